Source: an optimization exercise on an open RTL-to-GDS flow (aim: small area). Production flows keep margins and buffers that such runs may drop.
RTL that was checked went through simulation tests only; none was proved equivalent to the original.
Runs are listed by start time; runs that overlapped did not see each other's results, and the first one shown may already differ from the original design.
The series may have gaps, and a smaller design here may also do less where the tests do not look.
For runs 3, 6 and 8, only the layout was checked, not whether the RTL still works.
Power is estimated from default activity; no workload was simulated.

--- design/flow/constraint.sdc ---
create_clock -name core_clock -period 6.0 [get_ports {clk}]
set_input_delay 1.2000 -clock core_clock [delete_from_list [all_inputs] [get_ports {clk}]]
set_output_delay 1.2000 -clock core_clock [all_outputs]
set_load 0.01 [all_outputs]
--- design/flow/run.sh ---
#!/bin/bash
# synth_recipe.tcl (not shown) runs the flow's synth.tcl, then flattens the netlist and writes it again
# the make line also repeats each setting of config.mk as NAME=value (left out here)
make -C /OpenROAD-flow-scripts/flow DESIGN_CONFIG=/design/flow/config.mk WORK_HOME=/design/flow/orfs CLKGATE_MAP_FILE= SYNTH_SCRIPT=/design/flow/synth_recipe.tcl finish
--- design/flow/design.v ---
`timescale 1ns/10ps
package dbg_pkg;
  localparam int BYTE_W    = 8;    
  localparam int WORD_W    = 32;   
  localparam int PC_W      = 8;    
  localparam int REG_IDX_W = 5;    
  localparam int FRAME_BYTES = 56;
  localparam int IF_BASE  = 0;    
  localparam int ID_BASE  = 6;    
  localparam int EX_BASE  = 29;   
  localparam int MEM_BASE = 45;   
  typedef logic [$clog2(FRAME_BYTES)-1:0] frame_idx_t;
  typedef logic [FRAME_BYTES-1:0][BYTE_W-1:0] frame_t;
  typedef union packed
  {
    logic [WORD_W-1:0]                    word;    
    logic [WORD_W/BYTE_W-1:0][BYTE_W-1:0] bytes;   
  } word_bytes_u;
endpackage
`timescale 1ns/10ps
module snapshot_capture
(
  input  logic                            clk,
  input  logic                            rst_n,
  input  logic [dbg_pkg::PC_W-1:0]        current_pc,
  input  logic [dbg_pkg::PC_W-1:0]        pc_if,
  input  logic [dbg_pkg::WORD_W-1:0]      instr_if,
  input  logic [dbg_pkg::WORD_W-1:0]      data_a_id,
  input  logic [dbg_pkg::WORD_W-1:0]      data_b_id,
  input  logic [dbg_pkg::WORD_W-1:0]      sign_ext_id,
  input  logic [dbg_pkg::PC_W-1:0]        jump_dest_id,
  input  logic [dbg_pkg::REG_IDX_W-1:0]   reg_dest_r_id,
  input  logic [dbg_pkg::REG_IDX_W-1:0]   reg_dest_l_id,
  input  logic                            reg_dst_id,
  input  logic                            alu_src_id,
  input  logic                            mem_to_reg_id,
  input  logic                            reg_write_id,
  input  logic                            mem_read_id,
  input  logic                            mem_write_id,
  input  logic                            branch_id,
  input  logic [1:0]                      alu_op_id,
  input  logic [dbg_pkg::WORD_W-1:0]      result_ie,
  input  logic [dbg_pkg::WORD_W-1:0]      reg2_ie,
  input  logic [dbg_pkg::PC_W-1:0]        jump_dest_ie,
  input  logic                            zero_ie,
  input  logic [dbg_pkg::REG_IDX_W-1:0]   reg_dest_ie,
  input  logic                            mem_to_reg_ie,
  input  logic                            reg_write_ie,
  input  logic                            mem_read_ie,
  input  logic                            mem_write_ie,
  input  logic                            branch_ie,
  input  logic [dbg_pkg::WORD_W-1:0]      mem_data_mem,
  input  logic [dbg_pkg::WORD_W-1:0]      alu_result_mem,
  input  logic [dbg_pkg::REG_IDX_W-1:0]   reg_dest_mem,
  input  logic                            mem_to_reg_mem,
  input  logic                            reg_write_mem,
  input  logic              take,    
  output logic [dbg_pkg::FRAME_BYTES*dbg_pkg::BYTE_W-1:0] frame   
);
  localparam int WORD_BYTES = dbg_pkg::WORD_W / dbg_pkg::BYTE_W;
  logic [dbg_pkg::FRAME_BYTES*dbg_pkg::BYTE_W-1:0] packed_frame;   
  function automatic logic [dbg_pkg::WORD_W-1:0] msb_first(input logic [dbg_pkg::WORD_W-1:0] value);
    for (int i = 0; i < WORD_BYTES; i++)
    begin
      msb_first[i*dbg_pkg::BYTE_W +: dbg_pkg::BYTE_W] = value[(WORD_BYTES - 1 - i)*dbg_pkg::BYTE_W +: dbg_pkg::BYTE_W];
    end
  endfunction
  always_comb
  begin
    packed_frame = '0;   
    packed_frame[(dbg_pkg::IF_BASE)*dbg_pkg::BYTE_W +: dbg_pkg::BYTE_W]     = dbg_pkg::BYTE_W'(current_pc);   
    packed_frame[(dbg_pkg::IF_BASE + 1)*dbg_pkg::BYTE_W +: dbg_pkg::BYTE_W] = dbg_pkg::BYTE_W'(pc_if);        
    packed_frame[(dbg_pkg::IF_BASE + 2)*dbg_pkg::BYTE_W +: dbg_pkg::WORD_W] = msb_first(instr_if);
    packed_frame[(dbg_pkg::ID_BASE)*dbg_pkg::BYTE_W +: dbg_pkg::WORD_W] = msb_first(data_a_id);
    packed_frame[(dbg_pkg::ID_BASE + 4)*dbg_pkg::BYTE_W +: dbg_pkg::WORD_W] = msb_first(data_b_id);
    packed_frame[(dbg_pkg::ID_BASE + 8)*dbg_pkg::BYTE_W +: dbg_pkg::WORD_W] = msb_first(sign_ext_id);
    packed_frame[(dbg_pkg::ID_BASE + 12)*dbg_pkg::BYTE_W +: dbg_pkg::BYTE_W] = dbg_pkg::BYTE_W'(jump_dest_id);
    packed_frame[(dbg_pkg::ID_BASE + 13)*dbg_pkg::BYTE_W +: dbg_pkg::BYTE_W] = dbg_pkg::BYTE_W'(reg_dest_r_id);   
    packed_frame[(dbg_pkg::ID_BASE + 14)*dbg_pkg::BYTE_W +: dbg_pkg::BYTE_W] = dbg_pkg::BYTE_W'(reg_dest_l_id);   
    packed_frame[(dbg_pkg::ID_BASE + 15)*dbg_pkg::BYTE_W +: dbg_pkg::BYTE_W] = dbg_pkg::BYTE_W'(reg_dst_id);
    packed_frame[(dbg_pkg::ID_BASE + 16)*dbg_pkg::BYTE_W +: dbg_pkg::BYTE_W] = dbg_pkg::BYTE_W'(alu_src_id);
    packed_frame[(dbg_pkg::ID_BASE + 17)*dbg_pkg::BYTE_W +: dbg_pkg::BYTE_W] = dbg_pkg::BYTE_W'(mem_to_reg_id);
    packed_frame[(dbg_pkg::ID_BASE + 18)*dbg_pkg::BYTE_W +: dbg_pkg::BYTE_W] = dbg_pkg::BYTE_W'(reg_write_id);
    packed_frame[(dbg_pkg::ID_BASE + 19)*dbg_pkg::BYTE_W +: dbg_pkg::BYTE_W] = dbg_pkg::BYTE_W'(mem_read_id);
    packed_frame[(dbg_pkg::ID_BASE + 20)*dbg_pkg::BYTE_W +: dbg_pkg::BYTE_W] = dbg_pkg::BYTE_W'(mem_write_id);
    packed_frame[(dbg_pkg::ID_BASE + 21)*dbg_pkg::BYTE_W +: dbg_pkg::BYTE_W] = dbg_pkg::BYTE_W'(branch_id);
    packed_frame[(dbg_pkg::ID_BASE + 22)*dbg_pkg::BYTE_W +: dbg_pkg::BYTE_W] = dbg_pkg::BYTE_W'(alu_op_id);   
    packed_frame[(dbg_pkg::EX_BASE)*dbg_pkg::BYTE_W +: dbg_pkg::WORD_W] = msb_first(result_ie);
    packed_frame[(dbg_pkg::EX_BASE + 4)*dbg_pkg::BYTE_W +: dbg_pkg::WORD_W] = msb_first(reg2_ie);   
    packed_frame[(dbg_pkg::EX_BASE + 8)*dbg_pkg::BYTE_W +: dbg_pkg::BYTE_W]  = dbg_pkg::BYTE_W'(jump_dest_ie);
    packed_frame[(dbg_pkg::EX_BASE + 9)*dbg_pkg::BYTE_W +: dbg_pkg::BYTE_W]  = dbg_pkg::BYTE_W'(zero_ie);
    packed_frame[(dbg_pkg::EX_BASE + 10)*dbg_pkg::BYTE_W +: dbg_pkg::BYTE_W] = dbg_pkg::BYTE_W'(reg_dest_ie);
    packed_frame[(dbg_pkg::EX_BASE + 11)*dbg_pkg::BYTE_W +: dbg_pkg::BYTE_W] = dbg_pkg::BYTE_W'(mem_to_reg_ie);
    packed_frame[(dbg_pkg::EX_BASE + 12)*dbg_pkg::BYTE_W +: dbg_pkg::BYTE_W] = dbg_pkg::BYTE_W'(reg_write_ie);
    packed_frame[(dbg_pkg::EX_BASE + 13)*dbg_pkg::BYTE_W +: dbg_pkg::BYTE_W] = dbg_pkg::BYTE_W'(mem_read_ie);
    packed_frame[(dbg_pkg::EX_BASE + 14)*dbg_pkg::BYTE_W +: dbg_pkg::BYTE_W] = dbg_pkg::BYTE_W'(mem_write_ie);
    packed_frame[(dbg_pkg::EX_BASE + 15)*dbg_pkg::BYTE_W +: dbg_pkg::BYTE_W] = dbg_pkg::BYTE_W'(branch_ie);
    packed_frame[(dbg_pkg::MEM_BASE)*dbg_pkg::BYTE_W +: dbg_pkg::WORD_W] = msb_first(mem_data_mem);
    packed_frame[(dbg_pkg::MEM_BASE + 4)*dbg_pkg::BYTE_W +: dbg_pkg::WORD_W] = msb_first(alu_result_mem);
    packed_frame[(dbg_pkg::MEM_BASE + 8)*dbg_pkg::BYTE_W +: dbg_pkg::BYTE_W]  = dbg_pkg::BYTE_W'(reg_dest_mem);
    packed_frame[(dbg_pkg::MEM_BASE + 9)*dbg_pkg::BYTE_W +: dbg_pkg::BYTE_W]  = dbg_pkg::BYTE_W'(mem_to_reg_mem);
    packed_frame[(dbg_pkg::MEM_BASE + 10)*dbg_pkg::BYTE_W +: dbg_pkg::BYTE_W] = dbg_pkg::BYTE_W'(reg_write_mem);   
  end
  always_ff @(posedge clk)
  begin
    if (!rst_n)
    begin
      frame <= '0;
    end
    else if (take)
    begin
      frame <= packed_frame;   
    end
  end
endmodule
`timescale 1ns/10ps
module byte_readout
(
  input  logic                      clk,
  input  logic                      rst_n,
  input  logic                      capture,       
  input  logic                      advance,       
  input  logic [dbg_pkg::FRAME_BYTES*dbg_pkg::BYTE_W-1:0] frame,   
  output logic                      take,          
  output logic [dbg_pkg::BYTE_W-1:0] read_data,
  output logic                      frame_full,
  output logic                      frame_empty
);
  localparam dbg_pkg::frame_idx_t LAST_IDX = dbg_pkg::frame_idx_t'(dbg_pkg::FRAME_BYTES - 1);
  logic       held;      
  dbg_pkg::frame_idx_t rd_idx;    
  logic       adv_ok;    
  assign take   = capture && !held;    
  assign adv_ok = advance && held;     
  always_ff @(posedge clk)
  begin
    if (!rst_n)
    begin
      held   <= 1'b0;
      rd_idx <= '0;
    end
    else if (take)
    begin
      held   <= 1'b1;
      rd_idx <= '0;   
    end
    else if (adv_ok)
    begin
      if (rd_idx == LAST_IDX)
      begin
        held   <= 1'b0;   
        rd_idx <= '0;
      end
      else
      begin
        rd_idx <= rd_idx + dbg_pkg::frame_idx_t'(1);
      end
    end
  end
  assign read_data   = frame[rd_idx*dbg_pkg::BYTE_W +: dbg_pkg::BYTE_W];              
  assign frame_full  = held && (rd_idx == '0);     
  assign frame_empty = !held;
endmodule
`timescale 1ns/10ps
module pipe_snapshot_top
(
  input  logic                            clk,
  input  logic                            rst_n,
  input  logic                            capture,
  input  logic                            advance,
  input  logic [dbg_pkg::PC_W-1:0]        current_pc,
  input  logic [dbg_pkg::PC_W-1:0]        pc_if,
  input  logic [dbg_pkg::WORD_W-1:0]      instr_if,
  input  logic [dbg_pkg::WORD_W-1:0]      data_a_id,
  input  logic [dbg_pkg::WORD_W-1:0]      data_b_id,
  input  logic [dbg_pkg::WORD_W-1:0]      sign_ext_id,
  input  logic [dbg_pkg::PC_W-1:0]        jump_dest_id,
  input  logic [dbg_pkg::REG_IDX_W-1:0]   reg_dest_r_id,
  input  logic [dbg_pkg::REG_IDX_W-1:0]   reg_dest_l_id,
  input  logic                            reg_dst_id,
  input  logic                            alu_src_id,
  input  logic                            mem_to_reg_id,
  input  logic                            reg_write_id,
  input  logic                            mem_read_id,
  input  logic                            mem_write_id,
  input  logic                            branch_id,
  input  logic [1:0]                      alu_op_id,
  input  logic [dbg_pkg::WORD_W-1:0]      result_ie,
  input  logic [dbg_pkg::WORD_W-1:0]      reg2_ie,
  input  logic [dbg_pkg::PC_W-1:0]        jump_dest_ie,
  input  logic                            zero_ie,
  input  logic [dbg_pkg::REG_IDX_W-1:0]   reg_dest_ie,
  input  logic                            mem_to_reg_ie,
  input  logic                            reg_write_ie,
  input  logic                            mem_read_ie,
  input  logic                            mem_write_ie,
  input  logic                            branch_ie,
  input  logic [dbg_pkg::WORD_W-1:0]      mem_data_mem,
  input  logic [dbg_pkg::WORD_W-1:0]      alu_result_mem,
  input  logic [dbg_pkg::REG_IDX_W-1:0]   reg_dest_mem,
  input  logic                            mem_to_reg_mem,
  input  logic                            reg_write_mem,
  output logic [dbg_pkg::BYTE_W-1:0]      read_data,
  output logic                            frame_full,
  output logic                            frame_empty
);
  logic   take;    
  logic [dbg_pkg::FRAME_BYTES*dbg_pkg::BYTE_W-1:0] frame;   
  snapshot_capture snapshot_capture_inst
  (
    .clk    (clk),
    .rst_n  (rst_n),
    .current_pc     (current_pc),
    .pc_if          (pc_if),
    .instr_if       (instr_if),
    .data_a_id      (data_a_id),
    .data_b_id      (data_b_id),
    .sign_ext_id    (sign_ext_id),
    .jump_dest_id   (jump_dest_id),
    .reg_dest_r_id  (reg_dest_r_id),
    .reg_dest_l_id  (reg_dest_l_id),
    .reg_dst_id     (reg_dst_id),
    .alu_src_id     (alu_src_id),
    .mem_to_reg_id  (mem_to_reg_id),
    .reg_write_id   (reg_write_id),
    .mem_read_id    (mem_read_id),
    .mem_write_id   (mem_write_id),
    .branch_id      (branch_id),
    .alu_op_id      (alu_op_id),
    .result_ie      (result_ie),
    .reg2_ie        (reg2_ie),
    .jump_dest_ie   (jump_dest_ie),
    .zero_ie        (zero_ie),
    .reg_dest_ie    (reg_dest_ie),
    .mem_to_reg_ie  (mem_to_reg_ie),
    .reg_write_ie   (reg_write_ie),
    .mem_read_ie    (mem_read_ie),
    .mem_write_ie   (mem_write_ie),
    .branch_ie      (branch_ie),
    .mem_data_mem   (mem_data_mem),
    .alu_result_mem (alu_result_mem),
    .reg_dest_mem   (reg_dest_mem),
    .mem_to_reg_mem (mem_to_reg_mem),
    .reg_write_mem  (reg_write_mem),
    .take   (take),
    .frame  (frame)
  );
  byte_readout byte_readout_inst
  (
    .clk         (clk),
    .rst_n       (rst_n),
    .capture     (capture),
    .advance     (advance),
    .frame       (frame),
    .take        (take),
    .read_data   (read_data),
    .frame_full  (frame_full),
    .frame_empty (frame_empty)
  );
endmodule
--- design/flow/config.mk ---
export PLATFORM = sky130hd
export DESIGN_NAME = pipe_snapshot_top
export DESIGN_NICKNAME = pipe_snapshot_top
export VERILOG_FILES = /design/flow/design.v
export SDC_FILE = /design/flow/constraint.sdc
export NUM_CORES = 4
export LEC_CHECK = 0
export CAP_MARGIN = 20
export CORE_MARGIN = 2
export CORE_UTILIZATION = 40
export SLEW_MARGIN = 20
==> results.txt, run 1 <==
DRT Pass-1 Iters=5; Via Count=13100; Hold Path End=snapshot_capture_inst.frame[89]; gr usage total=0.246; reg2reg end=snapshot_capture_inst.frame[109]; top cells by area, synth=dfxtp_1 44%, nand2_1 17%, a21boi_0 16%; Post-synth top flop=dfxtp_1; clock-pin slew on the worst setup and hold paths=0.06 ns; GRT overflow=0; H-tree Lvls=2; Cells after DPL=2468; status=finished clean; area of the core=0.0375 mm²; HP Class=register to register; Max Cap Viol=0; die area=0.0395 mm²; Post-synth EDFFs=0; worst reg2reg setup slack=3.40 ns; Final Non-Filler Cells=2535; antenna-violating nets left=0; Clock Path Buffers=3; Syn Inst Count=1749; Setup Buffers After CTS=0; Worst-Margin Slew=1.05 ns; Final min period=5.08 ns; worst rel slew slack=0.300; drt drc=0; largest family of logic cells by synthesized area=compound AO/OA/AOI/OAI gates; Critical R2R Launch=byte_readout_inst.held; Filler cells=3562; CP max stage delay=0.99 ns; Area growth, synth to finish=31.6%; Ports=339; Syn Std Cell Area=0.0152 mm²; post-synthesis compound-gate area fraction=0.212; critical-path cell with the highest stage delay=dfxtp_4; Final GP Congestion=0.910; Worst EP required=4.80 ns; most frequent cell after synthesis=nand2_1; Max Clock Skew=0.0157 ns; Via density=5.16; count of cell types in the netlist=64; clock latency at the later pin of the worst-skew pair=0.53 ns; Port Buf Inserts=338; Seq/Total Area, Yosys=0.438; post-synthesis simple-gate area fraction=0.188; PwrDens=275 mW/mm²; placed wire-length estimate=36300 µm; cts repair resizes=0; # setup viols final=0; Mean Syn Cell Area=8.67 µm²; TritonCTS Buffers=37; CTS tree=done; Clock Root Buffer=clkbuf_16; net count reported at finish=2327; CTS Sinks=332; peak supply drop=0.144 mV; CP max FO=50; RSZ-0062 raised after global routing=no; Yosys top cell by area=dfxtp_1; synth warn=2; Rows=71; CP Launch Type=register; Die X-Extent=199 µm; Post-Route WL=49700 µm; number of global-route vias before repair=12800; Starting Density=0.404; post-synthesis register bit count=332; Fmax=197 MHz; first-pass GRT wire length=73800 µm; Die Ht=199 µm; ANT cells=0; CP Cell Sequence=buf_4, mux4_2, nand2_1, a311oi_1, o21ai_1, o31ai_1, clkdlybuf4s50_1; WP data arrival=3.88 ns; fin crit share=0.847; final hold viol count=0; HP Start=snapshot_capture_inst.frame[89]; xor and xnor area share after synthesis=0.00289; CTS Hold Buffers Added=0; max-slew violations=0; initial antenna violation count=0; mux share of post-synthesis cell area=0.109; reg2reg path depth=5; setup TNS=0 ns; Critical Path End Type=output port; Hold Path Depth=2; Setup CP Type=register to output port; routed len/inst=19.6 µm; Synth Net Count=2080; Synth top area share=0.438; ys async rst share=0; most frequent cells after synthesis=681 x nand2_1, 332 x dfxtp_1, 326 x a21boi_0, 102 x clkbuf_1, 43 x mux4_2; largest net degree at the start of global routing=124; 1st-iter DRT viols=953; Adder-Cell Fraction of Synth Area=0.00165; P_leak=7.09 nW; fraction of layout cells with a size suffix above 1=0.0741
stage by stage:
step | utilization | power, W | hold WS (ns) | worst slack (ns) | cell area, µm²
after floorplan | - | 0.00279 | 0.439 | 3.17 | 15200
after global placement | 0.498 | 0.00317 | 0.450 | 1.51 | 18700
final | 0.532 | 0.00548 | 0.458 | 0.919 | 20000
after CTS | 0.532 | 0.00552 | 0.463 | 0.900 | 20000
after global routing | 0.532 | 0.00569 | 0.482 | 0.737 | 20000
after detailed placement | 0.498 | 0.00317 | 0.458 | 1.47 | 18700
final cells by class:
type / count / area, µm² / area share
Timing Repair Buffer: 353 / 3550 / 0.178
Clock inverter: 9 / 124 / 0.00621
Clock buffer: 58 / 1160 / 0.0581
Inverter: 5 / 18.8 / 0.000940
Tap cell: 511 / 639 / 0.0320
Sequential cell: 332 / 6660 / 0.334
Multi-Input combinational cell: 1267 / 7810 / 0.391
logic make-up (layout without fill, tap and decap cells):
family | count (synthesis) | after routing
AOI/OAI and AO/OA | 425 | 425
xor gates and xnor gates | 5 | 5
adders and majority gates | 2 | 2
buffers and inverters | 150 | 425
DFF | 332 | 332
muxes | 102 | 102
and+or+nand+nor | 733 | 733
critical path, delay by kind of cell (launching register included):
family	cells	cell delay, ns
DFF	1	0.99
and+or+nand+nor	1	0.09
AOI/OAI and AO/OA	3	0.48
buffers and inverters	2	1.17
muxes	1	0.59
layout by cell type, fill, tap and decap left out, types with 4 or more instances in the layout:
cell type        netlist  routed
a21boi_0             326     326
a21oi_1               15      15
a221oi_1               9       9
a221oi_2               4       4
a22oi_1               12      12
buf_12                 1       4
buf_4                 10      11
clkbuf_1             102       9
clkbuf_16              0      40
clkbuf_8               0      10
clkdlybuf4s50_1        0     337
clkinv_2               0       5
dfxtp_1              332     328
mux2_1                 8       8
mux2_2                 9       9
mux2i_1               36      36
mux4_1                 4       4
mux4_2                43      43
nand2_1              681     680
nand2b_1               4       4
nand3_1                7       7
nand4_1                5       5
nor2_1                16      15
nor2b_1                6       5
o211ai_1               5       5
o21ai_0                6       6
o21ai_1                5       5
o221ai_1               9       9
o22ai_1                5       5
o31ai_1                4       4
xnor2_1                4       4
how the worst max path moves through the flow:
stage / from / end / slack, ns
after global placement: byte_readout_inst.rd_idx[0] / read_data[5] / 1.51
final: byte_readout_inst.rd_idx[0] / read_data[7] / 0.92
after CTS: byte_readout_inst.rd_idx[0] / read_data[6] / 0.90
after floorplan: byte_readout_inst.rd_idx[0] / read_data[5] / 3.17
after global routing: byte_readout_inst.rd_idx[0] / read_data[6] / 0.74
after detailed placement: byte_readout_inst.rd_idx[0] / read_data[6] / 1.47
where the power goes:
group	total [W]	switching [W]	internal, W	leakage (nW)
clock	0.00236	0.000901	0.00146	0.635
combinational	0.000691	0.000322	0.000369	3.72
sequential	0.00243	0.0000942	0.00234	2.73
total	0.00548	0.00132	0.00416	7.09
layer usage:
| layer | wire length, µm | up-vias | track usage | share of wire |
|---|---|---|---|---|
| met5 | 0 | - | 0 | 0 |
| met1 | 22200 | 6182 | 0.336 | 0.45 |
| met2 | 23400 | 420 | 0.406 | 0.47 |
| met4 | 979 | 0 | 0.0619 | 0.020 |
| met3 | 3190 | 57 | 0.0392 | 0.064 |
| li1 | - | 6425 | - | - |
state kept, by name, summed over array words and instances (netlist names):
register,flops
byte_readout_inst.held,1
snapshot_capture_inst.frame,325
byte_readout_inst.rd_idx,6
==> run 2, diff against run 1 <==
--- a/design/flow/design.v
+++ b/design/flow/design.v
@@ -103,11 +103,7 @@
   end
   always_ff @(posedge clk)
   begin
-    if (!rst_n)
-    begin
-      frame <= '0;
-    end
-    else if (take)
+    if (take)
     begin
       frame <= packed_frame;   
     end
@@ -126,38 +122,39 @@
   output logic                      frame_full,
   output logic                      frame_empty
 );
-  localparam dbg_pkg::frame_idx_t LAST_IDX = dbg_pkg::frame_idx_t'(dbg_pkg::FRAME_BYTES - 1);
   logic       held;      
   dbg_pkg::frame_idx_t rd_idx;    
-  logic       adv_ok;    
-  assign take   = capture && !held;    
-  assign adv_ok = advance && held;     
+  logic       last;      
+  logic [dbg_pkg::FRAME_BYTES-1:0] sel;   
+  assign take = capture && !held;    
+  assign last = rd_idx[5] && rd_idx[4] && rd_idx[2] && rd_idx[1] && rd_idx[0];
   always_ff @(posedge clk)
   begin
     if (!rst_n)
-    begin
-      held   <= 1'b0;
+      held <= 1'b0;
+    else if (take)
+      held <= 1'b1;
+    else if (advance && last)
+      held <= 1'b0;   
+  end
+  always_ff @(posedge clk)
+  begin
+    if (take)
       rd_idx <= '0;
-    end
-    else if (take)
-    begin
-      held   <= 1'b1;
-      rd_idx <= '0;   
-    end
-    else if (adv_ok)
-    begin
-      if (rd_idx == LAST_IDX)
-      begin
-        held   <= 1'b0;   
-        rd_idx <= '0;
-      end
-      else
-      begin
-        rd_idx <= rd_idx + dbg_pkg::frame_idx_t'(1);
-      end
-    end
-  end
-  assign read_data   = frame[rd_idx*dbg_pkg::BYTE_W +: dbg_pkg::BYTE_W];              
+    else if (advance)
+      rd_idx <= rd_idx + dbg_pkg::frame_idx_t'(1);
+  end
+  always_comb
+  begin
+    for (int k = 0; k < dbg_pkg::FRAME_BYTES; k++)
+      sel[k] = (rd_idx == dbg_pkg::frame_idx_t'(k));
+  end
+  always_comb
+  begin
+    read_data = '0;
+    for (int k = 0; k < dbg_pkg::FRAME_BYTES; k++)
+      read_data = read_data | ({dbg_pkg::BYTE_W{sel[k]}} & frame[k*dbg_pkg::BYTE_W +: dbg_pkg::BYTE_W]);
+  end
   assign frame_full  = held && (rd_idx == '0);     
   assign frame_empty = !held;
 endmodule
==> run 2 against run 1 <==
Against the previous run:
- routed wire length is 14% lower
- clock power decreased by 12%
- largest power group unchanged
- critical endpoint is now read_data[1]
- critical path type unchanged
- sequential share of layout area increased by 21 points
- utilization up 2.7 points
- worst hold slack better by 0.13 ns
- setup slack got worse by 0.081 ns
- global-route usage increased by 0.40 points
- synthesized cell count down 51%
- flip-flop and latch count did not move
- critical path depth grew 1
- combinational power up 13%
- still clean on timing, DRC and antenna
==> results.txt, run 2 <==
Most flops, register=snapshot_capture_inst.frame; status=finished clean; Max Cap Viol=0; met3 wire len=4240 µm; most frequent cells after synthesis=325 x edfxtp_1, 200 x nand3_1, 54 x nand4_1, 48 x clkbuf_1, 21 x nand2_1; Max Clock Skew=0.00913 ns; Post-synth EDFFs=325; 1st-iter DRT viols=1116; routed len/inst=25.8 µm; Final min period=5.16 ns; biggest regs=snapshot_capture_inst.frame: 325 flops, byte_readout_inst.rd_idx: 6 flops, byte_readout_inst.held: 1 flops; Via density=5.65; Worst EP required=4.80 ns; Via Count=9378; ANT cells=0; HP Class=register to register; Post-synth top flop=edfxtp_1; GRT overflow=0; P_leak=6.06 nW; TritonCTS Buffers=36; Clock Path Buffers=3; cts repair resizes=0; die area=0.0340 mm²; Hold Path Depth=2; max reg flops=325; CP Launch Type=register; Yosys top cell by area=edfxtp_1; drt drc=0; Hold Path End=byte_readout_inst.rd_idx[1]; Syn Std Cell Area=0.0130 mm²; Synth top area share=0.749; CP max stage delay=0.81 ns; area of the core=0.0323 mm²; final hold viol count=0; fin crit share=0.860; first-pass GRT wire length=60300 µm; setup TNS=0 ns; max-slew violations=0; most common cell after layout, fill and taps aside=clkdlybuf4s50_1; placed wire-length estimate=29200 µm; Mean Syn Cell Area=15.1 µm²; pre-CTS WS=1.34 ns; Critical Path End Type=output port; Clock Root Buffer=clkbuf_16; post-synthesis register bit count=332; Ports=339; reg2reg end=snapshot_capture_inst.frame[234]; Seq/Total Area, Yosys=0.760; Syn Inst Count=860; Worst-Margin Slew=1.03 ns; CTS tree=done; Final GP Congestion=0.856; synth warn=2; DRT Pass-1 Iters=6; Synth Net Count=1193; Area growth, synth to finish=38.8%; gr usage total=0.250; worst reg2reg setup slack=3.94 ns; met1 wire length=16900 µm; Setup CP Type=register to output port; min setup slack post-route=0.839 ns; Fmax=194 MHz; Setup Buffers After CTS=0; Die Ht=184 µm; count of cell types in the netlist=55; Post-Route WL=42900 µm; initial antenna violation count=1; most frequent cells in the layout=338 x clkdlybuf4s50_1, 325 x edfxtp_1, 200 x nand3_1, 54 x nand4_1, 37 x clkbuf_16; H-tree Lvls=2; largest net degree at the start of global routing=118; fraction of layout cells with a size suffix above 1=0.0821; CP max FO=16; # setup viols final=0; antenna-violating nets left=0; critical-path cell with the highest stage delay=nor3b_2; top routing layer used=met5; ys async rst share=0; worst rel slew slack=0.315; peak supply drop=0.189 mV; HP Start=byte_readout_inst.rd_idx[1]; most frequent cell after synthesis=edfxtp_1; clock-pin slew on the worst setup and hold paths=0.06 ns; PwrDens=312 mW/mm²; WL met2=20200 µm; RSZ-0062 raised after global routing=no; reg2reg path depth=2; Rows=66; Die X-Extent=184 µm; Pwr Total=0.00564 W; Critical R2R Launch=byte_readout_inst.held; net count reported at finish=1525; clock latency at the later pin of the worst-skew pair=0.52 ns; WP data arrival=3.96 ns; CTS Hold Buffers Added=0; CTS Sinks=332; Port Buf Inserts=338; Starting Density=0.403; Filler cells=2598; top cells by area, synth=edfxtp_1 75%, nand3_1 7.7%, nand4_1 2.6%; CP Cell Sequence=inv_1, ha_2, nor3b_2, and2_0, a32oi_1, and4_1, nand4_1, clkdlybuf4s50_1; number of global-route vias before repair=9336
## run 2: metal layers
layer / vias up / track usage
met5: - / 0
met4: 2 / 0.0986
met3: 89 / 0.0510
met2: 620 / 0.399
met1: 4550 / 0.337
li1: 4117 / -
## run 2: final cells by class
class | count | area, µm² | share of cell area
flip-flops and latches | 332 | 9900 | 0.548
repair buffers | 363 | 3610 | 0.200
inverters | 7 | 26.3 | 0.00145
multi-input cells | 452 | 2890 | 0.160
well taps | 442 | 553 | 0.0306
clock buffers | 44 | 952 | 0.0527
clock inverters | 20 | 148 | 0.00817
## run 2: critical path: cells and delay by family (launching register included)
family          cells  cell delay, ns
buf+inv             2            0.66
fa+ha+maj           1            0.44
compound gates      1            0.10
simple gates        4            1.86
flops               1            0.36
## run 2: worst max path at each step
stage	startpoint	endpoint	slack, ns
3_3_place_gp	byte_readout_inst.rd_idx[0]	read_data[0]	1.49
6_report	byte_readout_inst.rd_idx[0]	read_data[1]	0.84
2_1_floorplan	capture	snapshot_capture_inst.frame[0]	1.85
4_1_cts	byte_readout_inst.rd_idx[0]	read_data[0]	0.78
3_5_place_dp	byte_readout_inst.rd_idx[0]	read_data[0]	1.34
5_1_grt	byte_readout_inst.rd_idx[0]	read_data[7]	0.71
## run 2: per-stage QoR
step                      hold slack (ns)  utilization  area [µm²]  std cells
after floorplan                     0.533            -       13000        860
after global placement              0.557        0.526       17000       1596
after detailed placement            0.574        0.526       17000       1596
after CTS                           0.585        0.560       18100       1660
after global routing                0.629        0.560       18100       1660
final                               0.587        0.560       18100       1660
## run 2: kinds of logic after synthesis
| logic type | synth area share |
|---|---|
| compound gates | 0.0462 |
| buf+inv | 0.0251 |
| fa+ha+maj | 0.00384 |
| simple gates | 0.151 |
| flops | 0.760 |
| mux | 0.0110 |
| xor+xnor | 0.00269 |
## run 2: report_power, final
part / switching, W / internal [W] / total (W) / leakage [nW]
Clock: 0.000871 / 0.00121 / 0.00208 / 0.537
Sequential: 0.0000526 / 0.00272 / 0.00278 / 3.17
Combinational: 0.000436 / 0.000344 / 0.000780 / 2.36
==> run 3, diff against run 2 <==
--- a/design/flow/design.v
+++ b/design/flow/design.v
@@ -125,7 +125,6 @@
   logic       held;      
   dbg_pkg::frame_idx_t rd_idx;    
   logic       last;      
-  logic [dbg_pkg::FRAME_BYTES-1:0] sel;   
   assign take = capture && !held;    
   assign last = rd_idx[5] && rd_idx[4] && rd_idx[2] && rd_idx[1] && rd_idx[0];
   always_ff @(posedge clk)
@@ -144,16 +143,21 @@
     else if (advance)
       rd_idx <= rd_idx + dbg_pkg::frame_idx_t'(1);
   end
+  logic [7:0] lo;    
+  logic [6:0] hi;    
+  logic [6:0][dbg_pkg::BYTE_W-1:0] grp;   
   always_comb
   begin
-    for (int k = 0; k < dbg_pkg::FRAME_BYTES; k++)
-      sel[k] = (rd_idx == dbg_pkg::frame_idx_t'(k));
-  end
-  always_comb
-  begin
+    for (int l = 0; l < 8; l++) lo[l] = (rd_idx[2:0] == 3'(l));
+    for (int h = 0; h < 7; h++) hi[h] = (rd_idx[5:3] == 3'(h));
     read_data = '0;
-    for (int k = 0; k < dbg_pkg::FRAME_BYTES; k++)
-      read_data = read_data | ({dbg_pkg::BYTE_W{sel[k]}} & frame[k*dbg_pkg::BYTE_W +: dbg_pkg::BYTE_W]);
+    for (int h = 0; h < 7; h++)
+    begin
+      grp[h] = '0;
+      for (int l = 0; l < 8; l++)
+        grp[h] = grp[h] | ({dbg_pkg::BYTE_W{lo[l]}} & frame[(8*h+l)*dbg_pkg::BYTE_W +: dbg_pkg::BYTE_W]);
+      read_data = read_data | ({dbg_pkg::BYTE_W{hi[h]}} & grp[h]);
+    end
   end
   assign frame_full  = held && (rd_idx == '0);     
   assign frame_empty = !held;
==> design/flow/flow/run.sh (new file) <==
#!/bin/bash
# Standard ORFS layout with smaller port buffers and a lighter clock tree.
set -euo pipefail
export BUFFER_PORTS_ARGS="-buffer_cell sky130_fd_sc_hd__buf_1"
export CTS_ARGS="-sink_clustering_enable -repair_clock_nets -dont_use_dummy_load -buf_list {sky130_fd_sc_hd__clkbuf_4 sky130_fd_sc_hd__clkbuf_8} -root_buf sky130_fd_sc_hd__clkbuf_8 -sink_clustering_size 20 -sink_clustering_max_diameter 60"
bash standard.sh > standard.log 2>&1
==> design/flow/standard.sh (new file) <==
#!/bin/bash
# synth_recipe.tcl (not shown) runs the flow's synth.tcl, then flattens the netlist and writes it again
# the make line also repeats each setting of config.mk as NAME=value (left out here)
make -C /OpenROAD-flow-scripts/flow DESIGN_CONFIG=/design/flow/config.mk WORK_HOME=/design/flow/orfs CLKGATE_MAP_FILE= SYNTH_SCRIPT=/design/flow/synth_recipe.tcl "${@:-finish}"
removed: design/flow/run.sh
==> run 3 against run 2 <==
Against the previous run:
- die area decreased by 4.8%
- first-iteration DRC count decreased by 12%
- critical path depth increased by 1
- synthesized cell count decreased by 20%
- clock skew increased by 0.052 ns
- final cell count decreased by 14%
- worst hold slack improved by 0.0048 ns
- largest cell class unchanged
- sequential share of layout area increased by 14 points
- setup slack improved by 0.077 ns
- sequential power about the same
==> results.txt, run 3 <==
status=finished clean; Cell Int Power=0.00342 W; initial antenna violation count=0; sw frac=0.265; Clock Root Buffer=clkbuf_8; clock share of power=0.242; Starting Density=0.406; drt drc=0; TritonCTS Buffers=29; clock latency at the later pin of the worst-skew pair=0.60 ns; WP depth=9; top cells by area, synth=edfxtp_1 79%, a222oi_1 5.3%, mux2_2 2.1%; P_leak=4.51 nW; Register Area=0.00990 mm²; DRT Pass-1 Iters=6; Flop pwr share=0.594; met3 wire len=3270 µm; CTS Sinks=332; final hold viol count=0; CTS Hold Buffers Added=0; Post-synth top flop=edfxtp_1; routed len/inst=24.1 µm; largest net degree at the start of global routing=153; Via Count=7794; Seq/Total Area, Yosys=0.799; net count reported at finish=1362; Critical path buffers and inverters=3; cts repair resizes=0; Max Cap Viol=0; area of the core=0.0305 mm²; count of cell types in the netlist=47; WP data arrival=3.88 ns; HP Class=register to register; Fmax=197 MHz; Area growth, synth to finish=17.0%; GRT overflow=0; first-pass GRT wire length=49500 µm; most frequent cell after synthesis=edfxtp_1; Critical Path End Type=output port; critical-path cell with the highest stage delay=dfxtp_4; Mean Syn Cell Area=17.9 µm²; Worst EP required=4.80 ns; antenna-violating nets left=0; CP Cell Sequence=inv_1, buf_4, ha_2, a22o_1, a221o_1, o21ai_1, o31ai_1, or4_1, buf_1; Worst-Margin Slew=0.978 ns; # setup viols final=0; most frequent cells after synthesis=325 x edfxtp_1, 65 x a222oi_1, 63 x nand2_1, 29 x clkbuf_1, 23 x mux2_2; combinational power share=0.164; 1st-iter DRT viols=979; Hold Path Depth=2; fin crit share=0.847; CP max stage delay=0.92 ns; Port Buf Inserts=338; Post-synth EDFFs=325; ys async rst share=0; Setup CP Type=register to output port; CP max FO=65; Yosys top cell by area=edfxtp_1; CP Launch Type=register; Filler cells=2657; worst rel slew slack=0.346; Syn Std Cell Area=0.0124 mm²; Die Ht=180 µm; Die X-Extent=180 µm; RSZ-0062 raised after global routing=no; Final Non-Filler Cells=1422; switching pwr=0.00123 W; clock-pin slew on the worst setup and hold paths=0.07 ns; pre-CTS WS=1.46 ns; Most flops, register=snapshot_capture_inst.frame; max reg flops=325; fraction of layout cells with a size suffix above 1=0.0712; most frequent cells in the layout=338 x buf_1, 325 x edfxtp_1, 65 x a222oi_1, 63 x nand2_1, 29 x clkbuf_8; Final GP Congestion=0.801; PwrDens=321 mW/mm²; setup TNS=0 ns; biggest regs=snapshot_capture_inst.frame: 325 flops, byte_readout_inst.rd_idx: 6 flops, byte_readout_inst.held: 1 flops; die area=0.0324 mm²; placed wire-length estimate=23600 µm; synth warn=2; Post-Route WL=34300 µm; min setup slack post-route=0.915 ns; Max Clock Skew=0.0609 ns; Rows=64; top routing layer used=met4; post-synthesis register bit count=332; number of global-route vias before repair=7924; met1 wire length=14100 µm; Synth top area share=0.788; Clock Path Buffers=3; delay-heaviest family, CP=flip-flops; Via density=5.48; Final min period=5.08 ns; H-tree Lvls=1; gr usage total=0.206; Multi-input gate area=0.00228 mm²; CTS tree=done; Cells after DPL=1392; Synth Net Count=1027; max-slew violations=0; Ports=339; Syn Inst Count=692; peak supply drop=0.209 mV; WL met2=16100 µm; reg2reg path depth=2; Setup Buffers After CTS=0; most common cell after layout, fill and taps aside=buf_1
-- run 3: cell count changes in the layout (fill, tap and decap cells not counted), sizes merged, moves of 11 or more --
cell	delta
clkdlybuf4s50	-338
buf	+325
nand3	-191
a222oi	+61
nand4	-50
nand2	+42
mux2	+17
and3	-15
clkbuf	-15
clkinv	-15
a221oi	+14
a32oi	-13
a21oi	+11
-- run 3: logic make-up after synthesis --
group | count (synthesis) | share of synthesized area
AO/OA/AOI/OAI | 154 | 0.106
XOR/XNOR | 4 | 0.00283
adder cells (fa/ha/maj) | 6 | 0.00606
buffers and inverters | 52 | 0.0184
flip-flops | 332 | 0.799
multiplexers | 30 | 0.0270
AND/OR/NAND/NOR | 114 | 0.0408
-- run 3: layer usage --
metal	up-vias	GRT usage
li1	3540	-
met1	3799	0.283
met2	405	0.332
met3	50	0.0521
met4	0	0.0481
met5	-	0
-- run 3: final timing paths --
| kind | startpoint | end | slack [ns] |
|---|---|---|---|
| min | byte_readout_inst.rd_idx[0] | byte_readout_inst.rd_idx[0] | 0.59 |
| max reg2reg | byte_readout_inst.held | snapshot_capture_inst.frame[176] | 3.88 |
| min reg2reg | byte_readout_inst.rd_idx[0] | byte_readout_inst.rd_idx[0] | 0.59 |
| max | byte_readout_inst.rd_idx[2] | read_data[5] | 0.92 |
-- run 3: worst min-delay path: stages, from the launching register on --
cell and delay, ns:
dfxtp_1 0.36, xnor2_1 0.15, nor2_1 0.04
-- run 3: final cells by class --
| class | instances | share of cell area |
|---|---|---|
| sequential | 332 | 0.683 |
| multi-input combinational | 308 | 0.158 |
| timing repair buffer | 350 | 0.0955 |
| tap | 396 | 0.0342 |
| clock buffer | 29 | 0.0275 |
| inverter | 6 | 0.00155 |
| antenna | 1 | 0.000173 |
-- run 3: per-stage QoR --
step | util | power, W | hold slack [ns] | instance area (µm²)
global route | 0.475 | 0.00486 | 0.626 | 14500
detailed placement | 0.462 | 0.00360 | 0.580 | 14100
global placement | 0.462 | 0.00359 | 0.557 | 14100
CTS | 0.475 | 0.00471 | 0.596 | 14500
finish | 0.475 | 0.00466 | 0.592 | 14500
floorplan | - | 0.00327 | 0.528 | 12400
-- run 3: power groups by stage --
stage          clock, W  combinational (W)  sequential, W
3_5_place_dp          0           0.000778        0.00282
3_3_place_gp          0           0.000773        0.00282
2_1_floorplan         0           0.000479        0.00279
4_1_cts         0.00116           0.000782        0.00277
5_1_grt         0.00124           0.000843        0.00278
6_report        0.00113           0.000765        0.00277
==> run 4, diff against run 3 <==
--- a/design/flow/design.v
+++ b/design/flow/design.v
@@ -110,6 +110,20 @@
   end
 endmodule
 `timescale 1ns/10ps
+module rd_aoi222
+(
+  input  logic a1, a2, b1, b2, c1, c2,
+  output logic y
+);
+  assign y = ~((a1 & a2) | (b1 & b2) | (c1 & c2));
+endmodule
+module rd_aoi22
+(
+  input  logic a1, a2, b1, b2,
+  output logic y
+);
+  assign y = ~((a1 & a2) | (b1 & b2));
+endmodule
 module byte_readout
 (
   input  logic                      clk,
@@ -125,6 +139,7 @@
   logic       held;      
   dbg_pkg::frame_idx_t rd_idx;    
   logic       last;      
+  logic [dbg_pkg::FRAME_BYTES-1:0] sel;   
   assign take = capture && !held;    
   assign last = rd_idx[5] && rd_idx[4] && rd_idx[2] && rd_idx[1] && rd_idx[0];
   always_ff @(posedge clk)
@@ -143,22 +158,138 @@
     else if (advance)
       rd_idx <= rd_idx + dbg_pkg::frame_idx_t'(1);
   end
-  logic [7:0] lo;    
-  logic [6:0] hi;    
-  logic [6:0][dbg_pkg::BYTE_W-1:0] grp;   
   always_comb
   begin
-    for (int l = 0; l < 8; l++) lo[l] = (rd_idx[2:0] == 3'(l));
-    for (int h = 0; h < 7; h++) hi[h] = (rd_idx[5:3] == 3'(h));
-    read_data = '0;
-    for (int h = 0; h < 7; h++)
-    begin
-      grp[h] = '0;
-      for (int l = 0; l < 8; l++)
-        grp[h] = grp[h] | ({dbg_pkg::BYTE_W{lo[l]}} & frame[(8*h+l)*dbg_pkg::BYTE_W +: dbg_pkg::BYTE_W]);
-      read_data = read_data | ({dbg_pkg::BYTE_W{hi[h]}} & grp[h]);
-    end
+    for (int k = 0; k < dbg_pkg::FRAME_BYTES; k++)
+      sel[k] = (rd_idx == dbg_pkg::frame_idx_t'(k));
   end
+  logic [18:0] t0;   
+  logic [13:0] t1;   
+  logic [13:0] t2;   
+  logic [13:0] t3;   
+  logic [13:0] t4;   
+  logic [11:0] t5;   
+  logic [11:0] t6;   
+  logic [11:0] t7;   
+  rd_aoi222 u_b0_0 (.a1(sel[0]), .a2(frame[0]), .b1(sel[1]), .b2(frame[8]), .c1(sel[2]), .c2(frame[16]), .y(t0[0]));
+  rd_aoi222 u_b0_1 (.a1(sel[3]), .a2(frame[24]), .b1(sel[4]), .b2(frame[32]), .c1(sel[5]), .c2(frame[40]), .y(t0[1]));
+  rd_aoi222 u_b0_2 (.a1(sel[6]), .a2(frame[48]), .b1(sel[7]), .b2(frame[56]), .c1(sel[8]), .c2(frame[64]), .y(t0[2]));
+  rd_aoi222 u_b0_3 (.a1(sel[9]), .a2(frame[72]), .b1(sel[10]), .b2(frame[80]), .c1(sel[11]), .c2(frame[88]), .y(t0[3]));
+  rd_aoi222 u_b0_4 (.a1(sel[12]), .a2(frame[96]), .b1(sel[13]), .b2(frame[104]), .c1(sel[14]), .c2(frame[112]), .y(t0[4]));
+  rd_aoi222 u_b0_5 (.a1(sel[15]), .a2(frame[120]), .b1(sel[16]), .b2(frame[128]), .c1(sel[17]), .c2(frame[136]), .y(t0[5]));
+  rd_aoi222 u_b0_6 (.a1(sel[18]), .a2(frame[144]), .b1(sel[19]), .b2(frame[152]), .c1(sel[20]), .c2(frame[160]), .y(t0[6]));
+  rd_aoi222 u_b0_7 (.a1(sel[21]), .a2(frame[168]), .b1(sel[22]), .b2(frame[176]), .c1(sel[23]), .c2(frame[184]), .y(t0[7]));
+  rd_aoi222 u_b0_8 (.a1(sel[24]), .a2(frame[192]), .b1(sel[25]), .b2(frame[200]), .c1(sel[26]), .c2(frame[208]), .y(t0[8]));
+  rd_aoi222 u_b0_9 (.a1(sel[27]), .a2(frame[216]), .b1(sel[28]), .b2(frame[224]), .c1(sel[29]), .c2(frame[232]), .y(t0[9]));
+  rd_aoi222 u_b0_10 (.a1(sel[30]), .a2(frame[240]), .b1(sel[31]), .b2(frame[248]), .c1(sel[32]), .c2(frame[256]), .y(t0[10]));
+  rd_aoi222 u_b0_11 (.a1(sel[33]), .a2(frame[264]), .b1(sel[34]), .b2(frame[272]), .c1(sel[35]), .c2(frame[280]), .y(t0[11]));
+  rd_aoi222 u_b0_12 (.a1(sel[36]), .a2(frame[288]), .b1(sel[37]), .b2(frame[296]), .c1(sel[38]), .c2(frame[304]), .y(t0[12]));
+  rd_aoi222 u_b0_13 (.a1(sel[39]), .a2(frame[312]), .b1(sel[40]), .b2(frame[320]), .c1(sel[41]), .c2(frame[328]), .y(t0[13]));
+  rd_aoi222 u_b0_14 (.a1(sel[42]), .a2(frame[336]), .b1(sel[43]), .b2(frame[344]), .c1(sel[44]), .c2(frame[352]), .y(t0[14]));
+  rd_aoi222 u_b0_15 (.a1(sel[45]), .a2(frame[360]), .b1(sel[46]), .b2(frame[368]), .c1(sel[47]), .c2(frame[376]), .y(t0[15]));
+  rd_aoi222 u_b0_16 (.a1(sel[48]), .a2(frame[384]), .b1(sel[49]), .b2(frame[392]), .c1(sel[50]), .c2(frame[400]), .y(t0[16]));
+  rd_aoi222 u_b0_17 (.a1(sel[51]), .a2(frame[408]), .b1(sel[52]), .b2(frame[416]), .c1(sel[53]), .c2(frame[424]), .y(t0[17]));
+  rd_aoi22 u_b0_18 (.a1(sel[54]), .a2(frame[432]), .b1(sel[55]), .b2(frame[440]), .y(t0[18]));
+  assign read_data[0] = ~&t0;
+  rd_aoi222 u_b1_0 (.a1(sel[0]), .a2(frame[1]), .b1(sel[1]), .b2(frame[9]), .c1(sel[2]), .c2(frame[17]), .y(t1[0]));
+  rd_aoi222 u_b1_1 (.a1(sel[3]), .a2(frame[25]), .b1(sel[4]), .b2(frame[33]), .c1(sel[5]), .c2(frame[41]), .y(t1[1]));
+  rd_aoi222 u_b1_2 (.a1(sel[6]), .a2(frame[49]), .b1(sel[7]), .b2(frame[57]), .c1(sel[8]), .c2(frame[65]), .y(t1[2]));
+  rd_aoi222 u_b1_3 (.a1(sel[9]), .a2(frame[73]), .b1(sel[10]), .b2(frame[81]), .c1(sel[11]), .c2(frame[89]), .y(t1[3]));
+  rd_aoi222 u_b1_4 (.a1(sel[12]), .a2(frame[97]), .b1(sel[13]), .b2(frame[105]), .c1(sel[14]), .c2(frame[113]), .y(t1[4]));
+  rd_aoi222 u_b1_5 (.a1(sel[15]), .a2(frame[121]), .b1(sel[16]), .b2(frame[129]), .c1(sel[17]), .c2(frame[137]), .y(t1[5]));
+  rd_aoi222 u_b1_6 (.a1(sel[18]), .a2(frame[145]), .b1(sel[19]), .b2(frame[153]), .c1(sel[20]), .c2(frame[161]), .y(t1[6]));
+  rd_aoi222 u_b1_7 (.a1(sel[28]), .a2(frame[225]), .b1(sel[29]), .b2(frame[233]), .c1(sel[30]), .c2(frame[241]), .y(t1[7]));
+  rd_aoi222 u_b1_8 (.a1(sel[31]), .a2(frame[249]), .b1(sel[32]), .b2(frame[257]), .c1(sel[33]), .c2(frame[265]), .y(t1[8]));
+  rd_aoi222 u_b1_9 (.a1(sel[34]), .a2(frame[273]), .b1(sel[35]), .b2(frame[281]), .c1(sel[36]), .c2(frame[289]), .y(t1[9]));
+  rd_aoi222 u_b1_10 (.a1(sel[37]), .a2(frame[297]), .b1(sel[39]), .b2(frame[313]), .c1(sel[45]), .c2(frame[361]), .y(t1[10]));
+  rd_aoi222 u_b1_11 (.a1(sel[46]), .a2(frame[369]), .b1(sel[47]), .b2(frame[377]), .c1(sel[48]), .c2(frame[385]), .y(t1[11]));
+  rd_aoi222 u_b1_12 (.a1(sel[49]), .a2(frame[393]), .b1(sel[50]), .b2(frame[401]), .c1(sel[51]), .c2(frame[409]), .y(t1[12]));
+  rd_aoi22 u_b1_13 (.a1(sel[52]), .a2(frame[417]), .b1(sel[53]), .b2(frame[425]), .y(t1[13]));
+  assign read_data[1] = ~&t1;
+  rd_aoi222 u_b2_0 (.a1(sel[0]), .a2(frame[2]), .b1(sel[1]), .b2(frame[10]), .c1(sel[2]), .c2(frame[18]), .y(t2[0]));
+  rd_aoi222 u_b2_1 (.a1(sel[3]), .a2(frame[26]), .b1(sel[4]), .b2(frame[34]), .c1(sel[5]), .c2(frame[42]), .y(t2[1]));
+  rd_aoi222 u_b2_2 (.a1(sel[6]), .a2(frame[50]), .b1(sel[7]), .b2(frame[58]), .c1(sel[8]), .c2(frame[66]), .y(t2[2]));
+  rd_aoi222 u_b2_3 (.a1(sel[9]), .a2(frame[74]), .b1(sel[10]), .b2(frame[82]), .c1(sel[11]), .c2(frame[90]), .y(t2[3]));
+  rd_aoi222 u_b2_4 (.a1(sel[12]), .a2(frame[98]), .b1(sel[13]), .b2(frame[106]), .c1(sel[14]), .c2(frame[114]), .y(t2[4]));
+  rd_aoi222 u_b2_5 (.a1(sel[15]), .a2(frame[122]), .b1(sel[16]), .b2(frame[130]), .c1(sel[17]), .c2(frame[138]), .y(t2[5]));
+  rd_aoi222 u_b2_6 (.a1(sel[18]), .a2(frame[146]), .b1(sel[19]), .b2(frame[154]), .c1(sel[20]), .c2(frame[162]), .y(t2[6]));
+  rd_aoi222 u_b2_7 (.a1(sel[29]), .a2(frame[234]), .b1(sel[30]), .b2(frame[242]), .c1(sel[31]), .c2(frame[250]), .y(t2[7]));
+  rd_aoi222 u_b2_8 (.a1(sel[32]), .a2(frame[258]), .b1(sel[33]), .b2(frame[266]), .c1(sel[34]), .c2(frame[274]), .y(t2[8]));
+  rd_aoi222 u_b2_9 (.a1(sel[35]), .a2(frame[282]), .b1(sel[36]), .b2(frame[290]), .c1(sel[37]), .c2(frame[298]), .y(t2[9]));
+  rd_aoi222 u_b2_10 (.a1(sel[39]), .a2(frame[314]), .b1(sel[45]), .b2(frame[362]), .c1(sel[46]), .c2(frame[370]), .y(t2[10]));
+  rd_aoi222 u_b2_11 (.a1(sel[47]), .a2(frame[378]), .b1(sel[48]), .b2(frame[386]), .c1(sel[49]), .c2(frame[394]), .y(t2[11]));
+  rd_aoi222 u_b2_12 (.a1(sel[50]), .a2(frame[402]), .b1(sel[51]), .b2(frame[410]), .c1(sel[52]), .c2(frame[418]), .y(t2[12]));
+  assign t2[13] = ~(sel[53] & frame[426]);
+  assign read_data[2] = ~&t2;
+  rd_aoi222 u_b3_0 (.a1(sel[0]), .a2(frame[3]), .b1(sel[1]), .b2(frame[11]), .c1(sel[2]), .c2(frame[19]), .y(t3[0]));
+  rd_aoi222 u_b3_1 (.a1(sel[3]), .a2(frame[27]), .b1(sel[4]), .b2(frame[35]), .c1(sel[5]), .c2(frame[43]), .y(t3[1]));
+  rd_aoi222 u_b3_2 (.a1(sel[6]), .a2(frame[51]), .b1(sel[7]), .b2(frame[59]), .c1(sel[8]), .c2(frame[67]), .y(t3[2]));
+  rd_aoi222 u_b3_3 (.a1(sel[9]), .a2(frame[75]), .b1(sel[10]), .b2(frame[83]), .c1(sel[11]), .c2(frame[91]), .y(t3[3]));
+  rd_aoi222 u_b3_4 (.a1(sel[12]), .a2(frame[99]), .b1(sel[13]), .b2(frame[107]), .c1(sel[14]), .c2(frame[115]), .y(t3[4]));
+  rd_aoi222 u_b3_5 (.a1(sel[15]), .a2(frame[123]), .b1(sel[16]), .b2(frame[131]), .c1(sel[17]), .c2(frame[139]), .y(t3[5]));
+  rd_aoi222 u_b3_6 (.a1(sel[18]), .a2(frame[147]), .b1(sel[19]), .b2(frame[155]), .c1(sel[20]), .c2(frame[163]), .y(t3[6]));
+  rd_aoi222 u_b3_7 (.a1(sel[29]), .a2(frame[235]), .b1(sel[30]), .b2(frame[243]), .c1(sel[31]), .c2(frame[251]), .y(t3[7]));
+  rd_aoi222 u_b3_8 (.a1(sel[32]), .a2(frame[259]), .b1(sel[33]), .b2(frame[267]), .c1(sel[34]), .c2(frame[275]), .y(t3[8]));
+  rd_aoi222 u_b3_9 (.a1(sel[35]), .a2(frame[283]), .b1(sel[36]), .b2(frame[291]), .c1(sel[37]), .c2(frame[299]), .y(t3[9]));
+  rd_aoi222 u_b3_10 (.a1(sel[39]), .a2(frame[315]), .b1(sel[45]), .b2(frame[363]), .c1(sel[46]), .c2(frame[371]), .y(t3[10]));
+  rd_aoi222 u_b3_11 (.a1(sel[47]), .a2(frame[379]), .b1(sel[48]), .b2(frame[387]), .c1(sel[49]), .c2(frame[395]), .y(t3[11]));
+  rd_aoi222 u_b3_12 (.a1(sel[50]), .a2(frame[403]), .b1(sel[51]), .b2(frame[411]), .c1(sel[52]), .c2(frame[419]), .y(t3[12]));
+  assign t3[13] = ~(sel[53] & frame[427]);
+  assign read_data[3] = ~&t3;
+  rd_aoi222 u_b4_0 (.a1(sel[0]), .a2(frame[4]), .b1(sel[1]), .b2(frame[12]), .c1(sel[2]), .c2(frame[20]), .y(t4[0]));
+  rd_aoi222 u_b4_1 (.a1(sel[3]), .a2(frame[28]), .b1(sel[4]), .b2(frame[36]), .c1(sel[5]), .c2(frame[44]), .y(t4[1]));
+  rd_aoi222 u_b4_2 (.a1(sel[6]), .a2(frame[52]), .b1(sel[7]), .b2(frame[60]), .c1(sel[8]), .c2(frame[68]), .y(t4[2]));
+  rd_aoi222 u_b4_3 (.a1(sel[9]), .a2(frame[76]), .b1(sel[10]), .b2(frame[84]), .c1(sel[11]), .c2(frame[92]), .y(t4[3]));
+  rd_aoi222 u_b4_4 (.a1(sel[12]), .a2(frame[100]), .b1(sel[13]), .b2(frame[108]), .c1(sel[14]), .c2(frame[116]), .y(t4[4]));
+  rd_aoi222 u_b4_5 (.a1(sel[15]), .a2(frame[124]), .b1(sel[16]), .b2(frame[132]), .c1(sel[17]), .c2(frame[140]), .y(t4[5]));
+  rd_aoi222 u_b4_6 (.a1(sel[18]), .a2(frame[148]), .b1(sel[19]), .b2(frame[156]), .c1(sel[20]), .c2(frame[164]), .y(t4[6]));
+  rd_aoi222 u_b4_7 (.a1(sel[29]), .a2(frame[236]), .b1(sel[30]), .b2(frame[244]), .c1(sel[31]), .c2(frame[252]), .y(t4[7]));
+  rd_aoi222 u_b4_8 (.a1(sel[32]), .a2(frame[260]), .b1(sel[33]), .b2(frame[268]), .c1(sel[34]), .c2(frame[276]), .y(t4[8]));
+  rd_aoi222 u_b4_9 (.a1(sel[35]), .a2(frame[284]), .b1(sel[36]), .b2(frame[292]), .c1(sel[37]), .c2(frame[300]), .y(t4[9]));
+  rd_aoi222 u_b4_10 (.a1(sel[39]), .a2(frame[316]), .b1(sel[45]), .b2(frame[364]), .c1(sel[46]), .c2(frame[372]), .y(t4[10]));
+  rd_aoi222 u_b4_11 (.a1(sel[47]), .a2(frame[380]), .b1(sel[48]), .b2(frame[388]), .c1(sel[49]), .c2(frame[396]), .y(t4[11]));
+  rd_aoi222 u_b4_12 (.a1(sel[50]), .a2(frame[404]), .b1(sel[51]), .b2(frame[412]), .c1(sel[52]), .c2(frame[420]), .y(t4[12]));
+  assign t4[13] = ~(sel[53] & frame[428]);
+  assign read_data[4] = ~&t4;
+  rd_aoi222 u_b5_0 (.a1(sel[0]), .a2(frame[5]), .b1(sel[1]), .b2(frame[13]), .c1(sel[2]), .c2(frame[21]), .y(t5[0]));
+  rd_aoi222 u_b5_1 (.a1(sel[3]), .a2(frame[29]), .b1(sel[4]), .b2(frame[37]), .c1(sel[5]), .c2(frame[45]), .y(t5[1]));
+  rd_aoi222 u_b5_2 (.a1(sel[6]), .a2(frame[53]), .b1(sel[7]), .b2(frame[61]), .c1(sel[8]), .c2(frame[69]), .y(t5[2]));
+  rd_aoi222 u_b5_3 (.a1(sel[9]), .a2(frame[77]), .b1(sel[10]), .b2(frame[85]), .c1(sel[11]), .c2(frame[93]), .y(t5[3]));
+  rd_aoi222 u_b5_4 (.a1(sel[12]), .a2(frame[101]), .b1(sel[13]), .b2(frame[109]), .c1(sel[14]), .c2(frame[117]), .y(t5[4]));
+  rd_aoi222 u_b5_5 (.a1(sel[15]), .a2(frame[125]), .b1(sel[16]), .b2(frame[133]), .c1(sel[17]), .c2(frame[141]), .y(t5[5]));
+  rd_aoi222 u_b5_6 (.a1(sel[18]), .a2(frame[149]), .b1(sel[29]), .b2(frame[237]), .c1(sel[30]), .c2(frame[245]), .y(t5[6]));
+  rd_aoi222 u_b5_7 (.a1(sel[31]), .a2(frame[253]), .b1(sel[32]), .b2(frame[261]), .c1(sel[33]), .c2(frame[269]), .y(t5[7]));
+  rd_aoi222 u_b5_8 (.a1(sel[34]), .a2(frame[277]), .b1(sel[35]), .b2(frame[285]), .c1(sel[36]), .c2(frame[293]), .y(t5[8]));
+  rd_aoi222 u_b5_9 (.a1(sel[37]), .a2(frame[301]), .b1(sel[45]), .b2(frame[365]), .c1(sel[46]), .c2(frame[373]), .y(t5[9]));
+  rd_aoi222 u_b5_10 (.a1(sel[47]), .a2(frame[381]), .b1(sel[48]), .b2(frame[389]), .c1(sel[49]), .c2(frame[397]), .y(t5[10]));
+  rd_aoi222 u_b5_11 (.a1(sel[50]), .a2(frame[405]), .b1(sel[51]), .b2(frame[413]), .c1(sel[52]), .c2(frame[421]), .y(t5[11]));
+  assign read_data[5] = ~&t5;
+  rd_aoi222 u_b6_0 (.a1(sel[0]), .a2(frame[6]), .b1(sel[1]), .b2(frame[14]), .c1(sel[2]), .c2(frame[22]), .y(t6[0]));
+  rd_aoi222 u_b6_1 (.a1(sel[3]), .a2(frame[30]), .b1(sel[4]), .b2(frame[38]), .c1(sel[5]), .c2(frame[46]), .y(t6[1]));
+  rd_aoi222 u_b6_2 (.a1(sel[6]), .a2(frame[54]), .b1(sel[7]), .b2(frame[62]), .c1(sel[8]), .c2(frame[70]), .y(t6[2]));
+  rd_aoi222 u_b6_3 (.a1(sel[9]), .a2(frame[78]), .b1(sel[10]), .b2(frame[86]), .c1(sel[11]), .c2(frame[94]), .y(t6[3]));
+  rd_aoi222 u_b6_4 (.a1(sel[12]), .a2(frame[102]), .b1(sel[13]), .b2(frame[110]), .c1(sel[14]), .c2(frame[118]), .y(t6[4]));
+  rd_aoi222 u_b6_5 (.a1(sel[15]), .a2(frame[126]), .b1(sel[16]), .b2(frame[134]), .c1(sel[17]), .c2(frame[142]), .y(t6[5]));
+  rd_aoi222 u_b6_6 (.a1(sel[18]), .a2(frame[150]), .b1(sel[29]), .b2(frame[238]), .c1(sel[30]), .c2(frame[246]), .y(t6[6]));
+  rd_aoi222 u_b6_7 (.a1(sel[31]), .a2(frame[254]), .b1(sel[32]), .b2(frame[262]), .c1(sel[33]), .c2(frame[270]), .y(t6[7]));
+  rd_aoi222 u_b6_8 (.a1(sel[34]), .a2(frame[278]), .b1(sel[35]), .b2(frame[286]), .c1(sel[36]), .c2(frame[294]), .y(t6[8]));
+  rd_aoi222 u_b6_9 (.a1(sel[37]), .a2(frame[302]), .b1(sel[45]), .b2(frame[366]), .c1(sel[46]), .c2(frame[374]), .y(t6[9]));
+  rd_aoi222 u_b6_10 (.a1(sel[47]), .a2(frame[382]), .b1(sel[48]), .b2(frame[390]), .c1(sel[49]), .c2(frame[398]), .y(t6[10]));
+  rd_aoi222 u_b6_11 (.a1(sel[50]), .a2(frame[406]), .b1(sel[51]), .b2(frame[414]), .c1(sel[52]), .c2(frame[422]), .y(t6[11]));
+  assign read_data[6] = ~&t6;
+  rd_aoi222 u_b7_0 (.a1(sel[0]), .a2(frame[7]), .b1(sel[1]), .b2(frame[15]), .c1(sel[2]), .c2(frame[23]), .y(t7[0]));
+  rd_aoi222 u_b7_1 (.a1(sel[3]), .a2(frame[31]), .b1(sel[4]), .b2(frame[39]), .c1(sel[5]), .c2(frame[47]), .y(t7[1]));
+  rd_aoi222 u_b7_2 (.a1(sel[6]), .a2(frame[55]), .b1(sel[7]), .b2(frame[63]), .c1(sel[8]), .c2(frame[71]), .y(t7[2]));
+  rd_aoi222 u_b7_3 (.a1(sel[9]), .a2(frame[79]), .b1(sel[10]), .b2(frame[87]), .c1(sel[11]), .c2(frame[95]), .y(t7[3]));
+  rd_aoi222 u_b7_4 (.a1(sel[12]), .a2(frame[103]), .b1(sel[13]), .b2(frame[111]), .c1(sel[14]), .c2(frame[119]), .y(t7[4]));
+  rd_aoi222 u_b7_5 (.a1(sel[15]), .a2(frame[127]), .b1(sel[16]), .b2(frame[135]), .c1(sel[17]), .c2(frame[143]), .y(t7[5]));
+  rd_aoi222 u_b7_6 (.a1(sel[18]), .a2(frame[151]), .b1(sel[29]), .b2(frame[239]), .c1(sel[30]), .c2(frame[247]), .y(t7[6]));
+  rd_aoi222 u_b7_7 (.a1(sel[31]), .a2(frame[255]), .b1(sel[32]), .b2(frame[263]), .c1(sel[33]), .c2(frame[271]), .y(t7[7]));
+  rd_aoi222 u_b7_8 (.a1(sel[34]), .a2(frame[279]), .b1(sel[35]), .b2(frame[287]), .c1(sel[36]), .c2(frame[295]), .y(t7[8]));
+  rd_aoi222 u_b7_9 (.a1(sel[37]), .a2(frame[303]), .b1(sel[45]), .b2(frame[367]), .c1(sel[46]), .c2(frame[375]), .y(t7[9]));
+  rd_aoi222 u_b7_10 (.a1(sel[47]), .a2(frame[383]), .b1(sel[48]), .b2(frame[391]), .c1(sel[49]), .c2(frame[399]), .y(t7[10]));
+  rd_aoi222 u_b7_11 (.a1(sel[50]), .a2(frame[407]), .b1(sel[51]), .b2(frame[415]), .c1(sel[52]), .c2(frame[423]), .y(t7[11]));
+  assign read_data[7] = ~&t7;
   assign frame_full  = held && (rd_idx == '0);     
   assign frame_empty = !held;
 endmodule
--- a/design/flow/config.mk
+++ b/design/flow/config.mk
@@ -9,3 +9,4 @@
 export CORE_MARGIN = 2
 export CORE_UTILIZATION = 40
 export SLEW_MARGIN = 20
+export SYNTH_HIERARCHICAL = 1
==> run 4 against run 3 <==
Against the previous run:
- final cell count shrank 4.9%
- fmax up 5.3%
- critical path depth unchanged
- flip-flop and latch count did not move
- critical path type unchanged
- clock power about the same
- worst hold slack worse by 0.080 ns
- setup slack gained 0.26 ns
==> results.txt, run 4 <==
status=finished clean; clock-pin slew on the worst setup and hold paths=0.07 ns; Max Clock Skew=0.0824 ns; net count reported at finish=1299; Critical path buffers and inverters=2; WP depth=9; CP dominant cell by count=nand4_1; most frequent cells in the layout=338 x buf_1, 325 x edfxtp_1, 106 x a222oi_1, 62 x nor2_1, 29 x clkbuf_8; Setup crit start=byte_readout_inst.rd_idx[0]; reg2reg end=snapshot_capture_inst.frame[244]; worst setup path end=read_data[0]; CTS tree=done; CTS Sinks=332; critical-path cell with the highest stage delay=a222oi_1; cts repair resizes=0; P_leak=4.36 nW; max-slew violations=0; Rows=62; gr usage total=0.218; GRT overflow=0; setup TNS=0 ns; Via Count=7547; TritonCTS Buffers=29; Synth Net Count=935; area of the core=0.0289 mm²; Die Ht=176 µm; Fmax=207 MHz; final hold viol count=0; CP Cell Sequence=inv_1, ha_1, nand3_1, nor2_1, a222oi_1, nand4_1, nor4_1, nand4_1, buf_1; CP max stage delay=0.77 ns; most common cell after layout, fill and taps aside=buf_1; Port Buf Inserts=338; # setup viols final=0; Clock Path Buffers=3; antenna-violating nets left=0; CP Launch Type=register; synth warn=8; peak supply drop=0.206 mV; clock latency at the later pin of the worst-skew pair=0.60 ns; fraction of layout cells with a size suffix above 1=0.0394; 1st-iter DRT viols=1039; delay-heaviest family, CP=simple AND/OR/NAND/NOR gates; Max Cap Viol=0; Ports=339; CTS Hold Buffers Added=0; Setup Buffers After CTS=0; Die X-Extent=176 µm; Setup CP Type=register to output port; worst reg2reg setup slack=4.16 ns; Final min period=4.83 ns; WP data arrival=3.63 ns; number of global-route vias before repair=7756; HP Class=register to register; Worst EP required=4.80 ns; placed wire-length estimate=26600 µm; dpl cell area=0.0136 mm²; DRT Pass-1 Iters=6; Critical R2R Launch=byte_readout_inst.held; Syn Inst Count=602; die area=0.0309 mm²; Most flops, register=snapshot_capture_inst.frame; biggest regs=snapshot_capture_inst.frame: 325 flops, byte_readout_inst.rd_idx: 6 flops, byte_readout_inst.held: 1 flops; reg2reg path depth=2; RSZ-0062 raised after global routing=no; Filler cells=2514; largest net degree at the start of global routing=130; Finished Cell Area=0.0140 mm²; Syn Std Cell Area=0.0118 mm²; initial antenna violation count=9; Starting Density=0.409; routed len/inst=25.5 µm; Worst-Margin Slew=1.03 ns; worst rel slew slack=0.311; PwrDens=302 mW/mm²; Min Hold Slack=0.511 ns; fin crit share=0.805; Final GP Congestion=0.870; first-pass GRT wire length=48100 µm; Clock Root Buffer=clkbuf_8; CP max FO=8; Area growth, synth to finish=18.6%; Critical Path End Type=output port; drt drc=0; Via density=5.58; Post-Route WL=34600 µm; Mean Syn Cell Area=19.6 µm²; max reg flops=325; H-tree Lvls=1
==> run 4: cell count changes in the layout (fill, tap and decap cells not counted), sizes merged, moves of 14 or more <==
cell	before	now
nor2	17	62
mux2	27	0
a222oi	65	106
nand4	4	26
a221oi	15	0
a22oi	16	2
a21oi	16	2
nand2	63	19
==> run 4: worst min path at each step <==
stage / end / start / depth (start not counted)
final: byte_readout_inst.held / byte_readout_inst.held / 1
after CTS: byte_readout_inst.held / byte_readout_inst.held / 1
after floorplan: byte_readout_inst.held / byte_readout_inst.held / 1
after global routing: byte_readout_inst.held / byte_readout_inst.held / 1
after global placement: byte_readout_inst.held / byte_readout_inst.held / 1
after detailed placement: byte_readout_inst.held / byte_readout_inst.held / 1
==> run 4: per-layer routing <==
layer  up-vias  global-route usage  wire, µm
met5         -                   0        35
met4         6              0.0971      1520
met3        91              0.0740      3850
met2       473               0.348     16100
met1      3616               0.271     13100
li1       3361                   -         -
==> run 4: cell type report <==
type | count | area, µm² | area share
timing repair buffer | 342 | 1350 | 0.0963
antenna | 5 | 12.5 | 0.000894
multi-input combinational | 254 | 1830 | 0.131
sequential | 332 | 9900 | 0.707
inverter | 7 | 26.3 | 0.00188
tap | 384 | 480 | 0.0343
clock buffer | 29 | 399 | 0.0285
==> run 4: report_power, final <==
part / switching [W] / leakage (nW) / total [W] / internal (W)
registers: 0.0000541 / 3.15 / 0.00276 / 0.00270
clock network: 0.000678 / 0.209 / 0.00111 / 0.000429
logic: 0.000247 / 1.00 / 0.000371 / 0.000124
total: 0.000979 / 4.36 / 0.00423 / 0.00325
==> run 4: through the flow <==
stage	worst slack, ns	instances	power [W]	utilization
floorplan	2.64	602	0.00295	-
global placement	1.78	1318	0.00317	0.470
detailed placement	1.80	1319	0.00318	0.471
CTS	1.19	1348	0.00427	0.485
global route	0.945	1352	0.00439	0.485
finish	1.17	1353	0.00423	0.485
==> run 5, diff against run 4 <==
==> design/flow/flow/run.sh (replaced) <==
#!/bin/bash
# Standard ORFS layout with smaller port buffers and a lighter clock tree.
set -euo pipefail
export BUFFER_PORTS_ARGS="-buffer_cell sky130_fd_sc_hd__buf_1"
export CTS_ARGS="-sink_clustering_enable -repair_clock_nets -dont_use_dummy_load -buf_list {sky130_fd_sc_hd__clkbuf_4 sky130_fd_sc_hd__clkbuf_8 sky130_fd_sc_hd__clkbuf_16} -root_buf sky130_fd_sc_hd__clkbuf_8 -sink_clustering_size 30 -sink_clustering_max_diameter 100"
bash standard.sh > standard.log 2>&1
--- a/design/flow/config.mk
+++ b/design/flow/config.mk
@@ -7,6 +7,6 @@
 export LEC_CHECK = 0
 export CAP_MARGIN = 20
 export CORE_MARGIN = 2
-export CORE_UTILIZATION = 40
+export CORE_UTILIZATION = 60
 export SLEW_MARGIN = 20
 export SYNTH_HIERARCHICAL = 1
==> run 5 against run 4 <==
Against the previous run:
- still clean
- non-clock buffer count decreased by 1
- die area decreased by 33%
- synthesized cell count unchanged
- critical path type unchanged
- critical endpoint is now read_data[6]
- largest cell class unchanged
==> results.txt, run 5 <==
status=finished clean; Finished Core Util=0.708; Critical R2R Launch=byte_readout_inst.held; Via Count=7511; Clock Root Buffer=clkbuf_8; RSZ-0062 raised after global routing=no; Most flops, register=snapshot_capture_inst.frame; CTS tree=done; GRT overflow=0; clock latency at the later pin of the worst-skew pair=0.55 ns; CP max stage delay=0.64 ns; clock-pin slew on the worst setup and hold paths=0.11 ns; Syn Inst Count=602; worst reg2reg setup slack=4.03 ns; Die X-Extent=144 µm; reg2reg path depth=2; ANT cells=0; combinational power share=0.089; most frequent cells in the layout=338 x buf_1, 325 x edfxtp_1, 106 x a222oi_1, 62 x nor2_1, 25 x nand4_1; placed wire-length estimate=23100 µm; largest net degree at the start of global routing=195; Die Ht=144 µm; routed len/inst=25.2 µm; final hold viol count=0; sw frac=0.224; Setup Buffers After CTS=0; fraction of layout cells with a size suffix above 1=0.0242; max-slew violations=0; peak supply drop=0.330 mV; most common cell after layout, fill and taps aside=buf_1; CP Cell Sequence=inv_1, ha_1, nand2_1, nor2_1, a222oi_1, nand4_1, or3_1, buf_1; Clock Path Buffers=3; Cell Int Power=0.00323 W; Filler cells=1310; Critical Path End Type=output port; fin crit share=0.764; Final Non-Filler Cells=1214; number of global-route vias before repair=7484; Register Area=0.00990 mm²; Synth Net Count=935; die area=0.0208 mm²; Setup CP Type=register to output port; Min Hold Slack=0.522 ns; first-pass GRT wire length=42900 µm; HP Start=byte_readout_inst.held; 1st-iter DRT viols=990; drt drc=0; # setup viols final=0; Multi-input gate area=0.00183 mm²; DRT Pass-1 Iters=6; antenna-violating nets left=0; CTS Sinks=332; Hold Path Depth=1; switching pwr=0.000932 W; critical-path cell with the highest stage delay=a222oi_1; biggest regs=snapshot_capture_inst.frame: 325 flops, byte_readout_inst.rd_idx: 6 flops, byte_readout_inst.held: 1 flops; Flop pwr share=0.661; Critical path buffers and inverters=2; worst rel slew slack=0.286; max reg flops=325; delay-heaviest family, CP=simple AND/OR/NAND/NOR gates; synth warn=8; initial antenna violation count=0; Worst EP required=4.80 ns; CTS Hold Buffers Added=0; Max Cap Viol=0; CP Launch Type=register; Max Clock Skew=0.0643 ns; TritonCTS Buffers=15; area of the core=0.0194 mm²; Rows=51; PwrDens=303 mW/mm²; Via density=6.19; H-tree Lvls=1; gr usage total=0.286; P_leak=4.31 nW; Post-Route WL=30600 µm; Pwr Total=0.00416 W; Starting Density=0.609; Cells after DPL=1199; net count reported at finish=1284; CP max FO=8; Mean Syn Cell Area=19.6 µm²; Syn Std Cell Area=0.0118 mm²; Fmax=218 MHz; Setup crit start=byte_readout_inst.rd_idx[0]; setup TNS=0 ns; Hold Path End=byte_readout_inst.held; cts repair resizes=0; HP Class=register to register; clock share of power=0.250; Final min period=4.58 ns; Ports=339; Final GP Congestion=0.919; reg2reg end=snapshot_capture_inst.frame[374]; Area growth, synth to finish=16.3%; Worst-Margin Slew=1.07 ns; Port Buf Inserts=338; WP data arrival=3.38 ns
## run 5: worst reg2reg max path: cells and delay by family, from the launching register on
| kind | cells | cell delay [ns] |
|---|---|---|
| flip-flops | 1 | 0.37 |
| buffers and inverters | 1 | 0.63 |
| AND/OR/NAND/NOR | 1 | 0.29 |
## run 5: worst max-delay path by stage
stage	slack, ns	endpoint	depth (start not counted)
detailed placement	2.06	read_data[4]	9
finish	1.42	read_data[6]	8
global route	1.24	read_data[4]	7
CTS	1.41	read_data[2]	9
floorplan	2.64	snapshot_capture_inst.frame[0]	2
global placement	2.03	read_data[1]	7
## run 5: metrics by stage
stage	setup WS (ns)	instance area [µm²]
after CTS	1.41	13700
after global placement	2.03	13400
after detailed placement	2.06	13400
final	1.42	13700
after global routing	1.24	13700
after floorplan	2.64	11800
## run 5: power groups by stage
stage	clock network, W	registers, W	logic (W)
6_report	0.00104	0.00275	0.000372
3_3_place_gp	0	0.00280	0.000358
2_1_floorplan	0	0.00278	0.000170
5_1_grt	0.00113	0.00276	0.000399
4_1_cts	0.00106	0.00275	0.000370
3_5_place_dp	0	0.00280	0.000366
## run 5: final cells by class
cell class,instances,area share
Sequential cell,332,0.721
Multi-Input combinational cell,254,0.133
Timing Repair Buffer,341,0.0949
Clock buffer,15,0.0249
Tap cell,265,0.0241
Inverter,7,0.00191
## run 5: metal layers
metal | track usage | vias to the layer above | part of all wire
met5 | 0 | - | 0
met4 | 0.0961 | 0 | 0.034
met3 | 0.0523 | 57 | 0.11
met2 | 0.475 | 443 | 0.49
met1 | 0.390 | 3676 | 0.38
li1 | - | 3335 | -
==> run 6, diff against run 5 <==
--- a/design/flow/design.v
+++ b/design/flow/design.v
@@ -137,11 +137,11 @@
   output logic                      frame_empty
 );
   logic       held;      
-  dbg_pkg::frame_idx_t rd_idx;    
+  logic [5:0] rd_idx;    
   logic       last;      
   logic [dbg_pkg::FRAME_BYTES-1:0] sel;   
   assign take = capture && !held;    
-  assign last = rd_idx[5] && rd_idx[4] && rd_idx[2] && rd_idx[1] && rd_idx[0];
+  assign last = !rd_idx[2] && !rd_idx[3] && !rd_idx[4] && !rd_idx[5];
   always_ff @(posedge clk)
   begin
     if (!rst_n)
@@ -154,15 +154,66 @@
   always_ff @(posedge clk)
   begin
     if (take)
-      rd_idx <= '0;
+      rd_idx <= 6'd12;
     else if (advance)
-      rd_idx <= rd_idx + dbg_pkg::frame_idx_t'(1);
-  end
-  always_comb
-  begin
-    for (int k = 0; k < dbg_pkg::FRAME_BYTES; k++)
-      sel[k] = (rd_idx == dbg_pkg::frame_idx_t'(k));
+      rd_idx <= {rd_idx[4:0], rd_idx[5] ^ rd_idx[4]};
   end
+  assign sel[0] = (rd_idx == 6'd12);
+  assign sel[1] = (rd_idx == 6'd24);
+  assign sel[2] = (rd_idx == 6'd49);
+  assign sel[3] = (rd_idx == 6'd34);
+  assign sel[4] = (rd_idx == 6'd5);
+  assign sel[5] = (rd_idx == 6'd10);
+  assign sel[6] = (rd_idx == 6'd20);
+  assign sel[7] = (rd_idx == 6'd41);
+  assign sel[8] = (rd_idx == 6'd19);
+  assign sel[9] = (rd_idx == 6'd39);
+  assign sel[10] = (rd_idx == 6'd15);
+  assign sel[11] = (rd_idx == 6'd30);
+  assign sel[12] = (rd_idx == 6'd61);
+  assign sel[13] = (rd_idx == 6'd58);
+  assign sel[14] = (rd_idx == 6'd52);
+  assign sel[15] = (rd_idx == 6'd40);
+  assign sel[16] = (rd_idx == 6'd17);
+  assign sel[17] = (rd_idx == 6'd35);
+  assign sel[18] = (rd_idx == 6'd7);
+  assign sel[19] = (rd_idx == 6'd14);
+  assign sel[20] = (rd_idx == 6'd28);
+  assign sel[21] = (rd_idx == 6'd57);
+  assign sel[22] = (rd_idx == 6'd50);
+  assign sel[23] = (rd_idx == 6'd36);
+  assign sel[24] = (rd_idx == 6'd9);
+  assign sel[25] = (rd_idx == 6'd18);
+  assign sel[26] = (rd_idx == 6'd37);
+  assign sel[27] = (rd_idx == 6'd11);
+  assign sel[28] = (rd_idx == 6'd22);
+  assign sel[29] = (rd_idx == 6'd45);
+  assign sel[30] = (rd_idx == 6'd27);
+  assign sel[31] = (rd_idx == 6'd55);
+  assign sel[32] = (rd_idx == 6'd46);
+  assign sel[33] = (rd_idx == 6'd29);
+  assign sel[34] = (rd_idx == 6'd59);
+  assign sel[35] = (rd_idx == 6'd54);
+  assign sel[36] = (rd_idx == 6'd44);
+  assign sel[37] = (rd_idx == 6'd25);
+  assign sel[38] = (rd_idx == 6'd51);
+  assign sel[39] = (rd_idx == 6'd38);
+  assign sel[40] = (rd_idx == 6'd13);
+  assign sel[41] = (rd_idx == 6'd26);
+  assign sel[42] = (rd_idx == 6'd53);
+  assign sel[43] = (rd_idx == 6'd42);
+  assign sel[44] = (rd_idx == 6'd21);
+  assign sel[45] = (rd_idx == 6'd43);
+  assign sel[46] = (rd_idx == 6'd23);
+  assign sel[47] = (rd_idx == 6'd47);
+  assign sel[48] = (rd_idx == 6'd31);
+  assign sel[49] = (rd_idx == 6'd63);
+  assign sel[50] = (rd_idx == 6'd62);
+  assign sel[51] = (rd_idx == 6'd60);
+  assign sel[52] = (rd_idx == 6'd56);
+  assign sel[53] = (rd_idx == 6'd48);
+  assign sel[54] = (rd_idx == 6'd32);
+  assign sel[55] = (rd_idx == 6'd1);
   logic [18:0] t0;   
   logic [13:0] t1;   
   logic [13:0] t2;   
@@ -290,7 +341,7 @@
   rd_aoi222 u_b7_10 (.a1(sel[47]), .a2(frame[383]), .b1(sel[48]), .b2(frame[391]), .c1(sel[49]), .c2(frame[399]), .y(t7[10]));
   rd_aoi222 u_b7_11 (.a1(sel[50]), .a2(frame[407]), .b1(sel[51]), .b2(frame[415]), .c1(sel[52]), .c2(frame[423]), .y(t7[11]));
   assign read_data[7] = ~&t7;
-  assign frame_full  = held && (rd_idx == '0);     
+  assign frame_full  = held && !rd_idx[0] && !rd_idx[1] && !rd_idx[4] && !rd_idx[5];     
   assign frame_empty = !held;
 endmodule
 `timescale 1ns/10ps
==> run 6 against run 5 <==
Against the previous run:
- critical path type unchanged
- fmax down 4.1%
- clock-buffer cell count is the same
- critical endpoint unchanged
- sequential share of layout area is 0.53 points lower
==> results.txt, run 6 <==
HP Start=byte_readout_inst.rd_idx[4]; most frequent cells in the layout=338 x buf_1, 325 x edfxtp_1, 106 x a222oi_1, 41 x and3_1, 23 x nand4_1; Synth Net Count=927; Mean Syn Cell Area=20.0 µm²; RSZ-0062 raised after global routing=no; Rows=51; pre-CTS WS=1.95 ns; Min Hold Slack=0.574 ns; GR Layer Usage met3=0.0806; PwrDens=299 mW/mm²; Worst EP required=4.80 ns; Finished Core Util=0.711; min setup slack post-route=1.22 ns; critical-path cell with the highest stage delay=a222oi_1; Register Area=0.00990 mm²; Pwr Total=0.00414 W; Area growth, synth to finish=16.3%; peak supply drop=0.311 mV; Clock Path Buffers=3; antenna-violating nets left=0; TritonCTS Buffers=15; status=finished clean; Syn Inst Count=594; WP data arrival=3.58 ns; Filler cells=1327; P_leak=4.52 nW; max-slew violations=0; sw frac=0.221; clock latency at the later pin of the worst-skew pair=0.55 ns; setup TNS=0 ns; Max Clock Skew=0.0399 ns; area of the core=0.0195 mm²; fraction of layout cells with a size suffix above 1=0.0245; worst reg2reg setup slack=3.70 ns; M2 GR Usage=0.482; Cell Int Power=0.00323 W; max reg flops=325; 1st-iter DRT viols=1351; cts repair resizes=0; Via Count=7622; worst rel slew slack=0.455; CP Launch Type=register; clock-pin slew on the worst setup and hold paths=0.12 ns; CTS Hold Buffers Added=0; met1 Use GR=0.374; Port Buf Inserts=338; Final GP Congestion=0.925; Critical R2R Launch=byte_readout_inst.held; Die Ht=145 µm; number of global-route vias before repair=7538; reg2reg path depth=3; Critical Path End Type=output port; combinational power share=0.081; GR peak layer=met2; Clock Root Buffer=clkbuf_8; fin crit share=0.796; Syn Std Cell Area=0.0119 mm²; first-pass GRT wire length=43500 µm; largest net degree at the start of global routing=156; Fmax=209 MHz; clock share of power=0.253; Starting Density=0.611; final hold viol count=0; synth warn=8; Hold Path End=byte_readout_inst.rd_idx[5]; Ports=339; Setup CP Type=register to output port; routed len/inst=26.1 µm; biggest regs=snapshot_capture_inst.frame: 325 flops, byte_readout_inst.rd_idx: 6 flops, byte_readout_inst.held: 1 flops; HP Class=register to register; Final min period=4.78 ns; Via density=6.31; placed wire-length estimate=23600 µm; Post-Route WL=31500 µm; Flop pwr share=0.666; reg2reg end=snapshot_capture_inst.frame[83]; die area=0.0210 mm²; gr usage total=0.291; Hold Path Depth=2; CTS tree=done; Worst-Margin Slew=0.814 ns; # setup viols final=0; Multi-input gate area=0.00192 mm²; CP max stage delay=0.63 ns; Die X-Extent=145 µm; CP Cell Sequence=and2b_1, and3_1, a222oi_1, nand4_1, or3_1, buf_1; Setup Buffers After CTS=0; switching pwr=0.000917 W; Most flops, register=snapshot_capture_inst.frame; delay-heaviest family, CP=simple AND/OR/NAND/NOR gates; Max Cap Viol=0; drt drc=0; net count reported at finish=1273; CP max FO=15; Critical path buffers and inverters=1; GRT overflow=0; DRT Pass-1 Iters=9; initial antenna violation count=0; most common cell after layout, fill and taps aside=buf_1; CTS Sinks=332; H-tree Lvls=1
==> run 6: how the worst max path moves through the flow <==
stage / slack, ns / from / depth (start not counted) / to
after floorplan: 1.86 / capture / 2 / snapshot_capture_inst.frame[0]
after global placement: 2.11 / byte_readout_inst.rd_idx[2] / 7 / read_data[6]
after detailed placement: 1.95 / byte_readout_inst.rd_idx[1] / 6 / read_data[6]
after CTS: 1.34 / byte_readout_inst.rd_idx[1] / 6 / read_data[6]
after global routing: 1.22 / byte_readout_inst.rd_idx[1] / 6 / read_data[6]
final: 1.22 / byte_readout_inst.rd_idx[1] / 6 / read_data[6]
==> run 6: worst register-to-register path, cell delays in order, from the launching register on <==
cell	delay, ns
dfxtp_1	0.39
nor2b_4	0.18
buf_4	0.65
buf_4	0.70
==> run 6: metal layers <==
metal  wire (µm)  up-vias  share of wire
met3        3850       68           0.12
met4        1080        0          0.034
met1       11100     3696           0.35
met5           0        -              0
li1            -     3336              -
met2       15500      522           0.49
==> run 6: power groups by stage <==
stage	Sequential (W)	Combinational [W]	Clock (W)
after floorplan	0.00280	0.000164	0
after global placement	0.00281	0.000318	0
after detailed placement	0.00281	0.000330	0
after CTS	0.00276	0.000332	0.00107
after global routing	0.00277	0.000363	0.00114
final	0.00276	0.000335	0.00105
==> run 6: stage by stage <==
step	cells	instance area (µm²)
4_1_cts	1203	13800
5_1_grt	1203	13800
3_3_place_gp	1188	13500
3_5_place_dp	1188	13500
2_1_floorplan	594	11900
6_report	1207	13800
==> run 6: final cells by class <==
class,count,share of cell area
clock buffer,15,0.0247
inverter,7,0.00190
multi-input combinational,242,0.139
tap,265,0.0240
timing repair buffer,342,0.0948
sequential,332,0.715
antenna,4,0.000723
==> run 7, diff against run 6 <==
==> design/flow/design.v: back to that of run 4 <==
--- a/design/flow/config.mk
+++ b/design/flow/config.mk
@@ -7,6 +7,6 @@
 export LEC_CHECK = 0
 export CAP_MARGIN = 20
 export CORE_MARGIN = 2
-export CORE_UTILIZATION = 60
+export CORE_UTILIZATION = 75
 export SLEW_MARGIN = 20
 export SYNTH_HIERARCHICAL = 1
==> run 7 against run 6 <==
Against the previous run:
- cell area fell by 1.2%
- first-iteration DRC count rose by 41%
- still clean
- largest cell class unchanged
- combinational power rose by about 10%
- synthesized cell count rose by 1.3%
- sequential power barely moved
- critical endpoint is now read_data[4]
- routed wire length rose by 7.4%
- sequential share of layout area rose by 0.86 points
- largest power group unchanged
- highest routed layer is now met5
- critical path type unchanged
- via count rose by 8.6%
- utilization rose by 18 points
- final cell count fell by 4.0%
==> results.txt, run 7 <==
Cell Int Power=0.00323 W; Finished Cell Area=0.0137 mm²; CP Cell Sequence=nand2b_1, nor2_1, a222oi_1, nand4_1, nor4_1, o21ai_0, buf_1; HP Start=byte_readout_inst.rd_idx[1]; antenna-violating nets left=0; worst rel slew slack=0.243; CP max FO=16; cts repair resizes=0; Syn Std Cell Area=0.0118 mm²; # setup viols final=0; Filler cells=606; Rows=45; clock-pin slew on the worst setup and hold paths=0.11 ns; CTS tree=done; Fmax=197 MHz; Final min period=5.07 ns; CTS Hold Buffers Added=0; Die Ht=129 µm; max reg flops=325; CP max stage delay=0.61 ns; GRT overflow=0; synth warn=8; Critical R2R Launch=byte_readout_inst.held; HP Class=register to register; clock share of power=0.253; Setup Buffers After CTS=0; largest net degree at the start of global routing=187; CTS Sinks=332; Synth Net Count=935; first-pass GRT wire length=47600 µm; Final GP Congestion=0.935; Syn Inst Count=602; net count reported at finish=1283; gr usage total=0.399; Clock Root Buffer=clkbuf_8; area of the core=0.0153 mm²; final hold viol count=0; PwrDens=306 mW/mm²; combinational power share=0.088; Via density=7.14; dpl cell area=0.0133 mm²; Clock Path Buffers=3; RSZ-0062 raised after global routing=no; biggest regs=snapshot_capture_inst.frame: 325 flops, byte_readout_inst.rd_idx: 6 flops, byte_readout_inst.held: 1 flops; sw frac=0.228; H-tree Lvls=1; peak supply drop=0.283 mV; fin crit share=0.845; Area growth, synth to finish=15.8%; number of global-route vias before repair=8031; status=finished clean; max-slew violations=0; Min Hold Slack=0.596 ns; CP Launch Type=register; ANT cells=0; Most flops, register=snapshot_capture_inst.frame; TritonCTS Buffers=15; placed wire-length estimate=23800 µm; Cells after DPL=1144; Port Buf Inserts=338; drt drc=0; fraction of layout cells with a size suffix above 1=0.0232; Via Count=8280; Critical Path End Type=output port; pre-CTS WS=1.65 ns; Die X-Extent=129 µm; die area=0.0168 mm²; DRT Pass-1 Iters=8; Max Clock Skew=0.0525 ns; most frequent cells in the layout=338 x buf_1, 325 x edfxtp_1, 106 x a222oi_1, 62 x nor2_1, 25 x nand4_1; WP data arrival=3.87 ns; switching pwr=0.000954 W; Worst EP required=4.80 ns; Final Non-Filler Cells=1159; routed len/inst=29.2 µm; clock latency at the later pin of the worst-skew pair=0.58 ns; min setup slack post-route=0.930 ns; Flop pwr share=0.659; Max Cap Viol=0; critical-path cell with the highest stage delay=a222oi_1; Starting Density=0.771; initial antenna violation count=1; Ports=339; most common cell after layout, fill and taps aside=buf_1; Setup CP Type=register to output port; Setup crit start=byte_readout_inst.rd_idx[5]; Mean Syn Cell Area=19.6 µm²; setup TNS=0 ns; Post-Route WL=33800 µm; P_leak=4.31 nW; Worst-Margin Slew=1.13 ns; 1st-iter DRT viols=1910
## run 7: routing by layer
metal / vias up / wire, µm / track usage
li1: 3333 / - / -
met1: 3888 / 10400 / 0.510
met2: 914 / 16900 / 0.670
met3: 143 / 4670 / 0.0929
met4: 2 / 1800 / 0.175
met5: - / 8 / 0
## run 7: cell type report
class	instances	area, µm²	share of cell area
Sequential cell	332	9900	0.724
Multi-Input combinational cell	254	1830	0.134
Tap cell	211	264	0.0193
Inverter	7	26.3	0.00192
Clock buffer	15	342	0.0250
Timing Repair Buffer	340	1310	0.0957
## run 7: metrics by stage
step | power [W] | utilization
after floorplan | 0.00295 | -
after global placement | 0.00313 | 0.871
after detailed placement | 0.00316 | 0.871
after CTS | 0.00415 | 0.893
after global routing | 0.00425 | 0.893
final | 0.00418 | 0.893
## run 7: critical path: cells and delay by family, from the launching register on
| kind | cells | cell delay (ns) |
|---|---|---|
| AO/OA/AOI/OAI | 2 | 0.92 |
| buffers and inverters | 1 | 0.20 |
| flip-flops | 1 | 0.45 |
| AND/OR/NAND/NOR | 4 | 1.70 |
## run 7: final timing paths
check / to / slack (ns) / cells past startpoint
setup / recovery: read_data[4] / 0.93 / 7
hold / removal: byte_readout_inst.rd_idx[1] / 0.60 / 2
hold reg to reg: byte_readout_inst.rd_idx[1] / 0.60 / 2
setup reg to reg: snapshot_capture_inst.frame[380] / 4.18 / 2
## run 7: power groups by stage
stage	logic, W	registers (W)	clock network, W
floorplan	0.000170	0.00278	0
global placement	0.000337	0.00280	0
detailed placement	0.000355	0.00280	0
CTS	0.000359	0.00275	0.00104
global route	0.000393	0.00277	0.00109
finish	0.000369	0.00276	0.00106
==> run 8, diff against run 7 <==
--- a/design/flow/design.v
+++ b/design/flow/design.v
@@ -117,12 +117,12 @@
 );
   assign y = ~((a1 & a2) | (b1 & b2) | (c1 & c2));
 endmodule
-module rd_aoi22
+module rd_nor2
 (
-  input  logic a1, a2, b1, b2,
+  input  logic a, b,
   output logic y
 );
-  assign y = ~((a1 & a2) | (b1 & b2));
+  assign y = ~(a | b);
 endmodule
 module byte_readout
 (
@@ -137,8 +137,10 @@
   output logic                      frame_empty
 );
   logic       held;      
-  dbg_pkg::frame_idx_t rd_idx;    
+  logic [5:0] rd_idx;      
   logic       last;      
+  logic [7:0] lo_n;      
+  logic [6:0] hi_n;      
   logic [dbg_pkg::FRAME_BYTES-1:0] sel;   
   assign take = capture && !held;    
   assign last = rd_idx[5] && rd_idx[4] && rd_idx[2] && rd_idx[1] && rd_idx[0];
@@ -156,18 +158,84 @@
     if (take)
       rd_idx <= '0;
     else if (advance)
-      rd_idx <= rd_idx + dbg_pkg::frame_idx_t'(1);
+      rd_idx <= rd_idx + 6'd1;
   end
-  always_comb
-  begin
-    for (int k = 0; k < dbg_pkg::FRAME_BYTES; k++)
-      sel[k] = (rd_idx == dbg_pkg::frame_idx_t'(k));
-  end
-  logic [18:0] t0;   
-  logic [13:0] t1;   
-  logic [13:0] t2;   
-  logic [13:0] t3;   
-  logic [13:0] t4;   
+  assign lo_n[0] = !(rd_idx[2:0] == 3'd0);
+  assign lo_n[1] = !(rd_idx[2:0] == 3'd1);
+  assign lo_n[2] = !(rd_idx[2:0] == 3'd2);
+  assign lo_n[3] = !(rd_idx[2:0] == 3'd3);
+  assign lo_n[4] = !(rd_idx[2:0] == 3'd4);
+  assign lo_n[5] = !(rd_idx[2:0] == 3'd5);
+  assign lo_n[6] = !(rd_idx[2:0] == 3'd6);
+  assign lo_n[7] = !(rd_idx[2:0] == 3'd7);
+  assign hi_n[0] = !(!rd_idx[5] && !rd_idx[4] && !rd_idx[3]);
+  assign hi_n[1] = !(!rd_idx[5] && !rd_idx[4] &&  rd_idx[3]);
+  assign hi_n[2] = !(!rd_idx[5] &&  rd_idx[4] && !rd_idx[3]);
+  assign hi_n[3] = !( rd_idx[4] &&  rd_idx[3]);
+  assign hi_n[4] = !( rd_idx[5] && !rd_idx[4] && !rd_idx[3]);
+  assign hi_n[5] = !( rd_idx[5] &&  rd_idx[3]);
+  assign hi_n[6] = !( rd_idx[5] &&  rd_idx[4]);
+  rd_nor2 u_sel0 (.a(lo_n[0]), .b(hi_n[0]), .y(sel[0]));
+  rd_nor2 u_sel1 (.a(lo_n[1]), .b(hi_n[0]), .y(sel[1]));
+  rd_nor2 u_sel2 (.a(lo_n[2]), .b(hi_n[0]), .y(sel[2]));
+  rd_nor2 u_sel3 (.a(lo_n[3]), .b(hi_n[0]), .y(sel[3]));
+  rd_nor2 u_sel4 (.a(lo_n[4]), .b(hi_n[0]), .y(sel[4]));
+  rd_nor2 u_sel5 (.a(lo_n[5]), .b(hi_n[0]), .y(sel[5]));
+  rd_nor2 u_sel6 (.a(lo_n[6]), .b(hi_n[0]), .y(sel[6]));
+  rd_nor2 u_sel7 (.a(lo_n[7]), .b(hi_n[0]), .y(sel[7]));
+  rd_nor2 u_sel8 (.a(lo_n[0]), .b(hi_n[1]), .y(sel[8]));
+  rd_nor2 u_sel9 (.a(lo_n[1]), .b(hi_n[1]), .y(sel[9]));
+  rd_nor2 u_sel10 (.a(lo_n[2]), .b(hi_n[1]), .y(sel[10]));
+  rd_nor2 u_sel11 (.a(lo_n[3]), .b(hi_n[1]), .y(sel[11]));
+  rd_nor2 u_sel12 (.a(lo_n[4]), .b(hi_n[1]), .y(sel[12]));
+  rd_nor2 u_sel13 (.a(lo_n[5]), .b(hi_n[1]), .y(sel[13]));
+  rd_nor2 u_sel14 (.a(lo_n[6]), .b(hi_n[1]), .y(sel[14]));
+  rd_nor2 u_sel15 (.a(lo_n[7]), .b(hi_n[1]), .y(sel[15]));
+  rd_nor2 u_sel16 (.a(lo_n[0]), .b(hi_n[2]), .y(sel[16]));
+  rd_nor2 u_sel17 (.a(lo_n[1]), .b(hi_n[2]), .y(sel[17]));
+  rd_nor2 u_sel18 (.a(lo_n[2]), .b(hi_n[2]), .y(sel[18]));
+  rd_nor2 u_sel19 (.a(lo_n[3]), .b(hi_n[2]), .y(sel[19]));
+  rd_nor2 u_sel20 (.a(lo_n[4]), .b(hi_n[2]), .y(sel[20]));
+  rd_nor2 u_sel21 (.a(lo_n[5]), .b(hi_n[2]), .y(sel[21]));
+  rd_nor2 u_sel22 (.a(lo_n[6]), .b(hi_n[2]), .y(sel[22]));
+  rd_nor2 u_sel23 (.a(lo_n[7]), .b(hi_n[2]), .y(sel[23]));
+  rd_nor2 u_sel24 (.a(lo_n[0]), .b(hi_n[3]), .y(sel[24]));
+  rd_nor2 u_sel25 (.a(lo_n[1]), .b(hi_n[3]), .y(sel[25]));
+  rd_nor2 u_sel26 (.a(lo_n[2]), .b(hi_n[3]), .y(sel[26]));
+  rd_nor2 u_sel27 (.a(lo_n[3]), .b(hi_n[3]), .y(sel[27]));
+  rd_nor2 u_sel28 (.a(lo_n[4]), .b(hi_n[3]), .y(sel[28]));
+  rd_nor2 u_sel29 (.a(lo_n[5]), .b(hi_n[3]), .y(sel[29]));
+  rd_nor2 u_sel30 (.a(lo_n[6]), .b(hi_n[3]), .y(sel[30]));
+  rd_nor2 u_sel31 (.a(lo_n[7]), .b(hi_n[3]), .y(sel[31]));
+  rd_nor2 u_sel32 (.a(lo_n[0]), .b(hi_n[4]), .y(sel[32]));
+  rd_nor2 u_sel33 (.a(lo_n[1]), .b(hi_n[4]), .y(sel[33]));
+  rd_nor2 u_sel34 (.a(lo_n[2]), .b(hi_n[4]), .y(sel[34]));
+  rd_nor2 u_sel35 (.a(lo_n[3]), .b(hi_n[4]), .y(sel[35]));
+  rd_nor2 u_sel36 (.a(lo_n[4]), .b(hi_n[4]), .y(sel[36]));
+  rd_nor2 u_sel37 (.a(lo_n[5]), .b(hi_n[4]), .y(sel[37]));
+  rd_nor2 u_sel38 (.a(lo_n[6]), .b(hi_n[4]), .y(sel[38]));
+  rd_nor2 u_sel39 (.a(lo_n[7]), .b(hi_n[4]), .y(sel[39]));
+  rd_nor2 u_sel40 (.a(lo_n[0]), .b(hi_n[5]), .y(sel[40]));
+  rd_nor2 u_sel41 (.a(lo_n[1]), .b(hi_n[5]), .y(sel[41]));
+  rd_nor2 u_sel42 (.a(lo_n[2]), .b(hi_n[5]), .y(sel[42]));
+  rd_nor2 u_sel43 (.a(lo_n[3]), .b(hi_n[5]), .y(sel[43]));
+  rd_nor2 u_sel44 (.a(lo_n[4]), .b(hi_n[5]), .y(sel[44]));
+  rd_nor2 u_sel45 (.a(lo_n[5]), .b(hi_n[5]), .y(sel[45]));
+  rd_nor2 u_sel46 (.a(lo_n[6]), .b(hi_n[5]), .y(sel[46]));
+  rd_nor2 u_sel47 (.a(lo_n[7]), .b(hi_n[5]), .y(sel[47]));
+  rd_nor2 u_sel48 (.a(lo_n[0]), .b(hi_n[6]), .y(sel[48]));
+  rd_nor2 u_sel49 (.a(lo_n[1]), .b(hi_n[6]), .y(sel[49]));
+  rd_nor2 u_sel50 (.a(lo_n[2]), .b(hi_n[6]), .y(sel[50]));
+  rd_nor2 u_sel51 (.a(lo_n[3]), .b(hi_n[6]), .y(sel[51]));
+  rd_nor2 u_sel52 (.a(lo_n[4]), .b(hi_n[6]), .y(sel[52]));
+  rd_nor2 u_sel53 (.a(lo_n[5]), .b(hi_n[6]), .y(sel[53]));
+  rd_nor2 u_sel54 (.a(lo_n[6]), .b(hi_n[6]), .y(sel[54]));
+  rd_nor2 u_sel55 (.a(lo_n[7]), .b(hi_n[6]), .y(sel[55]));
+  logic [17:0] t0;   
+  logic [12:0] t1;   
+  logic [12:0] t2;   
+  logic [12:0] t3;   
+  logic [12:0] t4;   
   logic [11:0] t5;   
   logic [11:0] t6;   
   logic [11:0] t7;   
@@ -189,8 +257,7 @@
   rd_aoi222 u_b0_15 (.a1(sel[45]), .a2(frame[360]), .b1(sel[46]), .b2(frame[368]), .c1(sel[47]), .c2(frame[376]), .y(t0[15]));
   rd_aoi222 u_b0_16 (.a1(sel[48]), .a2(frame[384]), .b1(sel[49]), .b2(frame[392]), .c1(sel[50]), .c2(frame[400]), .y(t0[16]));
   rd_aoi222 u_b0_17 (.a1(sel[51]), .a2(frame[408]), .b1(sel[52]), .b2(frame[416]), .c1(sel[53]), .c2(frame[424]), .y(t0[17]));
-  rd_aoi22 u_b0_18 (.a1(sel[54]), .a2(frame[432]), .b1(sel[55]), .b2(frame[440]), .y(t0[18]));
-  assign read_data[0] = ~&t0;
+  assign read_data[0] = ~&t0 | (sel[54] & frame[432]) | (sel[55] & frame[440]);
   rd_aoi222 u_b1_0 (.a1(sel[0]), .a2(frame[1]), .b1(sel[1]), .b2(frame[9]), .c1(sel[2]), .c2(frame[17]), .y(t1[0]));
   rd_aoi222 u_b1_1 (.a1(sel[3]), .a2(frame[25]), .b1(sel[4]), .b2(frame[33]), .c1(sel[5]), .c2(frame[41]), .y(t1[1]));
   rd_aoi222 u_b1_2 (.a1(sel[6]), .a2(frame[49]), .b1(sel[7]), .b2(frame[57]), .c1(sel[8]), .c2(frame[65]), .y(t1[2]));
@@ -204,8 +271,7 @@
   rd_aoi222 u_b1_10 (.a1(sel[37]), .a2(frame[297]), .b1(sel[39]), .b2(frame[313]), .c1(sel[45]), .c2(frame[361]), .y(t1[10]));
   rd_aoi222 u_b1_11 (.a1(sel[46]), .a2(frame[369]), .b1(sel[47]), .b2(frame[377]), .c1(sel[48]), .c2(frame[385]), .y(t1[11]));
   rd_aoi222 u_b1_12 (.a1(sel[49]), .a2(frame[393]), .b1(sel[50]), .b2(frame[401]), .c1(sel[51]), .c2(frame[409]), .y(t1[12]));
-  rd_aoi22 u_b1_13 (.a1(sel[52]), .a2(frame[417]), .b1(sel[53]), .b2(frame[425]), .y(t1[13]));
-  assign read_data[1] = ~&t1;
+  assign read_data[1] = ~&t1 | (sel[52] & frame[417]) | (sel[53] & frame[425]);
   rd_aoi222 u_b2_0 (.a1(sel[0]), .a2(frame[2]), .b1(sel[1]), .b2(frame[10]), .c1(sel[2]), .c2(frame[18]), .y(t2[0]));
   rd_aoi222 u_b2_1 (.a1(sel[3]), .a2(frame[26]), .b1(sel[4]), .b2(frame[34]), .c1(sel[5]), .c2(frame[42]), .y(t2[1]));
   rd_aoi222 u_b2_2 (.a1(sel[6]), .a2(frame[50]), .b1(sel[7]), .b2(frame[58]), .c1(sel[8]), .c2(frame[66]), .y(t2[2]));
@@ -219,8 +285,7 @@
   rd_aoi222 u_b2_10 (.a1(sel[39]), .a2(frame[314]), .b1(sel[45]), .b2(frame[362]), .c1(sel[46]), .c2(frame[370]), .y(t2[10]));
   rd_aoi222 u_b2_11 (.a1(sel[47]), .a2(frame[378]), .b1(sel[48]), .b2(frame[386]), .c1(sel[49]), .c2(frame[394]), .y(t2[11]));
   rd_aoi222 u_b2_12 (.a1(sel[50]), .a2(frame[402]), .b1(sel[51]), .b2(frame[410]), .c1(sel[52]), .c2(frame[418]), .y(t2[12]));
-  assign t2[13] = ~(sel[53] & frame[426]);
-  assign read_data[2] = ~&t2;
+  assign read_data[2] = ~&t2 | (sel[53] & frame[426]);
   rd_aoi222 u_b3_0 (.a1(sel[0]), .a2(frame[3]), .b1(sel[1]), .b2(frame[11]), .c1(sel[2]), .c2(frame[19]), .y(t3[0]));
   rd_aoi222 u_b3_1 (.a1(sel[3]), .a2(frame[27]), .b1(sel[4]), .b2(frame[35]), .c1(sel[5]), .c2(frame[43]), .y(t3[1]));
   rd_aoi222 u_b3_2 (.a1(sel[6]), .a2(frame[51]), .b1(sel[7]), .b2(frame[59]), .c1(sel[8]), .c2(frame[67]), .y(t3[2]));
@@ -234,8 +299,7 @@
   rd_aoi222 u_b3_10 (.a1(sel[39]), .a2(frame[315]), .b1(sel[45]), .b2(frame[363]), .c1(sel[46]), .c2(frame[371]), .y(t3[10]));
   rd_aoi222 u_b3_11 (.a1(sel[47]), .a2(frame[379]), .b1(sel[48]), .b2(frame[387]), .c1(sel[49]), .c2(frame[395]), .y(t3[11]));
   rd_aoi222 u_b3_12 (.a1(sel[50]), .a2(frame[403]), .b1(sel[51]), .b2(frame[411]), .c1(sel[52]), .c2(frame[419]), .y(t3[12]));
-  assign t3[13] = ~(sel[53] & frame[427]);
-  assign read_data[3] = ~&t3;
+  assign read_data[3] = ~&t3 | (sel[53] & frame[427]);
   rd_aoi222 u_b4_0 (.a1(sel[0]), .a2(frame[4]), .b1(sel[1]), .b2(frame[12]), .c1(sel[2]), .c2(frame[20]), .y(t4[0]));
   rd_aoi222 u_b4_1 (.a1(sel[3]), .a2(frame[28]), .b1(sel[4]), .b2(frame[36]), .c1(sel[5]), .c2(frame[44]), .y(t4[1]));
   rd_aoi222 u_b4_2 (.a1(sel[6]), .a2(frame[52]), .b1(sel[7]), .b2(frame[60]), .c1(sel[8]), .c2(frame[68]), .y(t4[2]));
@@ -249,8 +313,7 @@
   rd_aoi222 u_b4_10 (.a1(sel[39]), .a2(frame[316]), .b1(sel[45]), .b2(frame[364]), .c1(sel[46]), .c2(frame[372]), .y(t4[10]));
   rd_aoi222 u_b4_11 (.a1(sel[47]), .a2(frame[380]), .b1(sel[48]), .b2(frame[388]), .c1(sel[49]), .c2(frame[396]), .y(t4[11]));
   rd_aoi222 u_b4_12 (.a1(sel[50]), .a2(frame[404]), .b1(sel[51]), .b2(frame[412]), .c1(sel[52]), .c2(frame[420]), .y(t4[12]));
-  assign t4[13] = ~(sel[53] & frame[428]);
-  assign read_data[4] = ~&t4;
+  assign read_data[4] = ~&t4 | (sel[53] & frame[428]);
   rd_aoi222 u_b5_0 (.a1(sel[0]), .a2(frame[5]), .b1(sel[1]), .b2(frame[13]), .c1(sel[2]), .c2(frame[21]), .y(t5[0]));
   rd_aoi222 u_b5_1 (.a1(sel[3]), .a2(frame[29]), .b1(sel[4]), .b2(frame[37]), .c1(sel[5]), .c2(frame[45]), .y(t5[1]));
   rd_aoi222 u_b5_2 (.a1(sel[6]), .a2(frame[53]), .b1(sel[7]), .b2(frame[61]), .c1(sel[8]), .c2(frame[69]), .y(t5[2]));
--- a/design/flow/config.mk
+++ b/design/flow/config.mk
@@ -7,6 +7,6 @@
 export LEC_CHECK = 0
 export CAP_MARGIN = 20
 export CORE_MARGIN = 2
-export CORE_UTILIZATION = 75
+export CORE_UTILIZATION = 60
 export SLEW_MARGIN = 20
 export SYNTH_HIERARCHICAL = 1
==> run 8 against run 7 <==
Against the previous run:
- still clean
- routed wire length decreased by 10%
- non-clock buffer count grew 1
- die area is 23% higher
- largest cell class unchanged
- highest routed layer is now met4
==> results.txt, run 8 <==
Rows=51; Final min period=4.69 ns; final hold viol count=0; Via density=6.25; max-slew violations=0; setup TNS=0 ns; # setup viols final=0; Cells after DPL=1190; Clock Path Buffers=3; Worst-Margin Slew=1.03 ns; synth warn=8; Die Ht=144 µm; Mean Syn Cell Area=20.0 µm²; min setup slack post-route=1.31 ns; Via Count=7553; CP Cell Sequence=inv_1, ha_1, nand2_1, nor2_1, a222oi_1, nand4_1, or4_1, buf_1; fin crit share=0.781; DRT Pass-1 Iters=8; cts repair resizes=0; 1st-iter DRT viols=1171; Setup CP Type=register to output port; Most flops, register=snapshot_capture_inst.frame; Critical path buffers and inverters=2; GRT overflow=0; clock-pin slew on the worst setup and hold paths=0.11 ns; Port Buf Inserts=338; Fmax=213 MHz; routed len/inst=25.1 µm; Finished Cell Area=0.0137 mm²; most common cell after layout, fill and taps aside=buf_1; Finished Core Util=0.709; Max Cap Viol=0; gr usage total=0.283; CP max FO=8; dpl cell area=0.0134 mm²; net count reported at finish=1277; most frequent cells in the layout=338 x buf_1, 325 x edfxtp_1, 106 x a222oi_1, 64 x nor2_1, 23 x nand4_1; Post-Route WL=30400 µm; HP Class=register to register; worst rel slew slack=0.312; antenna-violating nets left=0; largest net degree at the start of global routing=189; critical-path cell with the highest stage delay=a222oi_1; Final Non-Filler Cells=1209; CTS tree=done; Synth Net Count=922; Starting Density=0.607; die area=0.0207 mm²; pre-CTS WS=2.03 ns; placed wire-length estimate=23200 µm; number of global-route vias before repair=7358; Final GP Congestion=0.867; P_leak=4.27 nW; CTS Sinks=332; biggest regs=snapshot_capture_inst.frame: 325 flops, byte_readout_inst.rd_idx: 6 flops, byte_readout_inst.held: 1 flops; PwrDens=303 mW/mm²; initial antenna violation count=0; WP data arrival=3.49 ns; Worst EP required=4.80 ns; Ports=339; Critical Path End Type=output port; status=finished clean; TritonCTS Buffers=15; clock latency at the later pin of the worst-skew pair=0.58 ns; RSZ-0062 raised after global routing=no; max reg flops=325; first-pass GRT wire length=41900 µm; delay-heaviest family, CP=simple AND/OR/NAND/NOR gates; H-tree Lvls=1; drt drc=0; CP Launch Type=register; Setup Buffers After CTS=0; area of the core=0.0193 mm²; CP max stage delay=0.69 ns; fraction of layout cells with a size suffix above 1=0.0223; Syn Inst Count=587; Clock Root Buffer=clkbuf_8; Area growth, synth to finish=16.9%; Syn Std Cell Area=0.0117 mm²; CTS Hold Buffers Added=0; Die X-Extent=144 µm; peak supply drop=0.235 mV; Max Clock Skew=0.0515 ns
==> run 8: area by class of cell <==
type | count | area [µm²]
Sequential cell | 332 | 9900
Fill cell | 1318 | 5620
Multi-Input combinational cell | 246 | 1800
Timing Repair Buffer | 341 | 1310
Clock buffer | 15 | 342
Tap cell | 265 | 332
Inverter | 6 | 22.5
Antenna cell | 4 | 10.0
==> run 8: path summary, 6_finish.rpt <==
kind                               start                               end  slack, ns  cells after the start
min               byte_readout_inst.held            byte_readout_inst.held       0.52                      1
max          byte_readout_inst.rd_idx[1]                      read_data[1]       1.31                      8
min reg2reg       byte_readout_inst.held            byte_readout_inst.held       0.52                      1
max reg2reg       byte_readout_inst.held  snapshot_capture_inst.frame[256]       3.66                      3
==> run 8: where the power goes <==
group	total, W	switching (W)	internal [W]	leakage (nW)
combinational	0.000374	0.000252	0.000122	0.946
sequential	0.00275	0.0000496	0.00270	3.15
clock	0.00103	0.000621	0.000405	0.169
total	0.00415	0.000923	0.00323	4.27
==> run 8: per-layer routing <==
metal	part of all wire	track usage	up-vias
met1	0.36	0.375	3692
met5	0	0	-
met4	0.028	0.0826	0
li1	-	-	3314
met2	0.50	0.473	496
met3	0.12	0.0670	51
==> run 8: through the flow <==
| step | hold slack (ns) | power [W] |
|---|---|---|
| floorplan | 0.443 | 0.00296 |
| global placement | 0.489 | 0.00316 |
| detailed placement | 0.497 | 0.00317 |
| CTS | 0.520 | 0.00417 |
| global route | 0.553 | 0.00427 |
| finish | 0.519 | 0.00415 |
==> run 9, diff against run 8 <==
--- a/design/flow/design.v
+++ b/design/flow/design.v
@@ -137,13 +137,13 @@
   output logic                      frame_empty
 );
   logic       held;      
-  logic [5:0] rd_idx;      
+  logic [5:0] rd_idx;    
   logic       last;      
   logic [7:0] lo_n;      
-  logic [6:0] hi_n;      
+  logic [7:0] hi_n;      
   logic [dbg_pkg::FRAME_BYTES-1:0] sel;   
   assign take = capture && !held;    
-  assign last = rd_idx[5] && rd_idx[4] && rd_idx[2] && rd_idx[1] && rd_idx[0];
+  assign last = !rd_idx[2] && !rd_idx[3] && !rd_idx[4] && !rd_idx[5];
   always_ff @(posedge clk)
   begin
     if (!rst_n)
@@ -156,9 +156,9 @@
   always_ff @(posedge clk)
   begin
     if (take)
-      rd_idx <= '0;
+      rd_idx <= 6'd12;
     else if (advance)
-      rd_idx <= rd_idx + 6'd1;
+      rd_idx <= {rd_idx[4:0], rd_idx[5] ^ rd_idx[4]};
   end
   assign lo_n[0] = !(rd_idx[2:0] == 3'd0);
   assign lo_n[1] = !(rd_idx[2:0] == 3'd1);
@@ -168,69 +168,70 @@
   assign lo_n[5] = !(rd_idx[2:0] == 3'd5);
   assign lo_n[6] = !(rd_idx[2:0] == 3'd6);
   assign lo_n[7] = !(rd_idx[2:0] == 3'd7);
-  assign hi_n[0] = !(!rd_idx[5] && !rd_idx[4] && !rd_idx[3]);
-  assign hi_n[1] = !(!rd_idx[5] && !rd_idx[4] &&  rd_idx[3]);
-  assign hi_n[2] = !(!rd_idx[5] &&  rd_idx[4] && !rd_idx[3]);
-  assign hi_n[3] = !( rd_idx[4] &&  rd_idx[3]);
-  assign hi_n[4] = !( rd_idx[5] && !rd_idx[4] && !rd_idx[3]);
-  assign hi_n[5] = !( rd_idx[5] &&  rd_idx[3]);
-  assign hi_n[6] = !( rd_idx[5] &&  rd_idx[4]);
-  rd_nor2 u_sel0 (.a(lo_n[0]), .b(hi_n[0]), .y(sel[0]));
-  rd_nor2 u_sel1 (.a(lo_n[1]), .b(hi_n[0]), .y(sel[1]));
-  rd_nor2 u_sel2 (.a(lo_n[2]), .b(hi_n[0]), .y(sel[2]));
-  rd_nor2 u_sel3 (.a(lo_n[3]), .b(hi_n[0]), .y(sel[3]));
-  rd_nor2 u_sel4 (.a(lo_n[4]), .b(hi_n[0]), .y(sel[4]));
-  rd_nor2 u_sel5 (.a(lo_n[5]), .b(hi_n[0]), .y(sel[5]));
-  rd_nor2 u_sel6 (.a(lo_n[6]), .b(hi_n[0]), .y(sel[6]));
-  rd_nor2 u_sel7 (.a(lo_n[7]), .b(hi_n[0]), .y(sel[7]));
-  rd_nor2 u_sel8 (.a(lo_n[0]), .b(hi_n[1]), .y(sel[8]));
-  rd_nor2 u_sel9 (.a(lo_n[1]), .b(hi_n[1]), .y(sel[9]));
-  rd_nor2 u_sel10 (.a(lo_n[2]), .b(hi_n[1]), .y(sel[10]));
-  rd_nor2 u_sel11 (.a(lo_n[3]), .b(hi_n[1]), .y(sel[11]));
-  rd_nor2 u_sel12 (.a(lo_n[4]), .b(hi_n[1]), .y(sel[12]));
-  rd_nor2 u_sel13 (.a(lo_n[5]), .b(hi_n[1]), .y(sel[13]));
-  rd_nor2 u_sel14 (.a(lo_n[6]), .b(hi_n[1]), .y(sel[14]));
-  rd_nor2 u_sel15 (.a(lo_n[7]), .b(hi_n[1]), .y(sel[15]));
-  rd_nor2 u_sel16 (.a(lo_n[0]), .b(hi_n[2]), .y(sel[16]));
-  rd_nor2 u_sel17 (.a(lo_n[1]), .b(hi_n[2]), .y(sel[17]));
-  rd_nor2 u_sel18 (.a(lo_n[2]), .b(hi_n[2]), .y(sel[18]));
-  rd_nor2 u_sel19 (.a(lo_n[3]), .b(hi_n[2]), .y(sel[19]));
-  rd_nor2 u_sel20 (.a(lo_n[4]), .b(hi_n[2]), .y(sel[20]));
-  rd_nor2 u_sel21 (.a(lo_n[5]), .b(hi_n[2]), .y(sel[21]));
-  rd_nor2 u_sel22 (.a(lo_n[6]), .b(hi_n[2]), .y(sel[22]));
-  rd_nor2 u_sel23 (.a(lo_n[7]), .b(hi_n[2]), .y(sel[23]));
-  rd_nor2 u_sel24 (.a(lo_n[0]), .b(hi_n[3]), .y(sel[24]));
-  rd_nor2 u_sel25 (.a(lo_n[1]), .b(hi_n[3]), .y(sel[25]));
-  rd_nor2 u_sel26 (.a(lo_n[2]), .b(hi_n[3]), .y(sel[26]));
-  rd_nor2 u_sel27 (.a(lo_n[3]), .b(hi_n[3]), .y(sel[27]));
-  rd_nor2 u_sel28 (.a(lo_n[4]), .b(hi_n[3]), .y(sel[28]));
-  rd_nor2 u_sel29 (.a(lo_n[5]), .b(hi_n[3]), .y(sel[29]));
-  rd_nor2 u_sel30 (.a(lo_n[6]), .b(hi_n[3]), .y(sel[30]));
-  rd_nor2 u_sel31 (.a(lo_n[7]), .b(hi_n[3]), .y(sel[31]));
-  rd_nor2 u_sel32 (.a(lo_n[0]), .b(hi_n[4]), .y(sel[32]));
-  rd_nor2 u_sel33 (.a(lo_n[1]), .b(hi_n[4]), .y(sel[33]));
-  rd_nor2 u_sel34 (.a(lo_n[2]), .b(hi_n[4]), .y(sel[34]));
-  rd_nor2 u_sel35 (.a(lo_n[3]), .b(hi_n[4]), .y(sel[35]));
-  rd_nor2 u_sel36 (.a(lo_n[4]), .b(hi_n[4]), .y(sel[36]));
-  rd_nor2 u_sel37 (.a(lo_n[5]), .b(hi_n[4]), .y(sel[37]));
-  rd_nor2 u_sel38 (.a(lo_n[6]), .b(hi_n[4]), .y(sel[38]));
-  rd_nor2 u_sel39 (.a(lo_n[7]), .b(hi_n[4]), .y(sel[39]));
-  rd_nor2 u_sel40 (.a(lo_n[0]), .b(hi_n[5]), .y(sel[40]));
-  rd_nor2 u_sel41 (.a(lo_n[1]), .b(hi_n[5]), .y(sel[41]));
-  rd_nor2 u_sel42 (.a(lo_n[2]), .b(hi_n[5]), .y(sel[42]));
-  rd_nor2 u_sel43 (.a(lo_n[3]), .b(hi_n[5]), .y(sel[43]));
-  rd_nor2 u_sel44 (.a(lo_n[4]), .b(hi_n[5]), .y(sel[44]));
-  rd_nor2 u_sel45 (.a(lo_n[5]), .b(hi_n[5]), .y(sel[45]));
-  rd_nor2 u_sel46 (.a(lo_n[6]), .b(hi_n[5]), .y(sel[46]));
+  assign hi_n[0] = !(rd_idx[5:3] == 3'd0);
+  assign hi_n[1] = !(rd_idx[5:3] == 3'd1);
+  assign hi_n[2] = !(rd_idx[5:3] == 3'd2);
+  assign hi_n[3] = !(rd_idx[5:3] == 3'd3);
+  assign hi_n[4] = !(rd_idx[5:3] == 3'd4);
+  assign hi_n[5] = !(rd_idx[5:3] == 3'd5);
+  assign hi_n[6] = !(rd_idx[5:3] == 3'd6);
+  assign hi_n[7] = !(rd_idx[5:3] == 3'd7);
+  rd_nor2 u_sel0 (.a(lo_n[4]), .b(hi_n[1]), .y(sel[0]));
+  rd_nor2 u_sel1 (.a(lo_n[0]), .b(hi_n[3]), .y(sel[1]));
+  rd_nor2 u_sel2 (.a(lo_n[1]), .b(hi_n[6]), .y(sel[2]));
+  rd_nor2 u_sel3 (.a(lo_n[2]), .b(hi_n[4]), .y(sel[3]));
+  rd_nor2 u_sel4 (.a(lo_n[5]), .b(hi_n[0]), .y(sel[4]));
+  rd_nor2 u_sel5 (.a(lo_n[2]), .b(hi_n[1]), .y(sel[5]));
+  rd_nor2 u_sel6 (.a(lo_n[4]), .b(hi_n[2]), .y(sel[6]));
+  rd_nor2 u_sel7 (.a(lo_n[1]), .b(hi_n[5]), .y(sel[7]));
+  rd_nor2 u_sel8 (.a(lo_n[3]), .b(hi_n[2]), .y(sel[8]));
+  rd_nor2 u_sel9 (.a(lo_n[7]), .b(hi_n[4]), .y(sel[9]));
+  rd_nor2 u_sel10 (.a(lo_n[7]), .b(hi_n[1]), .y(sel[10]));
+  rd_nor2 u_sel11 (.a(lo_n[6]), .b(hi_n[3]), .y(sel[11]));
+  rd_nor2 u_sel12 (.a(lo_n[5]), .b(hi_n[7]), .y(sel[12]));
+  rd_nor2 u_sel13 (.a(lo_n[2]), .b(hi_n[7]), .y(sel[13]));
+  rd_nor2 u_sel14 (.a(lo_n[4]), .b(hi_n[6]), .y(sel[14]));
+  rd_nor2 u_sel15 (.a(lo_n[0]), .b(hi_n[5]), .y(sel[15]));
+  rd_nor2 u_sel16 (.a(lo_n[1]), .b(hi_n[2]), .y(sel[16]));
+  rd_nor2 u_sel17 (.a(lo_n[3]), .b(hi_n[4]), .y(sel[17]));
+  rd_nor2 u_sel18 (.a(lo_n[7]), .b(hi_n[0]), .y(sel[18]));
+  rd_nor2 u_sel19 (.a(lo_n[6]), .b(hi_n[1]), .y(sel[19]));
+  rd_nor2 u_sel20 (.a(lo_n[4]), .b(hi_n[3]), .y(sel[20]));
+  rd_nor2 u_sel21 (.a(lo_n[1]), .b(hi_n[7]), .y(sel[21]));
+  rd_nor2 u_sel22 (.a(lo_n[2]), .b(hi_n[6]), .y(sel[22]));
+  rd_nor2 u_sel23 (.a(lo_n[4]), .b(hi_n[4]), .y(sel[23]));
+  rd_nor2 u_sel24 (.a(lo_n[1]), .b(hi_n[1]), .y(sel[24]));
+  rd_nor2 u_sel25 (.a(lo_n[2]), .b(hi_n[2]), .y(sel[25]));
+  rd_nor2 u_sel26 (.a(lo_n[5]), .b(hi_n[4]), .y(sel[26]));
+  rd_nor2 u_sel27 (.a(lo_n[3]), .b(hi_n[1]), .y(sel[27]));
+  rd_nor2 u_sel28 (.a(lo_n[6]), .b(hi_n[2]), .y(sel[28]));
+  rd_nor2 u_sel29 (.a(lo_n[5]), .b(hi_n[5]), .y(sel[29]));
+  rd_nor2 u_sel30 (.a(lo_n[3]), .b(hi_n[3]), .y(sel[30]));
+  rd_nor2 u_sel31 (.a(lo_n[7]), .b(hi_n[6]), .y(sel[31]));
+  rd_nor2 u_sel32 (.a(lo_n[6]), .b(hi_n[5]), .y(sel[32]));
+  rd_nor2 u_sel33 (.a(lo_n[5]), .b(hi_n[3]), .y(sel[33]));
+  rd_nor2 u_sel34 (.a(lo_n[3]), .b(hi_n[7]), .y(sel[34]));
+  rd_nor2 u_sel35 (.a(lo_n[6]), .b(hi_n[6]), .y(sel[35]));
+  rd_nor2 u_sel36 (.a(lo_n[4]), .b(hi_n[5]), .y(sel[36]));
+  rd_nor2 u_sel37 (.a(lo_n[1]), .b(hi_n[3]), .y(sel[37]));
+  rd_nor2 u_sel38 (.a(lo_n[3]), .b(hi_n[6]), .y(sel[38]));
+  rd_nor2 u_sel39 (.a(lo_n[6]), .b(hi_n[4]), .y(sel[39]));
+  rd_nor2 u_sel40 (.a(lo_n[5]), .b(hi_n[1]), .y(sel[40]));
+  rd_nor2 u_sel41 (.a(lo_n[2]), .b(hi_n[3]), .y(sel[41]));
+  rd_nor2 u_sel42 (.a(lo_n[5]), .b(hi_n[6]), .y(sel[42]));
+  rd_nor2 u_sel43 (.a(lo_n[2]), .b(hi_n[5]), .y(sel[43]));
+  rd_nor2 u_sel44 (.a(lo_n[5]), .b(hi_n[2]), .y(sel[44]));
+  rd_nor2 u_sel45 (.a(lo_n[3]), .b(hi_n[5]), .y(sel[45]));
+  rd_nor2 u_sel46 (.a(lo_n[7]), .b(hi_n[2]), .y(sel[46]));
   rd_nor2 u_sel47 (.a(lo_n[7]), .b(hi_n[5]), .y(sel[47]));
-  rd_nor2 u_sel48 (.a(lo_n[0]), .b(hi_n[6]), .y(sel[48]));
-  rd_nor2 u_sel49 (.a(lo_n[1]), .b(hi_n[6]), .y(sel[49]));
-  rd_nor2 u_sel50 (.a(lo_n[2]), .b(hi_n[6]), .y(sel[50]));
-  rd_nor2 u_sel51 (.a(lo_n[3]), .b(hi_n[6]), .y(sel[51]));
-  rd_nor2 u_sel52 (.a(lo_n[4]), .b(hi_n[6]), .y(sel[52]));
-  rd_nor2 u_sel53 (.a(lo_n[5]), .b(hi_n[6]), .y(sel[53]));
-  rd_nor2 u_sel54 (.a(lo_n[6]), .b(hi_n[6]), .y(sel[54]));
-  rd_nor2 u_sel55 (.a(lo_n[7]), .b(hi_n[6]), .y(sel[55]));
+  rd_nor2 u_sel48 (.a(lo_n[7]), .b(hi_n[3]), .y(sel[48]));
+  rd_nor2 u_sel49 (.a(lo_n[7]), .b(hi_n[7]), .y(sel[49]));
+  rd_nor2 u_sel50 (.a(lo_n[6]), .b(hi_n[7]), .y(sel[50]));
+  rd_nor2 u_sel51 (.a(lo_n[4]), .b(hi_n[7]), .y(sel[51]));
+  rd_nor2 u_sel52 (.a(lo_n[0]), .b(hi_n[7]), .y(sel[52]));
+  rd_nor2 u_sel53 (.a(lo_n[0]), .b(hi_n[6]), .y(sel[53]));
+  rd_nor2 u_sel54 (.a(lo_n[0]), .b(hi_n[4]), .y(sel[54]));
+  rd_nor2 u_sel55 (.a(lo_n[1]), .b(hi_n[0]), .y(sel[55]));
   logic [17:0] t0;   
   logic [12:0] t1;   
   logic [12:0] t2;   
@@ -353,7 +354,7 @@
   rd_aoi222 u_b7_10 (.a1(sel[47]), .a2(frame[383]), .b1(sel[48]), .b2(frame[391]), .c1(sel[49]), .c2(frame[399]), .y(t7[10]));
   rd_aoi222 u_b7_11 (.a1(sel[50]), .a2(frame[407]), .b1(sel[51]), .b2(frame[415]), .c1(sel[52]), .c2(frame[423]), .y(t7[11]));
   assign read_data[7] = ~&t7;
-  assign frame_full  = held && (rd_idx == '0);     
+  assign frame_full  = held && !rd_idx[0] && !rd_idx[1] && !rd_idx[4] && !rd_idx[5];     
   assign frame_empty = !held;
 endmodule
 `timescale 1ns/10ps
==> run 9 against run 8 <==
Against the previous run:
- still clean on timing, DRC and antenna
- setup slack better by 0.067 ns
- sequential share of layout area rose by 0.17 points
- register-to-register slack about the same
- via count down 0.20%
- die area about the same
- cell area fell by 0.24%
- critical path depth decreased by 2
- sequential power hardly changed
- clock power hardly changed
- critical path type unchanged
- largest cell class unchanged
- largest power group unchanged
==> results.txt, run 9 <==
1st-iter DRT viols=1080; sw frac=0.219; combinational power share=0.081; fin crit share=0.770; most common cell after layout, fill and taps aside=buf_1; synth warn=8; Syn Std Cell Area=0.0117 mm²; DRT Pass-1 Iters=8; final hold viol count=0; Final GP Congestion=0.958; Via Count=7538; CP Launch Type=register; Ports=339; Fmax=216 MHz; Cell Int Power=0.00323 W; die area=0.0207 mm²; Syn Inst Count=582; switching pwr=0.000904 W; Setup Buffers After CTS=0; Die Ht=144 µm; max-slew violations=0; area of the core=0.0193 mm²; Critical Path End Type=output port; Hold Path Depth=2; routed len/inst=26.0 µm; Flop pwr share=0.668; first-pass GRT wire length=42900 µm; clock share of power=0.250; clock-pin slew on the worst setup and hold paths=0.11 ns; Most flops, register=snapshot_capture_inst.frame; P_leak=4.24 nW; HP Class=register to register; Rows=51; peak supply drop=0.254 mV; Setup CP Type=register to output port; Critical R2R Launch=byte_readout_inst.held; CTS Sinks=332; gr usage total=0.291; worst rel slew slack=0.244; Hold Path End=byte_readout_inst.held; RSZ-0062 raised after global routing=no; Min Hold Slack=0.599 ns; most frequent cells in the layout=338 x buf_1, 325 x edfxtp_1, 106 x a222oi_1, 63 x nor2_1, 22 x nand4_1; Area growth, synth to finish=16.8%; net count reported at finish=1262; Pwr Total=0.00413 W; Max Cap Viol=0; reg2reg path depth=5; drt drc=0; Via density=6.30; PwrDens=302 mW/mm²; clock latency at the later pin of the worst-skew pair=0.53 ns; WP data arrival=3.42 ns; placed wire-length estimate=23000 µm; Die X-Extent=144 µm; Worst EP required=4.80 ns; reg2reg end=snapshot_capture_inst.frame[131]; Synth Net Count=911; fraction of layout cells with a size suffix above 1=0.0290; Worst-Margin Slew=1.13 ns; Clock Root Buffer=clkbuf_8; Clock Path Buffers=3; HP Start=byte_readout_inst.held; GRT overflow=0; Starting Density=0.606; Max Clock Skew=0.0356 ns; biggest regs=snapshot_capture_inst.frame: 325 flops, byte_readout_inst.rd_idx: 6 flops, byte_readout_inst.held: 1 flops; Port Buf Inserts=338; Final min period=4.62 ns; CTS tree=done; TritonCTS Buffers=15; cts repair resizes=0; antenna-violating nets left=0; Mean Syn Cell Area=20.1 µm²; Finished Core Util=0.708; initial antenna violation count=3; worst reg2reg setup slack=3.67 ns; largest net degree at the start of global routing=216; CTS Hold Buffers Added=0; status=finished clean; # setup viols final=0; H-tree Lvls=1; Post-Route WL=31200 µm; number of global-route vias before repair=7277; CP max FO=11; max reg flops=325
[run 9: changes by cell type in the layout (fill, tap and decap cells not counted), moves of 2 or more]
cell	delta
a21oi_1	-2
diode_2	-3
ha_1	-6
inv_1	-5
mux2i_1	+3
nand2_1	-7
nand3_1	+2
nand3b_1	+6
or3b_2	+3
xor2_1	-2
[run 9: final cells by class]
class,instances,area [µm²]
Multi-Input combinational cell,241,1790
Fill cell,1316,5660
Timing Repair Buffer,341,1300
Antenna cell,1,2.50
Tap cell,265,332
Sequential cell,332,9900
Inverter,2,11.3
Clock buffer,15,342
[run 9: how the worst max path moves through the flow]
stage,startpoint,endpoint,slack (ns),cells past startpoint
3_3_place_gp,byte_readout_inst.rd_idx[4],read_data[3],2.08,6
5_1_grt,byte_readout_inst.rd_idx[4],read_data[3],1.26,6
4_1_cts,byte_readout_inst.rd_idx[4],read_data[3],1.43,6
6_report,byte_readout_inst.rd_idx[4],read_data[3],1.38,6
2_1_floorplan,capture,snapshot_capture_inst.frame[0],-0.56,2
3_5_place_dp,byte_readout_inst.rd_idx[4],read_data[3],2.06,6
[run 9: power by group through the flow]
stage / Clock, W / Combinational [W] / Sequential, W
after floorplan: 0 / 0.000168 / 0.00281
after global placement: 0 / 0.000323 / 0.00281
after detailed placement: 0 / 0.000331 / 0.00282
after CTS: 0.00104 / 0.000334 / 0.00276
after global routing: 0.00111 / 0.000361 / 0.00278
final: 0.00103 / 0.000336 / 0.00276
[run 9: critical path, stage by stage, from the launching register on]
cell,delay (ns)
dfxtp_1,0.53
nand3b_1,0.33
nor2_1,0.25
a222oi_1,0.68
nand4_1,0.33
or4_1,0.56
buf_1,0.16
[run 9: metrics by stage]
stage	cells	TNS [ns]	worst slack (ns)	cell area [µm²]
after floorplan	582	-181.02	-0.556	11700
after global placement	1181	0	2.08	13300
after detailed placement	1181	0	2.06	13300
after CTS	1196	0	1.43	13700
after global routing	1197	0	1.26	13700
final	1197	0	1.38	13700
[run 9: per-layer routing]
layer	wire length (µm)	part of all wire	GRT usage
met4	1020	0.033	0.0944
met5	13	0.00042	0
met1	11300	0.36	0.392
met3	3740	0.12	0.0620
met2	15100	0.48	0.482
==> run 10, diff against run 9 <==
--- a/design/flow/design.v
+++ b/design/flow/design.v
@@ -124,6 +124,20 @@
 );
   assign y = ~(a | b);
 endmodule
+module rd_nand3
+(
+  input  logic a, b, c,
+  output logic y
+);
+  assign y = ~(a & b & c);
+endmodule
+module rd_nand4
+(
+  input  logic a, b, c, d,
+  output logic y
+);
+  assign y = ~(a & b & c & d);
+endmodule
 module byte_readout
 (
   input  logic                      clk,
@@ -160,22 +174,24 @@
     else if (advance)
       rd_idx <= {rd_idx[4:0], rd_idx[5] ^ rd_idx[4]};
   end
-  assign lo_n[0] = !(rd_idx[2:0] == 3'd0);
-  assign lo_n[1] = !(rd_idx[2:0] == 3'd1);
-  assign lo_n[2] = !(rd_idx[2:0] == 3'd2);
-  assign lo_n[3] = !(rd_idx[2:0] == 3'd3);
-  assign lo_n[4] = !(rd_idx[2:0] == 3'd4);
-  assign lo_n[5] = !(rd_idx[2:0] == 3'd5);
-  assign lo_n[6] = !(rd_idx[2:0] == 3'd6);
-  assign lo_n[7] = !(rd_idx[2:0] == 3'd7);
-  assign hi_n[0] = !(rd_idx[5:3] == 3'd0);
-  assign hi_n[1] = !(rd_idx[5:3] == 3'd1);
-  assign hi_n[2] = !(rd_idx[5:3] == 3'd2);
-  assign hi_n[3] = !(rd_idx[5:3] == 3'd3);
-  assign hi_n[4] = !(rd_idx[5:3] == 3'd4);
-  assign hi_n[5] = !(rd_idx[5:3] == 3'd5);
-  assign hi_n[6] = !(rd_idx[5:3] == 3'd6);
-  assign hi_n[7] = !(rd_idx[5:3] == 3'd7);
+  logic [5:0] rd_n;      
+  assign rd_n = ~rd_idx;
+  rd_nand3 u_lo0 (.a(rd_n[0]), .b(rd_n[1]), .c(rd_n[2]), .y(lo_n[0]));
+  rd_nand3 u_lo1 (.a(rd_idx[0]), .b(rd_n[1]), .c(rd_n[2]), .y(lo_n[1]));
+  rd_nand3 u_lo2 (.a(rd_n[0]), .b(rd_idx[1]), .c(rd_n[2]), .y(lo_n[2]));
+  rd_nand3 u_lo3 (.a(rd_idx[0]), .b(rd_idx[1]), .c(rd_n[2]), .y(lo_n[3]));
+  rd_nand3 u_lo4 (.a(rd_n[0]), .b(rd_n[1]), .c(rd_idx[2]), .y(lo_n[4]));
+  rd_nand3 u_lo5 (.a(rd_idx[0]), .b(rd_n[1]), .c(rd_idx[2]), .y(lo_n[5]));
+  rd_nand3 u_lo6 (.a(rd_n[0]), .b(rd_idx[1]), .c(rd_idx[2]), .y(lo_n[6]));
+  rd_nand3 u_lo7 (.a(rd_idx[0]), .b(rd_idx[1]), .c(rd_idx[2]), .y(lo_n[7]));
+  rd_nand3 u_hi0 (.a(rd_n[3]), .b(rd_n[4]), .c(rd_n[5]), .y(hi_n[0]));
+  rd_nand3 u_hi1 (.a(rd_idx[3]), .b(rd_n[4]), .c(rd_n[5]), .y(hi_n[1]));
+  rd_nand3 u_hi2 (.a(rd_n[3]), .b(rd_idx[4]), .c(rd_n[5]), .y(hi_n[2]));
+  rd_nand3 u_hi3 (.a(rd_idx[3]), .b(rd_idx[4]), .c(rd_n[5]), .y(hi_n[3]));
+  rd_nand3 u_hi4 (.a(rd_n[3]), .b(rd_n[4]), .c(rd_idx[5]), .y(hi_n[4]));
+  rd_nand3 u_hi5 (.a(rd_idx[3]), .b(rd_n[4]), .c(rd_idx[5]), .y(hi_n[5]));
+  rd_nand3 u_hi6 (.a(rd_n[3]), .b(rd_idx[4]), .c(rd_idx[5]), .y(hi_n[6]));
+  rd_nand3 u_hi7 (.a(rd_idx[3]), .b(rd_idx[4]), .c(rd_idx[5]), .y(hi_n[7]));
   rd_nor2 u_sel0 (.a(lo_n[4]), .b(hi_n[1]), .y(sel[0]));
   rd_nor2 u_sel1 (.a(lo_n[0]), .b(hi_n[3]), .y(sel[1]));
   rd_nor2 u_sel2 (.a(lo_n[1]), .b(hi_n[6]), .y(sel[2]));
@@ -258,7 +274,12 @@
   rd_aoi222 u_b0_15 (.a1(sel[45]), .a2(frame[360]), .b1(sel[46]), .b2(frame[368]), .c1(sel[47]), .c2(frame[376]), .y(t0[15]));
   rd_aoi222 u_b0_16 (.a1(sel[48]), .a2(frame[384]), .b1(sel[49]), .b2(frame[392]), .c1(sel[50]), .c2(frame[400]), .y(t0[16]));
   rd_aoi222 u_b0_17 (.a1(sel[51]), .a2(frame[408]), .b1(sel[52]), .b2(frame[416]), .c1(sel[53]), .c2(frame[424]), .y(t0[17]));
-  assign read_data[0] = ~&t0 | (sel[54] & frame[432]) | (sel[55] & frame[440]);
+  logic [3:0] u0;   
+  rd_nand4 u_c0_0 (.a(t0[0]), .b(t0[1]), .c(t0[2]), .d(t0[3]), .y(u0[0]));
+  rd_nand4 u_c0_1 (.a(t0[4]), .b(t0[5]), .c(t0[6]), .d(t0[7]), .y(u0[1]));
+  rd_nand4 u_c0_2 (.a(t0[8]), .b(t0[9]), .c(t0[10]), .d(t0[11]), .y(u0[2]));
+  rd_nand4 u_c0_3 (.a(t0[12]), .b(t0[13]), .c(t0[14]), .d(t0[15]), .y(u0[3]));
+  assign read_data[0] = |u0 | ~&t0[17:16] | (sel[54] & frame[432]) | (sel[55] & frame[440]);
   rd_aoi222 u_b1_0 (.a1(sel[0]), .a2(frame[1]), .b1(sel[1]), .b2(frame[9]), .c1(sel[2]), .c2(frame[17]), .y(t1[0]));
   rd_aoi222 u_b1_1 (.a1(sel[3]), .a2(frame[25]), .b1(sel[4]), .b2(frame[33]), .c1(sel[5]), .c2(frame[41]), .y(t1[1]));
   rd_aoi222 u_b1_2 (.a1(sel[6]), .a2(frame[49]), .b1(sel[7]), .b2(frame[57]), .c1(sel[8]), .c2(frame[65]), .y(t1[2]));
@@ -272,7 +293,11 @@
   rd_aoi222 u_b1_10 (.a1(sel[37]), .a2(frame[297]), .b1(sel[39]), .b2(frame[313]), .c1(sel[45]), .c2(frame[361]), .y(t1[10]));
   rd_aoi222 u_b1_11 (.a1(sel[46]), .a2(frame[369]), .b1(sel[47]), .b2(frame[377]), .c1(sel[48]), .c2(frame[385]), .y(t1[11]));
   rd_aoi222 u_b1_12 (.a1(sel[49]), .a2(frame[393]), .b1(sel[50]), .b2(frame[401]), .c1(sel[51]), .c2(frame[409]), .y(t1[12]));
-  assign read_data[1] = ~&t1 | (sel[52] & frame[417]) | (sel[53] & frame[425]);
+  logic [2:0] u1;   
+  rd_nand4 u_c1_0 (.a(t1[0]), .b(t1[1]), .c(t1[2]), .d(t1[3]), .y(u1[0]));
+  rd_nand4 u_c1_1 (.a(t1[4]), .b(t1[5]), .c(t1[6]), .d(t1[7]), .y(u1[1]));
+  rd_nand4 u_c1_2 (.a(t1[8]), .b(t1[9]), .c(t1[10]), .d(t1[11]), .y(u1[2]));
+  assign read_data[1] = |u1 | ~&t1[12:12] | (sel[52] & frame[417]) | (sel[53] & frame[425]);
   rd_aoi222 u_b2_0 (.a1(sel[0]), .a2(frame[2]), .b1(sel[1]), .b2(frame[10]), .c1(sel[2]), .c2(frame[18]), .y(t2[0]));
   rd_aoi222 u_b2_1 (.a1(sel[3]), .a2(frame[26]), .b1(sel[4]), .b2(frame[34]), .c1(sel[5]), .c2(frame[42]), .y(t2[1]));
   rd_aoi222 u_b2_2 (.a1(sel[6]), .a2(frame[50]), .b1(sel[7]), .b2(frame[58]), .c1(sel[8]), .c2(frame[66]), .y(t2[2]));
@@ -286,7 +311,11 @@
   rd_aoi222 u_b2_10 (.a1(sel[39]), .a2(frame[314]), .b1(sel[45]), .b2(frame[362]), .c1(sel[46]), .c2(frame[370]), .y(t2[10]));
   rd_aoi222 u_b2_11 (.a1(sel[47]), .a2(frame[378]), .b1(sel[48]), .b2(frame[386]), .c1(sel[49]), .c2(frame[394]), .y(t2[11]));
   rd_aoi222 u_b2_12 (.a1(sel[50]), .a2(frame[402]), .b1(sel[51]), .b2(frame[410]), .c1(sel[52]), .c2(frame[418]), .y(t2[12]));
-  assign read_data[2] = ~&t2 | (sel[53] & frame[426]);
+  logic [2:0] u2;   
+  rd_nand4 u_c2_0 (.a(t2[0]), .b(t2[1]), .c(t2[2]), .d(t2[3]), .y(u2[0]));
+  rd_nand4 u_c2_1 (.a(t2[4]), .b(t2[5]), .c(t2[6]), .d(t2[7]), .y(u2[1]));
+  rd_nand4 u_c2_2 (.a(t2[8]), .b(t2[9]), .c(t2[10]), .d(t2[11]), .y(u2[2]));
+  assign read_data[2] = |u2 | ~&t2[12:12] | (sel[53] & frame[426]);
   rd_aoi222 u_b3_0 (.a1(sel[0]), .a2(frame[3]), .b1(sel[1]), .b2(frame[11]), .c1(sel[2]), .c2(frame[19]), .y(t3[0]));
   rd_aoi222 u_b3_1 (.a1(sel[3]), .a2(frame[27]), .b1(sel[4]), .b2(frame[35]), .c1(sel[5]), .c2(frame[43]), .y(t3[1]));
   rd_aoi222 u_b3_2 (.a1(sel[6]), .a2(frame[51]), .b1(sel[7]), .b2(frame[59]), .c1(sel[8]), .c2(frame[67]), .y(t3[2]));
@@ -300,7 +329,11 @@
   rd_aoi222 u_b3_10 (.a1(sel[39]), .a2(frame[315]), .b1(sel[45]), .b2(frame[363]), .c1(sel[46]), .c2(frame[371]), .y(t3[10]));
   rd_aoi222 u_b3_11 (.a1(sel[47]), .a2(frame[379]), .b1(sel[48]), .b2(frame[387]), .c1(sel[49]), .c2(frame[395]), .y(t3[11]));
   rd_aoi222 u_b3_12 (.a1(sel[50]), .a2(frame[403]), .b1(sel[51]), .b2(frame[411]), .c1(sel[52]), .c2(frame[419]), .y(t3[12]));
-  assign read_data[3] = ~&t3 | (sel[53] & frame[427]);
+  logic [2:0] u3;   
+  rd_nand4 u_c3_0 (.a(t3[0]), .b(t3[1]), .c(t3[2]), .d(t3[3]), .y(u3[0]));
+  rd_nand4 u_c3_1 (.a(t3[4]), .b(t3[5]), .c(t3[6]), .d(t3[7]), .y(u3[1]));
+  rd_nand4 u_c3_2 (.a(t3[8]), .b(t3[9]), .c(t3[10]), .d(t3[11]), .y(u3[2]));
+  assign read_data[3] = |u3 | ~&t3[12:12] | (sel[53] & frame[427]);
   rd_aoi222 u_b4_0 (.a1(sel[0]), .a2(frame[4]), .b1(sel[1]), .b2(frame[12]), .c1(sel[2]), .c2(frame[20]), .y(t4[0]));
   rd_aoi222 u_b4_1 (.a1(sel[3]), .a2(frame[28]), .b1(sel[4]), .b2(frame[36]), .c1(sel[5]), .c2(frame[44]), .y(t4[1]));
   rd_aoi222 u_b4_2 (.a1(sel[6]), .a2(frame[52]), .b1(sel[7]), .b2(frame[60]), .c1(sel[8]), .c2(frame[68]), .y(t4[2]));
@@ -314,7 +347,11 @@
   rd_aoi222 u_b4_10 (.a1(sel[39]), .a2(frame[316]), .b1(sel[45]), .b2(frame[364]), .c1(sel[46]), .c2(frame[372]), .y(t4[10]));
   rd_aoi222 u_b4_11 (.a1(sel[47]), .a2(frame[380]), .b1(sel[48]), .b2(frame[388]), .c1(sel[49]), .c2(frame[396]), .y(t4[11]));
   rd_aoi222 u_b4_12 (.a1(sel[50]), .a2(frame[404]), .b1(sel[51]), .b2(frame[412]), .c1(sel[52]), .c2(frame[420]), .y(t4[12]));
-  assign read_data[4] = ~&t4 | (sel[53] & frame[428]);
+  logic [2:0] u4;   
+  rd_nand4 u_c4_0 (.a(t4[0]), .b(t4[1]), .c(t4[2]), .d(t4[3]), .y(u4[0]));
+  rd_nand4 u_c4_1 (.a(t4[4]), .b(t4[5]), .c(t4[6]), .d(t4[7]), .y(u4[1]));
+  rd_nand4 u_c4_2 (.a(t4[8]), .b(t4[9]), .c(t4[10]), .d(t4[11]), .y(u4[2]));
+  assign read_data[4] = |u4 | ~&t4[12:12] | (sel[53] & frame[428]);
   rd_aoi222 u_b5_0 (.a1(sel[0]), .a2(frame[5]), .b1(sel[1]), .b2(frame[13]), .c1(sel[2]), .c2(frame[21]), .y(t5[0]));
   rd_aoi222 u_b5_1 (.a1(sel[3]), .a2(frame[29]), .b1(sel[4]), .b2(frame[37]), .c1(sel[5]), .c2(frame[45]), .y(t5[1]));
   rd_aoi222 u_b5_2 (.a1(sel[6]), .a2(frame[53]), .b1(sel[7]), .b2(frame[61]), .c1(sel[8]), .c2(frame[69]), .y(t5[2]));
@@ -327,7 +364,11 @@
   rd_aoi222 u_b5_9 (.a1(sel[37]), .a2(frame[301]), .b1(sel[45]), .b2(frame[365]), .c1(sel[46]), .c2(frame[373]), .y(t5[9]));
   rd_aoi222 u_b5_10 (.a1(sel[47]), .a2(frame[381]), .b1(sel[48]), .b2(frame[389]), .c1(sel[49]), .c2(frame[397]), .y(t5[10]));
   rd_aoi222 u_b5_11 (.a1(sel[50]), .a2(frame[405]), .b1(sel[51]), .b2(frame[413]), .c1(sel[52]), .c2(frame[421]), .y(t5[11]));
-  assign read_data[5] = ~&t5;
+  logic [2:0] u5;   
+  rd_nand4 u_c5_0 (.a(t5[0]), .b(t5[1]), .c(t5[2]), .d(t5[3]), .y(u5[0]));
+  rd_nand4 u_c5_1 (.a(t5[4]), .b(t5[5]), .c(t5[6]), .d(t5[7]), .y(u5[1]));
+  rd_nand4 u_c5_2 (.a(t5[8]), .b(t5[9]), .c(t5[10]), .d(t5[11]), .y(u5[2]));
+  assign read_data[5] = |u5;
   rd_aoi222 u_b6_0 (.a1(sel[0]), .a2(frame[6]), .b1(sel[1]), .b2(frame[14]), .c1(sel[2]), .c2(frame[22]), .y(t6[0]));
   rd_aoi222 u_b6_1 (.a1(sel[3]), .a2(frame[30]), .b1(sel[4]), .b2(frame[38]), .c1(sel[5]), .c2(frame[46]), .y(t6[1]));
   rd_aoi222 u_b6_2 (.a1(sel[6]), .a2(frame[54]), .b1(sel[7]), .b2(frame[62]), .c1(sel[8]), .c2(frame[70]), .y(t6[2]));
@@ -340,7 +381,11 @@
   rd_aoi222 u_b6_9 (.a1(sel[37]), .a2(frame[302]), .b1(sel[45]), .b2(frame[366]), .c1(sel[46]), .c2(frame[374]), .y(t6[9]));
   rd_aoi222 u_b6_10 (.a1(sel[47]), .a2(frame[382]), .b1(sel[48]), .b2(frame[390]), .c1(sel[49]), .c2(frame[398]), .y(t6[10]));
   rd_aoi222 u_b6_11 (.a1(sel[50]), .a2(frame[406]), .b1(sel[51]), .b2(frame[414]), .c1(sel[52]), .c2(frame[422]), .y(t6[11]));
-  assign read_data[6] = ~&t6;
+  logic [2:0] u6;   
+  rd_nand4 u_c6_0 (.a(t6[0]), .b(t6[1]), .c(t6[2]), .d(t6[3]), .y(u6[0]));
+  rd_nand4 u_c6_1 (.a(t6[4]), .b(t6[5]), .c(t6[6]), .d(t6[7]), .y(u6[1]));
+  rd_nand4 u_c6_2 (.a(t6[8]), .b(t6[9]), .c(t6[10]), .d(t6[11]), .y(u6[2]));
+  assign read_data[6] = |u6;
   rd_aoi222 u_b7_0 (.a1(sel[0]), .a2(frame[7]), .b1(sel[1]), .b2(frame[15]), .c1(sel[2]), .c2(frame[23]), .y(t7[0]));
   rd_aoi222 u_b7_1 (.a1(sel[3]), .a2(frame[31]), .b1(sel[4]), .b2(frame[39]), .c1(sel[5]), .c2(frame[47]), .y(t7[1]));
   rd_aoi222 u_b7_2 (.a1(sel[6]), .a2(frame[55]), .b1(sel[7]), .b2(frame[63]), .c1(sel[8]), .c2(frame[71]), .y(t7[2]));
@@ -353,7 +398,11 @@
   rd_aoi222 u_b7_9 (.a1(sel[37]), .a2(frame[303]), .b1(sel[45]), .b2(frame[367]), .c1(sel[46]), .c2(frame[375]), .y(t7[9]));
   rd_aoi222 u_b7_10 (.a1(sel[47]), .a2(frame[383]), .b1(sel[48]), .b2(frame[391]), .c1(sel[49]), .c2(frame[399]), .y(t7[10]));
   rd_aoi222 u_b7_11 (.a1(sel[50]), .a2(frame[407]), .b1(sel[51]), .b2(frame[415]), .c1(sel[52]), .c2(frame[423]), .y(t7[11]));
-  assign read_data[7] = ~&t7;
+  logic [2:0] u7;   
+  rd_nand4 u_c7_0 (.a(t7[0]), .b(t7[1]), .c(t7[2]), .d(t7[3]), .y(u7[0]));
+  rd_nand4 u_c7_1 (.a(t7[4]), .b(t7[5]), .c(t7[6]), .d(t7[7]), .y(u7[1]));
+  rd_nand4 u_c7_2 (.a(t7[8]), .b(t7[9]), .c(t7[10]), .d(t7[11]), .y(u7[2]));
+  assign read_data[7] = |u7;
   assign frame_full  = held && !rd_idx[0] && !rd_idx[1] && !rd_idx[4] && !rd_idx[5];     
   assign frame_empty = !held;
 endmodule
==> run 10 against run 9 <==
Against the previous run:
- global-route usage down 0.30 points
- die area down 0.13%
- worst hold slack got worse by 0.012 ns
- area after synthesis decreased by 0.13%
- final cell count rose by 0.33%
- clock-buffer cell count unchanged
- critical path type unchanged
- cell area barely moved
- flip-flop and latch count is the same
- clock power is essentially flat
- clock skew increased by 0.013 ns
- critical endpoint unchanged
==> results.txt, run 10 <==
status=finished clean; fin crit share=0.791; area of the core=0.0193 mm²; Area growth, synth to finish=16.9%; P_leak=4.24 nW; Post-Route WL=30700 µm; final hold viol count=0; fraction of layout cells with a size suffix above 1=0.0214; synth warn=8; setup TNS=0 ns; die area=0.0206 mm²; switching pwr=0.000907 W; CTS tree=done; Setup Buffers After CTS=0; biggest regs=snapshot_capture_inst.frame: 325 flops, byte_readout_inst.rd_idx: 6 flops, byte_readout_inst.held: 1 flops; PwrDens=302 mW/mm²; Syn Inst Count=582; Final Non-Filler Cells=1201; Setup CP Type=register to output port; combinational power share=0.080; most frequent cells in the layout=338 x buf_1, 325 x edfxtp_1, 106 x a222oi_1, 61 x nor2_1, 25 x nand4_1; Mean Syn Cell Area=20.1 µm²; Clock Root Buffer=clkbuf_8; net count reported at finish=1266; # setup viols final=0; Die X-Extent=144 µm; Most flops, register=snapshot_capture_inst.frame; GRT overflow=0; Max Clock Skew=0.0483 ns; number of global-route vias before repair=7421; Filler cells=1313; initial antenna violation count=1; dpl cell area=0.0133 mm²; H-tree Lvls=1; DRT Pass-1 Iters=7; CTS Sinks=332; 1st-iter DRT viols=1327; reg2reg path depth=2; Multi-input gate area=0.00176 mm²; max reg flops=325; TritonCTS Buffers=15; Die Ht=144 µm; Finished Cell Area=0.0137 mm²; clock share of power=0.252; CP max FO=8; gr usage total=0.288; max-slew violations=0; Final min period=4.75 ns; Clock Path Buffers=3; Via density=6.31; CTS Hold Buffers Added=0; Fmax=211 MHz; cts repair resizes=0; routed len/inst=25.6 µm; RSZ-0062 raised after global routing=no; most common cell after layout, fill and taps aside=buf_1; Syn Std Cell Area=0.0117 mm²; clock-pin slew on the worst setup and hold paths=0.11 ns; Cells after DPL=1185; Worst-Margin Slew=1.01 ns; first-pass GRT wire length=43000 µm; peak supply drop=0.235 mV; Flop pwr share=0.668; Hold Path Depth=1; Register Area=0.00990 mm²; placed wire-length estimate=22300 µm; worst rel slew slack=0.329; Synth Net Count=911; Port Buf Inserts=338; HP Class=register to register; Final GP Congestion=0.884; largest net degree at the start of global routing=182; Rows=51; sw frac=0.220; Starting Density=0.607; Critical Path End Type=output port; antenna-violating nets left=0; Cell Int Power=0.00322 W; CP Launch Type=register; clock latency at the later pin of the worst-skew pair=0.58 ns; Via Count=7573; Worst EP required=4.80 ns; drt drc=0; Max Cap Viol=0; WP data arrival=3.55 ns; Min Hold Slack=0.587 ns; Ports=339; Pwr Total=0.00413 W
-- run 10: area by class of cell --
class | count | area share
diodes | 1 | 0.000183
multi-input cells | 241 | 0.129
flip-flops and latches | 332 | 0.724
repair buffers | 340 | 0.0957
inverters | 7 | 0.00192
well taps | 265 | 0.0242
clock buffers | 15 | 0.0250
-- run 10: worst max-delay path: stages (launching register included) --
cell	delay, ns
dfxtp_1	0.49
inv_1	0.14
nand3_1	0.36
nor2_1	0.28
a222oi_1	0.59
nand4_1	0.35
nor4b_1	0.55
nand2_1	0.10
buf_1	0.15
-- run 10: power by group through the flow --
stage               Sequential (W)  Clock [W]  Combinational, W
floorplan                  0.00279          0          0.000149
CTS                        0.00276    0.00105          0.000326
detailed placement         0.00281          0          0.000324
global placement           0.00280          0          0.000315
global route               0.00277    0.00112          0.000352
finish                     0.00276    0.00104          0.000329
-- run 10: routing by layer --
metal,global-route usage,part of all wire
met1,0.405,0.37
met2,0.450,0.47
met3,0.0656,0.12
met4,0.107,0.035
met5,0,0
-- run 10: path summary, 6_finish.rpt --
| kind | startpoint | to | slack, ns |
|---|---|---|---|
| worst max register to register | byte_readout_inst.held | snapshot_capture_inst.frame[279] | 4.16 |
| worst max-delay path | byte_readout_inst.rd_idx[3] | read_data[3] | 1.25 |
| worst min-delay path | byte_readout_inst.held | byte_readout_inst.held | 0.59 |
| worst min register to register | byte_readout_inst.held | byte_readout_inst.held | 0.59 |
-- run 10: stage by stage --
stage,utilization,worst slack [ns]
after CTS,0.709,1.25
after detailed placement,0.692,1.85
after global placement,0.692,1.91
after floorplan,-,2.64
after global routing,0.709,1.06
final,0.710,1.25
==> run 11, diff against run 10 <==
==> design/flow/flow/run.sh (replaced) <==
#!/bin/bash
# Standard ORFS layout with smaller port buffers and a lighter clock tree.
set -euo pipefail
export BUFFER_PORTS_ARGS="-buffer_cell sky130_fd_sc_hd__buf_1"
export CTS_ARGS="-sink_clustering_enable -repair_clock_nets -dont_use_dummy_load -buf_list {sky130_fd_sc_hd__clkbuf_4 sky130_fd_sc_hd__clkbuf_8 sky130_fd_sc_hd__clkbuf_16} -root_buf sky130_fd_sc_hd__clkbuf_8 -sink_clustering_size 33 -sink_clustering_max_diameter 100"
bash standard.sh > standard.log 2>&1
--- a/design/flow/config.mk
+++ b/design/flow/config.mk
@@ -7,6 +7,6 @@
 export LEC_CHECK = 0
 export CAP_MARGIN = 20
 export CORE_MARGIN = 2
-export CORE_UTILIZATION = 60
+export CORE_UTILIZATION = 70
 export SLEW_MARGIN = 20
 export SYNTH_HIERARCHICAL = 1
==> run 11 against run 10 <==
Against the previous run:
- critical path depth did not move
- area after synthesis did not move
- via count rose by 5.9%
- first-iteration DRC count rose by 38%
- clock power barely moved
- clock skew rose by 0.011 ns
- synthesized cell count did not move
- critical endpoint unchanged
- routed wire length rose by 3.2%
- sequential share of layout area rose by 0.27 points
- non-clock buffer count rose by 1
- setup slack improved by 0.093 ns
- global-route usage rose by 6.3 points
==> results.txt, run 11 <==
status=finished clean; initial antenna violation count=2; first-pass GRT wire length=45400 µm; fin crit share=0.776; number of global-route vias before repair=7784; Max Cap Viol=0; Ports=339; Clock Root Buffer=clkbuf_8; area of the core=0.0165 mm²; H-tree Lvls=1; Most flops, register=snapshot_capture_inst.frame; Max Clock Skew=0.0596 ns; Port Buf Inserts=338; setup TNS=0 ns; CTS Hold Buffers Added=0; reg2reg end=snapshot_capture_inst.frame[253]; max reg flops=325; synth warn=8; net count reported at finish=1266; dpl cell area=0.0133 mm²; TritonCTS Buffers=14; gr usage total=0.351; Worst-Margin Slew=0.834 ns; CP max FO=8; Worst EP required=4.80 ns; CP max stage delay=0.61 ns; final hold viol count=0; Fmax=215 MHz; Syn Inst Count=582; max-slew violations=0; Critical Path End Type=output port; 1st-iter DRT viols=1836; DRT Pass-1 Iters=14; Setup crit start=byte_readout_inst.rd_idx[3]; Final min period=4.65 ns; CTS tree=done; worst reg2reg setup slack=3.99 ns; Starting Density=0.711; RSZ-0062 raised after global routing=no; largest net degree at the start of global routing=241; # setup viols final=0; worst rel slew slack=0.442; cts repair resizes=0; P_leak=4.23 nW; Clock Path Buffers=3; critical-path cell with the highest stage delay=a222oi_1; Rows=47; drt drc=0; CP Cell Sequence=inv_1, nand3_1, nor2_1, a222oi_1, nand4_1, nor4b_1, nand2_1, buf_1; WP depth=8; Min Hold Slack=0.578 ns; die area=0.0178 mm²; WP data arrival=3.45 ns; Setup CP Type=register to output port; most common cell after layout, fill and taps aside=buf_1; antenna-violating nets left=0; Die Ht=133 µm; Finished Cell Area=0.0136 mm²; placed wire-length estimate=22800 µm; Post-Route WL=31700 µm; peak supply drop=0.329 mV; Setup Buffers After CTS=0; most frequent cells in the layout=338 x buf_1, 325 x edfxtp_1, 106 x a222oi_1, 61 x nor2_1, 25 x nand4_1; Synth Net Count=911; PwrDens=301 mW/mm²; Syn Std Cell Area=0.0117 mm²; Die X-Extent=133 µm; GRT overflow=0; Final GP Congestion=0.933; Via density=6.91; clock latency at the later pin of the worst-skew pair=0.54 ns; Filler cells=867; reg2reg path depth=3; routed len/inst=27.3 µm; Mean Syn Cell Area=20.1 µm²; biggest regs=snapshot_capture_inst.frame: 325 flops, byte_readout_inst.rd_idx: 6 flops, byte_readout_inst.held: 1 flops; Area growth, synth to finish=16.4%; worst setup path end=read_data[3]; Critical path buffers and inverters=2; Via Count=8022; clock-pin slew on the worst setup and hold paths=0.12 ns; CP Launch Type=register; delay-heaviest family, CP=simple AND/OR/NAND/NOR gates; Critical R2R Launch=byte_readout_inst.held; HP Class=register to register; fraction of layout cells with a size suffix above 1=0.0214; CTS Sinks=332
## run 11: cell type report
cell class                      count  area, µm²  share of cell area
Clock buffer                       14        317              0.0232
Timing Repair Buffer              341       1330              0.0974
Multi-Input combinational cell    241       1760               0.129
Antenna cell                        6       15.0             0.00110
Sequential cell                   332       9900               0.727
Tap cell                          220        275              0.0202
Inverter                            7       26.3             0.00193
## run 11: report_power, final
part           internal [W]  leakage [nW]  switching [W]
clock              0.000378         0.157       0.000630
sequential          0.00271          3.16      0.0000580
combinational      0.000109         0.920       0.000219
## run 11: metrics by stage
step,total power [W],worst slack (ns),utilization,instances
3_3_place_gp,0.00311,2.25,0.805,1140
4_1_cts,0.00408,1.48,0.825,1154
5_1_grt,0.00419,1.21,0.827,1156
6_report,0.00410,1.35,0.827,1161
3_5_place_dp,0.00313,2.14,0.805,1140
2_1_floorplan,0.00294,2.64,-,582
## run 11: worst register-to-register path, delay by kind of cell (launching register included)
family,cells,cell delay [ns]
simple gates,1,0.18
flops,1,0.40
buf+inv,2,0.97
## run 11: worst min-delay path by stage
stage / startpoint / to / cells past startpoint / slack [ns]
4_1_cts: byte_readout_inst.held / byte_readout_inst.held / 1 / 0.57
6_report: byte_readout_inst.held / byte_readout_inst.held / 1 / 0.58
2_1_floorplan: byte_readout_inst.held / byte_readout_inst.held / 1 / 0.46
3_5_place_dp: byte_readout_inst.held / byte_readout_inst.held / 1 / 0.55
5_1_grt: byte_readout_inst.rd_idx[1] / byte_readout_inst.rd_idx[1] / 2 / 0.63
3_3_place_gp: byte_readout_inst.held / byte_readout_inst.held / 1 / 0.56
## run 11: metal layers
| metal | track usage | wire length, µm | up-vias |
|---|---|---|---|
| met2 | 0.596 | 16000 | 756 |
| met5 | 0 | 0 | - |
| met4 | 0.132 | 1270 | 0 |
| met1 | 0.456 | 10300 | 3856 |
| li1 | - | - | 3309 |
| met3 | 0.0769 | 4130 | 101 |

port drivers added, routing unchanged:
In the flow no input, the clock included, has a driving cell. The finished layouts below were timed again as built, in two steps. Step 1, drivers: a clkbuf_16 drives clk and a buf_2 each remaining input, both assumed. Step 2, shift: input delay + t, output delay - t, t = (earliest + latest rising clock arrival at the registers) / 2. This alone moves slack from input paths to output paths. Three values: no drivers, after step 1, after step 2; two values: the first two.
run | t, ns | setup slack, ns | worst register clock-pin slew, ns | worst slew at a driven data input, ns | cell pins on the clock port's net
run 1 | 0.575 | 0.919 / 0.866 / 1.440 | 0.06 / 0.06 | 0.07 | 1
run 2 | 0.569 | 0.839 / 0.788 / 1.356 | 0.06 / 0.06 | 0.08 | 1
run 3 | 0.632 | 0.915 / 0.872 / 1.504 | 0.12 / 0.12 | 0.09 | 1
run 4 | 0.623 | 1.171 / 1.121 / 1.744 | 0.12 / 0.12 | 0.08 | 1
run 5 | 0.562 | 1.419 / 1.376 / 1.938 | 0.11 / 0.11 | 0.07 | 1
run 6 | 0.585 | 1.224 / 1.184 / 1.769 | 0.12 / 0.12 | 0.08 | 1
run 7 | 0.595 | 0.930 / 0.888 / 1.483 | 0.12 / 0.12 | 0.09 | 1
run 8 | 0.582 | 1.312 / 1.272 / 1.853 | 0.11 / 0.11 | 0.08 | 1
run 9 | 0.577 | 1.379 / 1.335 / 1.912 | 0.11 / 0.11 | 0.08 | 1
run 10 | 0.584 | 1.254 / 1.210 / 1.793 | 0.11 / 0.11 | 0.08 | 1
run 11 | 0.555 | 1.347 / 1.305 / 1.861 | 0.12 / 0.12 | 0.09 | 1
After both steps every run listed still meets setup and hold.
